From an optimization exercise on the open Yosys and OpenROAD flow, aimed at small area, a short achievable clock period and few clock cycles per item; shortcuts taken in it are not production practice.
Only simulation tests tie the RTL to the original design; equivalence was not proved.
Order is by start time. A run may have started before the one above it ended, and the first run may already hold edits.
Some runs may be left out. An edit can pass the tests and still lose a function that they never use.
Power figures rest on the tool's default switching activity, not on a simulated workload.

File: flow/run.sh
#!/bin/bash
# synth_recipe.tcl (not shown) runs the flow's synth.tcl, then flattens the netlist and writes it again
# the make line also repeats each setting of config.mk as NAME=value (left out here)
make -C /OpenROAD-flow-scripts/flow DESIGN_CONFIG=/design/flow/config.mk WORK_HOME=/design/flow/orfs CLKGATE_MAP_FILE= SYNTH_SCRIPT=/design/flow/synth_recipe.tcl finish
File: flow/config.mk
export PLATFORM = sky130hd
export DESIGN_NAME = cad_top
export DESIGN_NICKNAME = cad_top
export VERILOG_FILES = /design/flow/design.v
export SDC_FILE = /design/flow/constraint.sdc
export NUM_CORES = 4
export LEC_CHECK = 0
export CAP_MARGIN = 20
export CORE_MARGIN = 2
export CORE_UTILIZATION = 40
export PLACE_DENSITY = 0.6
export SLEW_MARGIN = 20
File: flow/design.v
package cad_pkg;
  localparam int DATA_W = 8;
  localparam int PROD_W = 16;
  localparam int ACC_W = 20;
  localparam int KER_SIDE = 5;
  localparam int KER_TAPS = KER_SIDE * KER_SIDE;
  localparam int POOL_SIDE = 2;
  typedef logic signed [DATA_W-1:0] data_t;
  typedef logic signed [ACC_W-1:0] acc_t;
endpackage
`timescale 1ns/10ps
module operand_store #(
  parameter int IMG_SIDE = 8,
  parameter int IMG_COUNT = 2,
  parameter int KER_COUNT = 2,
  localparam int IMG_IDX_W = (IMG_COUNT > 1) ? $clog2(IMG_COUNT) : 1,
  localparam int KER_IDX_W = (KER_COUNT > 1) ? $clog2(KER_COUNT) : 1,
  localparam int POS_W = $clog2(IMG_SIDE)
) (
  input  logic                 clk,
  input  logic                 rst_n,
  input  logic                 i_in_valid,
  input  cad_pkg::data_t       i_matrix,
  input  logic [IMG_IDX_W-1:0] i_img_sel,
  input  logic [KER_IDX_W-1:0] i_ker_sel,
  input  logic [POS_W-1:0]     i_row,
  input  logic [POS_W-1:0]     i_col,
  input  logic [2:0]           i_tap_r,
  input  logic [2:0]           i_tap_c,
  output cad_pkg::data_t       o_ker_val,
  output cad_pkg::data_t       o_pix_00,
  output cad_pkg::data_t       o_pix_01,
  output cad_pkg::data_t       o_pix_10,
  output cad_pkg::data_t       o_pix_11
);
  localparam int IMG_SZ = IMG_SIDE * IMG_SIDE;
  localparam int IMG_ELEMS = IMG_COUNT * IMG_SZ;
  localparam int KER_ELEMS = KER_COUNT * cad_pkg::KER_TAPS;
  localparam int TOTAL = IMG_ELEMS + KER_ELEMS;
  localparam int WR_W = $clog2(TOTAL);
  localparam int IMG_AW = $clog2(IMG_ELEMS);
  localparam int KER_AW = $clog2(KER_ELEMS);
  cad_pkg::data_t img_mem[IMG_ELEMS];
  cad_pkg::data_t ker_mem[KER_ELEMS];
  logic [WR_W-1:0] wr_cnt;
  logic [WR_W-1:0] ker_wr;
  logic [POS_W-1:0] win_r;
  logic [POS_W-1:0] win_c;
  logic [IMG_AW-1:0] pix_base;
  logic [KER_AW-1:0] ker_addr;
  always_ff @(posedge clk or negedge rst_n) begin
    if (!rst_n) begin
      wr_cnt <= '0;
    end else if (i_in_valid) begin
      if (wr_cnt == WR_W'(TOTAL - 1)) begin
        wr_cnt <= '0;
      end else begin
        wr_cnt <= wr_cnt + 1'b1;
      end
    end
  end
  assign ker_wr = wr_cnt - WR_W'(IMG_ELEMS);
  always_ff @(posedge clk) begin
    if (i_in_valid) begin
      if (wr_cnt < WR_W'(IMG_ELEMS)) begin
        img_mem[IMG_AW'(wr_cnt)] <= i_matrix;
      end else begin
        ker_mem[KER_AW'(ker_wr)] <= i_matrix;
      end
    end
  end
  assign win_r = i_row + POS_W'(i_tap_r);
  assign win_c = i_col + POS_W'(i_tap_c);
  assign pix_base = IMG_AW'(i_img_sel) * IMG_AW'(IMG_SZ)
                  + IMG_AW'(win_r) * IMG_AW'(IMG_SIDE)
                  + IMG_AW'(win_c);
  assign ker_addr = KER_AW'(i_ker_sel) * KER_AW'(cad_pkg::KER_TAPS)
                  + KER_AW'(i_tap_r) * KER_AW'(cad_pkg::KER_SIDE)
                  + KER_AW'(i_tap_c);
  assign o_ker_val = ker_mem[ker_addr];
  assign o_pix_00 = img_mem[pix_base];
  assign o_pix_01 = img_mem[pix_base + IMG_AW'(1)];
  assign o_pix_10 = img_mem[pix_base + IMG_AW'(IMG_SIDE)];
  assign o_pix_11 = img_mem[pix_base + IMG_AW'(IMG_SIDE + 1)];
endmodule
`timescale 1ns/10ps
module window_sequencer #(
  parameter int IMG_SIDE = 8,
  parameter int IMG_COUNT = 2,
  parameter int KER_COUNT = 2,
  localparam int IMG_IDX_W = (IMG_COUNT > 1) ? $clog2(IMG_COUNT) : 1,
  localparam int KER_IDX_W = (KER_COUNT > 1) ? $clog2(KER_COUNT) : 1,
  localparam int POS_W = $clog2(IMG_SIDE)
) (
  input  logic                 clk,
  input  logic                 rst_n,
  input  logic                 i_start,
  input  logic [IMG_IDX_W-1:0] i_img_idx,
  input  logic [KER_IDX_W-1:0] i_ker_idx,
  input  logic                 i_last_bit,
  output logic                 o_busy,
  output logic [IMG_IDX_W-1:0] o_img_sel,
  output logic [KER_IDX_W-1:0] o_ker_sel,
  output logic [POS_W-1:0]     o_row,
  output logic [POS_W-1:0]     o_col,
  output logic [2:0]           o_tap_r,
  output logic [2:0]           o_tap_c,
  output logic                 o_acc_clear,
  output logic                 o_acc_en,
  output logic                 o_block_done
);
  localparam int CONV_SIDE = IMG_SIDE - cad_pkg::KER_SIDE + 1;
  localparam int BLK_SIDE = CONV_SIDE / cad_pkg::POOL_SIDE;
  localparam int POOLS = BLK_SIDE * BLK_SIDE;
  localparam int LAST_ORG = CONV_SIDE - cad_pkg::POOL_SIDE;
  localparam int CNT_W = $clog2(POOLS + 1);
  localparam logic [2:0] TAP_LAST = 3'(cad_pkg::KER_SIDE - 1);
  logic run;
  logic in_clear;
  logic [CNT_W-1:0] res_cnt;
  logic start_ok;
  logic last_tap;
  logic last_blk;
  assign start_ok = i_start && !o_busy;
  assign last_tap = (o_tap_r == TAP_LAST) && (o_tap_c == TAP_LAST);
  assign last_blk = (o_row == POS_W'(LAST_ORG)) && (o_col == POS_W'(LAST_ORG));
  assign o_acc_clear = run && in_clear;
  assign o_acc_en = run && !in_clear;
  always_ff @(posedge clk or negedge rst_n) begin
    if (!rst_n) begin
      o_img_sel <= '0;
      o_ker_sel <= '0;
    end else if (start_ok) begin
      o_img_sel <= i_img_idx;
      o_ker_sel <= i_ker_idx;
    end
  end
  always_ff @(posedge clk or negedge rst_n) begin
    if (!rst_n) begin
      o_busy <= 1'b0;
      res_cnt <= '0;
    end else if (start_ok) begin
      o_busy <= 1'b1;
      res_cnt <= '0;
    end else if (i_last_bit) begin
      res_cnt <= res_cnt + 1'b1;
      if (res_cnt == CNT_W'(POOLS - 1)) begin
        o_busy <= 1'b0;
      end
    end
  end
  always_ff @(posedge clk or negedge rst_n) begin
    if (!rst_n) begin
      run <= 1'b0;
      in_clear <= 1'b0;
      o_tap_r <= '0;
      o_tap_c <= '0;
      o_row <= '0;
      o_col <= '0;
      o_block_done <= 1'b0;
    end else begin
      o_block_done <= 1'b0;
      if (start_ok) begin
        run <= 1'b1;
        in_clear <= 1'b1;
        o_tap_r <= '0;
        o_tap_c <= '0;
        o_row <= '0;
        o_col <= '0;
      end else if (run && in_clear) begin
        in_clear <= 1'b0;
      end else if (run) begin
        if (last_tap) begin
          o_tap_r <= '0;
          o_tap_c <= '0;
          in_clear <= 1'b1;
          o_block_done <= 1'b1;
          if (last_blk) begin
            run <= 1'b0;
          end else if (o_col == POS_W'(LAST_ORG)) begin
            o_col <= '0;
            o_row <= o_row + POS_W'(cad_pkg::POOL_SIDE);
          end else begin
            o_col <= o_col + POS_W'(cad_pkg::POOL_SIDE);
          end
        end else if (o_tap_c == TAP_LAST) begin
          o_tap_c <= '0;
          o_tap_r <= o_tap_r + 1'b1;
        end else begin
          o_tap_c <= o_tap_c + 1'b1;
        end
      end
    end
  end
endmodule
`timescale 1ns/10ps
module mac_pool (
  input  logic           clk,
  input  logic           rst_n,
  input  cad_pkg::data_t i_ker_val,
  input  cad_pkg::data_t i_pix_00,
  input  cad_pkg::data_t i_pix_01,
  input  cad_pkg::data_t i_pix_10,
  input  cad_pkg::data_t i_pix_11,
  input  logic           i_acc_clear,
  input  logic           i_acc_en,
  input  logic           i_block_done,
  output cad_pkg::acc_t  o_res,
  output logic           o_res_valid
);
  localparam int LANES = cad_pkg::POOL_SIDE * cad_pkg::POOL_SIDE;
  cad_pkg::data_t pix[LANES];
  cad_pkg::acc_t acc[LANES];
  cad_pkg::acc_t sum_q[LANES];
  cad_pkg::acc_t max_top;
  cad_pkg::acc_t max_bot;
  logic sum_valid;
  function automatic cad_pkg::acc_t max2(input cad_pkg::acc_t a, input cad_pkg::acc_t b);
    max2 = (a > b) ? a : b;
  endfunction
  assign pix[0] = i_pix_00;
  assign pix[1] = i_pix_01;
  assign pix[2] = i_pix_10;
  assign pix[3] = i_pix_11;
  for (genvar g = 0; g < LANES; g++) begin : g_lane
    logic signed [cad_pkg::PROD_W-1:0] prod;
    assign prod = i_ker_val * pix[g];
    always_ff @(posedge clk) begin
      if (i_acc_clear) begin
        acc[g] <= '0;
      end else if (i_acc_en) begin
        acc[g] <= acc[g] + cad_pkg::acc_t'(prod);
      end
    end
    always_ff @(posedge clk) begin
      if (i_block_done) begin
        sum_q[g] <= acc[g];
      end
    end
  end
  assign max_top = max2(sum_q[0], sum_q[1]);
  assign max_bot = max2(sum_q[2], sum_q[3]);
  always_ff @(posedge clk) begin
    if (sum_valid) begin
      o_res <= max2(max_top, max_bot);
    end
  end
  always_ff @(posedge clk or negedge rst_n) begin
    if (!rst_n) begin
      sum_valid <= 1'b0;
      o_res_valid <= 1'b0;
    end else begin
      sum_valid <= i_block_done;
      o_res_valid <= sum_valid;
    end
  end
endmodule
`timescale 1ns/10ps
module result_serializer (
  input  logic          clk,
  input  logic          rst_n,
  input  cad_pkg::acc_t i_res,
  input  logic          i_res_valid,
  output logic          o_out_valid,
  output logic          o_out_value,
  output logic          o_last_bit
);
  localparam int CNT_W = $clog2(cad_pkg::ACC_W);
  logic [cad_pkg::ACC_W-1:0] shreg;
  logic [CNT_W-1:0] cnt;
  always_ff @(posedge clk or negedge rst_n) begin
    if (!rst_n) begin
      o_out_valid <= 1'b0;
      o_out_value <= 1'b0;
      cnt <= '0;
    end else if (i_res_valid) begin
      o_out_valid <= 1'b1;
      o_out_value <= i_res[0];
      cnt <= CNT_W'(cad_pkg::ACC_W - 1);
    end else if (cnt != '0) begin
      o_out_value <= shreg[0];
      cnt <= cnt - 1'b1;
    end else begin
      o_out_valid <= 1'b0;
      o_out_value <= 1'b0;
    end
  end
  always_ff @(posedge clk) begin
    if (i_res_valid) begin
      shreg <= i_res >> 1;
    end else if (cnt != '0) begin
      shreg <= shreg >> 1;
    end
  end
  assign o_last_bit = o_out_valid && (cnt == '0);
endmodule
`timescale 1ns/10ps
module cad_top #(
  parameter int IMG_SIDE = 8,
  parameter int IMG_COUNT = 2,
  parameter int KER_COUNT = 2,
  localparam int IMG_IDX_W = (IMG_COUNT > 1) ? $clog2(IMG_COUNT) : 1,
  localparam int KER_IDX_W = (KER_COUNT > 1) ? $clog2(KER_COUNT) : 1
) (
  input  logic                 clk,
  input  logic                 rst_n,
  input  logic                 i_in_valid,
  input  cad_pkg::data_t       i_matrix,
  input  logic                 i_start,
  input  logic [IMG_IDX_W-1:0] i_img_idx,
  input  logic [KER_IDX_W-1:0] i_ker_idx,
  output logic                 o_busy,
  output logic                 o_out_valid,
  output logic                 o_out_value
);
  localparam int POS_W = $clog2(IMG_SIDE);
  logic [IMG_IDX_W-1:0] img_sel;
  logic [KER_IDX_W-1:0] ker_sel;
  logic [POS_W-1:0] row;
  logic [POS_W-1:0] col;
  logic [2:0] tap_r;
  logic [2:0] tap_c;
  cad_pkg::data_t ker_val;
  cad_pkg::data_t pix_00;
  cad_pkg::data_t pix_01;
  cad_pkg::data_t pix_10;
  cad_pkg::data_t pix_11;
  logic acc_clear;
  logic acc_en;
  logic block_done;
  cad_pkg::acc_t res;
  logic res_valid;
  logic last_bit;
  operand_store #(
    .IMG_SIDE (IMG_SIDE),
    .IMG_COUNT(IMG_COUNT),
    .KER_COUNT(KER_COUNT)
  ) u_store (
    .clk       (clk),
    .rst_n     (rst_n),
    .i_in_valid(i_in_valid),
    .i_matrix  (i_matrix),
    .i_img_sel (img_sel),
    .i_ker_sel (ker_sel),
    .i_row     (row),
    .i_col     (col),
    .i_tap_r   (tap_r),
    .i_tap_c   (tap_c),
    .o_ker_val (ker_val),
    .o_pix_00  (pix_00),
    .o_pix_01  (pix_01),
    .o_pix_10  (pix_10),
    .o_pix_11  (pix_11)
  );
  window_sequencer #(
    .IMG_SIDE (IMG_SIDE),
    .IMG_COUNT(IMG_COUNT),
    .KER_COUNT(KER_COUNT)
  ) u_seq (
    .clk         (clk),
    .rst_n       (rst_n),
    .i_start     (i_start),
    .i_img_idx   (i_img_idx),
    .i_ker_idx   (i_ker_idx),
    .i_last_bit  (last_bit),
    .o_busy      (o_busy),
    .o_img_sel   (img_sel),
    .o_ker_sel   (ker_sel),
    .o_row       (row),
    .o_col       (col),
    .o_tap_r     (tap_r),
    .o_tap_c     (tap_c),
    .o_acc_clear (acc_clear),
    .o_acc_en    (acc_en),
    .o_block_done(block_done)
  );
  mac_pool u_mac (
    .clk         (clk),
    .rst_n       (rst_n),
    .i_ker_val   (ker_val),
    .i_pix_00    (pix_00),
    .i_pix_01    (pix_01),
    .i_pix_10    (pix_10),
    .i_pix_11    (pix_11),
    .i_acc_clear (acc_clear),
    .i_acc_en    (acc_en),
    .i_block_done(block_done),
    .o_res       (res),
    .o_res_valid (res_valid)
  );
  result_serializer u_ser (
    .clk        (clk),
    .rst_n      (rst_n),
    .i_res      (res),
    .i_res_valid(res_valid),
    .o_out_valid(o_out_valid),
    .o_out_value(o_out_value),
    .o_last_bit (last_bit)
  );
endmodule
File: flow/constraint.sdc
create_clock -name core_clock -period 12.0 [get_ports {clk}]
set_input_delay 2.4000 -clock core_clock [delete_from_list [all_inputs] [get_ports {clk}]]
set_output_delay 2.4000 -clock core_clock [all_outputs]
set_load 0.01 [all_outputs]
==> results of run 1 <==
per-layer routing:
metal	vias to the layer above	part of all wire (%)	global-route usage, %
li1	23274	-	-
met1	28777	40	30.3
met2	2607	47	35.5
met3	505	8.7	5.05
met4	2	4.4	9.63
met5	-	0.0049	0
cells in the final DEF, fill, tap and decap left out, drive strengths merged, types with 25 or more instances in the layout:
cell type and count:
nand3b 26, or3 30, nor3 88, nand2b 49, or2 47, o22ai 66
nand2 267, ha 266, nor2b 32, a22oi 60, mux2 32, mux4 618
o21ai 130, inv 480, nand3 79, buf 130, clkinv 80, clkbuf 203
a21oi 93, nor2 470, mux2i 375, a211oi 28, dfxtp 80, fa 361
xnor2 86, dfrtp 36, a21o 29, edfxtp 1543, a22o 48, and2 39
and3 25, nand4 25
critical path: cells and delay by family (launching register included):
| kind | cells | cell delay [ns] |
|---|---|---|
| fa+ha+maj | 7 | 3.10 |
| simple gates | 3 | 1.52 |
| flops | 1 | 0.45 |
| mux | 2 | 0.54 |
| buf+inv | 2 | 0.65 |
| xor+xnor | 3 | 1.12 |
| compound gates | 8 | 3.07 |
state kept, by name (all words and copies together), names as in the netlist:
signal	flops
u_mac.acc	80
u_mac.o_res	20
u_mac.o_res_valid	1
u_mac.sum_q	80
u_mac.sum_valid	1
u_seq.in_clear	1
u_seq.o_block_done	1
u_seq.o_busy	1
u_seq.o_col	2
u_seq.o_img_sel	1
u_seq.o_ker_sel	1
u_seq.o_row	2
u_seq.o_tap_c	3
u_seq.o_tap_r	3
u_seq.res_cnt	3
u_seq.run	1
u_ser.cnt	5
u_ser.o_out_valid	1
u_ser.o_out_value	1
u_ser.shreg	19
u_store.img_mem	1024
u_store.ker_mem	400
u_store.wr_cnt	8
per-stage QoR:
step / setup slack (ns) / cell area [µm²] / hold slack (ns) / std cells / utilization (%)
final: 1.32 / 101000 / 0.408 / 9224 / 44.6
after global routing: 0.998 / 101000 / 0.420 / 9223 / 44.6
after CTS: 1.49 / 101000 / 0.430 / 9220 / 44.5
after detailed placement: 1.50 / 95600 / 0.416 / 8896 / 42.0
after global placement: 1.46 / 95500 / 0.417 / 8896 / 42.0
after floorplan: 2.59 / 91800 / 0.408 / 6094 / -
path summary, 6_finish.rpt:
| check | start | cells past startpoint | slack (ns) | endpoint |
|---|---|---|---|---|
| worst min-delay path | u_mac.acc[2][4] | 0 | 0.41 | u_mac.sum_q[2][4] |
| max in group asynchronous | rst_n | 2 | 9.74 | u_seq.o_tap_c[0] |
| worst max register to register | u_seq.o_tap_c[1] | 25 | 1.32 | u_mac.acc[3][19] |
| worst max-delay path | u_seq.o_tap_c[1] | 25 | 1.32 | u_mac.acc[3][19] |
| worst min register to register | u_mac.acc[2][4] | 0 | 0.41 | u_mac.sum_q[2][4] |
| min in group asynchronous | rst_n | 2 | 1.64 | u_seq.res_cnt[0] |
cell families (layout without fill, tap and decap cells):
group                      Yosys count  count (layout)  share of synthesized area, %
AOI/OAI and AO/OA                  648             648                          4.85
xor gates and xnor gates           110             110                          1.16
and+or+nand+nor                   1215            1215                          6.14
muxes                             1025            1025                          19.6
other                                1               4                       0.00408
adders and majority gates          627             627                          11.5
DFF                               1659            1659                          53.2
buffers and inverters              808             927                          3.52
final cells by class:
cell class | count | area, µm²
multi-input cells | 3627 | 40000
clock buffers | 203 | 4560
flip-flops and latches | 1659 | 48800
diodes | 2 | 5.00
repair buffers | 137 | 1260
well taps | 3009 | 3760
clock inverters | 121 | 1310
inverters | 466 | 1760
fillers | 19916 | 126000
==> reports/results.tsv, run 1 <==
stage	metric	value	unit
route	Avg WL per Cell	28.8	µm
die	# rows	175	
worst_setup_path	startpoint types	flop	
clocking	Hold Buf Count CTS	0	
clocking	clock latency (worst-skew pair)	0.87	ns
synth	average size of a mapped cell	15.1	µm²
sta	clock period minus worst slack	10.68	ns
route	via count	55165	
synth	Ys Warns	7	
synth	Synth cell types	90	
route	DRT iter0 DRCs	5872	
synth	synthesized instance count	6093	
synth	top_reg_cell synth	edfxtp_1	
sta	Setup Skew	0.0559	ns
placed_design	port bufs	16	
route	DR vias/cell	5.98	
hold_path	worst hold path class	reg -> reg	
route	Routed Antenna Nets	0	
synth	post-synthesis async set-or-reset flop share	2.17	%
global_route	initial antenna violation count	7	
clocking	TritonCTS Buffers	176	
clocking	Clock H-tree levels	4	
worst_setup_path	most used cell, CP	fa_1	
synth	top post-synthesis cells by area	edfxtp_1 (50%), mux4_2 (15%), fa_1 (7.9%)	
synth	sequential-to-total area share from yosys stat	53.2	%
synth	Post-synth EDFFs	1543	
route	DR pass1 iterations	6	
die	CORE AREA	228000	µm²
global_route	GRT Total Usage	22.6	%
worst_setup_path	slowest stage delay, CP	0.80	ns
sta	RSZ-0062 raised after global routing	no	
sta	Worst slew margin	17.6	%
clocking	CTS clk-pin slew, worst paths	0.06	ns
worst_setup_path	CP max-delay cell	a2111oi_0	
sta	share of the clock period used by the worst path	89.0	%
global_route	GR Overflow Total	0	
route	WL final	266000	µm
synth	synth cell count leaders	edfxtp_1 (1543), mux4_2 (618), nor2_1 (469), inv_1 (461), mux2i_1 (375)	
job	max-cap violation count	0	
clocking	Clock Tree Root	clkbuf_16	
die	die area	233000	µm²
placed_design	detailed placement HPWL	185000	µm
synth	most common cell in the netlist	edfxtp_1	
clocking	Max Buffers Root-to-Sink	3	
sta	f_max	93.6	MHz
global_route	number of global-route vias before repair	55640	
sta	Final Slew Violations	0	
synth	post-synth top area share	50.5	%
placed_design	RePlAce Congestion	1.01	
sta	Final Hold Viols	0	
clocking	CTS resizes	0	
cells_and_area	area grow syn2layout	10.5	%
worst_setup_path	crit end category	flop	
die	I/O pin cnt	17	
die	Die Y	483	µm
outcome	status	no timing/DRC/antenna violations	
global_route	largest net degree at the start of global routing	122	
sta	final setup fails	0	
synth	post-synth top area cell	edfxtp_1	
worst_setup_path	Worst Path Arrival	11.41	ns
worst_setup_path	CP max FO	87	
route	DRC	0	
worst_setup_path	Crit Path Class	reg -> reg	
cells_and_area	final net count	6708	
synth	Post-Syn Area	91800	µm²
clocking	Sink Count	1659	
die	Initial Utilization	40.3	%
sta	Worst Tran Pin Value	1.23	ns
worst_setup_path	Worst Path Required	12.73	ns
global_route	first-pass GRT wire length	388000	µm
cells_and_area	share of layout cells above drive strength 1	18.3	%
sta	TNS Setup	0	ns
clocking	Post-CTS Setup Repair Bufs	0	
synth	synthesized flop and latch total	1659	
die	Die X	483	µm
clocking	CTS tree	done	
Testbench counts, summed over its fixed seeds: cycles 7,568, jobs 48.
Power of run 1 is left out: the tool's default activity adds up to more than one toggle a clock period on the data nets, which glitch-free logic cannot reach.
==> inputs of run 2 (changes only) <==
==> flow/design.v (replaced) <==
package cad_pkg;
  localparam int DATA_W = 8;
  localparam int PROD_W = 16;
  localparam int ACC_W = 20;
  localparam int KER_SIDE = 5;
  localparam int KER_TAPS = KER_SIDE * KER_SIDE;
  localparam int POOL_SIDE = 2;
  typedef logic signed [DATA_W-1:0] data_t;
  typedef logic signed [ACC_W-1:0] acc_t;
endpackage
`timescale 1ns/10ps
module operand_store (
  input  logic            clk,
  input  logic            rst_n,
  input  logic            i_in_valid,
  input  logic [7:0]      i_matrix,
  input  logic            i_img_sel,
  input  logic            i_ker_sel,
  input  logic [2:0]      i_xcol,
  input  logic [1:0]      i_rbase,
  input  logic [2:0]      i_kcol,
  output logic [4:0][7:0] o_pix,
  output logic [4:0][7:0] o_ker
);
  logic [1:0][7:0][7:0][7:0] img;   
  logic [1:0][4:0][4:0][7:0] ker;   
  logic       wv;
  logic [7:0] wd;
  logic [1:0] wrg;   
  logic [2:0] wy;
  logic [2:0] wx;
  logic [2:0] wlim;
  always_ff @(posedge clk or negedge rst_n) begin
    if (!rst_n) begin
      wv <= 1'b0;
    end else begin
      wv <= i_in_valid;
    end
  end
  always_ff @(posedge clk) begin
    if (i_in_valid) begin
      wd <= i_matrix;
    end
  end
  assign wlim = wrg[1] ? 3'd4 : 3'd7;
  always_ff @(posedge clk or negedge rst_n) begin
    if (!rst_n) begin
      wrg <= '0;
      wy <= '0;
      wx <= '0;
    end else if (wv) begin
      if (wx == wlim) begin
        wx <= '0;
        if (wy == wlim) begin
          wy <= '0;
          wrg <= wrg + 1'b1;
        end else begin
          wy <= wy + 1'b1;
        end
      end else begin
        wx <= wx + 1'b1;
      end
    end
  end
  always_ff @(posedge clk) begin
    for (int g = 0; g < 2; g++) begin
      for (int y = 0; y < 8; y++) begin
        for (int x = 0; x < 8; x++) begin
          if (wv && wrg == 2'(g) && wy == 3'(y) && wx == 3'(x)) begin
            img[g][y][x] <= wd;
          end
        end
      end
    end
    for (int k = 0; k < 2; k++) begin
      for (int y = 0; y < 5; y++) begin
        for (int x = 0; x < 5; x++) begin
          if (wv && wrg == 2'(k + 2) && wy == 3'(y) && wx == 3'(x)) begin
            ker[k][y][x] <= wd;
          end
        end
      end
    end
  end
  logic [1:0][7:0][3:0][7:0] m1;   
  logic [1:0][7:0][1:0][7:0] m2;   
  logic [1:0][7:0][7:0] m3;        
  logic [7:0][7:0] colv;           
  logic [1:0][4:0][7:0] k1;        
  logic [4:0][7:0] k2;             
  always_comb begin
    for (int g = 0; g < 2; g++) begin
      for (int y = 0; y < 8; y++) begin
        for (int h = 0; h < 4; h++) begin
          m1[g][y][h] = i_xcol[0] ? img[g][y][2*h+1] : img[g][y][2*h];
        end
        for (int h = 0; h < 2; h++) begin
          m2[g][y][h] = i_xcol[1] ? m1[g][y][2*h+1] : m1[g][y][2*h];
        end
        m3[g][y] = i_xcol[2] ? m2[g][y][1] : m2[g][y][0];
      end
    end
    for (int y = 0; y < 8; y++) begin
      colv[y] = i_img_sel ? m3[1][y] : m3[0][y];
    end
    for (int i = 0; i < 5; i++) begin
      case (i_rbase)
        2'd0: o_pix[i] = colv[i];
        2'd1: o_pix[i] = colv[i+1];
        2'd2: o_pix[i] = colv[i+2];
        default: o_pix[i] = colv[i+3];
      endcase
    end
    for (int k = 0; k < 2; k++) begin
      for (int y = 0; y < 5; y++) begin
        case (i_kcol[1:0])
          2'd0: k1[k][y] = ker[k][y][0];
          2'd1: k1[k][y] = ker[k][y][1];
          2'd2: k1[k][y] = ker[k][y][2];
          default: k1[k][y] = ker[k][y][3];
        endcase
      end
    end
    for (int y = 0; y < 5; y++) begin
      k2[y] = i_ker_sel ? (i_kcol[2] ? ker[1][y][4] : k1[1][y])
                        : (i_kcol[2] ? ker[0][y][4] : k1[0][y]);
      o_ker[y] = k2[y];
    end
  end
endmodule
`timescale 1ns/10ps
module window_sequencer (
  input  logic       clk,
  input  logic       rst_n,
  input  logic       i_start,
  input  logic       i_img_idx,
  input  logic       i_ker_idx,
  input  logic       i_done,
  output logic       o_busy,
  output logic       o_img_sel,
  output logic       o_ker_sel,
  output logic [2:0] o_xcol,
  output logic [1:0] o_rbase,
  output logic [2:0] o_kcol,
  output logic       o_v,
  output logic       o_first,
  output logic       o_last,
  output logic       o_bfirst,
  output logic       o_blast,
  output logic       o_jlast
);
  logic       run;
  logic [3:0] n;
  logic [3:0] n_nxt;
  logic       start_ok;
  assign start_ok = i_start && !o_busy;
  assign n_nxt = n + 1'b1;
  assign o_rbase = {n[3], n[1]};
  assign o_v = run;
  assign o_first = (o_kcol == 3'd0);
  assign o_last = (o_kcol == 3'd4);
  assign o_bfirst = (n[1:0] == 2'd0);
  assign o_blast = (n[1:0] == 2'd3);
  assign o_jlast = (n == 4'd15);
  always_ff @(posedge clk or negedge rst_n) begin
    if (!rst_n) begin
      o_img_sel <= 1'b0;
      o_ker_sel <= 1'b0;
    end else if (start_ok) begin
      o_img_sel <= i_img_idx;
      o_ker_sel <= i_ker_idx;
    end
  end
  always_ff @(posedge clk or negedge rst_n) begin
    if (!rst_n) begin
      o_busy <= 1'b0;
    end else if (start_ok) begin
      o_busy <= 1'b1;
    end else if (i_done) begin
      o_busy <= 1'b0;
    end
  end
  always_ff @(posedge clk or negedge rst_n) begin
    if (!rst_n) begin
      run <= 1'b0;
      n <= '0;
      o_kcol <= '0;
      o_xcol <= '0;
    end else if (start_ok) begin
      run <= 1'b1;
      n <= '0;
      o_kcol <= '0;
      o_xcol <= '0;
    end else if (run) begin
      if (o_last) begin
        o_kcol <= '0;
        n <= n_nxt;
        o_xcol <= {1'b0, n_nxt[2], n_nxt[0]};
        if (o_jlast) begin
          run <= 1'b0;
        end
      end else begin
        o_kcol <= o_kcol + 1'b1;
        o_xcol <= o_xcol + 1'b1;
      end
    end
  end
endmodule
`timescale 1ns/10ps
module mac_pool (
  input  logic            clk,
  input  logic            rst_n,
  input  logic [4:0][7:0] i_pix,
  input  logic [4:0][7:0] i_ker,
  input  logic            i_v,
  input  logic            i_first,
  input  logic            i_last,
  input  logic            i_bfirst,
  input  logic            i_blast,
  input  logic            i_jlast,
  output cad_pkg::acc_t   o_res,
  output logic            o_res_valid,
  output logic            o_res_jlast
);
  localparam logic [19:0] ACC_INIT = 20'h39900;
  logic [4:0][7:0] a_pix;
  logic [4:0][7:0] a_ker;
  logic a_v, a_first, a_last, a_bfirst, a_blast, a_jlast;
  logic [19:0] t_s;
  logic [19:0] t_c;
  logic [19:0] b_s;
  logic [19:0] b_c;
  logic b_v, b_first, b_last, b_bfirst, b_blast, b_jlast;
  cad_pkg::acc_t acc;
  logic c_v, c_bfirst, c_blast, c_jlast;
  cad_pkg::acc_t mx;
  cad_pkg::acc_t res;
  always_ff @(posedge clk) begin
    a_pix <= i_pix;
    a_ker <= i_ker;
  end
  always_ff @(posedge clk or negedge rst_n) begin
    if (!rst_n) begin
      {a_v, a_first, a_last, a_bfirst, a_blast, a_jlast} <= '0;
      {b_v, b_first, b_last, b_bfirst, b_blast, b_jlast} <= '0;
      {c_v, c_bfirst, c_blast, c_jlast} <= '0;
    end else begin
      {a_v, a_first, a_last, a_bfirst, a_blast, a_jlast} <=
        {i_v, i_first, i_last, i_bfirst, i_blast, i_jlast};
      {b_v, b_first, b_last, b_bfirst, b_blast, b_jlast} <=
        {a_v, a_first, a_last, a_bfirst, a_blast, a_jlast};
      c_v <= b_v && b_last;
      {c_bfirst, c_blast, c_jlast} <= {b_bfirst, b_blast, b_jlast};
    end
  end
  mac_tree u_tree (
    .a0 (a_pix[0]), .b0 (a_ker[0]),
    .a1 (a_pix[1]), .b1 (a_ker[1]),
    .a2 (a_pix[2]), .b2 (a_ker[2]),
    .a3 (a_pix[3]), .b3 (a_ker[3]),
    .a4 (a_pix[4]), .b4 (a_ker[4]),
    .o_s(t_s),
    .o_c(t_c)
  );
  always_ff @(posedge clk) begin
    b_s <= t_s;
    b_c <= t_c;
  end
  always_ff @(posedge clk) begin
    acc <= (b_first ? ACC_INIT : acc) + b_s + b_c;
  end
  assign res = (acc > mx) ? acc : mx;
  always_ff @(posedge clk) begin
    if (c_v && !c_blast) begin
      mx <= c_bfirst ? acc : res;
    end
  end
  assign o_res = res;
  assign o_res_valid = c_v && c_blast;
  assign o_res_jlast = c_jlast;
endmodule
module mac_tree (
  input  logic [7:0] a0,
  input  logic [7:0] b0,
  input  logic [7:0] a1,
  input  logic [7:0] b1,
  input  logic [7:0] a2,
  input  logic [7:0] b2,
  input  logic [7:0] a3,
  input  logic [7:0] b3,
  input  logic [7:0] a4,
  input  logic [7:0] b4,
  output logic [19:0] o_s,
  output logic [19:0] o_c
);
  logic pp1;
  logic pp2;
  logic pp3;
  logic pp4;
  logic pp5;
  logic pp6;
  logic pp7;
  logic pp8;
  logic pp9;
  logic pp10;
  logic pp11;
  logic pp12;
  logic pp13;
  logic pp14;
  logic pp15;
  logic pp16;
  logic pp17;
  logic pp18;
  logic pp19;
  logic pp20;
  logic pp21;
  logic pp22;
  logic pp23;
  logic pp24;
  logic pp25;
  logic pp26;
  logic pp27;
  logic pp28;
  logic pp29;
  logic pp30;
  logic pp31;
  logic pp32;
  logic pp33;
  logic pp34;
  logic pp35;
  logic pp36;
  logic pp37;
  logic pp38;
  logic pp39;
  logic pp40;
  logic pp41;
  logic pp42;
  logic pp43;
  logic pp44;
  logic pp45;
  logic pp46;
  logic pp47;
  logic pp48;
  logic pp49;
  logic pp50;
  logic pp51;
  logic pp52;
  logic pp53;
  logic pp54;
  logic pp55;
  logic pp56;
  logic pp57;
  logic pp58;
  logic pp59;
  logic pp60;
  logic pp61;
  logic pp62;
  logic pp63;
  logic pp64;
  logic pp65;
  logic pp66;
  logic pp67;
  logic pp68;
  logic pp69;
  logic pp70;
  logic pp71;
  logic pp72;
  logic pp73;
  logic pp74;
  logic pp75;
  logic pp76;
  logic pp77;
  logic pp78;
  logic pp79;
  logic pp80;
  logic pp81;
  logic pp82;
  logic pp83;
  logic pp84;
  logic pp85;
  logic pp86;
  logic pp87;
  logic pp88;
  logic pp89;
  logic pp90;
  logic pp91;
  logic pp92;
  logic pp93;
  logic pp94;
  logic pp95;
  logic pp96;
  logic pp97;
  logic pp98;
  logic pp99;
  logic pp100;
  logic pp101;
  logic pp102;
  logic pp103;
  logic pp104;
  logic pp105;
  logic pp106;
  logic pp107;
  logic pp108;
  logic pp109;
  logic pp110;
  logic pp111;
  logic pp112;
  logic pp113;
  logic pp114;
  logic pp115;
  logic pp116;
  logic pp117;
  logic pp118;
  logic pp119;
  logic pp120;
  logic pp121;
  logic pp122;
  logic pp123;
  logic pp124;
  logic pp125;
  logic pp126;
  logic pp127;
  logic pp128;
  logic pp129;
  logic pp130;
  logic pp131;
  logic pp132;
  logic pp133;
  logic pp134;
  logic pp135;
  logic pp136;
  logic pp137;
  logic pp138;
  logic pp139;
  logic pp140;
  logic pp141;
  logic pp142;
  logic pp143;
  logic pp144;
  logic pp145;
  logic pp146;
  logic pp147;
  logic pp148;
  logic pp149;
  logic pp150;
  logic pp151;
  logic pp152;
  logic pp153;
  logic pp154;
  logic pp155;
  logic pp156;
  logic pp157;
  logic pp158;
  logic pp159;
  logic pp160;
  logic pp161;
  logic pp162;
  logic pp163;
  logic pp164;
  logic pp165;
  logic pp166;
  logic pp167;
  logic pp168;
  logic pp169;
  logic pp170;
  logic pp171;
  logic pp172;
  logic pp173;
  logic pp174;
  logic pp175;
  logic pp176;
  logic pp177;
  logic pp178;
  logic pp179;
  logic pp180;
  logic pp181;
  logic pp182;
  logic pp183;
  logic pp184;
  logic pp185;
  logic pp186;
  logic pp187;
  logic pp188;
  logic pp189;
  logic pp190;
  logic pp191;
  logic pp192;
  logic pp193;
  logic pp194;
  logic pp195;
  logic pp196;
  logic pp197;
  logic pp198;
  logic pp199;
  logic pp200;
  logic pp201;
  logic pp202;
  logic pp203;
  logic pp204;
  logic pp205;
  logic pp206;
  logic pp207;
  logic pp208;
  logic pp209;
  logic pp210;
  logic pp211;
  logic pp212;
  logic pp213;
  logic pp214;
  logic pp215;
  logic pp216;
  logic pp217;
  logic pp218;
  logic pp219;
  logic pp220;
  logic pp221;
  logic pp222;
  logic pp223;
  logic pp224;
  logic pp225;
  logic pp226;
  logic pp227;
  logic pp228;
  logic pp229;
  logic pp230;
  logic pp231;
  logic pp232;
  logic pp233;
  logic pp234;
  logic pp235;
  logic pp236;
  logic pp237;
  logic pp238;
  logic pp239;
  logic pp240;
  logic pp241;
  logic pp242;
  logic pp243;
  logic pp244;
  logic pp245;
  logic pp246;
  logic pp247;
  logic pp248;
  logic pp249;
  logic pp250;
  logic pp251;
  logic pp252;
  logic pp253;
  logic pp254;
  logic pp255;
  logic pp256;
  logic pp257;
  logic pp258;
  logic pp259;
  logic pp260;
  logic pp261;
  logic pp262;
  logic pp263;
  logic pp264;
  logic pp265;
  logic pp266;
  logic pp267;
  logic pp268;
  logic pp269;
  logic pp270;
  logic pp271;
  logic pp272;
  logic pp273;
  logic pp274;
  logic pp275;
  logic pp276;
  logic pp277;
  logic pp278;
  logic pp279;
  logic pp280;
  logic pp281;
  logic pp282;
  logic pp283;
  logic pp284;
  logic pp285;
  logic pp286;
  logic pp287;
  logic pp288;
  logic pp289;
  logic pp290;
  logic pp291;
  logic pp292;
  logic pp293;
  logic pp294;
  logic pp295;
  logic pp296;
  logic pp297;
  logic pp298;
  logic pp299;
  logic pp300;
  logic pp301;
  logic pp302;
  logic pp303;
  logic pp304;
  logic pp305;
  logic pp306;
  logic pp307;
  logic pp308;
  logic pp309;
  logic pp310;
  logic pp311;
  logic pp312;
  logic pp313;
  logic pp314;
  logic pp315;
  logic pp316;
  logic pp317;
  logic pp318;
  logic pp319;
  logic pp320;
  logic s321;
  logic c322;
  logic s323;
  logic c324;
  logic s325;
  logic c326;
  logic s327;
  logic c328;
  logic s329;
  logic c330;
  logic s331;
  logic c332;
  logic s333;
  logic c334;
  logic s335;
  logic c336;
  logic s337;
  logic c338;
  logic s339;
  logic c340;
  logic s341;
  logic c342;
  logic s343;
  logic c344;
  logic s345;
  logic c346;
  logic s347;
  logic c348;
  logic s349;
  logic c350;
  logic s351;
  logic c352;
  logic s353;
  logic c354;
  logic s355;
  logic c356;
  logic s357;
  logic c358;
  logic s359;
  logic c360;
  logic s361;
  logic c362;
  logic s363;
  logic c364;
  logic s365;
  logic c366;
  logic s367;
  logic c368;
  logic s369;
  logic c370;
  logic s371;
  logic c372;
  logic s373;
  logic c374;
  logic s375;
  logic c376;
  logic s377;
  logic c378;
  logic s379;
  logic c380;
  logic s381;
  logic c382;
  logic s383;
  logic c384;
  logic s385;
  logic c386;
  logic s387;
  logic c388;
  logic s389;
  logic c390;
  logic s391;
  logic c392;
  logic s393;
  logic c394;
  logic s395;
  logic c396;
  logic s397;
  logic c398;
  logic s399;
  logic c400;
  logic s401;
  logic c402;
  logic s403;
  logic c404;
  logic s405;
  logic c406;
  logic s407;
  logic c408;
  logic s409;
  logic c410;
  logic s411;
  logic c412;
  logic s413;
  logic c414;
  logic s415;
  logic c416;
  logic s417;
  logic c418;
  logic s419;
  logic c420;
  logic s421;
  logic c422;
  logic s423;
  logic c424;
  logic s425;
  logic c426;
  logic s427;
  logic c428;
  logic s429;
  logic c430;
  logic s431;
  logic c432;
  logic s433;
  logic c434;
  logic s435;
  logic c436;
  logic s437;
  logic c438;
  logic s439;
  logic c440;
  logic s441;
  logic c442;
  logic s443;
  logic c444;
  logic s445;
  logic c446;
  logic s447;
  logic c448;
  logic s449;
  logic c450;
  logic s451;
  logic c452;
  logic s453;
  logic c454;
  logic s455;
  logic c456;
  logic s457;
  logic c458;
  logic s459;
  logic c460;
  logic s461;
  logic c462;
  logic s463;
  logic c464;
  logic s465;
  logic c466;
  logic s467;
  logic c468;
  logic s469;
  logic c470;
  logic s471;
  logic c472;
  logic s473;
  logic c474;
  logic s475;
  logic c476;
  logic s477;
  logic c478;
  logic s479;
  logic c480;
  logic s481;
  logic c482;
  logic s483;
  logic c484;
  logic s485;
  logic c486;
  logic s487;
  logic c488;
  logic s489;
  logic c490;
  logic s491;
  logic c492;
  logic s493;
  logic c494;
  logic s495;
  logic c496;
  logic s497;
  logic c498;
  logic s499;
  logic c500;
  logic s501;
  logic c502;
  logic s503;
  logic c504;
  logic s505;
  logic c506;
  logic s507;
  logic c508;
  logic s509;
  logic c510;
  logic s511;
  logic c512;
  logic s513;
  logic c514;
  logic s515;
  logic c516;
  logic s517;
  logic c518;
  logic s519;
  logic c520;
  logic s521;
  logic c522;
  logic s523;
  logic c524;
  logic s525;
  logic c526;
  logic s527;
  logic c528;
  logic s529;
  logic c530;
  logic s531;
  logic c532;
  logic s533;
  logic c534;
  logic s535;
  logic c536;
  logic s537;
  logic c538;
  logic s539;
  logic c540;
  logic s541;
  logic c542;
  logic s543;
  logic c544;
  logic s545;
  logic c546;
  logic s547;
  logic c548;
  logic s549;
  logic c550;
  logic s551;
  logic c552;
  logic s553;
  logic c554;
  logic s555;
  logic c556;
  logic s557;
  logic c558;
  logic s559;
  logic c560;
  logic s561;
  logic c562;
  logic s563;
  logic c564;
  logic s565;
  logic c566;
  logic s567;
  logic c568;
  logic s569;
  logic c570;
  logic s571;
  logic c572;
  logic s573;
  logic c574;
  logic s575;
  logic c576;
  logic s577;
  logic c578;
  logic s579;
  logic c580;
  logic s581;
  logic c582;
  logic s583;
  logic c584;
  logic s585;
  logic c586;
  logic s587;
  logic c588;
  logic s589;
  logic c590;
  logic s591;
  logic c592;
  logic s593;
  logic c594;
  logic s595;
  logic c596;
  logic s597;
  logic c598;
  logic s599;
  logic c600;
  logic s601;
  logic c602;
  logic s603;
  logic c604;
  logic s605;
  logic c606;
  logic s607;
  logic c608;
  logic s609;
  logic c610;
  logic s611;
  logic c612;
  logic s613;
  logic c614;
  logic s615;
  logic c616;
  logic s617;
  logic c618;
  logic s619;
  logic c620;
  logic s621;
  logic c622;
  logic s623;
  logic c624;
  logic s625;
  logic c626;
  logic s627;
  logic c628;
  logic s629;
  logic c630;
  logic s631;
  logic c632;
  logic s633;
  logic c634;
  logic s635;
  logic c636;
  logic s637;
  logic c638;
  logic s639;
  logic c640;
  logic s641;
  logic c642;
  logic s643;
  logic c644;
  logic s645;
  logic c646;
  logic s647;
  logic c648;
  logic s649;
  logic c650;
  logic s651;
  logic c652;
  logic s653;
  logic c654;
  logic s655;
  logic c656;
  logic s657;
  logic c658;
  logic s659;
  logic c660;
  logic s661;
  logic c662;
  logic s663;
  logic c664;
  logic s665;
  logic c666;
  logic s667;
  logic c668;
  logic s669;
  logic c670;
  logic s671;
  logic c672;
  logic s673;
  logic c674;
  logic s675;
  logic c676;
  logic s677;
  logic c678;
  logic s679;
  logic c680;
  logic s681;
  logic c682;
  logic s683;
  logic c684;
  logic s685;
  logic c686;
  logic s687;
  logic c688;
  logic s689;
  logic c690;
  logic s691;
  logic c692;
  logic s693;
  logic c694;
  logic s695;
  logic c696;
  logic s697;
  logic c698;
  logic s699;
  logic c700;
  logic s701;
  logic c702;
  logic s703;
  logic c704;
  logic s705;
  logic c706;
  logic s707;
  logic c708;
  logic s709;
  logic c710;
  logic s711;
  logic c712;
  logic s713;
  logic c714;
  logic s715;
  logic c716;
  logic s717;
  logic c718;
  logic s719;
  logic c720;
  logic s721;
  logic c722;
  logic s723;
  logic c724;
  logic s725;
  logic c726;
  logic s727;
  logic c728;
  logic s729;
  logic c730;
  logic s731;
  logic c732;
  logic s733;
  logic c734;
  logic s735;
  logic c736;
  logic s737;
  logic c738;
  logic s739;
  logic c740;
  logic s741;
  logic c742;
  logic s743;
  logic c744;
  logic s745;
  logic c746;
  logic s747;
  logic c748;
  logic s749;
  logic c750;
  logic s751;
  logic c752;
  logic s753;
  logic c754;
  logic s755;
  logic c756;
  logic s757;
  logic c758;
  logic s759;
  logic c760;
  logic s761;
  logic c762;
  logic s763;
  logic c764;
  logic s765;
  logic c766;
  logic s767;
  logic c768;
  logic s769;
  logic c770;
  logic s771;
  logic c772;
  logic s773;
  logic c774;
  logic s775;
  logic c776;
  logic s777;
  logic c778;
  logic s779;
  logic c780;
  logic s781;
  logic c782;
  logic s783;
  logic c784;
  logic s785;
  logic c786;
  logic s787;
  logic c788;
  logic s789;
  logic c790;
  logic s791;
  logic c792;
  logic s793;
  logic c794;
  logic s795;
  logic c796;
  logic s797;
  logic c798;
  logic s799;
  logic c800;
  logic s801;
  logic c802;
  logic s803;
  logic c804;
  logic s805;
  logic c806;
  logic s807;
  logic c808;
  logic s809;
  logic c810;
  logic s811;
  logic c812;
  logic s813;
  logic c814;
  logic s815;
  logic c816;
  logic s817;
  logic c818;
  logic s819;
  logic c820;
  logic s821;
  logic c822;
  logic s823;
  logic c824;
  logic s825;
  logic c826;
  logic s827;
  logic c828;
  logic s829;
  logic c830;
  logic s831;
  logic c832;
  logic s833;
  logic c834;
  logic s835;
  logic c836;
  logic s837;
  logic c838;
  logic s839;
  logic c840;
  logic s841;
  logic c842;
  logic s843;
  logic c844;
  logic s845;
  logic c846;
  logic s847;
  logic c848;
  logic s849;
  logic c850;
  logic s851;
  logic c852;
  logic s853;
  logic c854;
  logic s855;
  logic c856;
  logic s857;
  logic c858;
  logic s859;
  logic c860;
  logic s861;
  logic c862;
  logic s863;
  logic c864;
  logic s865;
  logic c866;
  logic s867;
  logic c868;
  logic s869;
  logic c870;
  logic s871;
  logic c872;
  logic s873;
  logic c874;
  logic s875;
  logic c876;
  logic s877;
  logic c878;
  logic s879;
  logic c880;
  logic s881;
  logic c882;
  logic s883;
  logic c884;
  logic s885;
  logic c886;
  logic s887;
  logic c888;
  logic s889;
  logic c890;
  logic s891;
  logic c892;
  logic s893;
  logic c894;
  logic s895;
  logic c896;
  logic s897;
  logic c898;
  logic s899;
  logic c900;
  logic s901;
  logic c902;
  logic s903;
  logic c904;
  logic s905;
  logic c906;
  logic s907;
  logic c908;
  logic s909;
  logic c910;
  logic s911;
  logic c912;
  logic s913;
  logic c914;
  logic s915;
  logic c916;
  logic s917;
  logic c918;
  logic s919;
  logic c920;
  logic s921;
  logic c922;
  logic s923;
  logic c924;
  logic s925;
  logic c926;
  assign pp1 = a0[0] & b0[0];
  assign pp2 = a0[1] & b0[0];
  assign pp3 = a0[2] & b0[0];
  assign pp4 = a0[3] & b0[0];
  assign pp5 = a0[4] & b0[0];
  assign pp6 = a0[5] & b0[0];
  assign pp7 = a0[6] & b0[0];
  assign pp8 = ~(a0[7] & b0[0]);
  assign pp9 = a0[0] & b0[1];
  assign pp10 = a0[1] & b0[1];
  assign pp11 = a0[2] & b0[1];
  assign pp12 = a0[3] & b0[1];
  assign pp13 = a0[4] & b0[1];
  assign pp14 = a0[5] & b0[1];
  assign pp15 = a0[6] & b0[1];
  assign pp16 = ~(a0[7] & b0[1]);
  assign pp17 = a0[0] & b0[2];
  assign pp18 = a0[1] & b0[2];
  assign pp19 = a0[2] & b0[2];
  assign pp20 = a0[3] & b0[2];
  assign pp21 = a0[4] & b0[2];
  assign pp22 = a0[5] & b0[2];
  assign pp23 = a0[6] & b0[2];
  assign pp24 = ~(a0[7] & b0[2]);
  assign pp25 = a0[0] & b0[3];
  assign pp26 = a0[1] & b0[3];
  assign pp27 = a0[2] & b0[3];
  assign pp28 = a0[3] & b0[3];
  assign pp29 = a0[4] & b0[3];
  assign pp30 = a0[5] & b0[3];
  assign pp31 = a0[6] & b0[3];
  assign pp32 = ~(a0[7] & b0[3]);
  assign pp33 = a0[0] & b0[4];
  assign pp34 = a0[1] & b0[4];
  assign pp35 = a0[2] & b0[4];
  assign pp36 = a0[3] & b0[4];
  assign pp37 = a0[4] & b0[4];
  assign pp38 = a0[5] & b0[4];
  assign pp39 = a0[6] & b0[4];
  assign pp40 = ~(a0[7] & b0[4]);
  assign pp41 = a0[0] & b0[5];
  assign pp42 = a0[1] & b0[5];
  assign pp43 = a0[2] & b0[5];
  assign pp44 = a0[3] & b0[5];
  assign pp45 = a0[4] & b0[5];
  assign pp46 = a0[5] & b0[5];
  assign pp47 = a0[6] & b0[5];
  assign pp48 = ~(a0[7] & b0[5]);
  assign pp49 = a0[0] & b0[6];
  assign pp50 = a0[1] & b0[6];
  assign pp51 = a0[2] & b0[6];
  assign pp52 = a0[3] & b0[6];
  assign pp53 = a0[4] & b0[6];
  assign pp54 = a0[5] & b0[6];
  assign pp55 = a0[6] & b0[6];
  assign pp56 = ~(a0[7] & b0[6]);
  assign pp57 = ~(a0[0] & b0[7]);
  assign pp58 = ~(a0[1] & b0[7]);
  assign pp59 = ~(a0[2] & b0[7]);
  assign pp60 = ~(a0[3] & b0[7]);
  assign pp61 = ~(a0[4] & b0[7]);
  assign pp62 = ~(a0[5] & b0[7]);
  assign pp63 = ~(a0[6] & b0[7]);
  assign pp64 = a0[7] & b0[7];
  assign pp65 = a1[0] & b1[0];
  assign pp66 = a1[1] & b1[0];
  assign pp67 = a1[2] & b1[0];
  assign pp68 = a1[3] & b1[0];
  assign pp69 = a1[4] & b1[0];
  assign pp70 = a1[5] & b1[0];
  assign pp71 = a1[6] & b1[0];
  assign pp72 = ~(a1[7] & b1[0]);
  assign pp73 = a1[0] & b1[1];
  assign pp74 = a1[1] & b1[1];
  assign pp75 = a1[2] & b1[1];
  assign pp76 = a1[3] & b1[1];
  assign pp77 = a1[4] & b1[1];
  assign pp78 = a1[5] & b1[1];
  assign pp79 = a1[6] & b1[1];
  assign pp80 = ~(a1[7] & b1[1]);
  assign pp81 = a1[0] & b1[2];
  assign pp82 = a1[1] & b1[2];
  assign pp83 = a1[2] & b1[2];
  assign pp84 = a1[3] & b1[2];
  assign pp85 = a1[4] & b1[2];
  assign pp86 = a1[5] & b1[2];
  assign pp87 = a1[6] & b1[2];
  assign pp88 = ~(a1[7] & b1[2]);
  assign pp89 = a1[0] & b1[3];
  assign pp90 = a1[1] & b1[3];
  assign pp91 = a1[2] & b1[3];
  assign pp92 = a1[3] & b1[3];
  assign pp93 = a1[4] & b1[3];
  assign pp94 = a1[5] & b1[3];
  assign pp95 = a1[6] & b1[3];
  assign pp96 = ~(a1[7] & b1[3]);
  assign pp97 = a1[0] & b1[4];
  assign pp98 = a1[1] & b1[4];
  assign pp99 = a1[2] & b1[4];
  assign pp100 = a1[3] & b1[4];
  assign pp101 = a1[4] & b1[4];
  assign pp102 = a1[5] & b1[4];
  assign pp103 = a1[6] & b1[4];
  assign pp104 = ~(a1[7] & b1[4]);
  assign pp105 = a1[0] & b1[5];
  assign pp106 = a1[1] & b1[5];
  assign pp107 = a1[2] & b1[5];
  assign pp108 = a1[3] & b1[5];
  assign pp109 = a1[4] & b1[5];
  assign pp110 = a1[5] & b1[5];
  assign pp111 = a1[6] & b1[5];
  assign pp112 = ~(a1[7] & b1[5]);
  assign pp113 = a1[0] & b1[6];
  assign pp114 = a1[1] & b1[6];
  assign pp115 = a1[2] & b1[6];
  assign pp116 = a1[3] & b1[6];
  assign pp117 = a1[4] & b1[6];
  assign pp118 = a1[5] & b1[6];
  assign pp119 = a1[6] & b1[6];
  assign pp120 = ~(a1[7] & b1[6]);
  assign pp121 = ~(a1[0] & b1[7]);
  assign pp122 = ~(a1[1] & b1[7]);
  assign pp123 = ~(a1[2] & b1[7]);
  assign pp124 = ~(a1[3] & b1[7]);
  assign pp125 = ~(a1[4] & b1[7]);
  assign pp126 = ~(a1[5] & b1[7]);
  assign pp127 = ~(a1[6] & b1[7]);
  assign pp128 = a1[7] & b1[7];
  assign pp129 = a2[0] & b2[0];
  assign pp130 = a2[1] & b2[0];
  assign pp131 = a2[2] & b2[0];
  assign pp132 = a2[3] & b2[0];
  assign pp133 = a2[4] & b2[0];
  assign pp134 = a2[5] & b2[0];
  assign pp135 = a2[6] & b2[0];
  assign pp136 = ~(a2[7] & b2[0]);
  assign pp137 = a2[0] & b2[1];
  assign pp138 = a2[1] & b2[1];
  assign pp139 = a2[2] & b2[1];
  assign pp140 = a2[3] & b2[1];
  assign pp141 = a2[4] & b2[1];
  assign pp142 = a2[5] & b2[1];
  assign pp143 = a2[6] & b2[1];
  assign pp144 = ~(a2[7] & b2[1]);
  assign pp145 = a2[0] & b2[2];
  assign pp146 = a2[1] & b2[2];
  assign pp147 = a2[2] & b2[2];
  assign pp148 = a2[3] & b2[2];
  assign pp149 = a2[4] & b2[2];
  assign pp150 = a2[5] & b2[2];
  assign pp151 = a2[6] & b2[2];
  assign pp152 = ~(a2[7] & b2[2]);
  assign pp153 = a2[0] & b2[3];
  assign pp154 = a2[1] & b2[3];
  assign pp155 = a2[2] & b2[3];
  assign pp156 = a2[3] & b2[3];
  assign pp157 = a2[4] & b2[3];
  assign pp158 = a2[5] & b2[3];
  assign pp159 = a2[6] & b2[3];
  assign pp160 = ~(a2[7] & b2[3]);
  assign pp161 = a2[0] & b2[4];
  assign pp162 = a2[1] & b2[4];
  assign pp163 = a2[2] & b2[4];
  assign pp164 = a2[3] & b2[4];
  assign pp165 = a2[4] & b2[4];
  assign pp166 = a2[5] & b2[4];
  assign pp167 = a2[6] & b2[4];
  assign pp168 = ~(a2[7] & b2[4]);
  assign pp169 = a2[0] & b2[5];
  assign pp170 = a2[1] & b2[5];
  assign pp171 = a2[2] & b2[5];
  assign pp172 = a2[3] & b2[5];
  assign pp173 = a2[4] & b2[5];
  assign pp174 = a2[5] & b2[5];
  assign pp175 = a2[6] & b2[5];
  assign pp176 = ~(a2[7] & b2[5]);
  assign pp177 = a2[0] & b2[6];
  assign pp178 = a2[1] & b2[6];
  assign pp179 = a2[2] & b2[6];
  assign pp180 = a2[3] & b2[6];
  assign pp181 = a2[4] & b2[6];
  assign pp182 = a2[5] & b2[6];
  assign pp183 = a2[6] & b2[6];
  assign pp184 = ~(a2[7] & b2[6]);
  assign pp185 = ~(a2[0] & b2[7]);
  assign pp186 = ~(a2[1] & b2[7]);
  assign pp187 = ~(a2[2] & b2[7]);
  assign pp188 = ~(a2[3] & b2[7]);
  assign pp189 = ~(a2[4] & b2[7]);
  assign pp190 = ~(a2[5] & b2[7]);
  assign pp191 = ~(a2[6] & b2[7]);
  assign pp192 = a2[7] & b2[7];
  assign pp193 = a3[0] & b3[0];
  assign pp194 = a3[1] & b3[0];
  assign pp195 = a3[2] & b3[0];
  assign pp196 = a3[3] & b3[0];
  assign pp197 = a3[4] & b3[0];
  assign pp198 = a3[5] & b3[0];
  assign pp199 = a3[6] & b3[0];
  assign pp200 = ~(a3[7] & b3[0]);
  assign pp201 = a3[0] & b3[1];
  assign pp202 = a3[1] & b3[1];
  assign pp203 = a3[2] & b3[1];
  assign pp204 = a3[3] & b3[1];
  assign pp205 = a3[4] & b3[1];
  assign pp206 = a3[5] & b3[1];
  assign pp207 = a3[6] & b3[1];
  assign pp208 = ~(a3[7] & b3[1]);
  assign pp209 = a3[0] & b3[2];
  assign pp210 = a3[1] & b3[2];
  assign pp211 = a3[2] & b3[2];
  assign pp212 = a3[3] & b3[2];
  assign pp213 = a3[4] & b3[2];
  assign pp214 = a3[5] & b3[2];
  assign pp215 = a3[6] & b3[2];
  assign pp216 = ~(a3[7] & b3[2]);
  assign pp217 = a3[0] & b3[3];
  assign pp218 = a3[1] & b3[3];
  assign pp219 = a3[2] & b3[3];
  assign pp220 = a3[3] & b3[3];
  assign pp221 = a3[4] & b3[3];
  assign pp222 = a3[5] & b3[3];
  assign pp223 = a3[6] & b3[3];
  assign pp224 = ~(a3[7] & b3[3]);
  assign pp225 = a3[0] & b3[4];
  assign pp226 = a3[1] & b3[4];
  assign pp227 = a3[2] & b3[4];
  assign pp228 = a3[3] & b3[4];
  assign pp229 = a3[4] & b3[4];
  assign pp230 = a3[5] & b3[4];
  assign pp231 = a3[6] & b3[4];
  assign pp232 = ~(a3[7] & b3[4]);
  assign pp233 = a3[0] & b3[5];
  assign pp234 = a3[1] & b3[5];
  assign pp235 = a3[2] & b3[5];
  assign pp236 = a3[3] & b3[5];
  assign pp237 = a3[4] & b3[5];
  assign pp238 = a3[5] & b3[5];
  assign pp239 = a3[6] & b3[5];
  assign pp240 = ~(a3[7] & b3[5]);
  assign pp241 = a3[0] & b3[6];
  assign pp242 = a3[1] & b3[6];
  assign pp243 = a3[2] & b3[6];
  assign pp244 = a3[3] & b3[6];
  assign pp245 = a3[4] & b3[6];
  assign pp246 = a3[5] & b3[6];
  assign pp247 = a3[6] & b3[6];
  assign pp248 = ~(a3[7] & b3[6]);
  assign pp249 = ~(a3[0] & b3[7]);
  assign pp250 = ~(a3[1] & b3[7]);
  assign pp251 = ~(a3[2] & b3[7]);
  assign pp252 = ~(a3[3] & b3[7]);
  assign pp253 = ~(a3[4] & b3[7]);
  assign pp254 = ~(a3[5] & b3[7]);
  assign pp255 = ~(a3[6] & b3[7]);
  assign pp256 = a3[7] & b3[7];
  assign pp257 = a4[0] & b4[0];
  assign pp258 = a4[1] & b4[0];
  assign pp259 = a4[2] & b4[0];
  assign pp260 = a4[3] & b4[0];
  assign pp261 = a4[4] & b4[0];
  assign pp262 = a4[5] & b4[0];
  assign pp263 = a4[6] & b4[0];
  assign pp264 = ~(a4[7] & b4[0]);
  assign pp265 = a4[0] & b4[1];
  assign pp266 = a4[1] & b4[1];
  assign pp267 = a4[2] & b4[1];
  assign pp268 = a4[3] & b4[1];
  assign pp269 = a4[4] & b4[1];
  assign pp270 = a4[5] & b4[1];
  assign pp271 = a4[6] & b4[1];
  assign pp272 = ~(a4[7] & b4[1]);
  assign pp273 = a4[0] & b4[2];
  assign pp274 = a4[1] & b4[2];
  assign pp275 = a4[2] & b4[2];
  assign pp276 = a4[3] & b4[2];
  assign pp277 = a4[4] & b4[2];
  assign pp278 = a4[5] & b4[2];
  assign pp279 = a4[6] & b4[2];
  assign pp280 = ~(a4[7] & b4[2]);
  assign pp281 = a4[0] & b4[3];
  assign pp282 = a4[1] & b4[3];
  assign pp283 = a4[2] & b4[3];
  assign pp284 = a4[3] & b4[3];
  assign pp285 = a4[4] & b4[3];
  assign pp286 = a4[5] & b4[3];
  assign pp287 = a4[6] & b4[3];
  assign pp288 = ~(a4[7] & b4[3]);
  assign pp289 = a4[0] & b4[4];
  assign pp290 = a4[1] & b4[4];
  assign pp291 = a4[2] & b4[4];
  assign pp292 = a4[3] & b4[4];
  assign pp293 = a4[4] & b4[4];
  assign pp294 = a4[5] & b4[4];
  assign pp295 = a4[6] & b4[4];
  assign pp296 = ~(a4[7] & b4[4]);
  assign pp297 = a4[0] & b4[5];
  assign pp298 = a4[1] & b4[5];
  assign pp299 = a4[2] & b4[5];
  assign pp300 = a4[3] & b4[5];
  assign pp301 = a4[4] & b4[5];
  assign pp302 = a4[5] & b4[5];
  assign pp303 = a4[6] & b4[5];
  assign pp304 = ~(a4[7] & b4[5]);
  assign pp305 = a4[0] & b4[6];
  assign pp306 = a4[1] & b4[6];
  assign pp307 = a4[2] & b4[6];
  assign pp308 = a4[3] & b4[6];
  assign pp309 = a4[4] & b4[6];
  assign pp310 = a4[5] & b4[6];
  assign pp311 = a4[6] & b4[6];
  assign pp312 = ~(a4[7] & b4[6]);
  assign pp313 = ~(a4[0] & b4[7]);
  assign pp314 = ~(a4[1] & b4[7]);
  assign pp315 = ~(a4[2] & b4[7]);
  assign pp316 = ~(a4[3] & b4[7]);
  assign pp317 = ~(a4[4] & b4[7]);
  assign pp318 = ~(a4[5] & b4[7]);
  assign pp319 = ~(a4[6] & b4[7]);
  assign pp320 = a4[7] & b4[7];
  assign s321 = pp6 ^ pp13 ^ pp20;
  assign c322 = (pp6 & pp13) | (pp6 & pp20) | (pp13 & pp20);
  assign s323 = pp7 ^ pp14 ^ pp21;
  assign c324 = (pp7 & pp14) | (pp7 & pp21) | (pp14 & pp21);
  assign s325 = pp28 ^ pp35 ^ pp42;
  assign c326 = (pp28 & pp35) | (pp28 & pp42) | (pp35 & pp42);
  assign s327 = pp49 ^ pp71 ^ pp78;
  assign c328 = (pp49 & pp71) | (pp49 & pp78) | (pp71 & pp78);
  assign s329 = pp85 ^ pp92 ^ pp99;
  assign c330 = (pp85 & pp92) | (pp85 & pp99) | (pp92 & pp99);
  assign s331 = pp8 ^ pp15 ^ pp22;
  assign c332 = (pp8 & pp15) | (pp8 & pp22) | (pp15 & pp22);
  assign s333 = pp29 ^ pp36 ^ pp43;
  assign c334 = (pp29 & pp36) | (pp29 & pp43) | (pp36 & pp43);
  assign s335 = pp50 ^ pp57 ^ pp72;
  assign c336 = (pp50 & pp57) | (pp50 & pp72) | (pp57 & pp72);
  assign s337 = pp79 ^ pp86 ^ pp93;
  assign c338 = (pp79 & pp86) | (pp79 & pp93) | (pp86 & pp93);
  assign s339 = pp100 ^ pp107 ^ pp114;
  assign c340 = (pp100 & pp107) | (pp100 & pp114) | (pp107 & pp114);
  assign s341 = pp121 ^ pp136 ^ pp143;
  assign c342 = (pp121 & pp136) | (pp121 & pp143) | (pp136 & pp143);
  assign s343 = pp150 ^ pp157 ^ pp164;
  assign c344 = (pp150 & pp157) | (pp150 & pp164) | (pp157 & pp164);
  assign s345 = pp171 ^ pp178 ^ pp185;
  assign c346 = (pp171 & pp178) | (pp171 & pp185) | (pp178 & pp185);
  assign s347 = pp16 ^ pp23 ^ pp30;
  assign c348 = (pp16 & pp23) | (pp16 & pp30) | (pp23 & pp30);
  assign s349 = pp37 ^ pp44 ^ pp51;
  assign c350 = (pp37 & pp44) | (pp37 & pp51) | (pp44 & pp51);
  assign s351 = pp58 ^ pp80 ^ pp87;
  assign c352 = (pp58 & pp80) | (pp58 & pp87) | (pp80 & pp87);
  assign s353 = pp94 ^ pp101 ^ pp108;
  assign c354 = (pp94 & pp101) | (pp94 & pp108) | (pp101 & pp108);
  assign s355 = pp115 ^ pp122 ^ pp144;
  assign c356 = (pp115 & pp122) | (pp115 & pp144) | (pp122 & pp144);
  assign s357 = pp151 ^ pp158 ^ pp165;
  assign c358 = (pp151 & pp158) | (pp151 & pp165) | (pp158 & pp165);
  assign s359 = pp172 ^ pp179 ^ pp186;
  assign c360 = (pp172 & pp179) | (pp172 & pp186) | (pp179 & pp186);
  assign s361 = pp208 ^ pp215;
  assign c362 = pp208 & pp215;
  assign s363 = pp24 ^ pp31 ^ pp38;
  assign c364 = (pp24 & pp31) | (pp24 & pp38) | (pp31 & pp38);
  assign s365 = pp45 ^ pp52 ^ pp59;
  assign c366 = (pp45 & pp52) | (pp45 & pp59) | (pp52 & pp59);
  assign s367 = pp88 ^ pp95 ^ pp102;
  assign c368 = (pp88 & pp95) | (pp88 & pp102) | (pp95 & pp102);
  assign s369 = pp109 ^ pp116 ^ pp123;
  assign c370 = (pp109 & pp116) | (pp109 & pp123) | (pp116 & pp123);
  assign s371 = pp152 ^ pp159 ^ pp166;
  assign c372 = (pp152 & pp159) | (pp152 & pp166) | (pp159 & pp166);
  assign s373 = pp32 ^ pp39 ^ pp46;
  assign c374 = (pp32 & pp39) | (pp32 & pp46) | (pp39 & pp46);
  assign s375 = pp4 ^ pp11;
  assign c376 = pp4 & pp11;
  assign s377 = pp5 ^ pp12 ^ pp19;
  assign c378 = (pp5 & pp12) | (pp5 & pp19) | (pp12 & pp19);
  assign s379 = pp26 ^ pp33 ^ pp69;
  assign c380 = (pp26 & pp33) | (pp26 & pp69) | (pp33 & pp69);
  assign s381 = pp76 ^ pp83 ^ pp90;
  assign c382 = (pp76 & pp83) | (pp76 & pp90) | (pp83 & pp90);
  assign s383 = pp97 ^ pp133;
  assign c384 = pp97 & pp133;
  assign s385 = pp27 ^ pp34 ^ pp41;
  assign c386 = (pp27 & pp34) | (pp27 & pp41) | (pp34 & pp41);
  assign s387 = pp70 ^ pp77 ^ pp84;
  assign c388 = (pp70 & pp77) | (pp70 & pp84) | (pp77 & pp84);
  assign s389 = pp91 ^ pp98 ^ pp105;
  assign c390 = (pp91 & pp98) | (pp91 & pp105) | (pp98 & pp105);
  assign s391 = pp134 ^ pp141 ^ pp148;
  assign c392 = (pp134 & pp141) | (pp134 & pp148) | (pp141 & pp148);
  assign s393 = pp155 ^ pp162 ^ pp169;
  assign c394 = (pp155 & pp162) | (pp155 & pp169) | (pp162 & pp169);
  assign s395 = pp198 ^ pp205 ^ pp212;
  assign c396 = (pp198 & pp205) | (pp198 & pp212) | (pp205 & pp212);
  assign s397 = pp219 ^ pp226;
  assign c398 = pp219 & pp226;
  assign s399 = pp106 ^ pp113 ^ pp135;
  assign c400 = (pp106 & pp113) | (pp106 & pp135) | (pp113 & pp135);
  assign s401 = pp142 ^ pp149 ^ pp156;
  assign c402 = (pp142 & pp149) | (pp142 & pp156) | (pp149 & pp156);
  assign s403 = pp163 ^ pp170 ^ pp177;
  assign c404 = (pp163 & pp170) | (pp163 & pp177) | (pp170 & pp177);
  assign s405 = pp199 ^ pp206 ^ pp213;
  assign c406 = (pp199 & pp206) | (pp199 & pp213) | (pp206 & pp213);
  assign s407 = pp220 ^ pp227 ^ pp234;
  assign c408 = (pp220 & pp227) | (pp220 & pp234) | (pp227 & pp234);
  assign s409 = pp241 ^ pp263 ^ pp270;
  assign c410 = (pp241 & pp263) | (pp241 & pp270) | (pp263 & pp270);
  assign s411 = pp277 ^ pp284 ^ pp291;
  assign c412 = (pp277 & pp284) | (pp277 & pp291) | (pp284 & pp291);
  assign s413 = pp298 ^ pp305 ^ s323;
  assign c414 = (pp298 & pp305) | (pp298 & s323) | (pp305 & s323);
  assign s415 = pp200 ^ pp207 ^ pp214;
  assign c416 = (pp200 & pp207) | (pp200 & pp214) | (pp207 & pp214);
  assign s417 = pp221 ^ pp228 ^ pp235;
  assign c418 = (pp221 & pp228) | (pp221 & pp235) | (pp228 & pp235);
  assign s419 = pp242 ^ pp249 ^ pp264;
  assign c420 = (pp242 & pp249) | (pp242 & pp264) | (pp249 & pp264);
  assign s421 = pp271 ^ pp278 ^ pp285;
  assign c422 = (pp271 & pp278) | (pp271 & pp285) | (pp278 & pp285);
  assign s423 = pp292 ^ pp299 ^ pp306;
  assign c424 = (pp292 & pp299) | (pp292 & pp306) | (pp299 & pp306);
  assign s425 = pp313 ^ s331 ^ s333;
  assign c426 = (pp313 & s331) | (pp313 & s333) | (s331 & s333);
  assign s427 = s335 ^ s337 ^ s339;
  assign c428 = (s335 & s337) | (s335 & s339) | (s337 & s339);
  assign s429 = s341 ^ s343 ^ s345;
  assign c430 = (s341 & s343) | (s341 & s345) | (s343 & s345);
  assign s431 = c324 ^ c326;
  assign c432 = c324 & c326;
  assign s433 = pp222 ^ pp229 ^ pp236;
  assign c434 = (pp222 & pp229) | (pp222 & pp236) | (pp229 & pp236);
  assign s435 = pp243 ^ pp250 ^ pp272;
  assign c436 = (pp243 & pp250) | (pp243 & pp272) | (pp250 & pp272);
  assign s437 = pp279 ^ pp286 ^ pp293;
  assign c438 = (pp279 & pp286) | (pp279 & pp293) | (pp286 & pp293);
  assign s439 = pp300 ^ pp307 ^ pp314;
  assign c440 = (pp300 & pp307) | (pp300 & pp314) | (pp307 & pp314);
  assign s441 = s347 ^ s349 ^ s351;
  assign c442 = (s347 & s349) | (s347 & s351) | (s349 & s351);
  assign s443 = s353 ^ s355 ^ s357;
  assign c444 = (s353 & s355) | (s353 & s357) | (s355 & s357);
  assign s445 = s359 ^ s361 ^ c332;
  assign c446 = (s359 & s361) | (s359 & c332) | (s361 & c332);
  assign s447 = c334 ^ c336 ^ c338;
  assign c448 = (c334 & c336) | (c334 & c338) | (c336 & c338);
  assign s449 = c340 ^ c342 ^ c344;
  assign c450 = (c340 & c342) | (c340 & c344) | (c342 & c344);
  assign s451 = pp173 ^ pp180 ^ pp187;
  assign c452 = (pp173 & pp180) | (pp173 & pp187) | (pp180 & pp187);
  assign s453 = pp216 ^ pp223 ^ pp230;
  assign c454 = (pp216 & pp223) | (pp216 & pp230) | (pp223 & pp230);
  assign s455 = pp237 ^ pp244 ^ pp251;
  assign c456 = (pp237 & pp244) | (pp237 & pp251) | (pp244 & pp251);
  assign s457 = pp280 ^ pp287 ^ pp294;
  assign c458 = (pp280 & pp287) | (pp280 & pp294) | (pp287 & pp294);
  assign s459 = pp301 ^ pp308 ^ pp315;
  assign c460 = (pp301 & pp308) | (pp301 & pp315) | (pp308 & pp315);
  assign s461 = s363 ^ s365 ^ s367;
  assign c462 = (s363 & s365) | (s363 & s367) | (s365 & s367);
  assign s463 = s369 ^ s371 ^ c348;
  assign c464 = (s369 & s371) | (s369 & c348) | (s371 & c348);
  assign s465 = c350 ^ c352 ^ c354;
  assign c466 = (c350 & c352) | (c350 & c354) | (c352 & c354);
  assign s467 = c356 ^ c358 ^ c360;
  assign c468 = (c356 & c358) | (c356 & c360) | (c358 & c360);
  assign s469 = pp53 ^ pp60 ^ pp96;
  assign c470 = (pp53 & pp60) | (pp53 & pp96) | (pp60 & pp96);
  assign s471 = pp103 ^ pp110 ^ pp117;
  assign c472 = (pp103 & pp110) | (pp103 & pp117) | (pp110 & pp117);
  assign s473 = pp124 ^ pp160 ^ pp167;
  assign c474 = (pp124 & pp160) | (pp124 & pp167) | (pp160 & pp167);
  assign s475 = pp174 ^ pp181 ^ pp188;
  assign c476 = (pp174 & pp181) | (pp174 & pp188) | (pp181 & pp188);
  assign s477 = pp224 ^ pp231 ^ pp238;
  assign c478 = (pp224 & pp231) | (pp224 & pp238) | (pp231 & pp238);
  assign s479 = pp245 ^ pp252 ^ pp288;
  assign c480 = (pp245 & pp252) | (pp245 & pp288) | (pp252 & pp288);
  assign s481 = pp295 ^ pp302 ^ pp309;
  assign c482 = (pp295 & pp302) | (pp295 & pp309) | (pp302 & pp309);
  assign s483 = pp316 ^ s373 ^ c364;
  assign c484 = (pp316 & s373) | (pp316 & c364) | (s373 & c364);
  assign s485 = c366 ^ c368 ^ c370;
  assign c486 = (c366 & c368) | (c366 & c370) | (c368 & c370);
  assign s487 = pp40 ^ pp47 ^ pp54;
  assign c488 = (pp40 & pp47) | (pp40 & pp54) | (pp47 & pp54);
  assign s489 = pp61 ^ pp104 ^ pp111;
  assign c490 = (pp61 & pp104) | (pp61 & pp111) | (pp104 & pp111);
  assign s491 = pp118 ^ pp125 ^ pp168;
  assign c492 = (pp118 & pp125) | (pp118 & pp168) | (pp125 & pp168);
  assign s493 = pp175 ^ pp182 ^ pp189;
  assign c494 = (pp175 & pp182) | (pp175 & pp189) | (pp182 & pp189);
  assign s495 = pp232 ^ pp239 ^ pp246;
  assign c496 = (pp232 & pp239) | (pp232 & pp246) | (pp239 & pp246);
  assign s497 = pp253 ^ pp296;
  assign c498 = pp253 & pp296;
  assign s499 = pp48 ^ pp55 ^ pp62;
  assign c500 = (pp48 & pp55) | (pp48 & pp62) | (pp55 & pp62);
  assign s501 = pp3 ^ pp10 ^ pp17;
  assign c502 = (pp3 & pp10) | (pp3 & pp17) | (pp10 & pp17);
  assign s503 = pp18 ^ pp25 ^ pp68;
  assign c504 = (pp18 & pp25) | (pp18 & pp68) | (pp25 & pp68);
  assign s505 = pp75 ^ pp82 ^ pp89;
  assign c506 = (pp75 & pp82) | (pp75 & pp89) | (pp82 & pp89);
  assign s507 = pp132 ^ pp139 ^ pp146;
  assign c508 = (pp132 & pp139) | (pp132 & pp146) | (pp139 & pp146);
  assign s509 = pp153 ^ pp196;
  assign c510 = pp153 & pp196;
  assign s511 = pp140 ^ pp147 ^ pp154;
  assign c512 = (pp140 & pp147) | (pp140 & pp154) | (pp147 & pp154);
  assign s513 = pp161 ^ pp197 ^ pp204;
  assign c514 = (pp161 & pp197) | (pp161 & pp204) | (pp197 & pp204);
  assign s515 = pp211 ^ pp218 ^ pp225;
  assign c516 = (pp211 & pp218) | (pp211 & pp225) | (pp218 & pp225);
  assign s517 = pp261 ^ pp268 ^ pp275;
  assign c518 = (pp261 & pp268) | (pp261 & pp275) | (pp268 & pp275);
  assign s519 = pp282 ^ pp289 ^ s377;
  assign c520 = (pp282 & pp289) | (pp282 & s377) | (pp289 & s377);
  assign s521 = pp233 ^ pp262 ^ pp269;
  assign c522 = (pp233 & pp262) | (pp233 & pp269) | (pp262 & pp269);
  assign s523 = pp276 ^ pp283 ^ pp290;
  assign c524 = (pp276 & pp283) | (pp276 & pp290) | (pp283 & pp290);
  assign s525 = pp297 ^ s321 ^ s385;
  assign c526 = (pp297 & s321) | (pp297 & s385) | (s321 & s385);
  assign s527 = s387 ^ s389 ^ s391;
  assign c528 = (s387 & s389) | (s387 & s391) | (s389 & s391);
  assign s529 = s393 ^ s395 ^ s397;
  assign c530 = (s393 & s395) | (s393 & s397) | (s395 & s397);
  assign s531 = c378 ^ c380;
  assign c532 = c378 & c380;
  assign s533 = s325 ^ s327 ^ s329;
  assign c534 = (s325 & s327) | (s325 & s329) | (s327 & s329);
  assign s535 = c322 ^ s399 ^ s401;
  assign c536 = (c322 & s399) | (c322 & s401) | (s399 & s401);
  assign s537 = s403 ^ s405 ^ s407;
  assign c538 = (s403 & s405) | (s403 & s407) | (s405 & s407);
  assign s539 = s409 ^ s411 ^ s413;
  assign c540 = (s409 & s411) | (s409 & s413) | (s411 & s413);
  assign s541 = c386 ^ c388 ^ c390;
  assign c542 = (c386 & c388) | (c386 & c390) | (c388 & c390);
  assign s543 = c392 ^ c394 ^ c396;
  assign c544 = (c392 & c394) | (c392 & c396) | (c394 & c396);
  assign s545 = c328 ^ c330 ^ s415;
  assign c546 = (c328 & c330) | (c328 & s415) | (c330 & s415);
  assign s547 = s417 ^ s419 ^ s421;
  assign c548 = (s417 & s419) | (s417 & s421) | (s419 & s421);
  assign s549 = s423 ^ s425 ^ s427;
  assign c550 = (s423 & s425) | (s423 & s427) | (s425 & s427);
  assign s551 = s429 ^ s431 ^ c400;
  assign c552 = (s429 & s431) | (s429 & c400) | (s431 & c400);
  assign s553 = c402 ^ c404 ^ c406;
  assign c554 = (c402 & c404) | (c402 & c406) | (c404 & c406);
  assign s555 = c408 ^ c410 ^ c412;
  assign c556 = (c408 & c410) | (c408 & c412) | (c410 & c412);
  assign s557 = c346 ^ s433 ^ s435;
  assign c558 = (c346 & s433) | (c346 & s435) | (s433 & s435);
  assign s559 = s437 ^ s439 ^ s441;
  assign c560 = (s437 & s439) | (s437 & s441) | (s439 & s441);
  assign s561 = s443 ^ s445 ^ s447;
  assign c562 = (s443 & s445) | (s443 & s447) | (s445 & s447);
  assign s563 = s449 ^ c416 ^ c418;
  assign c564 = (s449 & c416) | (s449 & c418) | (c416 & c418);
  assign s565 = c420 ^ c422 ^ c424;
  assign c566 = (c420 & c422) | (c420 & c424) | (c422 & c424);
  assign s567 = c426 ^ c428 ^ c430;
  assign c568 = (c426 & c428) | (c426 & c430) | (c428 & c430);
  assign s569 = c362 ^ s451 ^ s453;
  assign c570 = (c362 & s451) | (c362 & s453) | (s451 & s453);
  assign s571 = s455 ^ s457 ^ s459;
  assign c572 = (s455 & s457) | (s455 & s459) | (s457 & s459);
  assign s573 = s461 ^ s463 ^ s465;
  assign c574 = (s461 & s463) | (s461 & s465) | (s463 & s465);
  assign s575 = s467 ^ c434 ^ c436;
  assign c576 = (s467 & c434) | (s467 & c436) | (c434 & c436);
  assign s577 = c438 ^ c440 ^ c442;
  assign c578 = (c438 & c440) | (c438 & c442) | (c440 & c442);
  assign s579 = c444 ^ c446 ^ c448;
  assign c580 = (c444 & c446) | (c444 & c448) | (c446 & c448);
  assign s581 = c372 ^ s469 ^ s471;
  assign c582 = (c372 & s469) | (c372 & s471) | (s469 & s471);
  assign s583 = s473 ^ s475 ^ s477;
  assign c584 = (s473 & s475) | (s473 & s477) | (s475 & s477);
  assign s585 = s479 ^ s481 ^ s483;
  assign c586 = (s479 & s481) | (s479 & s483) | (s481 & s483);
  assign s587 = s485 ^ c452 ^ c454;
  assign c588 = (s485 & c452) | (s485 & c454) | (c452 & c454);
  assign s589 = c456 ^ c458 ^ c460;
  assign c590 = (c456 & c458) | (c456 & c460) | (c458 & c460);
  assign s591 = c462 ^ c464 ^ c466;
  assign c592 = (c462 & c464) | (c462 & c466) | (c464 & c466);
  assign s593 = pp303 ^ pp310 ^ pp317;
  assign c594 = (pp303 & pp310) | (pp303 & pp317) | (pp310 & pp317);
  assign s595 = c374 ^ s487 ^ s489;
  assign c596 = (c374 & s487) | (c374 & s489) | (s487 & s489);
  assign s597 = s491 ^ s493 ^ s495;
  assign c598 = (s491 & s493) | (s491 & s495) | (s493 & s495);
  assign s599 = s497 ^ c470 ^ c472;
  assign c600 = (s497 & c470) | (s497 & c472) | (c470 & c472);
  assign s601 = c474 ^ c476 ^ c478;
  assign c602 = (c474 & c476) | (c474 & c478) | (c476 & c478);
  assign s603 = c480 ^ c482 ^ c484;
  assign c604 = (c480 & c482) | (c480 & c484) | (c482 & c484);
  assign s605 = pp112 ^ pp119 ^ pp126;
  assign c606 = (pp112 & pp119) | (pp112 & pp126) | (pp119 & pp126);
  assign s607 = pp176 ^ pp183 ^ pp190;
  assign c608 = (pp176 & pp183) | (pp176 & pp190) | (pp183 & pp190);
  assign s609 = pp240 ^ pp247 ^ pp254;
  assign c610 = (pp240 & pp247) | (pp240 & pp254) | (pp247 & pp254);
  assign s611 = pp304 ^ pp311 ^ pp318;
  assign c612 = (pp304 & pp311) | (pp304 & pp318) | (pp311 & pp318);
  assign s613 = s499 ^ c488 ^ c490;
  assign c614 = (s499 & c488) | (s499 & c490) | (c488 & c490);
  assign s615 = c492 ^ c494 ^ c496;
  assign c616 = (c492 & c494) | (c492 & c496) | (c494 & c496);
  assign s617 = pp56 ^ pp63 ^ pp120;
  assign c618 = (pp56 & pp63) | (pp56 & pp120) | (pp63 & pp120);
  assign s619 = pp127 ^ pp184 ^ pp191;
  assign c620 = (pp127 & pp184) | (pp127 & pp191) | (pp184 & pp191);
  assign s621 = pp2 ^ pp9;
  assign c622 = pp2 & pp9;
  assign s623 = pp67 ^ pp74 ^ pp81;
  assign c624 = (pp67 & pp74) | (pp67 & pp81) | (pp74 & pp81);
  assign s625 = pp131 ^ pp138 ^ pp145;
  assign c626 = (pp131 & pp138) | (pp131 & pp145) | (pp138 & pp145);
  assign s627 = pp195 ^ pp202;
  assign c628 = pp195 & pp202;
  assign s629 = pp203 ^ pp210 ^ pp217;
  assign c630 = (pp203 & pp210) | (pp203 & pp217) | (pp210 & pp217);
  assign s631 = pp260 ^ pp267 ^ pp274;
  assign c632 = (pp260 & pp267) | (pp260 & pp274) | (pp267 & pp274);
  assign s633 = pp281 ^ s375 ^ s503;
  assign c634 = (pp281 & s375) | (pp281 & s503) | (s375 & s503);
  assign s635 = s505 ^ s507;
  assign c636 = s505 & s507;
  assign s637 = s379 ^ s381 ^ s383;
  assign c638 = (s379 & s381) | (s379 & s383) | (s381 & s383);
  assign s639 = c376 ^ s511 ^ s513;
  assign c640 = (c376 & s511) | (c376 & s513) | (s511 & s513);
  assign s641 = s515 ^ s517 ^ s519;
  assign c642 = (s515 & s517) | (s515 & s519) | (s517 & s519);
  assign s643 = c504 ^ c506 ^ c508;
  assign c644 = (c504 & c506) | (c504 & c508) | (c506 & c508);
  assign s645 = c382 ^ c384 ^ s521;
  assign c646 = (c382 & c384) | (c382 & s521) | (c384 & s521);
  assign s647 = s523 ^ s525 ^ s527;
  assign c648 = (s523 & s525) | (s523 & s527) | (s525 & s527);
  assign s649 = s529 ^ s531 ^ c512;
  assign c650 = (s529 & s531) | (s529 & c512) | (s531 & c512);
  assign s651 = c514 ^ c516 ^ c518;
  assign c652 = (c514 & c516) | (c514 & c518) | (c516 & c518);
  assign s653 = c398 ^ s533 ^ s535;
  assign c654 = (c398 & s533) | (c398 & s535) | (s533 & s535);
  assign s655 = s537 ^ s539 ^ s541;
  assign c656 = (s537 & s539) | (s537 & s541) | (s539 & s541);
  assign s657 = s543 ^ c522 ^ c524;
  assign c658 = (s543 & c522) | (s543 & c524) | (c522 & c524);
  assign s659 = c526 ^ c528 ^ c530;
  assign c660 = (c526 & c528) | (c526 & c530) | (c528 & c530);
  assign s661 = c414 ^ s545 ^ s547;
  assign c662 = (c414 & s545) | (c414 & s547) | (s545 & s547);
  assign s663 = s549 ^ s551 ^ s553;
  assign c664 = (s549 & s551) | (s549 & s553) | (s551 & s553);
  assign s665 = s555 ^ c534 ^ c536;
  assign c666 = (s555 & c534) | (s555 & c536) | (c534 & c536);
  assign s667 = c538 ^ c540 ^ c542;
  assign c668 = (c538 & c540) | (c538 & c542) | (c540 & c542);
  assign s669 = c432 ^ s557 ^ s559;
  assign c670 = (c432 & s557) | (c432 & s559) | (s557 & s559);
  assign s671 = s561 ^ s563 ^ s565;
  assign c672 = (s561 & s563) | (s561 & s565) | (s563 & s565);
  assign s673 = s567 ^ c546 ^ c548;
  assign c674 = (s567 & c546) | (s567 & c548) | (c546 & c548);
  assign s675 = c550 ^ c552 ^ c554;
  assign c676 = (c550 & c552) | (c550 & c554) | (c552 & c554);
  assign s677 = c450 ^ s569 ^ s571;
  assign c678 = (c450 & s569) | (c450 & s571) | (s569 & s571);
  assign s679 = s573 ^ s575 ^ s577;
  assign c680 = (s573 & s575) | (s573 & s577) | (s575 & s577);
  assign s681 = s579 ^ c558 ^ c560;
  assign c682 = (s579 & c558) | (s579 & c560) | (c558 & c560);
  assign s683 = c562 ^ c564 ^ c566;
  assign c684 = (c562 & c564) | (c562 & c566) | (c564 & c566);
  assign s685 = c468 ^ s581 ^ s583;
  assign c686 = (c468 & s581) | (c468 & s583) | (s581 & s583);
  assign s687 = s585 ^ s587 ^ s589;
  assign c688 = (s585 & s587) | (s585 & s589) | (s587 & s589);
  assign s689 = s591 ^ c570 ^ c572;
  assign c690 = (s591 & c570) | (s591 & c572) | (c570 & c572);
  assign s691 = c574 ^ c576 ^ c578;
  assign c692 = (c574 & c576) | (c574 & c578) | (c576 & c578);
  assign s693 = c486 ^ s593 ^ s595;
  assign c694 = (c486 & s593) | (c486 & s595) | (s593 & s595);
  assign s695 = s597 ^ s599 ^ s601;
  assign c696 = (s597 & s599) | (s597 & s601) | (s599 & s601);
  assign s697 = s603 ^ c582 ^ c584;
  assign c698 = (s603 & c582) | (s603 & c584) | (c582 & c584);
  assign s699 = c586 ^ c588 ^ c590;
  assign c700 = (c586 & c588) | (c586 & c590) | (c588 & c590);
  assign s701 = c498 ^ s605 ^ s607;
  assign c702 = (c498 & s605) | (c498 & s607) | (s605 & s607);
  assign s703 = s609 ^ s611 ^ s613;
  assign c704 = (s609 & s611) | (s609 & s613) | (s611 & s613);
  assign s705 = s615 ^ c594 ^ c596;
  assign c706 = (s615 & c594) | (s615 & c596) | (c594 & c596);
  assign s707 = c598 ^ c600 ^ c602;
  assign c708 = (c598 & c600) | (c598 & c602) | (c600 & c602);
  assign s709 = pp248 ^ pp255 ^ pp312;
  assign c710 = (pp248 & pp255) | (pp248 & pp312) | (pp255 & pp312);
  assign s711 = pp319 ^ c500 ^ s617;
  assign c712 = (pp319 & c500) | (pp319 & s617) | (c500 & s617);
  assign s713 = s619 ^ c606 ^ c608;
  assign c714 = (s619 & c606) | (s619 & c608) | (c606 & c608);
  assign s715 = c610 ^ c612 ^ c614;
  assign c716 = (c610 & c612) | (c610 & c614) | (c612 & c614);
  assign s717 = pp64 ^ pp128 ^ pp192;
  assign c718 = (pp64 & pp128) | (pp64 & pp192) | (pp128 & pp192);
  assign s719 = pp66 ^ pp73 ^ pp130;
  assign c720 = (pp66 & pp73) | (pp66 & pp130) | (pp73 & pp130);
  assign s721 = pp137 ^ pp194;
  assign c722 = pp137 & pp194;
  assign s723 = pp209 ^ pp259 ^ pp266;
  assign c724 = (pp209 & pp259) | (pp209 & pp266) | (pp259 & pp266);
  assign s725 = pp273 ^ s501 ^ s623;
  assign c726 = (pp273 & s501) | (pp273 & s623) | (s501 & s623);
  assign s727 = s625 ^ s627;
  assign c728 = s625 & s627;
  assign s729 = s509 ^ c502 ^ s629;
  assign c730 = (s509 & c502) | (s509 & s629) | (c502 & s629);
  assign s731 = s631 ^ s633 ^ s635;
  assign c732 = (s631 & s633) | (s631 & s635) | (s633 & s635);
  assign s733 = c624 ^ c626 ^ c628;
  assign c734 = (c624 & c626) | (c624 & c628) | (c626 & c628);
  assign s735 = c510 ^ s637 ^ s639;
  assign c736 = (c510 & s637) | (c510 & s639) | (s637 & s639);
  assign s737 = s641 ^ s643 ^ c630;
  assign c738 = (s641 & s643) | (s641 & c630) | (s643 & c630);
  assign s739 = c632 ^ c634 ^ c636;
  assign c740 = (c632 & c634) | (c632 & c636) | (c634 & c636);
  assign s741 = c520 ^ s645 ^ s647;
  assign c742 = (c520 & s645) | (c520 & s647) | (s645 & s647);
  assign s743 = s649 ^ s651 ^ c638;
  assign c744 = (s649 & s651) | (s649 & c638) | (s651 & c638);
  assign s745 = c640 ^ c642 ^ c644;
  assign c746 = (c640 & c642) | (c640 & c644) | (c642 & c644);
  assign s747 = c532 ^ s653 ^ s655;
  assign c748 = (c532 & s653) | (c532 & s655) | (s653 & s655);
  assign s749 = s657 ^ s659 ^ c646;
  assign c750 = (s657 & s659) | (s657 & c646) | (s659 & c646);
  assign s751 = c648 ^ c650 ^ c652;
  assign c752 = (c648 & c650) | (c648 & c652) | (c650 & c652);
  assign s753 = c544 ^ s661 ^ s663;
  assign c754 = (c544 & s661) | (c544 & s663) | (s661 & s663);
  assign s755 = s665 ^ s667 ^ c654;
  assign c756 = (s665 & s667) | (s665 & c654) | (s667 & c654);
  assign s757 = c656 ^ c658 ^ c660;
  assign c758 = (c656 & c658) | (c656 & c660) | (c658 & c660);
  assign s759 = c556 ^ s669 ^ s671;
  assign c760 = (c556 & s669) | (c556 & s671) | (s669 & s671);
  assign s761 = s673 ^ s675 ^ c662;
  assign c762 = (s673 & s675) | (s673 & c662) | (s675 & c662);
  assign s763 = c664 ^ c666 ^ c668;
  assign c764 = (c664 & c666) | (c664 & c668) | (c666 & c668);
  assign s765 = c568 ^ s677 ^ s679;
  assign c766 = (c568 & s677) | (c568 & s679) | (s677 & s679);
  assign s767 = s681 ^ s683 ^ c670;
  assign c768 = (s681 & s683) | (s681 & c670) | (s683 & c670);
  assign s769 = c672 ^ c674 ^ c676;
  assign c770 = (c672 & c674) | (c672 & c676) | (c674 & c676);
  assign s771 = c580 ^ s685 ^ s687;
  assign c772 = (c580 & s685) | (c580 & s687) | (s685 & s687);
  assign s773 = s689 ^ s691 ^ c678;
  assign c774 = (s689 & s691) | (s689 & c678) | (s691 & c678);
  assign s775 = c680 ^ c682 ^ c684;
  assign c776 = (c680 & c682) | (c680 & c684) | (c682 & c684);
  assign s777 = c592 ^ s693 ^ s695;
  assign c778 = (c592 & s693) | (c592 & s695) | (s693 & s695);
  assign s779 = s697 ^ s699 ^ c686;
  assign c780 = (s697 & s699) | (s697 & c686) | (s699 & c686);
  assign s781 = c688 ^ c690 ^ c692;
  assign c782 = (c688 & c690) | (c688 & c692) | (c690 & c692);
  assign s783 = c604 ^ s701 ^ s703;
  assign c784 = (c604 & s701) | (c604 & s703) | (s701 & s703);
  assign s785 = s705 ^ s707 ^ c694;
  assign c786 = (s705 & s707) | (s705 & c694) | (s707 & c694);
  assign s787 = c696 ^ c698 ^ c700;
  assign c788 = (c696 & c698) | (c696 & c700) | (c698 & c700);
  assign s789 = c616 ^ s709 ^ s711;
  assign c790 = (c616 & s709) | (c616 & s711) | (s709 & s711);
  assign s791 = s713 ^ s715 ^ c702;
  assign c792 = (s713 & s715) | (s713 & c702) | (s715 & c702);
  assign s793 = c704 ^ c706 ^ c708;
  assign c794 = (c704 & c706) | (c704 & c708) | (c706 & c708);
  assign s795 = pp256 ^ pp320 ^ c618;
  assign c796 = (pp256 & pp320) | (pp256 & c618) | (pp320 & c618);
  assign s797 = c620 ^ s717 ^ c710;
  assign c798 = (c620 & s717) | (c620 & c710) | (s717 & c710);
  assign s799 = c712 ^ c714 ^ c716;
  assign c800 = (c712 & c714) | (c712 & c716) | (c714 & c716);
  assign s801 = pp1 ^ pp65;
  assign c802 = pp1 & pp65;
  assign s803 = pp201 ^ pp258 ^ pp265;
  assign c804 = (pp201 & pp258) | (pp201 & pp265) | (pp258 & pp265);
  assign s805 = s621 ^ s719;
  assign c806 = s621 & s719;
  assign s807 = c622 ^ s723 ^ s725;
  assign c808 = (c622 & s723) | (c622 & s725) | (s723 & s725);
  assign s809 = s727 ^ c720 ^ c722;
  assign c810 = (s727 & c720) | (s727 & c722) | (c720 & c722);
  assign s811 = s729 ^ s731 ^ s733;
  assign c812 = (s729 & s731) | (s729 & s733) | (s731 & s733);
  assign s813 = c724 ^ c726 ^ c728;
  assign c814 = (c724 & c726) | (c724 & c728) | (c726 & c728);
  assign s815 = s735 ^ s737 ^ s739;
  assign c816 = (s735 & s737) | (s735 & s739) | (s737 & s739);
  assign s817 = c730 ^ c732 ^ c734;
  assign c818 = (c730 & c732) | (c730 & c734) | (c732 & c734);
  assign s819 = s741 ^ s743 ^ s745;
  assign c820 = (s741 & s743) | (s741 & s745) | (s743 & s745);
  assign s821 = c736 ^ c738 ^ c740;
  assign c822 = (c736 & c738) | (c736 & c740) | (c738 & c740);
  assign s823 = s747 ^ s749 ^ s751;
  assign c824 = (s747 & s749) | (s747 & s751) | (s749 & s751);
  assign s825 = c742 ^ c744 ^ c746;
  assign c826 = (c742 & c744) | (c742 & c746) | (c744 & c746);
  assign s827 = s753 ^ s755 ^ s757;
  assign c828 = (s753 & s755) | (s753 & s757) | (s755 & s757);
  assign s829 = c748 ^ c750 ^ c752;
  assign c830 = (c748 & c750) | (c748 & c752) | (c750 & c752);
  assign s831 = s759 ^ s761 ^ s763;
  assign c832 = (s759 & s761) | (s759 & s763) | (s761 & s763);
  assign s833 = c754 ^ c756 ^ c758;
  assign c834 = (c754 & c756) | (c754 & c758) | (c756 & c758);
  assign s835 = s765 ^ s767 ^ s769;
  assign c836 = (s765 & s767) | (s765 & s769) | (s767 & s769);
  assign s837 = c760 ^ c762 ^ c764;
  assign c838 = (c760 & c762) | (c760 & c764) | (c762 & c764);
  assign s839 = s771 ^ s773 ^ s775;
  assign c840 = (s771 & s773) | (s771 & s775) | (s773 & s775);
  assign s841 = c766 ^ c768 ^ c770;
  assign c842 = (c766 & c768) | (c766 & c770) | (c768 & c770);
  assign s843 = s777 ^ s779 ^ s781;
  assign c844 = (s777 & s779) | (s777 & s781) | (s779 & s781);
  assign s845 = c772 ^ c774 ^ c776;
  assign c846 = (c772 & c774) | (c772 & c776) | (c774 & c776);
  assign s847 = s783 ^ s785 ^ s787;
  assign c848 = (s783 & s785) | (s783 & s787) | (s785 & s787);
  assign s849 = c778 ^ c780 ^ c782;
  assign c850 = (c778 & c780) | (c778 & c782) | (c780 & c782);
  assign s851 = s789 ^ s791 ^ s793;
  assign c852 = (s789 & s791) | (s789 & s793) | (s791 & s793);
  assign s853 = c784 ^ c786 ^ c788;
  assign c854 = (c784 & c786) | (c784 & c788) | (c786 & c788);
  assign s855 = s795 ^ s797 ^ s799;
  assign c856 = (s795 & s797) | (s795 & s799) | (s797 & s799);
  assign s857 = c790 ^ c792 ^ c794;
  assign c858 = (c790 & c792) | (c790 & c794) | (c792 & c794);
  assign s859 = c718 ^ c796 ^ c798;
  assign c860 = (c718 & c796) | (c718 & c798) | (c796 & c798);
  assign s861 = pp129 ^ pp193;
  assign c862 = pp129 & pp193;
  assign s863 = s721 ^ s803 ^ s805;
  assign c864 = (s721 & s803) | (s721 & s805) | (s803 & s805);
  assign s865 = s807 ^ s809 ^ c804;
  assign c866 = (s807 & s809) | (s807 & c804) | (s809 & c804);
  assign s867 = s811 ^ s813 ^ c808;
  assign c868 = (s811 & s813) | (s811 & c808) | (s813 & c808);
  assign s869 = s815 ^ s817 ^ c812;
  assign c870 = (s815 & s817) | (s815 & c812) | (s817 & c812);
  assign s871 = s819 ^ s821 ^ c816;
  assign c872 = (s819 & s821) | (s819 & c816) | (s821 & c816);
  assign s873 = s823 ^ s825 ^ c820;
  assign c874 = (s823 & s825) | (s823 & c820) | (s825 & c820);
  assign s875 = s827 ^ s829 ^ c824;
  assign c876 = (s827 & s829) | (s827 & c824) | (s829 & c824);
  assign s877 = s831 ^ s833 ^ c828;
  assign c878 = (s831 & s833) | (s831 & c828) | (s833 & c828);
  assign s879 = s835 ^ s837 ^ c832;
  assign c880 = (s835 & s837) | (s835 & c832) | (s837 & c832);
  assign s881 = s839 ^ s841 ^ c836;
  assign c882 = (s839 & s841) | (s839 & c836) | (s841 & c836);
  assign s883 = s843 ^ s845 ^ c840;
  assign c884 = (s843 & s845) | (s843 & c840) | (s845 & c840);
  assign s885 = s847 ^ s849 ^ c844;
  assign c886 = (s847 & s849) | (s847 & c844) | (s849 & c844);
  assign s887 = s851 ^ s853 ^ c848;
  assign c888 = (s851 & s853) | (s851 & c848) | (s853 & c848);
  assign s889 = s855 ^ s857 ^ c852;
  assign c890 = (s855 & s857) | (s855 & c852) | (s857 & c852);
  assign s891 = c800 ^ s859 ^ c856;
  assign c892 = (c800 & s859) | (c800 & c856) | (s859 & c856);
  assign s893 = pp257 ^ s801;
  assign c894 = pp257 & s801;
  assign s895 = c802 ^ s863 ^ c862;
  assign c896 = (c802 & s863) | (c802 & c862) | (s863 & c862);
  assign s897 = c806 ^ s865 ^ c864;
  assign c898 = (c806 & s865) | (c806 & c864) | (s865 & c864);
  assign s899 = c810 ^ s867 ^ c866;
  assign c900 = (c810 & s867) | (c810 & c866) | (s867 & c866);
  assign s901 = c814 ^ s869 ^ c868;
  assign c902 = (c814 & s869) | (c814 & c868) | (s869 & c868);
  assign s903 = c818 ^ s871 ^ c870;
  assign c904 = (c818 & s871) | (c818 & c870) | (s871 & c870);
  assign s905 = c822 ^ s873 ^ c872;
  assign c906 = (c822 & s873) | (c822 & c872) | (s873 & c872);
  assign s907 = c826 ^ s875 ^ c874;
  assign c908 = (c826 & s875) | (c826 & c874) | (s875 & c874);
  assign s909 = c830 ^ s877 ^ c876;
  assign c910 = (c830 & s877) | (c830 & c876) | (s877 & c876);
  assign s911 = c834 ^ s879 ^ c878;
  assign c912 = (c834 & s879) | (c834 & c878) | (s879 & c878);
  assign s913 = c838 ^ s881 ^ c880;
  assign c914 = (c838 & s881) | (c838 & c880) | (s881 & c880);
  assign s915 = c842 ^ s883 ^ c882;
  assign c916 = (c842 & s883) | (c842 & c882) | (s883 & c882);
  assign s917 = c846 ^ s885 ^ c884;
  assign c918 = (c846 & s885) | (c846 & c884) | (s885 & c884);
  assign s919 = c850 ^ s887 ^ c886;
  assign c920 = (c850 & s887) | (c850 & c886) | (s887 & c886);
  assign s921 = c854 ^ s889 ^ c888;
  assign c922 = (c854 & s889) | (c854 & c888) | (s889 & c888);
  assign s923 = c858 ^ s891 ^ c890;
  assign c924 = (c858 & s891) | (c858 & c890) | (s891 & c890);
  assign s925 = c860 ^ c892;
  assign c926 = c860 & c892;
  assign o_s[0] = s861;
  assign o_c[0] = s893;
  assign o_s[1] = s895;
  assign o_c[1] = c894;
  assign o_s[2] = s897;
  assign o_c[2] = c896;
  assign o_s[3] = s899;
  assign o_c[3] = c898;
  assign o_s[4] = s901;
  assign o_c[4] = c900;
  assign o_s[5] = s903;
  assign o_c[5] = c902;
  assign o_s[6] = s905;
  assign o_c[6] = c904;
  assign o_s[7] = s907;
  assign o_c[7] = c906;
  assign o_s[8] = s909;
  assign o_c[8] = c908;
  assign o_s[9] = s911;
  assign o_c[9] = c910;
  assign o_s[10] = s913;
  assign o_c[10] = c912;
  assign o_s[11] = s915;
  assign o_c[11] = c914;
  assign o_s[12] = s917;
  assign o_c[12] = c916;
  assign o_s[13] = s919;
  assign o_c[13] = c918;
  assign o_s[14] = s921;
  assign o_c[14] = c920;
  assign o_s[15] = s923;
  assign o_c[15] = c922;
  assign o_s[16] = s925;
  assign o_c[16] = c924;
  assign o_s[17] = c926;
  assign o_c[17] = 1'b0;
  assign o_s[18] = 1'b0;
  assign o_c[18] = 1'b0;
  assign o_s[19] = 1'b0;
  assign o_c[19] = 1'b0;
endmodule
`timescale 1ns/10ps
module result_serializer (
  input  logic          clk,
  input  logic          rst_n,
  input  cad_pkg::acc_t i_res,
  input  logic          i_res_valid,
  input  logic          i_res_jlast,
  output logic          o_out_valid,
  output logic          o_out_value,
  output logic          o_done
);
  logic [18:0] shreg;
  logic [4:0] rem;
  logic lastw;
  always_ff @(posedge clk or negedge rst_n) begin
    if (!rst_n) begin
      o_out_valid <= 1'b0;
      o_out_value <= 1'b0;
      rem <= '0;
      lastw <= 1'b0;
    end else if (i_res_valid) begin
      o_out_valid <= 1'b1;
      o_out_value <= i_res[0];
      rem <= 5'd19;
      lastw <= i_res_jlast;
    end else if (rem != '0) begin
      o_out_value <= shreg[0];
      rem <= rem - 1'b1;
    end else begin
      o_out_valid <= 1'b0;
      o_out_value <= 1'b0;
    end
  end
  always_ff @(posedge clk) begin
    shreg <= i_res_valid ? i_res[19:1] : (shreg >> 1);
  end
  assign o_done = o_out_valid && (rem == '0) && lastw && !i_res_valid;
endmodule
`timescale 1ns/10ps
module cad_top #(
  parameter int IMG_SIDE = 8,
  parameter int IMG_COUNT = 2,
  parameter int KER_COUNT = 2,
  localparam int IMG_IDX_W = (IMG_COUNT > 1) ? $clog2(IMG_COUNT) : 1,
  localparam int KER_IDX_W = (KER_COUNT > 1) ? $clog2(KER_COUNT) : 1
) (
  input  logic                 clk,
  input  logic                 rst_n,
  input  logic                 i_in_valid,
  input  cad_pkg::data_t       i_matrix,
  input  logic                 i_start,
  input  logic [IMG_IDX_W-1:0] i_img_idx,
  input  logic [KER_IDX_W-1:0] i_ker_idx,
  output logic                 o_busy,
  output logic                 o_out_valid,
  output logic                 o_out_value
);
  logic img_sel;
  logic ker_sel;
  logic [2:0] xcol;
  logic [1:0] rbase;
  logic [2:0] kcol;
  logic [4:0][7:0] pix;
  logic [4:0][7:0] kv;
  logic s_v, s_first, s_last, s_bfirst, s_blast, s_jlast;
  cad_pkg::acc_t res;
  logic res_valid;
  logic res_jlast;
  logic done;
  operand_store u_store (
    .clk       (clk),
    .rst_n     (rst_n),
    .i_in_valid(i_in_valid),
    .i_matrix  (i_matrix),
    .i_img_sel (img_sel),
    .i_ker_sel (ker_sel),
    .i_xcol    (xcol),
    .i_rbase   (rbase),
    .i_kcol    (kcol),
    .o_pix     (pix),
    .o_ker     (kv)
  );
  window_sequencer u_seq (
    .clk      (clk),
    .rst_n    (rst_n),
    .i_start  (i_start),
    .i_img_idx(i_img_idx[0]),
    .i_ker_idx(i_ker_idx[0]),
    .i_done   (done),
    .o_busy   (o_busy),
    .o_img_sel(img_sel),
    .o_ker_sel(ker_sel),
    .o_xcol   (xcol),
    .o_rbase  (rbase),
    .o_kcol   (kcol),
    .o_v      (s_v),
    .o_first  (s_first),
    .o_last   (s_last),
    .o_bfirst (s_bfirst),
    .o_blast  (s_blast),
    .o_jlast  (s_jlast)
  );
  mac_pool u_mac (
    .clk        (clk),
    .rst_n      (rst_n),
    .i_pix      (pix),
    .i_ker      (kv),
    .i_v        (s_v),
    .i_first    (s_first),
    .i_last     (s_last),
    .i_bfirst   (s_bfirst),
    .i_blast    (s_blast),
    .i_jlast    (s_jlast),
    .o_res      (res),
    .o_res_valid(res_valid),
    .o_res_jlast(res_jlast)
  );
  result_serializer u_ser (
    .clk        (clk),
    .rst_n      (rst_n),
    .i_res      (res),
    .i_res_valid(res_valid),
    .i_res_jlast(res_jlast),
    .o_out_valid(o_out_valid),
    .o_out_value(o_out_value),
    .o_done     (done)
  );
endmodule
==> run 2 against run 1 <==
Setup slack better by 5.6 ns. Sequential cell count shrank 6. Final cell count down 26%. Die area down 21%. Wire length down 34%. Fmax up 110%. Via count down 33%. Synthesized area down 21%. Critical path type unchanged. Critical endpoint is now u_mac.b_s[8]. Highest routed layer is now met4.
==> reports/results.tsv, run 2 <==
stage	metric	value	unit
outcome	status	no timing/DRC/antenna violations	
cells_and_area	Biggest register	u_store.img	
synth	synthesized instance count	4235	
global_route	GR Overflow Total	0	
route	DRC	0	
die	die area	185000	µm²
die	Die Y	430	µm
worst_setup_path	Worst Path Arrival	5.74	ns
placed_design	detailed placement HPWL	113000	µm
global_route	first-pass GRT wire length	261000	µm
route	DRT iter0 DRCs	3879	
sta	TNS Setup	0	ns
hold_path	worst hold path class	reg -> reg	
clocking	Clock Tree Root	clkbuf_16	
clocking	CTS tree	done	
clocking	TritonCTS Buffers	169	
clocking	CTS resizes	0	
synth	most common cell in the netlist	edfxtp_1	
synth	Post-Syn Area	72600	µm²
cells_and_area	Filler cells	15472	
die	Die X	430	µm
die	# rows	156	
synth	post-synth top area share	60.1	%
global_route	initial antenna violation count	9	
clocking	Hold Buf Count CTS	0	
die	CORE AREA	181000	µm²
synth	post-synth top area cell	edfxtp_1	
cells_and_area	final net count	4681	
route	Routed Antenna Nets	0	
sta	Worst slew margin	26.2	%
synth	post-synthesis adder-cell area fraction	9.77	%
synth	largest family of logic cells by synthesized area	multiplexers	
sta	share of the clock period used by the worst path	42.3	%
route	via count	37160	
sta	clock period minus worst slack	5.08	ns
worst_setup_path	startpoint types	flop	
route	Avg WL per Cell	26.0	µm
die	I/O pin cnt	17	
clocking	Post-CTS Setup Repair Bufs	0	
synth	post-synthesis async set-or-reset flop share	2.84	%
cells_and_area	biggest regs	u_store.img (1024), u_store.ker (400)	
worst_setup_path	Worst Path Required	12.66	ns
synth	simple-gate portion of the synthesized area	5.14	%
sta	Final Hold Viols	0	
synth	mux share of post-synthesis cell area	12.1	%
sta	f_max	197	MHz
clocking	CTS clk-pin slew, worst paths	0.06	ns
synth	XOR/XNOR Fraction of Synth Area	0.265	%
placed_design	port bufs	16	
cells_and_area	share of layout cells above drive strength 1	15.7	%
synth	top_reg_cell synth	edfxtp_1	
global_route	number of global-route vias before repair	38260	
sta	Worst Tran Pin Value	1.11	ns
synth	compound-gate portion of the synthesized area	4.06	%
route	DR vias/cell	5.47	
cells_and_area	max FFs per register	1024	
global_route	GRT Total Usage	19.1	%
synth	Ys Warns	4	
cells_and_area	most frequent cells in the layout	edfxtp_1 (1452), inv_1 (303), fa_1 (303)	
sta	Final Slew Violations	0	
job	max-cap violation count	0	
global_route	largest net degree at the start of global routing	179	
clocking	Clock H-tree levels	4	
synth	average size of a mapped cell	17.1	µm²
synth	synthesized flop and latch total	1653	
die	Initial Utilization	40.2	%
sta	RSZ-0062 raised after global routing	no	
worst_setup_path	Crit Path Class	reg -> reg	
clocking	Max Buffers Root-to-Sink	3	
clocking	Sink Count	1653	
route	WL final	176000	µm
worst_setup_path	crit end category	flop	
clocking	clock latency (worst-skew pair)	0.85	ns
synth	top post-synthesis cells by area	edfxtp_1 (60%), mux4_2 (8.9%), fa_1 (8.4%)	
route	DR pass1 iterations	6	
placed_design	RePlAce Congestion	0.903	
synth	Synth cell types	61	
cells_and_area	most common cell after layout, fill and taps aside	edfxtp_1	
synth	Post-synth EDFFs	1452	
synth	sequential-to-total area share from yosys stat	65.9	%
sta	final setup fails	0	
synth	synth cell count leaders	edfxtp_1 (1452), fa_1 (303), inv_1 (303), mux4_2 (288), nor2_1 (230)	
cells_and_area	area grow syn2layout	11.4	%
worst_setup_path	CP max FO	8	
sta	Setup Skew	0.0757	ns
[run 2: cell types whose count changed in the layout (fill, tap and decap cells not counted), moves of 86 or more]
cell | before | now
a211oi_1 | 27 | 113
ha_1 | 263 | 78
mux4_2 | 618 | 288
and2_1 | 38 | 199
o21ai_0 | 127 | 37
mux2i_1 | 375 | 139
nor2_1 | 466 | 230
edfxtp_1 | 1543 | 1452
inv_1 | 461 | 303
[run 2: stage by stage]
stage	instances	hold WS [ns]	utilization, %	worst slack (ns)	area [µm²]
6_report	6793	0.336	44.8	6.92	80900
4_1_cts	6789	0.341	44.8	6.89	80800
2_1_floorplan	4235	0.331	-	7.22	72600
5_1_grt	6792	0.343	44.8	6.74	80900
3_5_place_dp	6479	0.335	41.7	6.91	75400
3_3_place_gp	6479	0.335	41.7	6.96	75300
[run 2: layout make-up]
class	count	area, µm²	share of cell area, %
multi-input combinational	2086	22800	28.2
antenna	2	5.00	0.00619
sequential	1653	47900	59.2
clock buffer	225	4520	5.59
timing repair buffer	66	604	0.747
clock inverter	85	956	1.18
tap	2370	2970	3.67
inverter	306	1150	1.42
[run 2: logic make-up after synthesis]
logic type / count (synthesis)
xor gates and xnor gates: 22
muxes: 508
buffers and inverters: 496
AOI/OAI and AO/OA: 403
adders and majority gates: 385
DFF: 1653
and+or+nand+nor: 768
[run 2: critical path, cell delays in order (launching register included)]
cell	delay [ns]
dfxtp_1	0.50
nand2_1	0.14
fa_1	0.58
inv_1	0.07
fa_1	0.50
inv_1	0.06
fa_1	0.51
fa_1	0.56
fa_1	0.44
fa_1	0.54
fa_1	0.57
inv_1	0.06
fa_1	0.43
[run 2: final timing paths]
| path | from | end | slack [ns] | cells past startpoint |
|---|---|---|---|---|
| max | u_mac.a_pix[22] | u_mac.b_s[8] | 6.92 | 12 |
| min | u_mac.a_first | u_mac.b_first | 0.34 | 0 |
| max reg2reg | u_mac.a_pix[22] | u_mac.b_s[8] | 6.92 | 12 |
| min reg2reg | u_mac.a_first | u_mac.b_first | 0.34 | 0 |
| max in group asynchronous | rst_n | u_seq.o_kcol[2] | 9.67 | 2 |
| min in group asynchronous | rst_n | u_ser.rem[2] | 1.74 | 2 |
[run 2: layer usage]
metal	track usage (%)	share of wire (%)	routed length, µm
met1	27.4	44	77100
met2	30.3	48	84100
met3	3.02	6.1	10700
met4	5.56	2.6	4600
met5	0	0	0
Testbench counts for the RTL of run 2, summed over its fixed seeds: cycles 6,416, jobs 48.
Power of run 2 is left out for the same reason.
==> inputs of run 3 (changes only) <==
--- a/flow/design.v
+++ b/flow/design.v
@@ -16,39 +16,45 @@
   input  logic [7:0]      i_matrix,
   input  logic            i_img_sel,
   input  logic            i_ker_sel,
-  input  logic [2:0]      i_xcol,
+  input  logic [1:0]      i_islot,    
   input  logic [1:0]      i_rbase,
-  input  logic [2:0]      i_kcol,
+  input  logic [2:0]      i_kslot,
+  output logic [2:0]      o_ph8,
+  output logic [2:0]      o_ph5,
+  output logic            o_pending,
   output logic [4:0][7:0] o_pix,
   output logic [4:0][7:0] o_ker
 );
   logic [1:0][7:0][7:0][7:0] img;   
   logic [1:0][4:0][4:0][7:0] ker;   
-  logic       wv;
-  logic [7:0] wd;
-  logic [1:0] wrg;   
-  logic [2:0] wy;
-  logic [2:0] wx;
-  logic [2:0] wlim;
+  logic [2:0] ph8;
+  logic [2:0] ph5;
+  logic [2:0] ph8_n;
+  logic [2:0] ph5_n;
+  assign ph8_n = ph8 + 1'b1;
+  assign ph5_n = (ph5 == 3'd4) ? 3'd0 : ph5 + 1'b1;
   always_ff @(posedge clk or negedge rst_n) begin
     if (!rst_n) begin
-      wv <= 1'b0;
+      ph8 <= '0;
+      ph5 <= '0;
     end else begin
-      wv <= i_in_valid;
-    end
-  end
-  always_ff @(posedge clk) begin
-    if (i_in_valid) begin
-      wd <= i_matrix;
+      ph8 <= ph8_n;
+      ph5 <= ph5_n;
     end
   end
+  assign o_ph8 = ph8;
+  assign o_ph5 = ph5;
+  logic [1:0] wrg;   
+  logic [2:0] wy;
+  logic [2:0] wx;
+  logic [2:0] wlim;
   assign wlim = wrg[1] ? 3'd4 : 3'd7;
   always_ff @(posedge clk or negedge rst_n) begin
     if (!rst_n) begin
       wrg <= '0;
       wy <= '0;
       wx <= '0;
-    end else if (wv) begin
+    end else if (i_in_valid) begin
       if (wx == wlim) begin
         wx <= '0;
         if (wy == wlim) begin
@@ -62,59 +68,122 @@
       end
     end
   end
+  logic [7:0][7:0] ib;
+  logic [7:0]      iv;
+  logic [7:0]      ip;
+  logic [3:0]      irow;   
+  logic [4:0][7:0] kb;
+  logic [4:0]      kv;
+  logic [4:0]      kp;
+  logic [3:0]      krow;   
+  logic [3:0]      krow_w;
+  assign krow_w = wrg[0] ? 4'(wy) + 4'd5 : 4'(wy);
+  logic [2:0] icx;
+  logic [2:0] kcx;
+  logic       ic_go;
+  logic       kc_go;
+  logic [3:0] ic_row;
+  logic [3:0] kc_row;
+  logic [7:0] ic_d;
+  logic [7:0] kc_d;
+  assign icx = ph8_n;
+  assign kcx = ph5_n;
+  assign ic_go = iv[icx];
+  assign kc_go = kv[kcx];
+  assign ic_d = ib[icx];
+  assign kc_d = kb[kcx];
+  assign ic_row = (ip[icx] == irow[0]) ? irow : irow - 1'b1;
+  assign kc_row = (kp[kcx] == krow[0]) ? krow :
+                  (krow == 4'd0) ? 4'd9 : krow - 1'b1;
+  always_ff @(posedge clk or negedge rst_n) begin
+    if (!rst_n) begin
+      iv <= '0;
+      kv <= '0;
+    end else begin
+      for (int x = 0; x < 8; x++) begin
+        if (i_in_valid && !wrg[1] && wx == 3'(x)) begin
+          iv[x] <= 1'b1;
+        end else if (ic_go && icx == 3'(x)) begin
+          iv[x] <= 1'b0;
+        end
+      end
+      for (int x = 0; x < 5; x++) begin
+        if (i_in_valid && wrg[1] && wx == 3'(x)) begin
+          kv[x] <= 1'b1;
+        end else if (kc_go && kcx == 3'(x)) begin
+          kv[x] <= 1'b0;
+        end
+      end
+    end
+  end
+  always_ff @(posedge clk) begin
+    for (int x = 0; x < 8; x++) begin
+      if (i_in_valid && !wrg[1] && wx == 3'(x)) begin
+        ib[x] <= i_matrix;
+        ip[x] <= wy[0];
+      end
+    end
+    for (int x = 0; x < 5; x++) begin
+      if (i_in_valid && wrg[1] && wx == 3'(x)) begin
+        kb[x] <= i_matrix;
+        kp[x] <= krow_w[0];
+      end
+    end
+    if (i_in_valid && !wrg[1]) begin
+      irow <= {wrg[0], wy};
+    end
+    if (i_in_valid && wrg[1]) begin
+      krow <= krow_w;
+    end
+  end
+  assign o_pending = |iv || |kv;
   always_ff @(posedge clk) begin
     for (int g = 0; g < 2; g++) begin
       for (int y = 0; y < 8; y++) begin
-        for (int x = 0; x < 8; x++) begin
-          if (wv && wrg == 2'(g) && wy == 3'(y) && wx == 3'(x)) begin
-            img[g][y][x] <= wd;
-          end
+        for (int s = 1; s < 8; s++) begin
+          img[g][y][s] <= img[g][y][s-1];
         end
+        img[g][y][0] <= (ic_go && ic_row == {1'(g), 3'(y)}) ? ic_d : img[g][y][7];
       end
     end
     for (int k = 0; k < 2; k++) begin
       for (int y = 0; y < 5; y++) begin
-        for (int x = 0; x < 5; x++) begin
-          if (wv && wrg == 2'(k + 2) && wy == 3'(y) && wx == 3'(x)) begin
-            ker[k][y][x] <= wd;
-          end
+        for (int s = 1; s < 5; s++) begin
+          ker[k][y][s] <= ker[k][y][s-1];
         end
+        ker[k][y][0] <= (kc_go && kc_row == 4'(k * 5 + y)) ? kc_d : ker[k][y][4];
       end
     end
   end
-  logic [1:0][7:0][3:0][7:0] m1;   
-  logic [1:0][7:0][1:0][7:0] m2;   
-  logic [1:0][7:0][7:0] m3;        
-  logic [7:0][7:0] colv;           
-  logic [1:0][4:0][7:0] k1;        
-  logic [4:0][7:0] k2;             
+  logic [1:0][7:0][7:0] m1;   
+  logic [7:0][7:0] rowv;      
+  logic [1:0][4:0][7:0] k1;   
   always_comb begin
     for (int g = 0; g < 2; g++) begin
       for (int y = 0; y < 8; y++) begin
-        for (int h = 0; h < 4; h++) begin
-          m1[g][y][h] = i_xcol[0] ? img[g][y][2*h+1] : img[g][y][2*h];
-        end
-        for (int h = 0; h < 2; h++) begin
-          m2[g][y][h] = i_xcol[1] ? m1[g][y][2*h+1] : m1[g][y][2*h];
-        end
-        m3[g][y] = i_xcol[2] ? m2[g][y][1] : m2[g][y][0];
+        case (i_islot)
+          2'd0: m1[g][y] = img[g][y][0];
+          2'd1: m1[g][y] = img[g][y][2];
+          2'd2: m1[g][y] = img[g][y][4];
+          default: m1[g][y] = img[g][y][6];
+        endcase
       end
     end
     for (int y = 0; y < 8; y++) begin
-      colv[y] = i_img_sel ? m3[1][y] : m3[0][y];
+      rowv[y] = i_img_sel ? m1[1][y] : m1[0][y];
     end
     for (int i = 0; i < 5; i++) begin
       case (i_rbase)
-        2'd0: o_pix[i] = colv[i];
-        2'd1: o_pix[i] = colv[i+1];
-        2'd2: o_pix[i] = colv[i+2];
-        default: o_pix[i] = colv[i+3];
+        2'd0: o_pix[i] = rowv[i];
+        2'd1: o_pix[i] = rowv[i+1];
+        2'd2: o_pix[i] = rowv[i+2];
+        default: o_pix[i] = rowv[i+3];
       endcase
     end
     for (int k = 0; k < 2; k++) begin
       for (int y = 0; y < 5; y++) begin
-        case (i_kcol[1:0])
-          2'd0: k1[k][y] = ker[k][y][0];
+        case (i_kslot[1:0])
+          2'd0: k1[k][y] = i_kslot[2] ? ker[k][y][4] : ker[k][y][0];
           2'd1: k1[k][y] = ker[k][y][1];
           2'd2: k1[k][y] = ker[k][y][2];
           default: k1[k][y] = ker[k][y][3];
@@ -122,9 +191,7 @@
       end
     end
     for (int y = 0; y < 5; y++) begin
-      k2[y] = i_ker_sel ? (i_kcol[2] ? ker[1][y][4] : k1[1][y])
-                        : (i_kcol[2] ? ker[0][y][4] : k1[0][y]);
-      o_ker[y] = k2[y];
+      o_ker[y] = i_ker_sel ? k1[1][y] : k1[0][y];
     end
   end
 endmodule
@@ -136,12 +203,15 @@
   input  logic       i_img_idx,
   input  logic       i_ker_idx,
   input  logic       i_done,
+  input  logic [2:0] i_ph8,
+  input  logic [2:0] i_ph5,
+  input  logic       i_pending,
   output logic       o_busy,
   output logic       o_img_sel,
   output logic       o_ker_sel,
-  output logic [2:0] o_xcol,
+  output logic [1:0] o_islot,
   output logic [1:0] o_rbase,
-  output logic [2:0] o_kcol,
+  output logic [2:0] o_kslot,
   output logic       o_v,
   output logic       o_first,
   output logic       o_last,
@@ -150,18 +220,40 @@
   output logic       o_jlast
 );
   logic       run;
+  logic       wt;
+  logic       mirror;
   logic [3:0] n;
   logic [3:0] n_nxt;
+  logic [2:0] j;
+  logic [2:0] xcol;
+  logic [2:0] xcol_nxt;
+  logic [2:0] islot;
+  logic [2:0] ph8_n;
+  logic [2:0] ph5_n;
   logic       start_ok;
+  logic       go;
   assign start_ok = i_start && !o_busy;
+  assign go = (start_ok || wt) && !i_pending;
   assign n_nxt = n + 1'b1;
+  assign ph8_n = i_ph8 + 1'b1;
+  assign ph5_n = (i_ph5 == 3'd4) ? 3'd0 : i_ph5 + 1'b1;
   assign o_rbase = {n[3], n[1]};
+  assign o_islot = islot[2:1];
   assign o_v = run;
-  assign o_first = (o_kcol == 3'd0);
-  assign o_last = (o_kcol == 3'd4);
+  assign o_first = (j == 3'd0);
+  assign o_last = (j == 3'd4);
   assign o_bfirst = (n[1:0] == 2'd0);
   assign o_blast = (n[1:0] == 2'd3);
   assign o_jlast = (n == 4'd15);
+  always_comb begin
+    if (go) begin
+      xcol_nxt = {2'b0, ph8_n[0]};
+    end else if (o_last) begin
+      xcol_nxt = {1'b0, n_nxt[2], n_nxt[0] ^ mirror};
+    end else begin
+      xcol_nxt = xcol + 1'b1;
+    end
+  end
   always_ff @(posedge clk or negedge rst_n) begin
     if (!rst_n) begin
       o_img_sel <= 1'b0;
@@ -183,25 +275,35 @@
   always_ff @(posedge clk or negedge rst_n) begin
     if (!rst_n) begin
       run <= 1'b0;
+      wt <= 1'b0;
+      mirror <= 1'b0;
       n <= '0;
-      o_kcol <= '0;
-      o_xcol <= '0;
-    end else if (start_ok) begin
-      run <= 1'b1;
-      n <= '0;
-      o_kcol <= '0;
-      o_xcol <= '0;
-    end else if (run) begin
-      if (o_last) begin
-        o_kcol <= '0;
-        n <= n_nxt;
-        o_xcol <= {1'b0, n_nxt[2], n_nxt[0]};
-        if (o_jlast) begin
-          run <= 1'b0;
+      j <= '0;
+      xcol <= '0;
+      islot <= '0;
+      o_kslot <= '0;
+    end else begin
+      xcol <= xcol_nxt;
+      islot <= ph8_n - xcol_nxt;
+      if (go) begin
+        wt <= 1'b0;
+        run <= 1'b1;
+        mirror <= ph8_n[0];
+        n <= '0;
+        j <= '0;
+        o_kslot <= ph5_n;
+      end else if (start_ok) begin
+        wt <= 1'b1;
+      end else if (run) begin
+        if (o_last) begin
+          j <= '0;
+          n <= n_nxt;
+          if (o_jlast) begin
+            run <= 1'b0;
+          end
+        end else begin
+          j <= j + 1'b1;
         end
-      end else begin
-        o_kcol <= o_kcol + 1'b1;
-        o_xcol <= o_xcol + 1'b1;
       end
     end
   end
@@ -2245,9 +2347,12 @@
 );
   logic img_sel;
   logic ker_sel;
-  logic [2:0] xcol;
+  logic [1:0] islot;
   logic [1:0] rbase;
-  logic [2:0] kcol;
+  logic [2:0] kslot;
+  logic [2:0] ph8;
+  logic [2:0] ph5;
+  logic pending;
   logic [4:0][7:0] pix;
   logic [4:0][7:0] kv;
   logic s_v, s_first, s_last, s_bfirst, s_blast, s_jlast;
@@ -2262,9 +2367,12 @@
     .i_matrix  (i_matrix),
     .i_img_sel (img_sel),
     .i_ker_sel (ker_sel),
-    .i_xcol    (xcol),
+    .i_islot   (islot),
     .i_rbase   (rbase),
-    .i_kcol    (kcol),
+    .i_kslot   (kslot),
+    .o_ph8     (ph8),
+    .o_ph5     (ph5),
+    .o_pending (pending),
     .o_pix     (pix),
     .o_ker     (kv)
   );
@@ -2275,12 +2383,15 @@
     .i_img_idx(i_img_idx[0]),
     .i_ker_idx(i_ker_idx[0]),
     .i_done   (done),
+    .i_ph8    (ph8),
+    .i_ph5    (ph5),
+    .i_pending(pending),
     .o_busy   (o_busy),
     .o_img_sel(img_sel),
     .o_ker_sel(ker_sel),
-    .o_xcol   (xcol),
+    .o_islot  (islot),
     .o_rbase  (rbase),
-    .o_kcol   (kcol),
+    .o_kslot  (kslot),
     .o_v      (s_v),
     .o_first  (s_first),
     .o_last   (s_last),
==> run 3 against run 2 <==
Wire length shrank 21%. Via count shrank 12%. Utilization grew 1.2 points. Worst hold slack lost 0.065 ns. Synthesized area shrank 14%. Die area shrank 14%. Sequential share of layout area shrank 6.0 points. Still clean. Clock skew shrank 0.015 ns.
==> reports/results.tsv, run 3 <==
stage	metric	value	unit
synth	Post-synth EDFFs	145	
die	die area	159000	µm²
job	max-cap violation count	0	
synth	post-synthesis async set-or-reset flop share	4.01	%
cells_and_area	post-layout util	46.0	%
die	Initial Utilization	40.4	%
sta	f_max	198	MHz
placed_design	detailed placement HPWL	94500	µm
synth	Ys Warns	4	
hold_path	Endpoint, Worst Hold	u_store.img[342]	
synth	post-synth top area share	50.6	%
hold_path	hold path depth	0	
route	WL final	139000	µm
worst_setup_path	crit path launch	u_mac.a_pix[12]	
synth	synthesized flop and latch total	1795	
cells_and_area	final net count	4879	
clocking	Post-CTS Setup Repair Bufs	0	
sta	final setup fails	0	
sta	Hold WS	0.271	ns
cells_and_area	most common cell after layout, fill and taps aside	dfxtp_1	
route	Avg WL per Cell	20.8	µm
die	CORE AREA	154000	µm²
clocking	Hold Buf Count CTS	0	
clocking	clock latency (worst-skew pair)	0.82	ns
synth	top post-synthesis cells by area	dfxtp_1 (51%), fa_1 (9.8%), mux4_2 (7.1%)	
worst_setup_path	crit end category	flop	
sta	Setup Skew	0.0610	ns
cells_and_area	Biggest register	u_store.img	
die	# rows	144	
worst_setup_path	crit path cell chain	nand2_1 > fa_1 > inv_1 > fa_1 > inv_1 > fa_1 > fa_1 > fa_1 > fa_1 > fa_1 > inv_1 > fa_1	
global_route	largest net degree at the start of global routing	72	
route	Routed Antenna Nets	0	
clocking	Clock H-tree levels	4	
worst_setup_path	startpoint types	flop	
route	DR vias/cell	4.87	
worst_setup_path	R2R Setup Slk	6.95	ns
synth	synthesized instance count	4407	
global_route	GR Overflow Total	0	
cells_and_area	most frequent cells in the layout	dfxtp_1 (1578), inv_1 (328), fa_1 (304)	
clocking	Max Buffers Root-to-Sink	3	
worst_setup_path	Worst Path Arrival	5.69	ns
die	Die Y	399	µm
global_route	number of global-route vias before repair	34150	
route	via count	32530	
synth	sequential-to-total area share from yosys stat	60.5	%
hold_path	worst hold path class	reg -> reg	
cells_and_area	biggest regs	u_store.img (1024), u_store.ker (400), u_store.ib (64)	
worst_setup_path	most used cell, CP	fa_1	
sta	RSZ-0062 raised after global routing	no	
clocking	CTS clk-pin slew, worst paths	0.06	ns
outcome	status	no timing/DRC/antenna violations	
synth	average size of a mapped cell	14.2	µm²
power	PwrDens	297	nW/µm²
cells_and_area	share of layout cells above drive strength 1	17.4	%
worst_setup_path	CP max-delay cell	fa_1	
worst_setup_path	Worst Path Required	12.64	ns
worst_setup_path	slowest stage delay, CP	0.59	ns
synth	post-synth top area cell	dfxtp_1	
worst_setup_path	delay-heaviest family, CP	adder cells	
global_route	GRT Total Usage	17.8	%
cells_and_area	max FFs per register	1024	
global_route	initial antenna violation count	16	
synth	most common cell in the netlist	dfxtp_1	
worst_setup_path	R2R depth	12	
cells_and_area	area grow syn2layout	13.8	%
clocking	Sink Count	1795	
sta	Worst Tran Pin Value	1.01	ns
placed_design	RePlAce Congestion	0.888	
clocking	TritonCTS Buffers	176	
cells_and_area	Filler cells	13551	
sta	Final Hold Viols	0	
worst_setup_path	Buffers & Inverters on Critical Path	3	
placed_design	port bufs	16	
sta	clock period minus worst slack	5.05	ns
worst_setup_path	Crit Path Class	reg -> reg	
power	Leak	28.8	nW
clocking	CTS resizes	0	
power	worst ir drop on vdd	272	µV
sta	TNS Setup	0	ns
hold_path	Hold Path Origin	u_store.img[334]	
die	Die X	399	µm
sta	share of the clock period used by the worst path	42.1	%
worst_setup_path	CP max FO	8	
sta	Final Slew Violations	0	
global_route	first-pass GRT wire length	212000	µm
route	DRT iter0 DRCs	2032	
route	DRC	0	
route	DR pass1 iterations	5	
synth	synth cell count leaders	dfxtp_1 (1578), inv_1 (328), fa_1 (304), nand2_1 (267), mux2_2 (249)	
worst_setup_path	r2r startpoint	u_mac.a_pix[12]	
sta	Worst slew margin	32.2	%
clocking	Clock Tree Root	clkbuf_16	
synth	top_reg_cell synth	dfxtp_1	
die	I/O pin cnt	17	
worst_setup_path	reg-to-reg endpoint	u_mac.b_s[8]	
clocking	CTS tree	done	
synth	Synth cell types	75	
synth	Post-Syn Area	62400	µm²
[run 3: changes by cell type after synthesis, sizes merged, moves of 27 or more]
cell,change
a211oi,-94
nor2,-154
nor2b,-46
nand2,+80
o22ai,+35
edfxtp,-1307
mux4,-92
a222oi,-80
o21ai,+103
a21oi,-38
dfxtp,+1424
inv,+27
mux2,+264
[run 3: power by group]
part	switching, mW	internal (mW)
clock	2.38	3.39
sequential	0.995	7.51
combinational	3.79	3.03
total	7.17	13.9
[run 3: area by class of cell]
| class | count | area [µm²] | share of cell area, % |
|---|---|---|---|
| timing repair buffer | 45 | 375 | 0.529 |
| inverter | 331 | 1240 | 1.75 |
| clock inverter | 74 | 1100 | 1.54 |
| tap | 2044 | 2560 | 3.60 |
| multi-input combinational | 2131 | 22800 | 32.2 |
| antenna | 8 | 20.0 | 0.0282 |
| clock buffer | 256 | 5110 | 7.20 |
| sequential | 1795 | 37800 | 53.2 |
[run 3: cells by family (layout without fill, tap and decap cells)]
group                    Yosys count  in the layout  share of synthesized area (%)
flip-flops                      1795           1795                           60.5
AND/OR/NAND/NOR                  685            685                           5.83
multiplexers                     659            659                           15.2
buffers and inverters            481            706                           2.92
adder cells (fa/ha/maj)          385            385                           11.4
AO/OA/AOI/OAI                    369            369                           3.63
XOR/XNOR                          33             33                          0.518
other                              0              8                              0
[run 3: metrics by stage]
step	setup WS, ns	std cells	total power [mW]	cell area [µm²]
3_5_place_dp	7.00	6346	15.5	64800
3_3_place_gp	7.04	6346	15.4	64800
5_1_grt	6.77	6676	22.6	71000
2_1_floorplan	7.22	4407	13.2	62400
6_report	6.95	6684	21.1	71000
4_1_cts	6.95	6676	21.4	71000
[run 3: worst max-delay path by stage]
stage                     to  slack [ns]  cells past startpoint
6_report        u_mac.b_s[8]        6.95                     12
3_3_place_gp    u_mac.b_s[8]        7.04                     12
5_1_grt        u_mac.b_s[10]        6.77                     12
4_1_cts         u_mac.b_s[8]        6.95                     12
3_5_place_dp    u_mac.b_s[9]        7.00                     12
2_1_floorplan   u_mac.b_s[9]        7.22                     12
[run 3: per-layer routing]
metal | GRT usage [%] | part of all wire (%) | wire length [µm] | vias to the layer above
li1 | - | - | - | 15134
met1 | 24.4 | 46 | 63800 | 16469
met2 | 28.0 | 46 | 63700 | 714
met3 | 3.35 | 5.1 | 7090 | 213
met4 | 6.48 | 3.1 | 4370 | 0
met5 | 0 | 0 | 0 | -
Testbench counts for the RTL of run 3, summed over its fixed seeds: cycles 6,456, jobs 48.
==> inputs of run 4 (changes only) <==
--- a/flow/design.v
+++ b/flow/design.v
@@ -226,7 +226,6 @@
   logic [3:0] n_nxt;
   logic [2:0] j;
   logic [2:0] xcol;
-  logic [2:0] xcol_nxt;
   logic [2:0] islot;
   logic [2:0] ph8_n;
   logic [2:0] ph5_n;
@@ -245,14 +244,17 @@
   assign o_bfirst = (n[1:0] == 2'd0);
   assign o_blast = (n[1:0] == 2'd3);
   assign o_jlast = (n == 4'd15);
+  logic [2:0] xcol_run;
+  logic [2:0] islot_run;
+  logic [2:0] islot_go;
   always_comb begin
-    if (go) begin
-      xcol_nxt = {2'b0, ph8_n[0]};
-    end else if (o_last) begin
-      xcol_nxt = {1'b0, n_nxt[2], n_nxt[0] ^ mirror};
+    if (o_last) begin
+      xcol_run = {1'b0, n_nxt[2], n_nxt[0] ^ mirror};
     end else begin
-      xcol_nxt = xcol + 1'b1;
+      xcol_run = xcol + 1'b1;
     end
+    islot_run = ph8_n - xcol_run;
+    islot_go = {ph8_n[2:1], 1'b0};
   end
   always_ff @(posedge clk or negedge rst_n) begin
     if (!rst_n) begin
@@ -283,8 +285,8 @@
       islot <= '0;
       o_kslot <= '0;
     end else begin
-      xcol <= xcol_nxt;
-      islot <= ph8_n - xcol_nxt;
+      xcol <= go ? {2'b0, ph8_n[0]} : xcol_run;
+      islot <= go ? islot_go : islot_run;
       if (go) begin
         wt <= 1'b0;
         run <= 1'b1;
@@ -328,13 +330,13 @@
   logic [4:0][7:0] a_pix;
   logic [4:0][7:0] a_ker;
   logic a_v, a_first, a_last, a_bfirst, a_blast, a_jlast;
-  logic [19:0] t_s;
-  logic [19:0] t_c;
-  logic [19:0] b_s;
-  logic [19:0] b_c;
   logic b_v, b_first, b_last, b_bfirst, b_blast, b_jlast;
+  logic [19:0] acc_s;
+  logic [19:0] acc_c;
   cad_pkg::acc_t acc;
   logic c_v, c_bfirst, c_blast, c_jlast;
+  cad_pkg::acc_t d_val;
+  logic d_v, d_bfirst, d_blast, d_jlast;
   cad_pkg::acc_t mx;
   cad_pkg::acc_t res;
   always_ff @(posedge clk) begin
@@ -346,7 +348,9 @@
       {a_v, a_first, a_last, a_bfirst, a_blast, a_jlast} <= '0;
       {b_v, b_first, b_last, b_bfirst, b_blast, b_jlast} <= '0;
       {c_v, c_bfirst, c_blast, c_jlast} <= '0;
+      {d_v, d_bfirst, d_blast, d_jlast} <= '0;
     end else begin
+      {d_v, d_bfirst, d_blast, d_jlast} <= {c_v, c_bfirst, c_blast, c_jlast};
       {a_v, a_first, a_last, a_bfirst, a_blast, a_jlast} <=
         {i_v, i_first, i_last, i_bfirst, i_blast, i_jlast};
       {b_v, b_first, b_last, b_bfirst, b_blast, b_jlast} <=
@@ -355,46 +359,57 @@
       {c_bfirst, c_blast, c_jlast} <= {b_bfirst, b_blast, b_jlast};
     end
   end
-  mac_tree u_tree (
-    .a0 (a_pix[0]), .b0 (a_ker[0]),
-    .a1 (a_pix[1]), .b1 (a_ker[1]),
-    .a2 (a_pix[2]), .b2 (a_ker[2]),
-    .a3 (a_pix[3]), .b3 (a_ker[3]),
-    .a4 (a_pix[4]), .b4 (a_ker[4]),
-    .o_s(t_s),
-    .o_c(t_c)
+  mac_pipe #(
+    .ACC_INIT(ACC_INIT)
+  ) u_pipe (
+    .clk    (clk),
+    .a0     (a_pix[0]), .b0 (a_ker[0]),
+    .a1     (a_pix[1]), .b1 (a_ker[1]),
+    .a2     (a_pix[2]), .b2 (a_ker[2]),
+    .a3     (a_pix[3]), .b3 (a_ker[3]),
+    .a4     (a_pix[4]), .b4 (a_ker[4]),
+    .i_init (b_first),
+    .o_acc_s(acc_s),
+    .o_acc_c(acc_c)
   );
+  assign acc = acc_s + acc_c;
   always_ff @(posedge clk) begin
-    b_s <= t_s;
-    b_c <= t_c;
+    d_val <= acc;
   end
+  assign res = (d_val > mx) ? d_val : mx;
   always_ff @(posedge clk) begin
-    acc <= (b_first ? ACC_INIT : acc) + b_s + b_c;
-  end
-  assign res = (acc > mx) ? acc : mx;
-  always_ff @(posedge clk) begin
-    if (c_v && !c_blast) begin
-      mx <= c_bfirst ? acc : res;
+    if (d_v && !d_blast) begin
+      mx <= d_bfirst ? d_val : res;
     end
   end
   assign o_res = res;
-  assign o_res_valid = c_v && c_blast;
-  assign o_res_jlast = c_jlast;
+  assign o_res_valid = d_v && d_blast;
+  assign o_res_jlast = d_jlast;
 endmodule
-module mac_tree (
-  input  logic [7:0] a0,
-  input  logic [7:0] b0,
-  input  logic [7:0] a1,
-  input  logic [7:0] b1,
-  input  logic [7:0] a2,
-  input  logic [7:0] b2,
-  input  logic [7:0] a3,
-  input  logic [7:0] b3,
-  input  logic [7:0] a4,
-  input  logic [7:0] b4,
-  output logic [19:0] o_s,
-  output logic [19:0] o_c
+module mac_pipe #(
+  parameter logic [19:0] ACC_INIT = 20'h0
+) (
+  input  logic        clk,
+  input  logic [7:0]  a0,
+  input  logic [7:0]  b0,
+  input  logic [7:0]  a1,
+  input  logic [7:0]  b1,
+  input  logic [7:0]  a2,
+  input  logic [7:0]  b2,
+  input  logic [7:0]  a3,
+  input  logic [7:0]  b3,
+  input  logic [7:0]  a4,
+  input  logic [7:0]  b4,
+  input  logic        i_init,
+  output logic [19:0] o_acc_s,
+  output logic [19:0] o_acc_c
 );
+  logic [92:0] t1;
+  logic [92:0] r1;
+  logic [19:0] ins;
+  logic [19:0] inc;
+  logic [19:0] nxt_s;
+  logic [19:0] nxt_c;
   logic pp1;
   logic pp2;
   logic pp3;
@@ -1321,6 +1336,80 @@
   logic c924;
   logic s925;
   logic c926;
+  logic s927;
+  logic c928;
+  logic s929;
+  logic c930;
+  logic s931;
+  logic c932;
+  logic s933;
+  logic c934;
+  logic s935;
+  logic c936;
+  logic s937;
+  logic c938;
+  logic s939;
+  logic c940;
+  logic s941;
+  logic c942;
+  logic s943;
+  logic c944;
+  logic s945;
+  logic c946;
+  logic s947;
+  logic c948;
+  logic s949;
+  logic c950;
+  logic s951;
+  logic c952;
+  logic s953;
+  logic c954;
+  logic s955;
+  logic c956;
+  logic s957;
+  logic c958;
+  logic s959;
+  logic c960;
+  logic s961;
+  logic c962;
+  logic s963;
+  logic c964;
+  logic s965;
+  logic c966;
+  logic s967;
+  logic c968;
+  logic s969;
+  logic c970;
+  logic s971;
+  logic c972;
+  logic s973;
+  logic c974;
+  logic s975;
+  logic c976;
+  logic s977;
+  logic c978;
+  logic s979;
+  logic c980;
+  logic s981;
+  logic c982;
+  logic s983;
+  logic c984;
+  logic s985;
+  logic c986;
+  logic s987;
+  logic c988;
+  logic s989;
+  logic c990;
+  logic s991;
+  logic c992;
+  logic s993;
+  logic c994;
+  logic s995;
+  logic c996;
+  logic s997;
+  logic c998;
+  logic s999;
+  logic c1000;
   assign pp1 = a0[0] & b0[0];
   assign pp2 = a0[1] & b0[0];
   assign pp3 = a0[2] & b0[0];
@@ -2121,172 +2210,346 @@
   assign c798 = (c620 & s717) | (c620 & c710) | (s717 & c710);
   assign s799 = c712 ^ c714 ^ c716;
   assign c800 = (c712 & c714) | (c712 & c716) | (c714 & c716);
-  assign s801 = pp1 ^ pp65;
-  assign c802 = pp1 & pp65;
-  assign s803 = pp201 ^ pp258 ^ pp265;
-  assign c804 = (pp201 & pp258) | (pp201 & pp265) | (pp258 & pp265);
-  assign s805 = s621 ^ s719;
-  assign c806 = s621 & s719;
-  assign s807 = c622 ^ s723 ^ s725;
-  assign c808 = (c622 & s723) | (c622 & s725) | (s723 & s725);
-  assign s809 = s727 ^ c720 ^ c722;
-  assign c810 = (s727 & c720) | (s727 & c722) | (c720 & c722);
-  assign s811 = s729 ^ s731 ^ s733;
-  assign c812 = (s729 & s731) | (s729 & s733) | (s731 & s733);
-  assign s813 = c724 ^ c726 ^ c728;
-  assign c814 = (c724 & c726) | (c724 & c728) | (c726 & c728);
-  assign s815 = s735 ^ s737 ^ s739;
-  assign c816 = (s735 & s737) | (s735 & s739) | (s737 & s739);
-  assign s817 = c730 ^ c732 ^ c734;
-  assign c818 = (c730 & c732) | (c730 & c734) | (c732 & c734);
-  assign s819 = s741 ^ s743 ^ s745;
-  assign c820 = (s741 & s743) | (s741 & s745) | (s743 & s745);
-  assign s821 = c736 ^ c738 ^ c740;
-  assign c822 = (c736 & c738) | (c736 & c740) | (c738 & c740);
-  assign s823 = s747 ^ s749 ^ s751;
-  assign c824 = (s747 & s749) | (s747 & s751) | (s749 & s751);
-  assign s825 = c742 ^ c744 ^ c746;
-  assign c826 = (c742 & c744) | (c742 & c746) | (c744 & c746);
-  assign s827 = s753 ^ s755 ^ s757;
-  assign c828 = (s753 & s755) | (s753 & s757) | (s755 & s757);
-  assign s829 = c748 ^ c750 ^ c752;
-  assign c830 = (c748 & c750) | (c748 & c752) | (c750 & c752);
-  assign s831 = s759 ^ s761 ^ s763;
-  assign c832 = (s759 & s761) | (s759 & s763) | (s761 & s763);
-  assign s833 = c754 ^ c756 ^ c758;
-  assign c834 = (c754 & c756) | (c754 & c758) | (c756 & c758);
-  assign s835 = s765 ^ s767 ^ s769;
-  assign c836 = (s765 & s767) | (s765 & s769) | (s767 & s769);
-  assign s837 = c760 ^ c762 ^ c764;
-  assign c838 = (c760 & c762) | (c760 & c764) | (c762 & c764);
-  assign s839 = s771 ^ s773 ^ s775;
-  assign c840 = (s771 & s773) | (s771 & s775) | (s773 & s775);
-  assign s841 = c766 ^ c768 ^ c770;
-  assign c842 = (c766 & c768) | (c766 & c770) | (c768 & c770);
-  assign s843 = s777 ^ s779 ^ s781;
-  assign c844 = (s777 & s779) | (s777 & s781) | (s779 & s781);
-  assign s845 = c772 ^ c774 ^ c776;
-  assign c846 = (c772 & c774) | (c772 & c776) | (c774 & c776);
-  assign s847 = s783 ^ s785 ^ s787;
-  assign c848 = (s783 & s785) | (s783 & s787) | (s785 & s787);
-  assign s849 = c778 ^ c780 ^ c782;
-  assign c850 = (c778 & c780) | (c778 & c782) | (c780 & c782);
-  assign s851 = s789 ^ s791 ^ s793;
-  assign c852 = (s789 & s791) | (s789 & s793) | (s791 & s793);
-  assign s853 = c784 ^ c786 ^ c788;
-  assign c854 = (c784 & c786) | (c784 & c788) | (c786 & c788);
-  assign s855 = s795 ^ s797 ^ s799;
-  assign c856 = (s795 & s797) | (s795 & s799) | (s797 & s799);
-  assign s857 = c790 ^ c792 ^ c794;
-  assign c858 = (c790 & c792) | (c790 & c794) | (c792 & c794);
-  assign s859 = c718 ^ c796 ^ c798;
-  assign c860 = (c718 & c796) | (c718 & c798) | (c796 & c798);
-  assign s861 = pp129 ^ pp193;
-  assign c862 = pp129 & pp193;
-  assign s863 = s721 ^ s803 ^ s805;
-  assign c864 = (s721 & s803) | (s721 & s805) | (s803 & s805);
-  assign s865 = s807 ^ s809 ^ c804;
-  assign c866 = (s807 & s809) | (s807 & c804) | (s809 & c804);
-  assign s867 = s811 ^ s813 ^ c808;
-  assign c868 = (s811 & s813) | (s811 & c808) | (s813 & c808);
-  assign s869 = s815 ^ s817 ^ c812;
-  assign c870 = (s815 & s817) | (s815 & c812) | (s817 & c812);
-  assign s871 = s819 ^ s821 ^ c816;
-  assign c872 = (s819 & s821) | (s819 & c816) | (s821 & c816);
-  assign s873 = s823 ^ s825 ^ c820;
-  assign c874 = (s823 & s825) | (s823 & c820) | (s825 & c820);
-  assign s875 = s827 ^ s829 ^ c824;
-  assign c876 = (s827 & s829) | (s827 & c824) | (s829 & c824);
-  assign s877 = s831 ^ s833 ^ c828;
-  assign c878 = (s831 & s833) | (s831 & c828) | (s833 & c828);
-  assign s879 = s835 ^ s837 ^ c832;
-  assign c880 = (s835 & s837) | (s835 & c832) | (s837 & c832);
-  assign s881 = s839 ^ s841 ^ c836;
-  assign c882 = (s839 & s841) | (s839 & c836) | (s841 & c836);
-  assign s883 = s843 ^ s845 ^ c840;
-  assign c884 = (s843 & s845) | (s843 & c840) | (s845 & c840);
-  assign s885 = s847 ^ s849 ^ c844;
-  assign c886 = (s847 & s849) | (s847 & c844) | (s849 & c844);
-  assign s887 = s851 ^ s853 ^ c848;
-  assign c888 = (s851 & s853) | (s851 & c848) | (s853 & c848);
-  assign s889 = s855 ^ s857 ^ c852;
-  assign c890 = (s855 & s857) | (s855 & c852) | (s857 & c852);
-  assign s891 = c800 ^ s859 ^ c856;
-  assign c892 = (c800 & s859) | (c800 & c856) | (s859 & c856);
-  assign s893 = pp257 ^ s801;
-  assign c894 = pp257 & s801;
-  assign s895 = c802 ^ s863 ^ c862;
-  assign c896 = (c802 & s863) | (c802 & c862) | (s863 & c862);
-  assign s897 = c806 ^ s865 ^ c864;
-  assign c898 = (c806 & s865) | (c806 & c864) | (s865 & c864);
-  assign s899 = c810 ^ s867 ^ c866;
-  assign c900 = (c810 & s867) | (c810 & c866) | (s867 & c866);
-  assign s901 = c814 ^ s869 ^ c868;
-  assign c902 = (c814 & s869) | (c814 & c868) | (s869 & c868);
-  assign s903 = c818 ^ s871 ^ c870;
-  assign c904 = (c818 & s871) | (c818 & c870) | (s871 & c870);
-  assign s905 = c822 ^ s873 ^ c872;
-  assign c906 = (c822 & s873) | (c822 & c872) | (s873 & c872);
-  assign s907 = c826 ^ s875 ^ c874;
-  assign c908 = (c826 & s875) | (c826 & c874) | (s875 & c874);
-  assign s909 = c830 ^ s877 ^ c876;
-  assign c910 = (c830 & s877) | (c830 & c876) | (s877 & c876);
-  assign s911 = c834 ^ s879 ^ c878;
-  assign c912 = (c834 & s879) | (c834 & c878) | (s879 & c878);
-  assign s913 = c838 ^ s881 ^ c880;
-  assign c914 = (c838 & s881) | (c838 & c880) | (s881 & c880);
-  assign s915 = c842 ^ s883 ^ c882;
-  assign c916 = (c842 & s883) | (c842 & c882) | (s883 & c882);
-  assign s917 = c846 ^ s885 ^ c884;
-  assign c918 = (c846 & s885) | (c846 & c884) | (s885 & c884);
-  assign s919 = c850 ^ s887 ^ c886;
-  assign c920 = (c850 & s887) | (c850 & c886) | (s887 & c886);
-  assign s921 = c854 ^ s889 ^ c888;
-  assign c922 = (c854 & s889) | (c854 & c888) | (s889 & c888);
-  assign s923 = c858 ^ s891 ^ c890;
-  assign c924 = (c858 & s891) | (c858 & c890) | (s891 & c890);
-  assign s925 = c860 ^ c892;
-  assign c926 = c860 & c892;
-  assign o_s[0] = s861;
-  assign o_c[0] = s893;
-  assign o_s[1] = s895;
-  assign o_c[1] = c894;
-  assign o_s[2] = s897;
-  assign o_c[2] = c896;
-  assign o_s[3] = s899;
-  assign o_c[3] = c898;
-  assign o_s[4] = s901;
-  assign o_c[4] = c900;
-  assign o_s[5] = s903;
-  assign o_c[5] = c902;
-  assign o_s[6] = s905;
-  assign o_c[6] = c904;
-  assign o_s[7] = s907;
-  assign o_c[7] = c906;
-  assign o_s[8] = s909;
-  assign o_c[8] = c908;
-  assign o_s[9] = s911;
-  assign o_c[9] = c910;
-  assign o_s[10] = s913;
-  assign o_c[10] = c912;
-  assign o_s[11] = s915;
-  assign o_c[11] = c914;
-  assign o_s[12] = s917;
-  assign o_c[12] = c916;
-  assign o_s[13] = s919;
-  assign o_c[13] = c918;
-  assign o_s[14] = s921;
-  assign o_c[14] = c920;
-  assign o_s[15] = s923;
-  assign o_c[15] = c922;
-  assign o_s[16] = s925;
-  assign o_c[16] = c924;
-  assign o_s[17] = c926;
-  assign o_c[17] = 1'b0;
-  assign o_s[18] = 1'b0;
-  assign o_c[18] = 1'b0;
-  assign o_s[19] = 1'b0;
-  assign o_c[19] = 1'b0;
+  assign s801 = r1[0] ^ r1[1];
+  assign c802 = r1[0] & r1[1];
+  assign s803 = r1[5] ^ r1[6] ^ r1[7];
+  assign c804 = (r1[5] & r1[6]) | (r1[5] & r1[7]) | (r1[6] & r1[7]);
+  assign s805 = r1[8] ^ r1[9];
+  assign c806 = r1[8] & r1[9];
+  assign s807 = r1[11] ^ r1[12] ^ r1[13];
+  assign c808 = (r1[11] & r1[12]) | (r1[11] & r1[13]) | (r1[12] & r1[13]);
+  assign s809 = r1[14] ^ r1[15] ^ r1[16];
+  assign c810 = (r1[14] & r1[15]) | (r1[14] & r1[16]) | (r1[15] & r1[16]);
+  assign s811 = r1[17] ^ r1[18] ^ r1[19];
+  assign c812 = (r1[17] & r1[18]) | (r1[17] & r1[19]) | (r1[18] & r1[19]);
+  assign s813 = r1[20] ^ r1[21] ^ r1[22];
+  assign c814 = (r1[20] & r1[21]) | (r1[20] & r1[22]) | (r1[21] & r1[22]);
+  assign s815 = r1[23] ^ r1[24] ^ r1[25];
+  assign c816 = (r1[23] & r1[24]) | (r1[23] & r1[25]) | (r1[24] & r1[25]);
+  assign s817 = r1[26] ^ r1[27] ^ r1[28];
+  assign c818 = (r1[26] & r1[27]) | (r1[26] & r1[28]) | (r1[27] & r1[28]);
+  assign s819 = r1[29] ^ r1[30] ^ r1[31];
+  assign c820 = (r1[29] & r1[30]) | (r1[29] & r1[31]) | (r1[30] & r1[31]);
+  assign s821 = r1[32] ^ r1[33] ^ r1[34];
+  assign c822 = (r1[32] & r1[33]) | (r1[32] & r1[34]) | (r1[33] & r1[34]);
+  assign s823 = r1[35] ^ r1[36] ^ r1[37];
+  assign c824 = (r1[35] & r1[36]) | (r1[35] & r1[37]) | (r1[36] & r1[37]);
+  assign s825 = r1[38] ^ r1[39] ^ r1[40];
+  assign c826 = (r1[38] & r1[39]) | (r1[38] & r1[40]) | (r1[39] & r1[40]);
+  assign s827 = r1[41] ^ r1[42] ^ r1[43];
+  assign c828 = (r1[41] & r1[42]) | (r1[41] & r1[43]) | (r1[42] & r1[43]);
+  assign s829 = r1[44] ^ r1[45] ^ r1[46];
+  assign c830 = (r1[44] & r1[45]) | (r1[44] & r1[46]) | (r1[45] & r1[46]);
+  assign s831 = r1[47] ^ r1[48] ^ r1[49];
+  assign c832 = (r1[47] & r1[48]) | (r1[47] & r1[49]) | (r1[48] & r1[49]);
+  assign s833 = r1[50] ^ r1[51] ^ r1[52];
+  assign c834 = (r1[50] & r1[51]) | (r1[50] & r1[52]) | (r1[51] & r1[52]);
+  assign s835 = r1[53] ^ r1[54] ^ r1[55];
+  assign c836 = (r1[53] & r1[54]) | (r1[53] & r1[55]) | (r1[54] & r1[55]);
+  assign s837 = r1[56] ^ r1[57] ^ r1[58];
+  assign c838 = (r1[56] & r1[57]) | (r1[56] & r1[58]) | (r1[57] & r1[58]);
+  assign s839 = r1[59] ^ r1[60] ^ r1[61];
+  assign c840 = (r1[59] & r1[60]) | (r1[59] & r1[61]) | (r1[60] & r1[61]);
+  assign s841 = r1[62] ^ r1[63] ^ r1[64];
+  assign c842 = (r1[62] & r1[63]) | (r1[62] & r1[64]) | (r1[63] & r1[64]);
+  assign s843 = r1[65] ^ r1[66] ^ r1[67];
+  assign c844 = (r1[65] & r1[66]) | (r1[65] & r1[67]) | (r1[66] & r1[67]);
+  assign s845 = r1[68] ^ r1[69] ^ r1[70];
+  assign c846 = (r1[68] & r1[69]) | (r1[68] & r1[70]) | (r1[69] & r1[70]);
+  assign s847 = r1[71] ^ r1[72] ^ r1[73];
+  assign c848 = (r1[71] & r1[72]) | (r1[71] & r1[73]) | (r1[72] & r1[73]);
+  assign s849 = r1[74] ^ r1[75] ^ r1[76];
+  assign c850 = (r1[74] & r1[75]) | (r1[74] & r1[76]) | (r1[75] & r1[76]);
+  assign s851 = r1[77] ^ r1[78] ^ r1[79];
+  assign c852 = (r1[77] & r1[78]) | (r1[77] & r1[79]) | (r1[78] & r1[79]);
+  assign s853 = r1[80] ^ r1[81] ^ r1[82];
+  assign c854 = (r1[80] & r1[81]) | (r1[80] & r1[82]) | (r1[81] & r1[82]);
+  assign s855 = r1[83] ^ r1[84] ^ r1[85];
+  assign c856 = (r1[83] & r1[84]) | (r1[83] & r1[85]) | (r1[84] & r1[85]);
+  assign s857 = r1[86] ^ r1[87] ^ r1[88];
+  assign c858 = (r1[86] & r1[87]) | (r1[86] & r1[88]) | (r1[87] & r1[88]);
+  assign s859 = r1[89] ^ r1[90] ^ r1[91];
+  assign c860 = (r1[89] & r1[90]) | (r1[89] & r1[91]) | (r1[90] & r1[91]);
+  assign s861 = r1[2] ^ r1[3] ^ r1[4];
+  assign c862 = (r1[2] & r1[3]) | (r1[2] & r1[4]) | (r1[3] & r1[4]);
+  assign s863 = r1[10] ^ ins[1] ^ inc[1];
+  assign c864 = (r1[10] & ins[1]) | (r1[10] & inc[1]) | (ins[1] & inc[1]);
+  assign s865 = s803 ^ s805;
+  assign c866 = s803 & s805;
+  assign s867 = ins[2] ^ inc[2] ^ s807;
+  assign c868 = (ins[2] & inc[2]) | (ins[2] & s807) | (inc[2] & s807);
+  assign s869 = s809 ^ c804 ^ c806;
+  assign c870 = (s809 & c804) | (s809 & c806) | (c804 & c806);
+  assign s871 = ins[3] ^ inc[3] ^ s811;
+  assign c872 = (ins[3] & inc[3]) | (ins[3] & s811) | (inc[3] & s811);
+  assign s873 = s813 ^ c808 ^ c810;
+  assign c874 = (s813 & c808) | (s813 & c810) | (c808 & c810);
+  assign s875 = ins[4] ^ inc[4] ^ s815;
+  assign c876 = (ins[4] & inc[4]) | (ins[4] & s815) | (inc[4] & s815);
+  assign s877 = s817 ^ c812 ^ c814;
+  assign c878 = (s817 & c812) | (s817 & c814) | (c812 & c814);
+  assign s879 = ins[5] ^ inc[5] ^ s819;
+  assign c880 = (ins[5] & inc[5]) | (ins[5] & s819) | (inc[5] & s819);
+  assign s881 = s821 ^ c816 ^ c818;
+  assign c882 = (s821 & c816) | (s821 & c818) | (c816 & c818);
+  assign s883 = ins[6] ^ inc[6] ^ s823;
+  assign c884 = (ins[6] & inc[6]) | (ins[6] & s823) | (inc[6] & s823);
+  assign s885 = s825 ^ c820 ^ c822;
+  assign c886 = (s825 & c820) | (s825 & c822) | (c820 & c822);
+  assign s887 = ins[7] ^ inc[7] ^ s827;
+  assign c888 = (ins[7] & inc[7]) | (ins[7] & s827) | (inc[7] & s827);
+  assign s889 = s829 ^ c824 ^ c826;
+  assign c890 = (s829 & c824) | (s829 & c826) | (c824 & c826);
+  assign s891 = ins[8] ^ inc[8] ^ s831;
+  assign c892 = (ins[8] & inc[8]) | (ins[8] & s831) | (inc[8] & s831);
+  assign s893 = s833 ^ c828 ^ c830;
+  assign c894 = (s833 & c828) | (s833 & c830) | (c828 & c830);
+  assign s895 = ins[9] ^ inc[9] ^ s835;
+  assign c896 = (ins[9] & inc[9]) | (ins[9] & s835) | (inc[9] & s835);
+  assign s897 = s837 ^ c832 ^ c834;
+  assign c898 = (s837 & c832) | (s837 & c834) | (c832 & c834);
+  assign s899 = ins[10] ^ inc[10] ^ s839;
+  assign c900 = (ins[10] & inc[10]) | (ins[10] & s839) | (inc[10] & s839);
+  assign s901 = s841 ^ c836 ^ c838;
+  assign c902 = (s841 & c836) | (s841 & c838) | (c836 & c838);
+  assign s903 = ins[11] ^ inc[11] ^ s843;
+  assign c904 = (ins[11] & inc[11]) | (ins[11] & s843) | (inc[11] & s843);
+  assign s905 = s845 ^ c840 ^ c842;
+  assign c906 = (s845 & c840) | (s845 & c842) | (c840 & c842);
+  assign s907 = ins[12] ^ inc[12] ^ s847;
+  assign c908 = (ins[12] & inc[12]) | (ins[12] & s847) | (inc[12] & s847);
+  assign s909 = s849 ^ c844 ^ c846;
+  assign c910 = (s849 & c844) | (s849 & c846) | (c844 & c846);
+  assign s911 = ins[13] ^ inc[13] ^ s851;
+  assign c912 = (ins[13] & inc[13]) | (ins[13] & s851) | (inc[13] & s851);
+  assign s913 = s853 ^ c848 ^ c850;
+  assign c914 = (s853 & c848) | (s853 & c850) | (c848 & c850);
+  assign s915 = ins[14] ^ inc[14] ^ s855;
+  assign c916 = (ins[14] & inc[14]) | (ins[14] & s855) | (inc[14] & s855);
+  assign s917 = s857 ^ c852 ^ c854;
+  assign c918 = (s857 & c852) | (s857 & c854) | (c852 & c854);
+  assign s919 = r1[92] ^ ins[15] ^ inc[15];
+  assign c920 = (r1[92] & ins[15]) | (r1[92] & inc[15]) | (ins[15] & inc[15]);
+  assign s921 = s859 ^ c856 ^ c858;
+  assign c922 = (s859 & c856) | (s859 & c858) | (c856 & c858);
+  assign s923 = ins[16] ^ inc[16];
+  assign c924 = ins[16] & inc[16];
+  assign s925 = ins[0] ^ inc[0];
+  assign c926 = ins[0] & inc[0];
+  assign s927 = c802 ^ s863 ^ s865;
+  assign c928 = (c802 & s863) | (c802 & s865) | (s863 & s865);
+  assign s929 = s867 ^ s869 ^ c864;
+  assign c930 = (s867 & s869) | (s867 & c864) | (s869 & c864);
+  assign s931 = s871 ^ s873 ^ c868;
+  assign c932 = (s871 & s873) | (s871 & c868) | (s873 & c868);
+  assign s933 = s875 ^ s877 ^ c872;
+  assign c934 = (s875 & s877) | (s875 & c872) | (s877 & c872);
+  assign s935 = s879 ^ s881 ^ c876;
+  assign c936 = (s879 & s881) | (s879 & c876) | (s881 & c876);
+  assign s937 = s883 ^ s885 ^ c880;
+  assign c938 = (s883 & s885) | (s883 & c880) | (s885 & c880);
+  assign s939 = s887 ^ s889 ^ c884;
+  assign c940 = (s887 & s889) | (s887 & c884) | (s889 & c884);
+  assign s941 = s891 ^ s893 ^ c888;
+  assign c942 = (s891 & s893) | (s891 & c888) | (s893 & c888);
+  assign s943 = s895 ^ s897 ^ c892;
+  assign c944 = (s895 & s897) | (s895 & c892) | (s897 & c892);
+  assign s945 = s899 ^ s901 ^ c896;
+  assign c946 = (s899 & s901) | (s899 & c896) | (s901 & c896);
+  assign s947 = s903 ^ s905 ^ c900;
+  assign c948 = (s903 & s905) | (s903 & c900) | (s905 & c900);
+  assign s949 = s907 ^ s909 ^ c904;
+  assign c950 = (s907 & s909) | (s907 & c904) | (s909 & c904);
+  assign s951 = s911 ^ s913 ^ c908;
+  assign c952 = (s911 & s913) | (s911 & c908) | (s913 & c908);
+  assign s953 = s915 ^ s917 ^ c912;
+  assign c954 = (s915 & s917) | (s915 & c912) | (s917 & c912);
+  assign s955 = s919 ^ s921 ^ c916;
+  assign c956 = (s919 & s921) | (s919 & c916) | (s921 & c916);
+  assign s957 = c860 ^ s923 ^ c920;
+  assign c958 = (c860 & s923) | (c860 & c920) | (s923 & c920);
+  assign s959 = ins[17] ^ inc[17];
+  assign c960 = ins[17] & inc[17];
+  assign s961 = s801 ^ s861;
+  assign c962 = s801 & s861;
+  assign s963 = c862 ^ s927 ^ c926;
+  assign c964 = (c862 & s927) | (c862 & c926) | (s927 & c926);
+  assign s965 = c866 ^ s929 ^ c928;
+  assign c966 = (c866 & s929) | (c866 & c928) | (s929 & c928);
+  assign s967 = c870 ^ s931 ^ c930;
+  assign c968 = (c870 & s931) | (c870 & c930) | (s931 & c930);
+  assign s969 = c874 ^ s933 ^ c932;
+  assign c970 = (c874 & s933) | (c874 & c932) | (s933 & c932);
+  assign s971 = c878 ^ s935 ^ c934;
+  assign c972 = (c878 & s935) | (c878 & c934) | (s935 & c934);
+  assign s973 = c882 ^ s937 ^ c936;
+  assign c974 = (c882 & s937) | (c882 & c936) | (s937 & c936);
+  assign s975 = c886 ^ s939 ^ c938;
+  assign c976 = (c886 & s939) | (c886 & c938) | (s939 & c938);
+  assign s977 = c890 ^ s941 ^ c940;
+  assign c978 = (c890 & s941) | (c890 & c940) | (s941 & c940);
+  assign s979 = c894 ^ s943 ^ c942;
+  assign c980 = (c894 & s943) | (c894 & c942) | (s943 & c942);
+  assign s981 = c898 ^ s945 ^ c944;
+  assign c982 = (c898 & s945) | (c898 & c944) | (s945 & c944);
+  assign s983 = c902 ^ s947 ^ c946;
+  assign c984 = (c902 & s947) | (c902 & c946) | (s947 & c946);
+  assign s985 = c906 ^ s949 ^ c948;
+  assign c986 = (c906 & s949) | (c906 & c948) | (s949 & c948);
+  assign s987 = c910 ^ s951 ^ c950;
+  assign c988 = (c910 & s951) | (c910 & c950) | (s951 & c950);
+  assign s989 = c914 ^ s953 ^ c952;
+  assign c990 = (c914 & s953) | (c914 & c952) | (s953 & c952);
+  assign s991 = c918 ^ s955 ^ c954;
+  assign c992 = (c918 & s955) | (c918 & c954) | (s955 & c954);
+  assign s993 = c922 ^ s957 ^ c956;
+  assign c994 = (c922 & s957) | (c922 & c956) | (s957 & c956);
+  assign s995 = c924 ^ s959 ^ c958;
+  assign c996 = (c924 & s959) | (c924 & c958) | (s959 & c958);
+  assign s997 = ins[18] ^ inc[18] ^ c960;
+  assign c998 = (ins[18] & inc[18]) | (ins[18] & c960) | (inc[18] & c960);
+  assign s999 = ins[19] ^ inc[19];
+  assign c1000 = ins[19] & inc[19];
+  assign t1[0] = pp1;
+  assign t1[1] = pp65;
+  assign t1[2] = pp129;
+  assign t1[3] = pp193;
+  assign t1[4] = pp257;
+  assign t1[5] = pp201;
+  assign t1[6] = pp258;
+  assign t1[7] = pp265;
+  assign t1[8] = s621;
+  assign t1[9] = s719;
+  assign t1[10] = s721;
+  assign t1[11] = c622;
+  assign t1[12] = s723;
+  assign t1[13] = s725;
+  assign t1[14] = s727;
+  assign t1[15] = c720;
+  assign t1[16] = c722;
+  assign t1[17] = s729;
+  assign t1[18] = s731;
+  assign t1[19] = s733;
+  assign t1[20] = c724;
+  assign t1[21] = c726;
+  assign t1[22] = c728;
+  assign t1[23] = s735;
+  assign t1[24] = s737;
+  assign t1[25] = s739;
+  assign t1[26] = c730;
+  assign t1[27] = c732;
+  assign t1[28] = c734;
+  assign t1[29] = s741;
+  assign t1[30] = s743;
+  assign t1[31] = s745;
+  assign t1[32] = c736;
+  assign t1[33] = c738;
+  assign t1[34] = c740;
+  assign t1[35] = s747;
+  assign t1[36] = s749;
+  assign t1[37] = s751;
+  assign t1[38] = c742;
+  assign t1[39] = c744;
+  assign t1[40] = c746;
+  assign t1[41] = s753;
+  assign t1[42] = s755;
+  assign t1[43] = s757;
+  assign t1[44] = c748;
+  assign t1[45] = c750;
+  assign t1[46] = c752;
+  assign t1[47] = s759;
+  assign t1[48] = s761;
+  assign t1[49] = s763;
+  assign t1[50] = c754;
+  assign t1[51] = c756;
+  assign t1[52] = c758;
+  assign t1[53] = s765;
+  assign t1[54] = s767;
+  assign t1[55] = s769;
+  assign t1[56] = c760;
+  assign t1[57] = c762;
+  assign t1[58] = c764;
+  assign t1[59] = s771;
+  assign t1[60] = s773;
+  assign t1[61] = s775;
+  assign t1[62] = c766;
+  assign t1[63] = c768;
+  assign t1[64] = c770;
+  assign t1[65] = s777;
+  assign t1[66] = s779;
+  assign t1[67] = s781;
+  assign t1[68] = c772;
+  assign t1[69] = c774;
+  assign t1[70] = c776;
+  assign t1[71] = s783;
+  assign t1[72] = s785;
+  assign t1[73] = s787;
+  assign t1[74] = c778;
+  assign t1[75] = c780;
+  assign t1[76] = c782;
+  assign t1[77] = s789;
+  assign t1[78] = s791;
+  assign t1[79] = s793;
+  assign t1[80] = c784;
+  assign t1[81] = c786;
+  assign t1[82] = c788;
+  assign t1[83] = s795;
+  assign t1[84] = s797;
+  assign t1[85] = s799;
+  assign t1[86] = c790;
+  assign t1[87] = c792;
+  assign t1[88] = c794;
+  assign t1[89] = c718;
+  assign t1[90] = c796;
+  assign t1[91] = c798;
+  assign t1[92] = c800;
+  assign ins = i_init ? ACC_INIT : o_acc_s;
+  assign inc = i_init ? 20'h0 : o_acc_c;
+  assign nxt_s[0] = s925;
+  assign nxt_c[0] = s961;
+  assign nxt_s[1] = s963;
+  assign nxt_c[1] = c962;
+  assign nxt_s[2] = s965;
+  assign nxt_c[2] = c964;
+  assign nxt_s[3] = s967;
+  assign nxt_c[3] = c966;
+  assign nxt_s[4] = s969;
+  assign nxt_c[4] = c968;
+  assign nxt_s[5] = s971;
+  assign nxt_c[5] = c970;
+  assign nxt_s[6] = s973;
+  assign nxt_c[6] = c972;
+  assign nxt_s[7] = s975;
+  assign nxt_c[7] = c974;
+  assign nxt_s[8] = s977;
+  assign nxt_c[8] = c976;
+  assign nxt_s[9] = s979;
+  assign nxt_c[9] = c978;
+  assign nxt_s[10] = s981;
+  assign nxt_c[10] = c980;
+  assign nxt_s[11] = s983;
+  assign nxt_c[11] = c982;
+  assign nxt_s[12] = s985;
+  assign nxt_c[12] = c984;
+  assign nxt_s[13] = s987;
+  assign nxt_c[13] = c986;
+  assign nxt_s[14] = s989;
+  assign nxt_c[14] = c988;
+  assign nxt_s[15] = s991;
+  assign nxt_c[15] = c990;
+  assign nxt_s[16] = s993;
+  assign nxt_c[16] = c992;
+  assign nxt_s[17] = s995;
+  assign nxt_c[17] = c994;
+  assign nxt_s[18] = s997;
+  assign nxt_c[18] = c996;
+  assign nxt_s[19] = s999;
+  assign nxt_c[19] = c998;
+  always_ff @(posedge clk) begin
+    r1 <= t1;
+    o_acc_s <= nxt_s;
+    o_acc_c <= nxt_c;
+  end
 endmodule
 `timescale 1ns/10ps
 module result_serializer (
==> run 4 against run 3 <==
Synthesized cell count is 3.5% higher. Final cell count is 4.1% higher. Sequential share of layout area is 0.73 points higher. Critical endpoint is now o_busy. Global-route usage is 1.1 points lower. Final area is 4.0% higher. Still clean. Clock power hardly changed. Utilization is 0.14 points lower. Critical path depth is 11 lower.
==> reports/results.tsv, run 4 <==
stage	metric	value	unit
sta	TNS Setup	0	ns
sta	Final Slew Violations	0	
synth	mux share of post-synthesis cell area	15.0	%
job	max-cap violation count	0	
cells_and_area	final net count	5066	
synth	top_reg_cell synth	dfxtp_1	
worst_setup_path	reg-to-reg endpoint	u_store.ker[367]	
power	Reg power frac	46.1	%
sta	clock period minus worst slack	4.15	ns
cells_and_area	Biggest register	u_store.img	
worst_setup_path	crit end category	output pin	
worst_setup_path	Buffers & Inverters on Critical Path	1	
clocking	CTS resizes	0	
clocking	Max Buffers Root-to-Sink	3	
sta	Final Hold Viols	0	
route	via count	33408	
global_route	initial antenna violation count	8	
power	Cell Int Power	13.6	mW
synth	post-synthesis async set-or-reset flop share	4.01	%
die	die area	166000	µm²
cells_and_area	fin cells	6955	
sta	f_max	241	MHz
power	Leak	30.3	nW
global_route	first-pass GRT wire length	213000	µm
placed_design	Inst Count DP	6628	
global_route	GRT Total Usage	16.7	%
global_route	largest net degree at the start of global routing	92	
worst_setup_path	CP max FO	3	
route	DRT iter0 DRCs	1884	
synth	sequential-to-total area share from yosys stat	61.2	%
synth	synth cell count leaders	dfxtp_1 (1676), inv_1 (349), mux2_2 (326), fa_1 (321), nand2_1 (278)	
global_route	number of global-route vias before repair	35251	
synth	post-synthesis adder-cell area fraction	11.5	%
die	Die Y	407	µm
worst_setup_path	r2r startpoint	u_store.ph5[0]	
die	I/O pin cnt	17	
placed_design	Placed Area	67700	µm²
sta	share of the clock period used by the worst path	34.6	%
synth	most common cell in the netlist	dfxtp_1	
power	Comb pwr share	24.6	%
synth	synthesized flop and latch total	1897	
power	PwrDens	267	nW/µm²
cells_and_area	max FFs per register	1024	
placed_design	detailed placement HPWL	93000	µm
synth	XOR/XNOR Fraction of Synth Area	0.444	%
worst_setup_path	R2R Setup Slk	7.88	ns
worst_setup_path	Worst Path Arrival	1.75	ns
die	Die X	407	µm
placed_design	Setup WS pre-CTS	7.26	ns
sta	worst setup slack after layout	7.85	ns
sta	Worst Tran Pin Value	1.08	ns
worst_setup_path	delay-heaviest family, CP	buffers and inverters	
route	Routed Antenna Nets	0	
cells_and_area	most frequent cells in the layout	dfxtp_1 (1676), inv_1 (348), mux2_2 (326)	
worst_setup_path	crit path launch	u_seq.o_busy	
hold_path	worst hold path class	reg -> reg	
sta	RSZ-0062 raised after global routing	no	
synth	compound-gate portion of the synthesized area	3.27	%
route	DR pass1 iterations	5	
power	P_sw	6.09	mW
cells_and_area	share of layout cells above drive strength 1	18.9	%
sta	Worst slew margin	27.9	%
synth	Post-synth EDFFs	145	
synth	top post-synthesis cells by area	dfxtp_1 (52%), fa_1 (9.9%), mux4_2 (6.8%)	
worst_setup_path	Worst path depth	1	
power	Sw Share	30.9	%
route	DRC	0	
cells_and_area	Design Area, Final	73900	µm²
clocking	Hold Buf Count CTS	0	
synth	post-synth top area cell	dfxtp_1	
worst_setup_path	CP max-delay cell	clkdlybuf4s50_1	
placed_design	port bufs	16	
cells_and_area	area grow syn2layout	13.6	%
cells_and_area	Filler cells	14300	
global_route	GR Overflow Total	0	
clocking	Post-CTS Setup Repair Bufs	0	
cells_and_area	most common cell after layout, fill and taps aside	dfxtp_1	
worst_setup_path	startpoint types	flop	
synth	Synth cell types	73	
worst_setup_path	R2R depth	9	
clocking	Clock Tree Root	clkbuf_16	
worst_setup_path	Worst Setup EP	o_busy	
clocking	CTS tree	done	
clocking	Sink Count	1897	
power	worst ir drop on vdd	183	µV
route	WL final	137000	µm
synth	largest family of logic cells by synthesized area	multiplexers	
placed_design	RePlAce Congestion	0.832	
worst_setup_path	crit path cell chain	clkdlybuf4s50_1	
synth	average size of a mapped cell	14.3	µm²
route	Avg WL per Cell	19.7	µm
cells_and_area	post-layout util	45.8	%
worst_setup_path	slowest stage delay, CP	0.56	ns
synth	post-synth top area share	51.6	%
worst_setup_path	Crit Path Class	reg -> out	
synth	Post-Syn Area	65000	µm²
worst_setup_path	Worst Path Required	9.60	ns
clocking	CTS clk-pin slew, worst paths	0.06	ns
route	DR vias/cell	4.80	
die	CORE AREA	161000	µm²
synth	Ys Warns	5	
power	power share of the clock group	29.4	%
sta	Setup Skew	0.0739	ns
die	# rows	147	
clocking	Clock H-tree levels	4	
cells_and_area	biggest regs	u_store.img (1024), u_store.ker (400), u_mac.u_pipe.r1 (93)	
sta	final setup fails	0	
clocking	TritonCTS Buffers	175	
die	Initial Utilization	40.4	%
clocking	clock latency (worst-skew pair)	0.82	ns
synth	simple-gate portion of the synthesized area	5.69	%
synth	synthesized instance count	4563	
outcome	status	no timing/DRC/antenna violations	
-- run 4: cell types whose count changed in the layout (fill, tap and decap cells not counted), moves of 15 or more --
| cell | change |
|---|---|
| o21ai_0 | -37 |
| o211ai_1 | -17 |
| inv_1 | +20 |
| mux2_1 | -95 |
| fa_1 | +17 |
| dfxtp_1 | +98 |
| mux2_2 | +77 |
| nand2b_1 | +15 |
| mux2i_1 | +27 |
-- run 4: stage by stage --
step | hold WS, ns | total power, mW
final | 0.292 | 19.7
after floorplan | 0.310 | 12.3
after CTS | 0.295 | 19.9
after global placement | 0.310 | 14.0
after global routing | 0.302 | 21.0
after detailed placement | 0.312 | 14.1
-- run 4: area by class of cell --
type                    instances  area, µm²  area share, %
flip-flops and latches       1897      39800           53.9
multi-input cells            2174      23400           31.7
clock buffers                 250       5180           7.01
well taps                    2160       2700           3.66
inverters                     351       1320           1.78
clock inverters                74       1010           1.37
repair buffers                 47        403          0.545
diodes                          2       5.00        0.00677
-- run 4: how the worst min path moves through the flow --
stage | from | endpoint | slack, ns | cells past startpoint
3_3_place_gp | u_store.img[713] | u_store.img[721] | 0.31 | 0
4_1_cts | u_store.img[209] | u_store.img[217] | 0.30 | 0
5_1_grt | u_store.img[719] | u_store.img[727] | 0.30 | 0
3_5_place_dp | u_store.img[269] | u_store.img[277] | 0.31 | 0
6_report | u_store.img[200] | u_store.img[208] | 0.29 | 0
2_1_floorplan | u_store.img[1000] | u_store.img[1008] | 0.31 | 0
-- run 4: logic make-up after synthesis --
group | after synthesis
muxes | 681
xor gates and xnor gates | 33
DFF | 1897
buffers and inverters | 492
adders and majority gates | 406
and+or+nand+nor | 722
AOI/OAI and AO/OA | 332
-- run 4: power by group through the flow --
stage,Clock [mW],Combinational [mW],Sequential (mW)
detailed placement,0,4.92,9.19
finish,5.78,4.84,9.07
global route,6.18,5.53,9.25
floorplan,0,3.75,8.59
CTS,5.92,4.94,9.08
global placement,0,4.83,9.15
-- run 4: routing by layer --
metal	track usage, %	up-vias	part of all wire (%)
li1	-	15553	-
met1	23.3	16947	47
met2	25.8	697	45
met3	3.55	211	5.6
met4	5.56	0	2.8
met5	0	-	0
Testbench counts for the RTL of run 4, summed over its fixed seeds: cycles 6,504, jobs 48.
==> inputs of run 5 (changes only) <==
--- a/flow/design.v
+++ b/flow/design.v
@@ -18,7 +18,6 @@
   input  logic            i_ker_sel,
   input  logic [1:0]      i_islot,    
   input  logic [1:0]      i_rbase,
-  input  logic [2:0]      i_kslot,
   output logic [2:0]      o_ph8,
   output logic [2:0]      o_ph5,
   output logic            o_pending,
@@ -82,19 +81,32 @@
   logic [2:0] kcx;
   logic       ic_go;
   logic       kc_go;
-  logic [3:0] ic_row;
-  logic [3:0] kc_row;
-  logic [7:0] ic_d;
-  logic [7:0] kc_d;
-  assign icx = ph8_n;
-  assign kcx = ph5_n;
+  logic       ins_i_go;
+  logic       ins_k_go;
+  logic [3:0] ins_i_row;
+  logic [3:0] ins_k_row;
+  logic [7:0] ins_i_d;
+  logic [7:0] ins_k_d;
+  assign icx = ph8 + 3'd2;
+  assign kcx = (ph5 == 3'd3) ? 3'd0 : (ph5 == 3'd4) ? 3'd1 : ph5 + 3'd2;
   assign ic_go = iv[icx];
   assign kc_go = kv[kcx];
-  assign ic_d = ib[icx];
-  assign kc_d = kb[kcx];
-  assign ic_row = (ip[icx] == irow[0]) ? irow : irow - 1'b1;
-  assign kc_row = (kp[kcx] == krow[0]) ? krow :
-                  (krow == 4'd0) ? 4'd9 : krow - 1'b1;
+  always_ff @(posedge clk or negedge rst_n) begin
+    if (!rst_n) begin
+      ins_i_go <= 1'b0;
+      ins_k_go <= 1'b0;
+    end else begin
+      ins_i_go <= ic_go;
+      ins_k_go <= kc_go;
+    end
+  end
+  always_ff @(posedge clk) begin
+    ins_i_row <= (ip[icx] == irow[0]) ? irow : irow - 1'b1;
+    ins_k_row <= (kp[kcx] == krow[0]) ? krow :
+                 (krow == 4'd0) ? 4'd9 : krow - 1'b1;
+    ins_i_d <= ib[icx];
+    ins_k_d <= kb[kcx];
+  end
   always_ff @(posedge clk or negedge rst_n) begin
     if (!rst_n) begin
       iv <= '0;
@@ -136,14 +148,14 @@
       krow <= krow_w;
     end
   end
-  assign o_pending = |iv || |kv;
+  assign o_pending = |iv || |kv || ins_i_go || ins_k_go;
   always_ff @(posedge clk) begin
     for (int g = 0; g < 2; g++) begin
       for (int y = 0; y < 8; y++) begin
         for (int s = 1; s < 8; s++) begin
           img[g][y][s] <= img[g][y][s-1];
         end
-        img[g][y][0] <= (ic_go && ic_row == {1'(g), 3'(y)}) ? ic_d : img[g][y][7];
+        img[g][y][0] <= (ins_i_go && ins_i_row == {1'(g), 3'(y)}) ? ins_i_d : img[g][y][7];
       end
     end
     for (int k = 0; k < 2; k++) begin
@@ -151,13 +163,12 @@
         for (int s = 1; s < 5; s++) begin
           ker[k][y][s] <= ker[k][y][s-1];
         end
-        ker[k][y][0] <= (kc_go && kc_row == 4'(k * 5 + y)) ? kc_d : ker[k][y][4];
+        ker[k][y][0] <= (ins_k_go && ins_k_row == 4'(k * 5 + y)) ? ins_k_d : ker[k][y][4];
       end
     end
   end
   logic [1:0][7:0][7:0] m1;   
   logic [7:0][7:0] rowv;      
-  logic [1:0][4:0][7:0] k1;   
   always_comb begin
     for (int g = 0; g < 2; g++) begin
       for (int y = 0; y < 8; y++) begin
@@ -180,18 +191,8 @@
         default: o_pix[i] = rowv[i+3];
       endcase
     end
-    for (int k = 0; k < 2; k++) begin
-      for (int y = 0; y < 5; y++) begin
-        case (i_kslot[1:0])
-          2'd0: k1[k][y] = i_kslot[2] ? ker[k][y][4] : ker[k][y][0];
-          2'd1: k1[k][y] = ker[k][y][1];
-          2'd2: k1[k][y] = ker[k][y][2];
-          default: k1[k][y] = ker[k][y][3];
-        endcase
-      end
-    end
     for (int y = 0; y < 5; y++) begin
-      o_ker[y] = i_ker_sel ? k1[1][y] : k1[0][y];
+      o_ker[y] = i_ker_sel ? ker[1][y][0] : ker[0][y][0];
     end
   end
 endmodule
@@ -211,7 +212,6 @@
   output logic       o_ker_sel,
   output logic [1:0] o_islot,
   output logic [1:0] o_rbase,
-  output logic [2:0] o_kslot,
   output logic       o_v,
   output logic       o_first,
   output logic       o_last,
@@ -232,7 +232,7 @@
   logic       start_ok;
   logic       go;
   assign start_ok = i_start && !o_busy;
-  assign go = (start_ok || wt) && !i_pending;
+  assign go = (start_ok || wt) && !i_pending && (ph5_n == 3'd0);
   assign n_nxt = n + 1'b1;
   assign ph8_n = i_ph8 + 1'b1;
   assign ph5_n = (i_ph5 == 3'd4) ? 3'd0 : i_ph5 + 1'b1;
@@ -283,7 +283,6 @@
       j <= '0;
       xcol <= '0;
       islot <= '0;
-      o_kslot <= '0;
     end else begin
       xcol <= go ? {2'b0, ph8_n[0]} : xcol_run;
       islot <= go ? islot_go : islot_run;
@@ -293,7 +292,6 @@
         mirror <= ph8_n[0];
         n <= '0;
         j <= '0;
-        o_kslot <= ph5_n;
       end else if (start_ok) begin
         wt <= 1'b1;
       end else if (run) begin
@@ -2612,7 +2610,6 @@
   logic ker_sel;
   logic [1:0] islot;
   logic [1:0] rbase;
-  logic [2:0] kslot;
   logic [2:0] ph8;
   logic [2:0] ph5;
   logic pending;
@@ -2632,7 +2629,6 @@
     .i_ker_sel (ker_sel),
     .i_islot   (islot),
     .i_rbase   (rbase),
-    .i_kslot   (kslot),
     .o_ph8     (ph8),
     .o_ph5     (ph5),
     .o_pending (pending),
@@ -2654,7 +2650,6 @@
     .o_ker_sel(ker_sel),
     .o_islot  (islot),
     .o_rbase  (rbase),
-    .o_kslot  (kslot),
     .o_v      (s_v),
     .o_first  (s_first),
     .o_last   (s_last),
--- a/flow/config.mk
+++ b/flow/config.mk
@@ -7,6 +7,9 @@
 export LEC_CHECK = 0
 export CAP_MARGIN = 20
 export CORE_MARGIN = 2
-export CORE_UTILIZATION = 40
-export PLACE_DENSITY = 0.6
+export CORE_UTILIZATION = 60
+export CTS_BUF_LIST = sky130_fd_sc_hd__clkbuf_16
+export CTS_CLUSTER_DIAMETER = 100
+export CTS_CLUSTER_SIZE = 30
+export PLACE_DENSITY = 0.72
 export SLEW_MARGIN = 20
==> run 5 against run 4 <==
Still clean on timing, DRC and antenna. Wire length down 14%. Setup slack better by 0.11 ns. Sequential power down 5.2%. Critical endpoint is now u_store.ib[48].
==> reports/results.tsv, run 5 <==
stage	metric	value	unit
synth	synth cell count leaders	dfxtp_1 (1700), inv_1 (335), fa_1 (321), mux2_2 (280), nand2_1 (248)	
die	# rows	118	
power	power share of the clock group	20.8	%
sta	Final Slew Violations	0	
worst_setup_path	Crit Path Class	in -> reg	
placed_design	detailed placement HPWL	81400	µm
clocking	Clock Tree Root	clkbuf_16	
global_route	GR Overflow Total	0	
synth	post-synthesis async set-or-reset flop share	3.91	%
clocking	Max Buffers Root-to-Sink	3	
synth	post-synth top area cell	dfxtp_1	
sta	share of the clock period used by the worst path	33.6	%
cells_and_area	share of layout cells above drive strength 1	13.1	%
power	Cell Int Power	10.4	mW
cells_and_area	Biggest register	u_store.img	
placed_design	RePlAce Congestion	0.899	
route	Avg WL per Cell	20.7	µm
route	DR pass1 iterations	5	
sta	final setup fails	0	
global_route	largest net degree at the start of global routing	84	
hold_path	worst hold path class	reg -> reg	
worst_setup_path	CP max-delay cell	clkdlybuf4s50_1	
die	Initial Utilization	60.3	%
global_route	initial antenna violation count	0	
sta	RSZ-0062 raised after global routing	no	
synth	most common cell in the netlist	dfxtp_1	
sta	Setup Skew	0.0393	ns
synth	Post-synth EDFFs	145	
global_route	first-pass GRT wire length	185000	µm
worst_setup_path	slowest stage delay, CP	0.68	ns
clocking	clock latency (worst-skew pair)	0.70	ns
clocking	CTS clk-pin slew, worst paths	0.11	ns
clocking	Hold Buf Count CTS	0	
synth	top_reg_cell synth	dfxtp_1	
cells_and_area	final net count	4705	
synth	post-synth top area share	54.6	%
outcome	status	no timing/DRC/antenna violations	
sta	TNS Setup	0	ns
cells_and_area	most frequent cells in the layout	dfxtp_1 (1699), inv_1 (353), fa_1 (321)	
power	Leak	27.4	nW
power	Comb pwr share	20.8	%
route	Routed Antenna Nets	0	
worst_setup_path	Worst Path Arrival	4.37	ns
die	I/O pin cnt	17	
synth	Ys Warns	5	
cells_and_area	biggest regs	u_store.img (1024), u_store.ker (400), u_mac.u_pipe.r1 (93)	
cells_and_area	area grow syn2layout	6.12	%
cells_and_area	post-layout util	64.0	%
synth	sequential-to-total area share from yosys stat	64.6	%
route	DR vias/cell	5.30	
synth	synthesized instance count	4288	
synth	top post-synthesis cells by area	dfxtp_1 (55%), fa_1 (10%), edfxtp_1 (7.0%)	
clocking	CTS tree	done	
power	P_sw	4.35	mW
die	Die X	326	µm
synth	average size of a mapped cell	14.5	µm²
synth	synthesized flop and latch total	1920	
synth	Post-Syn Area	62300	µm²
route	DRC	0	
sta	Final Hold Viols	0	
route	via count	30163	
clocking	Clock H-tree levels	3	
sta	f_max	248	MHz
job	max-cap violation count	0	
clocking	TritonCTS Buffers	75	
power	worst ir drop on vdd	164	µV
die	die area	106000	µm²
clocking	Post-CTS Setup Repair Bufs	0	
worst_setup_path	crit path cell chain	clkdlybuf4s50_1 > nor2b_1 > and3_1	
die	CORE AREA	103000	µm²
sta	Worst Tran Pin Value	1.13	ns
die	Die Y	326	µm
power	Reg power frac	58.4	%
cells_and_area	Filler cells	7622	
route	WL final	118000	µm
clocking	CTS resizes	0	
sta	clock period minus worst slack	4.04	ns
worst_setup_path	startpoint types	input pin	
placed_design	port bufs	16	
power	Sw Share	29.6	%
global_route	GRT Total Usage	22.7	%
global_route	number of global-route vias before repair	31695	
worst_setup_path	crit end category	flop	
sta	Worst slew margin	24.6	%
power	total power	14.7	mW
synth	Synth cell types	63	
route	DRT iter0 DRCs	1964	
worst_setup_path	CP max FO	12	
cells_and_area	most common cell after layout, fill and taps aside	dfxtp_1	
clocking	Sink Count	1920	
worst_setup_path	Worst Path Required	12.34	ns
power	PwrDens	222	nW/µm²
cells_and_area	max FFs per register	1024	
run 5: area by class of cell:
class	instances	area, µm²	share of cell area (%)
flip-flops and latches	1920	40300	60.9
diodes	1	2.50	0.00378
multi-input cells	1910	20400	30.8
well taps	1380	1730	2.61
clock inverters	28	251	0.380
inverters	337	1260	1.91
repair buffers	44	372	0.562
clock buffers	76	1900	2.87
run 5: worst max-delay path: cells and delay by family:
family | cells | cell delay [ns]
buf+inv | 1 | 0.68
simple gates | 2 | 1.28
run 5: cell families after synthesis:
logic type,synth area share [%]
fa+ha+maj,12.0
compound gates,1.99
mux,12.4
flops,64.6
simple gates,5.76
buf+inv,2.81
xor+xnor,0.492
run 5: final timing paths:
check | end | cells after the start | start | slack [ns]
worst max register to register | u_mac.a_pix[10] | 7 | u_seq.islot[1] | 8.15
min in group asynchronous | u_ser.rem[4] | 1 | rst_n | 1.50
worst min register to register | u_store.img[224] | 0 | u_store.img[216] | 0.31
max in group asynchronous | u_seq.islot[2] | 2 | rst_n | 9.21
worst max-delay path | u_store.ib[48] | 3 | i_in_valid | 7.96
worst min-delay path | u_store.img[224] | 0 | u_store.img[216] | 0.31
run 5: per-stage QoR:
step                instances  setup slack [ns]  hold WS [ns]  cell area (µm²)
global route             5695              7.87         0.326            66200
finish                   5696              7.96         0.315            66200
CTS                      5694              7.91         0.312            66100
global placement         5589              7.36         0.310            64000
detailed placement       5590              7.32         0.312            64000
floorplan                4288              8.23         0.310            62300
run 5: power by group through the flow:
stage / Combinational, mW / Clock [mW] / Sequential, mW
6_report: 3.06 / 3.05 / 8.60
5_1_grt: 3.49 / 3.35 / 8.73
4_1_cts: 3.13 / 3.13 / 8.59
3_5_place_dp: 3.11 / 0 / 8.72
3_3_place_gp: 3.03 / 0 / 8.67
2_1_floorplan: 2.42 / 0 / 8.26
run 5: routing by layer:
metal / global-route usage [%] / vias up / routed length [µm] / part of all wire [%]
met2: 37.1 / 631 / 55600 / 47
met5: 0 / - / 0 / 0
met1: 32.0 / 15363 / 53600 / 46
met3: 3.16 / 158 / 5000 / 4.2
met4: 6.74 / 0 / 3470 / 2.9
li1: - / 14011 / - / -
Testbench counts for the RTL of run 5, summed over its fixed seeds: cycles 6,504, jobs 48.
==> inputs of run 6 (changes only) <==
--- a/flow/design.v
+++ b/flow/design.v
@@ -343,20 +343,25 @@
   end
   always_ff @(posedge clk or negedge rst_n) begin
     if (!rst_n) begin
-      {a_v, a_first, a_last, a_bfirst, a_blast, a_jlast} <= '0;
-      {b_v, b_first, b_last, b_bfirst, b_blast, b_jlast} <= '0;
-      {c_v, c_bfirst, c_blast, c_jlast} <= '0;
-      {d_v, d_bfirst, d_blast, d_jlast} <= '0;
+      a_v <= 1'b0;
+      b_v <= 1'b0;
+      c_v <= 1'b0;
+      d_v <= 1'b0;
     end else begin
-      {d_v, d_bfirst, d_blast, d_jlast} <= {c_v, c_bfirst, c_blast, c_jlast};
-      {a_v, a_first, a_last, a_bfirst, a_blast, a_jlast} <=
-        {i_v, i_first, i_last, i_bfirst, i_blast, i_jlast};
-      {b_v, b_first, b_last, b_bfirst, b_blast, b_jlast} <=
-        {a_v, a_first, a_last, a_bfirst, a_blast, a_jlast};
+      a_v <= i_v;
+      b_v <= a_v;
       c_v <= b_v && b_last;
-      {c_bfirst, c_blast, c_jlast} <= {b_bfirst, b_blast, b_jlast};
+      d_v <= c_v;
     end
   end
+  always_ff @(posedge clk) begin
+    {a_first, a_last, a_bfirst, a_blast, a_jlast} <=
+      {i_first, i_last, i_bfirst, i_blast, i_jlast};
+    {b_first, b_last, b_bfirst, b_blast, b_jlast} <=
+      {a_first, a_last, a_bfirst, a_blast, a_jlast};
+    {c_bfirst, c_blast, c_jlast} <= {b_bfirst, b_blast, b_jlast};
+    {d_bfirst, d_blast, d_jlast} <= {c_bfirst, c_blast, c_jlast};
+  end
   mac_pipe #(
     .ACC_INIT(ACC_INIT)
   ) u_pipe (
--- a/flow/config.mk
+++ b/flow/config.mk
@@ -9,7 +9,7 @@
 export CORE_MARGIN = 2
 export CORE_UTILIZATION = 60
 export CTS_BUF_LIST = sky130_fd_sc_hd__clkbuf_16
-export CTS_CLUSTER_DIAMETER = 100
-export CTS_CLUSTER_SIZE = 30
+export CTS_CLUSTER_DIAMETER = 80
+export CTS_CLUSTER_SIZE = 25
 export PLACE_DENSITY = 0.72
 export SLEW_MARGIN = 20
==> run 6 against run 5 <==
Still clean on timing, DRC and antenna. Final area rose by 0.46%. Fmax decreased by 1.7%. Critical path depth unchanged. Combinational power decreased by 7%. Wire length is 0.45% higher. Sequential power about the same. Final cell count is 0.58% lower. Die area fell by 0.16%. Non-clock buffer count did not move. Sequential cell count unchanged. Clock skew is 0.0043 ns higher. Largest cell class unchanged. Largest power group unchanged.
==> reports/results.tsv, run 6 <==
stage	metric	value	unit
cells_and_area	area grow syn2layout	6.78	%
sta	Setup Skew	0.0436	ns
global_route	largest net degree at the start of global routing	102	
synth	post-synthesis async set-or-reset flop share	3.07	%
die	Initial Utilization	60.3	%
synth	synth cell count leaders	dfxtp_1 (1716), inv_1 (336), fa_1 (321), mux2_2 (299), nand2_1 (235)	
worst_setup_path	slowest stage delay, CP	0.75	ns
synth	top post-synthesis cells by area	dfxtp_1 (55%), fa_1 (10%), edfxtp_1 (7.0%)	
clocking	Clock H-tree levels	3	
placed_design	Inst Count DP	5543	
clocking	CTS clk-pin slew, worst paths	0.09	ns
die	Die X	326	µm
synth	Post-Syn Area	62200	µm²
placed_design	RePlAce Congestion	0.884	
power	worst ir drop on vdd	166	µV
synth	top_reg_cell synth	dfxtp_1	
route	via count	29890	
route	Avg WL per Cell	20.9	µm
global_route	GRT Total Usage	22.9	%
worst_setup_path	Worst Path Required	12.34	ns
worst_setup_path	delay-heaviest family, CP	simple AND/OR/NAND/NOR gates	
power	PwrDens	222	nW/µm²
sta	Worst slew margin	25.6	%
job	max-cap violation count	0	
sta	f_max	244	MHz
synth	Synth cell types	61	
clocking	Clock Tree Root	clkbuf_16	
worst_setup_path	CP max FO	12	
worst_setup_path	CP max-delay cell	nor2b_1	
clocking	TritonCTS Buffers	89	
cells_and_area	Filler cells	7475	
synth	sequential-to-total area share from yosys stat	64.6	%
clocking	clock latency (worst-skew pair)	0.72	ns
clocking	Max Buffers Root-to-Sink	3	
die	# rows	118	
sta	Final Slew Violations	0	
sta	RSZ-0062 raised after global routing	no	
cells_and_area	most frequent cells in the layout	dfxtp_1 (1716), inv_1 (349), fa_1 (321)	
synth	synthesized instance count	4234	
synth	average size of a mapped cell	14.7	µm²
worst_setup_path	Buffers & Inverters on Critical Path	1	
die	Die Y	326	µm
synth	post-synth top area share	55.2	%
worst_setup_path	Crit Path Class	in -> reg	
worst_setup_path	Worst Path Arrival	4.44	ns
cells_and_area	final net count	4672	
global_route	number of global-route vias before repair	31704	
sta	TNS Setup	0	ns
worst_setup_path	startpoint types	input pin	
placed_design	detailed placement HPWL	82200	µm
route	DR pass1 iterations	5	
clocking	CTS resizes	0	
cells_and_area	share of layout cells above drive strength 1	14.0	%
cells_and_area	Biggest register	u_store.img	
cells_and_area	max FFs per register	1024	
cells_and_area	Design Area, Final	66500	µm²
sta	share of the clock period used by the worst path	34.2	%
hold_path	worst hold path class	reg -> reg	
synth	Post-synth EDFFs	145	
route	DRT iter0 DRCs	1930	
route	DR vias/cell	5.28	
clocking	Hold Buf Count CTS	0	
die	die area	106000	µm²
synth	post-synth top area cell	dfxtp_1	
sta	clock period minus worst slack	4.10	ns
cells_and_area	fin cells	5663	
synth	synthesized flop and latch total	1920	
worst_setup_path	crit path cell chain	clkdlybuf4s50_1 > nor2b_1 > and2_1	
route	DRC	0	
sta	Final Hold Viols	0	
placed_design	Placed Area	63900	µm²
sta	final setup fails	0	
power	Leak	27.6	nW
synth	most common cell in the netlist	dfxtp_1	
global_route	GR Overflow Total	0	
outcome	status	no timing/DRC/antenna violations	
die	I/O pin cnt	17	
route	WL final	118000	µm
cells_and_area	most common cell after layout, fill and taps aside	dfxtp_1	
worst_setup_path	crit end category	flop	
sta	Worst Tran Pin Value	1.11	ns
clocking	CTS tree	done	
placed_design	port bufs	16	
cells_and_area	biggest regs	u_store.img (1024), u_store.ker (400), u_mac.u_pipe.r1 (93)	
clocking	Sink Count	1920	
route	Routed Antenna Nets	0	
clocking	Post-CTS Setup Repair Bufs	0	
global_route	initial antenna violation count	2	
synth	Ys Warns	5	
die	CORE AREA	103000	µm²
global_route	first-pass GRT wire length	186000	µm
[run 6: area by class of cell]
type                    instances  area [µm²]  area share (%)
diodes                          1        2.50         0.00377
clock buffers                  91        2280            3.43
well taps                    1380        1730            2.60
repair buffers                 44         400           0.602
clock inverters                27         228           0.343
multi-input cells            1862       20400            30.6
inverters                     338        1270            1.91
flip-flops and latches       1920       40200            60.5
[run 6: routing by layer]
metal | up-vias | track usage (%) | wire, µm
met5 | - | 0 | 0
met4 | 0 | 7.83 | 4060
met3 | 186 | 3.38 | 5090
met2 | 635 | 37.1 | 55700
met1 | 15181 | 31.8 | 53300
li1 | 13888 | - | -
[run 6: cell families (layout without fill, tap and decap cells)]
group / Yosys count / in the layout / share of synthesized area [%]
compound gates: 205 / 205 / 1.97
xor+xnor: 36 / 36 / 0.507
fa+ha+maj: 403 / 403 / 12.0
buf+inv: 452 / 500 / 2.79
flops: 1920 / 1920 / 64.6
mux: 575 / 575 / 12.9
other cells: 0 / 1 / 0
simple gates: 643 / 643 / 5.28
[run 6: worst paths after layout]
path	startpoint	to	slack (ns)	cells after the start
min in group asynchronous	rst_n	u_store.iv[1]	1.52	1
min	u_store.ker[191]	u_store.ker[199]	0.31	0
min reg2reg	u_store.ker[191]	u_store.ker[199]	0.31	0
max	i_in_valid	u_store.ib[30]	7.90	3
max reg2reg	u_seq.islot[1]	u_mac.a_pix[26]	8.24	7
max in group asynchronous	rst_n	u_seq.o_img_sel	9.43	2
[run 6: stage by stage]
stage | util, % | power, mW | setup slack (ns) | hold WS [ns]
2_1_floorplan | - | 10.5 | 8.23 | 0.310
3_3_place_gp | 62.0 | 11.5 | 7.27 | 0.310
3_5_place_dp | 62.0 | 11.6 | 7.22 | 0.312
4_1_cts | 64.4 | 14.9 | 7.91 | 0.299
5_1_grt | 64.4 | 15.6 | 7.80 | 0.321
6_report | 64.4 | 14.8 | 7.90 | 0.308
[run 6: power by group]
| part | internal, mW | leakage [nW] | switching [mW] |
|---|---|---|---|
| registers | 7.74 | 16.0 | 0.860 |
| logic | 1.39 | 10.3 | 1.47 |
| clock network | 1.39 | 1.28 | 1.91 |
| total | 10.5 | 27.6 | 4.24 |
Testbench counts for the RTL of run 6, summed over its fixed seeds: cycles 6,504, jobs 48.
==> inputs of run 7 (changes only) <==
==> flow/flow/run.sh (new file) <==
#!/bin/bash
# Layout: the standard flow (standard synthesis, floorplan, placement, CTS,
# routing) on the design's constraints and clock period. The only change is
# the setup margin that ORFS's repair_timing aims for: it is raised so that the
# resizer also works on paths that already meet the 12 ns clock.
set -euo pipefail
if ! bash standard.sh SETUP_SLACK_MARGIN=8.5 finish > standard_flow.log 2>&1; then
  tail -n 40 standard_flow.log
  exit 1
fi
tail -n 5 standard_flow.log
==> flow/standard.sh (new file) <==
#!/bin/bash
# synth_recipe.tcl (not shown) runs the flow's synth.tcl, then flattens the netlist and writes it again
# the make line also repeats each setting of config.mk as NAME=value (left out here)
make -C /OpenROAD-flow-scripts/flow DESIGN_CONFIG=/design/flow/config.mk WORK_HOME=/design/flow/orfs CLKGATE_MAP_FILE= SYNTH_SCRIPT=/design/flow/synth_recipe.tcl "${@:-finish}"
removed: flow/run.sh
==> run 7 against run 6 <==
Non-clock buffer count is 10 higher. First-iteration DRC count is 2.8% higher. Wire length is 0.80% lower. Critical path type is now reg -> out. Still clean. Sequential power hardly changed.
==> reports/results.tsv, run 7 <==
stage	metric	value	unit
outcome	status	no timing/DRC/antenna violations	
sta	Final Hold Viols	0	
hold_path	Hold Path Origin	u_store.img[811]	
cells_and_area	Biggest register	u_store.img	
worst_setup_path	slowest stage delay, CP	0.39	ns
route	WL final	117000	µm
synth	Post-Syn Area	62200	µm²
worst_setup_path	reg-to-reg endpoint	u_mac.u_pipe.r1[47]	
global_route	first-pass GRT wire length	184000	µm
sta	Worst slew margin	26.8	%
hold_path	hold path depth	0	
route	DR vias/cell	5.24	
power	worst ir drop on vdd	188	µV
cells_and_area	most frequent cells in the layout	dfxtp_1 (1678), inv_1 (353), fa_1 (320)	
die	Die X	326	µm
sta	Setup Skew	0.0377	ns
worst_setup_path	Crit Path Class	reg -> out	
sta	clock period minus worst slack	3.62	ns
route	Routed Antenna Nets	0	
clocking	Clock Tree Root	clkbuf_16	
synth	post-synth top area share	55.2	%
sta	TNS Setup	0	ns
cells_and_area	share of layout cells above drive strength 1	15.6	%
worst_setup_path	CP max FO	2	
cells_and_area	Filler cells	7509	
worst_setup_path	crit path cell chain	buf_2	
cells_and_area	most common cell after layout, fill and taps aside	dfxtp_1	
job	max-cap violation count	0	
route	via count	29717	
sta	share of the clock period used by the worst path	30.2	%
synth	top post-synthesis cells by area	dfxtp_1 (55%), fa_1 (10%), edfxtp_1 (7.0%)	
sta	RSZ-0062 raised after global routing	yes	
power	PwrDens	222	nW/µm²
synth	synthesized flop and latch total	1920	
placed_design	detailed placement HPWL	82400	µm
synth	top_reg_cell synth	dfxtp_1	
worst_setup_path	Worst Path Required	9.60	ns
synth	Post-synth EDFFs	145	
global_route	largest net degree at the start of global routing	60	
synth	compound-gate portion of the synthesized area	1.97	%
cells_and_area	final net count	4682	
worst_setup_path	R2R Setup Slk	8.60	ns
global_route	number of global-route vias before repair	31864	
synth	Ys Warns	5	
clocking	Sink Count	1920	
worst_setup_path	R2R depth	7	
clocking	clock latency (worst-skew pair)	0.71	ns
synth	average size of a mapped cell	14.7	µm²
route	DR pass1 iterations	5	
hold_path	worst hold path class	reg -> reg	
worst_setup_path	crit end category	output pin	
cells_and_area	biggest regs	u_store.img (1024), u_store.ker (400), u_mac.u_pipe.r1 (93)	
clocking	CTS clk-pin slew, worst paths	0.09	ns
clocking	TritonCTS Buffers	89	
die	# rows	118	
synth	post-synthesis async set-or-reset flop share	3.07	%
synth	most common cell in the netlist	dfxtp_1	
cells_and_area	area grow syn2layout	7.08	%
worst_setup_path	r2r startpoint	u_mac.a_pix[17]	
synth	largest family of logic cells by synthesized area	multiplexers	
placed_design	port bufs	16	
sta	Final Slew Violations	0	
synth	post-synth top area cell	dfxtp_1	
clocking	Hold Buf Count CTS	0	
synth	XOR/XNOR Fraction of Synth Area	0.507	%
die	die area	106000	µm²
cells_and_area	max FFs per register	1024	
clocking	CTS tree	done	
synth	post-synthesis adder-cell area fraction	12.0	%
die	Die Y	326	µm
synth	sequential-to-total area share from yosys stat	64.6	%
route	DRC	0	
synth	synth cell count leaders	dfxtp_1 (1716), inv_1 (336), fa_1 (321), mux2_2 (299), nand2_1 (235)	
worst_setup_path	Worst Path Arrival	1.22	ns
clocking	Clock H-tree levels	3	
global_route	GR Overflow Total	0	
placed_design	Setup WS pre-CTS	7.23	ns
worst_setup_path	Buffers & Inverters on Critical Path	1	
placed_design	RePlAce Congestion	0.889	
sta	worst setup slack after layout	8.38	ns
cells_and_area	post-layout util	64.6	%
route	DRT iter0 DRCs	1985	
sta	final setup fails	0	
die	CORE AREA	103000	µm²
worst_setup_path	delay-heaviest family, CP	flip-flops	
sta	f_max	276	MHz
synth	synthesized instance count	4234	
sta	Worst Tran Pin Value	1.10	ns
clocking	Max Buffers Root-to-Sink	3	
cells_and_area	Diodes inserted	0	
route	Avg WL per Cell	20.7	µm
global_route	initial antenna violation count	3	
global_route	GRT Total Usage	22.7	%
synth	mux share of post-synthesis cell area	12.9	%
power	Leak	27.7	nW
synth	simple-gate portion of the synthesized area	5.28	%
die	I/O pin cnt	17	
hold_path	Endpoint, Worst Hold	u_store.img[819]	
worst_setup_path	CP max-delay cell	dfrtp_1	
synth	Synth cell types	61	
worst_setup_path	startpoint types	flop	
die	Initial Utilization	60.3	%
[run 7: cell type report]
cell class	instances	area, µm²	area share (%)
repair buffers	54	448	0.672
multi-input cells	1862	20400	30.6
inverters	338	1270	1.90
clock buffers	89	2230	3.34
flip-flops and latches	1920	40300	60.4
well taps	1380	1730	2.59
clock inverters	32	313	0.469
[run 7: power by group]
group / internal (mW) / switching, mW
clock network: 1.39 / 1.92
registers: 7.75 / 0.829
logic: 1.39 / 1.48
total: 10.5 / 4.23
[run 7: per-layer routing]
metal  GRT usage [%]  wire [µm]
met5           0.177         12
met2            37.3      55300
met3            3.56       5410
met1            30.8      52000
met4            8.42       4560
[run 7: kinds of logic (layout without fill, tap and decap cells)]
logic type / count (synthesis) / after routing
buf+inv: 452 / 513
fa+ha+maj: 403 / 403
simple gates: 643 / 643
flops: 1920 / 1920
mux: 575 / 575
compound gates: 205 / 205
xor+xnor: 36 / 36
[run 7: worst max-delay path by stage]
stage / end / from / cells past startpoint
finish: o_busy / u_seq.o_busy / 1
global placement: u_seq.mirror / i_start / 5
global route: o_out_valid / u_ser.o_out_valid / 1
CTS: o_busy / u_seq.o_busy / 1
floorplan: u_store.ib[0] / i_in_valid / 4
detailed placement: u_seq.mirror / i_start / 5
[run 7: repair_timing]
action,in CTS,in global routing
gates resized for setup,19,42
setup buffers,6,5
pin swaps,1,0
endpoints found under the setup margin,100,140
[run 7: through the flow]
step / instance area [µm²] / cells / hold slack [ns] / total power, mW
after floorplan: 62300 / 4234 / 0.310 / 10.5
after global placement: 63900 / 5543 / 0.310 / 11.5
after detailed placement: 63900 / 5543 / 0.312 / 11.6
after CTS: 66500 / 5670 / 0.313 / 14.9
after global routing: 66600 / 5675 / 0.325 / 15.6
final: 66600 / 5675 / 0.302 / 14.8
==> inputs of run 8 (changes only) <==
--- a/flow/config.mk
+++ b/flow/config.mk
@@ -9,7 +9,7 @@
 export CORE_MARGIN = 2
 export CORE_UTILIZATION = 60
 export CTS_BUF_LIST = sky130_fd_sc_hd__clkbuf_16
-export CTS_CLUSTER_DIAMETER = 80
-export CTS_CLUSTER_SIZE = 25
+export CTS_CLUSTER_DIAMETER = 100
+export CTS_CLUSTER_SIZE = 30
 export PLACE_DENSITY = 0.72
 export SLEW_MARGIN = 20
==> run 8 against run 7 <==
Sequential power about the same. Via count is 0.43% lower. Utilization shrank 0.39 points. Die area unchanged. Wire length down 0.34%. Power down 1.8%. Non-clock buffer count is the same. First-iteration DRC count shrank 1.2%. Fmax down 0.13%. Synthesized area stayed put. Combinational power about the same. Highest routed layer unchanged.
==> reports/results.tsv, run 8 <==
stage	metric	value	unit
outcome	status	no timing/DRC/antenna violations	
route	met3 WL	5200	µm
worst_setup_path	crit path cell chain	buf_2	
synth	top_reg_cell synth	dfxtp_1	
die	CORE AREA	103000	µm²
synth	Post-Syn Area	62200	µm²
worst_setup_path	Buffers & Inverters on Critical Path	1	
synth	synthesized instance count	4234	
cells_and_area	post-layout util	64.2	%
cells_and_area	area grow syn2layout	6.43	%
sta	Worst slew margin	26.3	%
route	DR pass1 iterations	5	
route	DRT iter0 DRCs	1962	
cells_and_area	most frequent cells in the layout	dfxtp_1 (1675), inv_1 (351), fa_1 (320)	
worst_setup_path	Worst Path Required	9.60	ns
synth	synth cell count leaders	dfxtp_1 (1716), inv_1 (336), fa_1 (321), mux2_2 (299), nand2_1 (235)	
sta	share of the clock period used by the worst path	30.2	%
clocking	Clock H-tree levels	3	
global_route	GRT Total Usage	22.5	%
worst_setup_path	Crit Path Class	reg -> out	
cells_and_area	most common cell after layout, fill and taps aside	dfxtp_1	
placed_design	RePlAce Congestion	0.889	
global_route	initial antenna violation count	5	
power	worst ir drop on vdd	158	µV
sta	RSZ-0062 raised after global routing	yes	
sta	Final Slew Violations	0	
cells_and_area	Design Area, Final	66200	µm²
synth	sequential-to-total area share from yosys stat	64.6	%
job	max-cap violation count	0	
clocking	CTS clk-pin slew, worst paths	0.11	ns
clocking	clock latency (worst-skew pair)	0.71	ns
synth	average size of a mapped cell	14.7	µm²
global_route	GR Overflow Total	0	
die	Initial Utilization	60.3	%
cells_and_area	FF+latch area	40300	µm²
sta	clock period minus worst slack	3.62	ns
worst_setup_path	delay-heaviest family, CP	flip-flops	
power	total power	14.5	mW
cells_and_area	Biggest register	u_store.img	
placed_design	Placed Area	63900	µm²
sta	Worst Tran Pin Value	1.10	ns
placed_design	port bufs	16	
die	die area	106000	µm²
synth	Post-synth EDFFs	145	
die	Die Y	326	µm
die	I/O pin cnt	17	
route	DRC	0	
global_route	number of global-route vias before repair	31534	
sta	Final Hold Viols	0	
cells_and_area	biggest regs	u_store.img (1024), u_store.ker (400), u_mac.u_pipe.r1 (93)	
clocking	Max Buffers Root-to-Sink	3	
worst_setup_path	Worst Path Arrival	1.22	ns
die	Die X	326	µm
power	PwrDens	219	nW/µm²
synth	most common cell in the netlist	dfxtp_1	
worst_setup_path	startpoint types	flop	
clocking	Sink Count	1920	
worst_setup_path	CP max-delay cell	dfrtp_1	
cells_and_area	Filler cells	7516	
cells_and_area	final net count	4668	
synth	post-synth top area share	55.2	%
worst_setup_path	slowest stage delay, CP	0.39	ns
sta	TNS Setup	0	ns
clocking	CTS tree	done	
synth	post-synth top area cell	dfxtp_1	
worst_setup_path	crit end category	output pin	
clocking	Clock Tree Root	clkbuf_16	
sta	f_max	276	MHz
synth	synthesized flop and latch total	1920	
route	Routed Antenna Nets	0	
sta	Hold WS	0.319	ns
synth	post-synthesis async set-or-reset flop share	3.07	%
global_route	first-pass GRT wire length	183000	µm
cells_and_area	share of layout cells above drive strength 1	15.3	%
placed_design	detailed placement HPWL	82400	µm
cells_and_area	max FFs per register	1024	
synth	Ys Warns	5	
route	Avg WL per Cell	20.7	µm
worst_setup_path	CP max FO	2	
route	Metal-1 WL	52200	µm
route	highest routed layer	met5	
global_route	largest net degree at the start of global routing	60	
route	met2 wire length	54900	µm
clocking	TritonCTS Buffers	75	
route	via count	29590	
die	# rows	118	
route	WL final	117000	µm
cells_and_area	area occupied by multi-input gates	20400	µm²
power	Leak	27.5	nW
route	DR vias/cell	5.23	
synth	Synth cell types	61	
sta	Setup Skew	0.0345	ns
hold_path	worst hold path class	reg -> reg	
sta	final setup fails	0	
synth	top post-synthesis cells by area	dfxtp_1 (55%), fa_1 (10%), edfxtp_1 (7.0%)	
## run 8: cell counts after synthesis
No cell type changed its count.
## run 8: worst paths after layout
check | startpoint | cells after the start | endpoint | slack (ns)
worst min-delay path | u_store.img[427] | 0 | u_store.img[435] | 0.32
worst max-delay path | u_seq.o_busy | 1 | o_busy | 8.38
min in group asynchronous | rst_n | 1 | u_store.wx[2] | 1.78
worst min register to register | u_store.img[427] | 0 | u_store.img[435] | 0.32
worst max register to register | u_mac.a_ker[2] | 9 | u_mac.u_pipe.r1[60] | 8.59
max in group asynchronous | rst_n | 1 | u_seq.o_img_sel | 9.47
## run 8: final cells by class
class	instances	area share, %
clock buffer	75	2.83
inverter	338	1.92
tap	1380	2.61
multi-input combinational	1862	30.8
antenna	1	0.00378
sequential	1920	60.8
clock inverter	28	0.374
timing repair buffer	54	0.701
## run 8: timing repair
item | 4_1_cts | 5_1_grt
setup endpoints to repair | 100 | 131
setup buffers | 5 | 5
resized for setup | 26 | 38
pin swaps | 1 | 0
hold buffers | 0 | 0
## run 8: routing by layer
layer  vias up  global-route usage, %
li1      13873                      -
met1     14948                   30.8
met2       568                   36.8
met3       199                   3.46
met4         2                   8.15
met5         -                      0
## run 8: power breakdown
part           switching (mW)  leakage [nW]  internal [mW]
clock network            1.87          1.09           1.17
registers               0.825          16.0           7.75
logic                    1.48          10.4           1.40
## run 8: logic make-up (layout without fill, tap and decap cells)
| logic type | after synthesis | in the layout | synth area share [%] |
|---|---|---|---|
| fa+ha+maj | 403 | 403 | 12.0 |
| xor+xnor | 36 | 36 | 0.507 |
| other cells | 0 | 1 | 0 |
| mux | 575 | 575 | 12.9 |
| buf+inv | 452 | 495 | 2.79 |
| compound gates | 205 | 205 | 1.97 |
| simple gates | 643 | 643 | 5.28 |
| flops | 1920 | 1920 | 64.6 |
## run 8: through the flow
step / setup slack [ns] / std cells
finish: 8.38 / 5658
global route: 8.30 / 5657
CTS: 8.31 / 5651
detailed placement: 7.23 / 5543
global placement: 7.24 / 5543
floorplan: 8.51 / 4234

port drivers added, routing unchanged:
How much do the figures lean on ideal ports? The routed layouts below were timed once more, with nothing changed but the port constraints.
Step 1 sets driving cells, clkbuf_16 on the clock port and buf_2 on the other inputs (assumed; they add their load-dependent delay and slew).
Step 2 adds t to the input delays and takes it off the output delays; t is the mean of the earliest and latest rising clock arrival at the registers after step 1. Input paths then give back, and output paths get back, about the clock's delay inside the block.
Three values: no drivers, after step 1, after step 2; two values: the first two.
run	t, ns	setup slack, ns	worst setup path at the end	slew at the worst register clock pin (ns)	cell pins on the clock port's net
run 1	0.933	1.319 / 1.319 / 1.319	register to register	0.07 / 0.07	1
run 2	0.893	6.918 / 6.918 / 6.918	register to register	0.07 / 0.07	1
run 3	0.865	6.953 / 6.953 / 6.953	register to register	0.07 / 0.07	1
run 4	0.863	7.851 / 7.772 / 7.247	input to register	0.07 / 0.07	1
run 5	0.744	7.965 / 7.915 / 7.243	input to register	0.12 / 0.12	1
run 6	0.772	7.897 / 7.904 / 7.155	input to register	0.10 / 0.10	1
run 7	0.762	8.381 / 8.316 / 7.823	input to register	0.10 / 0.10	1
run 8	0.752	8.376 / 8.310 / 7.852	input to register	0.12 / 0.12	1
After both steps every run listed still meets setup and hold. The setup slack of run 6, which loses most, moves by +0.007 ns with the drivers and by -0.742 ns with both steps.
